Background: an optimization exercise with open tools, aiming at small area. Do not read the settings as production practice.
At most, simulation tests tie the RTL to the original design; equivalence was not proved.
The runs stand in the order in which they began. Some may have run side by side, so a run need not build on the results above it, and the first need not be the original design.
Some runs may be left out. An edit can pass the tests and still lose a function that they never use.
The RTL of runs 4 to 7, 9 to 17, 20 and 21 was laid out without a check of its function.
Power is estimated from default activity; no workload was simulated. The flow treats the clock pin as an ideal source, which a real chip does not have.

$ cat flow/config.mk
export PLATFORM = sky130hd
export DESIGN_NAME = gpio_32_top
export DESIGN_NICKNAME = gpio_32_top
export VERILOG_FILES = /design/flow/design.v
export SDC_FILE = /design/flow/constraint.sdc
export NUM_CORES = 4
export LEC_CHECK = 0
export CAP_MARGIN = 20
export CORE_MARGIN = 2
export CORE_UTILIZATION = 40
export SLEW_MARGIN = 20
$ cat flow/constraint.sdc
create_clock -name core_clock -period 10.0 [get_ports {PCLK}]
set_input_delay 2.0000 -clock core_clock [delete_from_list [all_inputs] [get_ports {PCLK}]]
set_output_delay 2.0000 -clock core_clock [all_outputs]
set_load 0.01 [all_outputs]
$ cat flow/design.v
package gpio_32_pkg;
  localparam int NUM_GPIO = 32;
  localparam int DB_CNT_W = 16;
  localparam logic [7:0] ADDR_GPIO_DIR     = 8'h00;
  localparam logic [7:0] ADDR_GPIO_OUT     = 8'h04;
  localparam logic [7:0] ADDR_GPIO_IN      = 8'h08;
  localparam logic [7:0] ADDR_INT_MASK     = 8'h0C;
  localparam logic [7:0] ADDR_INT_STATUS   = 8'h10;
  localparam logic [7:0] ADDR_INT_TYPE     = 8'h14;
  localparam logic [7:0] ADDR_INT_POLARITY = 8'h18;
  localparam logic [7:0] ADDR_DEBOUNCE_CFG = 8'h1C;
  function automatic logic addr_in_range(input logic [2:0] addr_hi);
    addr_in_range = (addr_hi == 3'b000);
  endfunction
endpackage
module gpio_debounce
(
  input  logic                PCLK,
  input  logic                PRESETn,
  input  logic                pin_raw,
  input  logic [gpio_32_pkg::DB_CNT_W-1:0] db_thresh,
  output logic                pin_stb
);
  logic                meta_r;
  logic                sync_r;
  logic                stb_r;
  logic [gpio_32_pkg::DB_CNT_W-1:0] cnt_r;
  logic                thresh_hit_s;
  always_comb begin
    thresh_hit_s = 1'b0;
    if (db_thresh == {gpio_32_pkg::DB_CNT_W{1'b0}}) begin
      thresh_hit_s = 1'b1;
    end else begin
      thresh_hit_s = (cnt_r >= (db_thresh - {{(gpio_32_pkg::DB_CNT_W-1){1'b0}}, 1'b1}));
    end
  end
  always_ff @(posedge PCLK) begin
    if (PRESETn) begin
      meta_r <= 1'b0;
      sync_r <= 1'b0;
      stb_r  <= 1'b0;
      cnt_r  <= {gpio_32_pkg::DB_CNT_W{1'b0}};
    end else begin
      meta_r <= pin_raw;
      sync_r <= meta_r;
      if (sync_r == stb_r) begin
        cnt_r <= {gpio_32_pkg::DB_CNT_W{1'b0}};
      end else if (thresh_hit_s) begin
        stb_r <= sync_r;
        cnt_r <= {gpio_32_pkg::DB_CNT_W{1'b0}};
      end else begin
        cnt_r <= cnt_r + {{(gpio_32_pkg::DB_CNT_W-1){1'b0}}, 1'b1};
      end
    end
  end
  assign pin_stb = stb_r;
endmodule
module gpio_32_top
(
  input  logic                PCLK,
  input  logic                PRESETn,
  input  logic                PSEL,
  input  logic                PENABLE,
  input  logic                PWRITE,
  input  logic [7:0]          PADDR,
  input  logic [31:0]         PWDATA,
  output logic [31:0]         PRDATA,
  output logic                PREADY,
  output logic                PSLVERR,
  input  logic [gpio_32_pkg::NUM_GPIO-1:0] gpio_in_raw,
  output logic [gpio_32_pkg::NUM_GPIO-1:0] gpio_out,
  output logic [gpio_32_pkg::NUM_GPIO-1:0] gpio_oe,
  output logic                gpio_irq
);
  logic [31:0]         dir_r;
  logic [31:0]         out_r;
  logic [31:0]         mask_r;
  logic [31:0]         status_r;
  logic [31:0]         type_r;
  logic [31:0]         pol_r;
  logic [31:0]         prev_r;
  logic [gpio_32_pkg::DB_CNT_W-1:0] db_cfg_r;
  logic [31:0]         stb_s;
  logic [31:0]         edge_evt_s;
  logic [31:0]         level_evt_s;
  logic [31:0]         evt_s;
  logic [31:0]         clr_s;
  logic [31:0]         prdata_s;
  logic [7:0]          addr_s;
  logic                in_range_s;
  logic                wr_en_s;
  logic                unused_addr_s;
  assign addr_s        = {PADDR[7:2], 2'b00};
  assign unused_addr_s = ^PADDR[1:0];
  assign in_range_s    = (PADDR[7:5] == 3'b000);
  assign wr_en_s       = PSEL & PENABLE & PWRITE & in_range_s;
  for (genvar g = 0; g < gpio_32_pkg::NUM_GPIO; g++) begin : g_db
    gpio_debounce u_db (
      .PCLK      (PCLK),
      .PRESETn   (PRESETn),
      .pin_raw   (gpio_in_raw[g]),
      .db_thresh (db_cfg_r),
      .pin_stb   (stb_s[g])
    );
  end
  assign edge_evt_s  = (pol_r & stb_s & ~prev_r) | (~pol_r & ~stb_s & prev_r);
  assign level_evt_s = ~(stb_s ^ pol_r);
  assign evt_s       = (type_r & edge_evt_s) | (~type_r & level_evt_s);
  always_comb begin
    clr_s = 32'h0000_0000;
    if (wr_en_s && (addr_s == gpio_32_pkg::ADDR_INT_STATUS)) begin
      clr_s = PWDATA;
    end else begin
      clr_s = 32'h0000_0000;
    end
  end
  always_ff @(posedge PCLK) begin
    if (PRESETn) begin
      dir_r    <= 32'h0000_0000;
      out_r    <= 32'h0000_0000;
      mask_r   <= 32'h0000_0000;
      type_r   <= 32'h0000_0000;
      pol_r    <= 32'h0000_0000;
      db_cfg_r <= {gpio_32_pkg::DB_CNT_W{1'b0}};
    end else if (wr_en_s) begin
      case (addr_s)
        gpio_32_pkg::ADDR_GPIO_DIR:     dir_r    <= PWDATA;
        gpio_32_pkg::ADDR_GPIO_OUT:     out_r    <= PWDATA;
        gpio_32_pkg::ADDR_INT_MASK:     mask_r   <= PWDATA;
        gpio_32_pkg::ADDR_INT_TYPE:     type_r   <= PWDATA;
        gpio_32_pkg::ADDR_INT_POLARITY: pol_r    <= PWDATA;
        gpio_32_pkg::ADDR_DEBOUNCE_CFG: db_cfg_r <= PWDATA[gpio_32_pkg::DB_CNT_W-1:0];
        default:           ;
      endcase
    end
  end
  always_ff @(posedge PCLK) begin
    if (PRESETn) begin
      status_r <= 32'h0000_0000;
      prev_r   <= 32'h0000_0000;
    end else begin
      status_r <= (status_r & ~clr_s) | evt_s;
      prev_r   <= stb_s;
    end
  end
  always_comb begin
    prdata_s = 32'h0000_0000;
    if (PSEL && !PWRITE && in_range_s) begin
      case (addr_s)
        gpio_32_pkg::ADDR_GPIO_DIR:     prdata_s = dir_r;
        gpio_32_pkg::ADDR_GPIO_OUT:     prdata_s = out_r;
        gpio_32_pkg::ADDR_GPIO_IN:      prdata_s = stb_s;
        gpio_32_pkg::ADDR_INT_MASK:     prdata_s = mask_r;
        gpio_32_pkg::ADDR_INT_STATUS:   prdata_s = status_r;
        gpio_32_pkg::ADDR_INT_TYPE:     prdata_s = type_r;
        gpio_32_pkg::ADDR_INT_POLARITY: prdata_s = pol_r;
        gpio_32_pkg::ADDR_DEBOUNCE_CFG: prdata_s = {16'h0000, db_cfg_r};
        default:           prdata_s = 32'h0000_0000;
      endcase
    end else begin
      prdata_s = 32'h0000_0000;
    end
  end
  assign PRDATA   = prdata_s;
  assign PREADY   = 1'b1;
  assign PSLVERR  = PSEL & PENABLE & ~in_range_s;
  assign gpio_out = out_r;
  assign gpio_oe  = dir_r;
  assign gpio_irq = |(status_r & mask_r);
endmodule
$ cat flow/run.sh
#!/bin/bash
# synth_recipe.tcl (not shown) runs the flow's synth.tcl, then flattens the netlist and writes it again
# the make line also repeats each setting of config.mk as NAME=value (left out here)
make -C /OpenROAD-flow-scripts/flow DESIGN_CONFIG=/design/flow/config.mk WORK_HOME=/design/flow/orfs CLKGATE_MAP_FILE= SYNTH_SCRIPT=/design/flow/synth_recipe.tcl finish
==> run notes, run 1 <==
* Vias in the first global route at 37895
* Total of fill cells in the finished design at 11506
* Most frequent CP cell: clkdlybuf4s50_1
* HP Class: flop to flop
* CP startpoint kind: input port
* Remaining Overflow, GRT at 0
* Post-Syn Area at 0.0472 mm²
* Worst endpoint required time at 8000 ps
* Tcrit/Tclk final at 0.814
* R2R Setup Slk at 4790 ps
* Xor and xnor area share after synthesis at 0.0913
* Multi-input logic area at 0.0287 mm²
* Port Buffer Count at 172
* Clk buf depth at 3
* Largest net degree at the start of global routing at 109
* Final non-filler cell total at 7220
* Post-DRT Antenna Nets at 0
* Mux share of post-synthesis cell area at 0.00676
* Post-synth EDFFs at 0
* Cells after synthesis at 5490
* Clock Sinks at 848
* Remaining design rule violation count at 0
* Inst Count DP at 7041
* Register area share after synthesis at 0.360
* Clock power share at 0.509
* Peak supply drop at 151 µV
* Most common cell after layout, fill and taps aside: dfxtp_1
* Final core utilization at 0.458
* CP Capture Type: output port
* Synthesized-area fraction occupied by adder cells at 0.153
* Drt first pass iters at 6
* Slew of the pin with the lowest slew margin at 1160 ps
* Origin of the critical flop-to-flop path: db_cfg_r[2]
* Avg Cell Area, Syn at 8.60 µm²
* Slew Viols, Final at 0
* First-pass GRT wire length at 227 mm
* CTS tree: built
* Detail Placement HPWL at 100 mm
* Std-Cell Rows at 126
* CP cell instances: clkdlybuf4s50_1 > nor3_1 > buf_4 > nand2_1 > nor2_4 > a22oi_1 > a41oi_1 > clkdlybuf4s50_1
* Post-synth ARST share at 0
* I/O pins at 176
* Starting density of the core at 0.402
* Total track usage at 0.240
* Switching power total at 1.65 mW
* Initial antenna violation count at 9
* Compound-gate portion of the synthesized area at 0.136
* Chip width at 348 µm
* Total internal power at 5.72 mW
* Die Footprint at 0.121 mm²
* Worst-skew pair later-pin latency at 680 ps
* Post-CTS setup buffers at 0
* Cts repair resizes at 0
* Yosys cell types at 71
* Sequential power share at 0.465
* Die Ht at 348 µm
* Slew Limit Headroom at 0.228
* LEAKAGE at 20.6 nW
* Max stage delay on crit path at 1020 ps
* Crit Path Class: input port to output port
* Nets at 6258
* Total power at 7.38 mW
* Main combinational cell family by area after synthesis: simple AND/OR/NAND/NOR gates
* DR vias/cell at 5.58
* Initial drt markers at 3281
* Routed len/inst at 20.5 µm
* H-tree depth at 3
* Root Driver: clkbuf_16
* DRT Wirelength at 148 mm
* Hold Crit Start: g_db[29].u_db.meta_r
* Yosys Warn Count at 2
* Fin Clk Skew at 32.3 ps
* Layout cell share with drive strength beyond 1 at 0.0556
* FF/Latch Area at 0.0170 mm²
* Core area at 0.118 mm²
* Flip-flop and latch count after synthesis at 848
* Setup TNS at 0 ps
* Area grow syn2layout at 14.1%
* CTS Hold Bufs at 0
* CP arrival at 6140 ps
* Clk pin slew, worst setup/hold paths at 60 ps
* Final Hold Vio Count at 0
* Hold Path Sink: g_db[29].u_db.sync_r
* Final setup fails at 0
* RSZ-0062 raised after global routing: false
* Combinational fraction of design power at 0.026
* Worst-path fanout max at 23
* Fmax at 123 MHz
* Net Sw Frac at 0.224
* Power Density at 137 mW/mm²
* Hold Crit Depth at 1
* Tmin final at 8140 ps
* Simple-Gate Fraction of Synth Area at 0.217
* Placer's final routability congestion estimate at 0.896
* Max cap viols at 0
* Num CTS Buffers at 97
* Top_reg_cell synth: dfxtp_1
* Via count at 40280
* Slowest cell on crit path: nor2_4
* R2r endpoint: g_db[18].u_db.cnt_r[8]
* Path depth of the worst reg2reg path at 14
* Most frequent cells in the layout: 848 x dfxtp_1, 723 x nor2_1, 586 x nand2_1, 576 x ha_1, 308 x a21oi_1
* Outcome: no timing/DRC/antenna violations
## cell type report
class                           count  area share
Timing Repair Buffer              222      0.0395
Clock buffer                      148      0.0552
Clock inverter                     29     0.00739
Tap cell                         1536      0.0357
Multi-Input combinational cell   4243       0.534
Inverter                          192      0.0134
Sequential cell                   848       0.315
Antenna cell                        2   0.0000929
## registers in the layout (all words and copies together), names as in the netlist
name              flops
type_r               32
g_db.u_db.meta_r     32
pol_r                32
dir_r                32
out_r                32
g_db.u_db.cnt_r     512
db_cfg_r             16
g_db.u_db.sync_r     32
status_r             32
g_db.u_db.stb_r      32
mask_r               32
prev_r               32
## stage by stage
stage	setup slack, ps	hold WS (ps)	instance area (µm²)
after floorplan	4060	414	47200
after global placement	2050	422	50400
after detailed placement	2110	431	50500
after CTS	2090	446	53900
after global routing	1870	456	53900
final	1860	441	53900
## layer usage
| metal | routed length, µm | vias to the layer above | track usage |
|---|---|---|---|
| li1 | - | 19641 | - |
| met4 | 5400 | 6 | 0.0867 |
| met3 | 11000 | 271 | 0.0367 |
| met5 | 37 | - | 0 |
| met2 | 64700 | 1292 | 0.380 |
| met1 | 66900 | 19070 | 0.330 |
## cell usage after synthesis (8+ instances only)
master / count / area (µm²)
a2111oi_0: 64 / 561
a2111oi_2: 11 / 165
a211o_1: 30 / 263
a211oi_1: 19 / 143
a21oi_1: 309 / 1550
a221oi_1: 53 / 464
a22oi_1: 98 / 736
a31oi_1: 17 / 106
a41oi_1: 25 / 219
and2_1: 13 / 81.3
and3_1: 104 / 651
and4_1: 34 / 298
buf_2: 25 / 125
buf_4: 31 / 233
clkbuf_1: 141 / 529
dfxtp_1: 848 / 17000
ha_1: 577 / 7220
inv_1: 192 / 721
mux2_2: 21 / 236
nand2_1: 589 / 2210
nand2b_1: 38 / 238
nand3_1: 243 / 1220
nand4_1: 119 / 744
nand4b_2: 11 / 165
nor2_1: 728 / 2730
nor2b_1: 97 / 607
nor3_1: 89 / 445
nor3b_1: 43 / 323
o2111ai_1: 18 / 158
o211ai_1: 82 / 616
o21a_1: 13 / 97.6
o21ai_0: 153 / 766
o21bai_1: 11 / 82.6
o31a_1: 16 / 140
o41ai_1: 15 / 131
or2_1: 14 / 87.6
or2_2: 8 / 50.1
or3_1: 26 / 163
xnor2_1: 191 / 1670
xor2_1: 301 / 2640
## power groups by stage
stage | clock network (mW) | registers [mW] | logic [mW]
4_1_cts | 3.82 | 3.43 | 0.190
5_1_grt | 3.96 | 3.43 | 0.205
2_1_floorplan | 0 | 3.49 | 0.0908
6_report | 3.75 | 3.43 | 0.191
3_3_place_gp | 0 | 3.51 | 0.186
3_5_place_dp | 0 | 3.51 | 0.189
## worst max path at each step
stage                   from  depth (start not counted)    endpoint  slack (ps)
floorplan           PADDR[5]                          7  PRDATA[15]        4060
global placement    PADDR[5]                          8   PRDATA[8]        2050
detailed placement  PADDR[5]                          8   PRDATA[8]        2110
CTS                 PADDR[5]                          8   PRDATA[8]        2090
global route        PADDR[5]                          8   PRDATA[2]        1870
finish              PADDR[5]                          8   PRDATA[8]        1860
## critical path: cells and delay by family
kind            cells  cell delay (ps)
simple gates        3             1810
buf+inv             3             1310
compound gates      2             1000
## logic make-up (layout without fill, tap and decap cells)
| group | Yosys count | after routing |
|---|---|---|
| AND/OR/NAND/NOR | 2184 | 2184 |
| AO/OA/AOI/OAI | 960 | 960 |
| flip-flops | 848 | 848 |
| adder cells (fa/ha/maj) | 577 | 577 |
| XOR/XNOR | 492 | 492 |
| buffers and inverters | 399 | 591 |
| multiplexers | 29 | 29 |
| other | 1 | 3 |
==> run 2: changes to the inputs <==
==> flow/design.v (replaced) <==
package gpio_32_pkg;
  localparam int NUM_GPIO = 32;
  localparam int DB_CNT_W = 16;
  localparam logic [7:0] ADDR_GPIO_DIR     = 8'h00;
  localparam logic [7:0] ADDR_GPIO_OUT     = 8'h04;
  localparam logic [7:0] ADDR_GPIO_IN      = 8'h08;
  localparam logic [7:0] ADDR_INT_MASK     = 8'h0C;
  localparam logic [7:0] ADDR_INT_STATUS   = 8'h10;
  localparam logic [7:0] ADDR_INT_TYPE     = 8'h14;
  localparam logic [7:0] ADDR_INT_POLARITY = 8'h18;
  localparam logic [7:0] ADDR_DEBOUNCE_CFG = 8'h1C;
  function automatic logic addr_in_range(input logic [2:0] addr_hi);
    addr_in_range = (addr_hi == 3'b000);
  endfunction
endpackage
module gpio_g_nand (input logic a, b, output logic y);
  assign y = ~(a & b);
endmodule
module gpio_g_nor (input logic a, b, output logic y);
  assign y = ~(a | b);
endmodule
module gpio_g_inv (input logic a, output logic y);
  assign y = ~a;
endmodule
module gpio_g_xor_clr (input logic a, b, c, output logic y);
  assign y = ~(~(a ^ b) | c);
endmodule
module gpio_g_xnor_clr (input logic a, b, c, output logic y);
  assign y = ~((a ^ b) | c);
endmodule
module gpio_g_xor (input logic a, b, output logic y);
  assign y = a ^ b;
endmodule
module gpio_g_or (input logic a, b, output logic y);
  assign y = a | b;
endmodule
module gpio_g_andn (input logic a, b, output logic y);
  assign y = ~a & b;
endmodule
module gpio_g_maj (input logic a, b, c, output logic y);
  assign y = (a & b) | (c & (a | b));
endmodule
module gpio_debounce
(
  input  logic                PCLK,
  input  logic                PRESETn,
  input  logic                sync_en,
  input  logic                pin_raw,
  input  logic [gpio_32_pkg::DB_CNT_W-1:0] db_ntm,
  output logic                pin_stb,
  output logic                pin_chg
);
  localparam int W = gpio_32_pkg::DB_CNT_W;
  logic          meta_r;
  logic          sync_r;
  logic          stb_r;
  logic [W-1:0]  cnt_r;
  logic [W-1:0]  cnt_d;
  logic [W:0]    ge_s;     
  logic [W:0]    cy_s;     
  logic [W:0]    ncy_s;    
  logic          hit_s;
  logic          clr_s;
  logic          flip_s;
  logic          chg_r;
  gpio_g_or u_ge0 (.a(cnt_r[0]), .b(db_ntm[0]), .y(ge_s[1]));
  for (genvar i = 1; i < W; i++) begin : g_cmp
    gpio_g_maj u_maj (.a(cnt_r[i]), .b(ge_s[i]), .c(db_ntm[i]), .y(ge_s[i+1]));
  end
  assign hit_s = ge_s[W];
  gpio_g_nor u_b0 (.a(cnt_r[0]), .b(clr_s), .y(cnt_d[0]));
  assign cy_s[1] = cnt_r[0];
  for (genvar i = 1; i < W; i++) begin : g_inc
    if (i % 2 == 1) begin : g_odd
      gpio_g_xor_clr u_d (.a(cnt_r[i]), .b(cy_s[i]), .c(clr_s), .y(cnt_d[i]));
      if (i < W - 1) begin : g_c
        gpio_g_nand u_c (.a(cnt_r[i]), .b(cy_s[i]), .y(ncy_s[i+1]));
      end
    end else begin : g_even
      logic ncnt_s;
      gpio_g_xnor_clr u_d (.a(cnt_r[i]), .b(ncy_s[i]), .c(clr_s), .y(cnt_d[i]));
      gpio_g_inv u_n (.a(cnt_r[i]), .y(ncnt_s));
      gpio_g_nor u_c (.a(ncnt_s), .b(ncy_s[i]), .y(cy_s[i+1]));
    end
  end
  logic nsync_s;
  logic ndiff_s;
  logic stb_d;
  gpio_g_nand u_ns   (.a(sync_r), .b(sync_en), .y(nsync_s));
  gpio_g_xor  u_nd   (.a(nsync_s), .b(stb_r), .y(ndiff_s));
  gpio_g_or   u_clr  (.a(ndiff_s), .b(hit_s), .y(clr_s));
  gpio_g_andn u_flip (.a(ndiff_s), .b(hit_s), .y(flip_s));
  gpio_g_xor_clr u_stb (.a(stb_r), .b(flip_s), .c(PRESETn), .y(stb_d));
  always_ff @(posedge PCLK) begin
    meta_r <= pin_raw;
    sync_r <= meta_r;
    stb_r  <= stb_d;
    chg_r  <= flip_s;
    cnt_r  <= cnt_d;
  end
  assign pin_stb = stb_r;
  assign pin_chg = chg_r;
endmodule
module gpio_stat_bit
(
  input  logic st,
  input  logic in_lvl,
  input  logic in_chg,
  input  logic pol,
  input  logic typ,
  input  logic wdat,
  input  logic wclr,
  input  logic rst,
  output logic st_d
);
  logic evt;
  assign evt  = ~(in_lvl ^ pol) & (~typ | in_chg);
  assign st_d = ~rst & ((st & ~(wdat & wclr)) | evt);
endmodule
module gpio_rd_bit
(
  input  logic [7:0] sel,
  input  logic [7:0] dat,
  output logic       y
);
  assign y = |(sel & dat);
endmodule
module gpio_32_top
(
  input  logic                PCLK,
  input  logic                PRESETn,
  input  logic                PSEL,
  input  logic                PENABLE,
  input  logic                PWRITE,
  input  logic [7:0]          PADDR,
  input  logic [31:0]         PWDATA,
  output logic [31:0]         PRDATA,
  output logic                PREADY,
  output logic                PSLVERR,
  input  logic [gpio_32_pkg::NUM_GPIO-1:0] gpio_in_raw,
  output logic [gpio_32_pkg::NUM_GPIO-1:0] gpio_out,
  output logic [gpio_32_pkg::NUM_GPIO-1:0] gpio_oe,
  output logic                gpio_irq
);
  logic [31:0]         dir_r;
  logic [31:0]         out_r;
  logic [31:0]         mask_r;
  logic [31:0]         status_r;
  logic [31:0]         status_d;
  logic [31:0]         type_r;
  logic [31:0]         pol_r;
  logic [gpio_32_pkg::DB_CNT_W-1:0] db_cfg_r;
  logic [gpio_32_pkg::DB_CNT_W-1:0] db_ntm_s;
  logic                rst_d1_r;
  logic                rst_d2_r;
  logic                sync_en_s;
  logic [31:0]         stb_s;
  logic [31:0]         chg_s;
  logic [31:0]         wdata_s;
  logic [2:0]          idx_s;
  logic                in_range_s;
  logic                wr_en_s;
  logic                rd_en_s;
  logic [7:0]          sel_s;
  logic [7:0]          ld_s;
  logic [7:0]          rd_sel_s;
  assign idx_s      = PADDR[4:2];
  assign in_range_s = (PADDR[7:5] == 3'b000);
  assign wr_en_s    = PENABLE & PWRITE & in_range_s;
  assign rd_en_s    = PSEL & ~PWRITE & in_range_s;
  always_comb begin
    sel_s = 8'h00;
    sel_s[idx_s] = 1'b1;
  end
  assign ld_s     = {8{PRESETn}} | ({8{wr_en_s}} & sel_s);
  assign wdata_s  = PWDATA & {32{~PRESETn}};
  assign rd_sel_s = {8{rd_en_s}} & sel_s;
  always_ff @(posedge PCLK) begin
    rst_d1_r <= PRESETn;
    rst_d2_r <= rst_d1_r;
  end
  assign sync_en_s = ~(rst_d1_r | rst_d2_r);
  assign db_ntm_s = ~(db_cfg_r - {15'd0, (db_cfg_r != 16'd0)});
  for (genvar g = 0; g < gpio_32_pkg::NUM_GPIO; g++) begin : g_pin
    gpio_debounce u_db (
      .PCLK      (PCLK),
      .PRESETn   (PRESETn),
      .sync_en   (sync_en_s),
      .pin_raw   (gpio_in_raw[g]),
      .db_ntm    (db_ntm_s),
      .pin_stb   (stb_s[g]),
      .pin_chg   (chg_s[g])
    );
    gpio_stat_bit u_st (
      .st     (status_r[g]),
      .in_lvl (stb_s[g]),
      .in_chg (chg_s[g]),
      .pol    (pol_r[g]),
      .typ    (type_r[g]),
      .wdat   (PWDATA[g]),
      .wclr   (wr_en_s & sel_s[4]),
      .rst    (PRESETn),
      .st_d   (status_d[g])
    );
    gpio_rd_bit u_rd (
      .sel (rd_sel_s),
      .dat ({(g < 16) ? db_cfg_r[g % 16] : 1'b0, pol_r[g], type_r[g], status_r[g],
             mask_r[g], stb_s[g], out_r[g], dir_r[g]}),
      .y   (PRDATA[g])
    );
  end
  always_ff @(posedge PCLK) begin
    if (ld_s[0]) dir_r    <= wdata_s;
    if (ld_s[1]) out_r    <= wdata_s;
    if (ld_s[3]) mask_r   <= wdata_s;
    if (ld_s[5]) type_r   <= wdata_s;
    if (ld_s[6]) pol_r    <= wdata_s;
    if (ld_s[7]) db_cfg_r <= wdata_s[15:0];
    status_r <= status_d;
  end
  assign PREADY   = 1'b1;
  assign PSLVERR  = PSEL & PENABLE & ~in_range_s;
  assign gpio_out = out_r;
  assign gpio_oe  = dir_r;
  assign gpio_irq = |(status_r & mask_r);
endmodule
==> flow/flow/run.sh (new file) <==
#!/bin/bash
# Layout flow: the standard synthesis unchanged, then the standard
# ORFS layout with two changes:
#   - ports are buffered with the smallest buffer (buf_1) instead of the
#     default choice;
#   - after floorplan, combinational cells that synthesis upsized are set back
#     to their smallest drive strength (flip-flops are left as they are);
#     the later repair steps upsize again wherever slew, load or timing need it.
# Each step's full output goes to its own log file in this folder.
set -euo pipefail
here=$(pwd)
bash standard.sh synth > "$here/flow_synth.log" 2>&1
bash standard.sh \
  "BUFFER_PORTS_ARGS=-buffer_cell sky130_fd_sc_hd__buf_1" \
  "POST_FLOORPLAN_TCL=$here/flow/downsize.tcl" \
  finish > "$here/flow_layout.log" 2>&1
==> flow/flow/downsize.tcl (new file) <==
# Set every combinational standard cell to the smallest drive strength of its
# family (same function and pins). Flip-flops keep the cell synthesis gave them.
set db [ord::get_db]
set block [[$db getChip] getBlock]
set n_swapped 0
set area_before 0.0
set area_after 0.0
foreach inst [$block getInsts] {
  set master [$inst getMaster]
  set name [$master getName]
  if {![regexp {^(sky130_fd_sc_hd__[a-z0-9]+)_([0-9]+)$} $name -> base size]} { continue }
  if {[regexp {df|dl|sdf|edf|tap|fill|decap|conb|clkbuf|clkinv|clkdly|dlygate|diode} $base]} { continue }
  set best ""
  set best_area 0
  foreach sz {0 1 2} {
    if {$sz >= $size} { break }
    set cand [$db findMaster "${base}_${sz}"]
    if {$cand eq "NULL" || $cand eq ""} { continue }
    set a [expr {[$cand getWidth] * [$cand getHeight]}]
    set cur [expr {[$master getWidth] * [$master getHeight]}]
    if {$a < $cur && ($best eq "" || $a <= $best_area)} {
      set best $cand
      set best_area $a
    }
  }
  if {$best ne ""} {
    set area_before [expr {$area_before + [$master getWidth] * [$master getHeight] / 1e6}]
    set area_after [expr {$area_after + $best_area / 1e6}]
    $inst swapMaster $best
    incr n_swapped
  }
}
puts "downsize: swapped $n_swapped instances, area $area_before -> $area_after um2"
==> flow/standard.sh (new file) <==
#!/bin/bash
# synth_recipe.tcl (not shown) runs the flow's synth.tcl, then flattens the netlist and writes it again
# the make line also repeats each setting of config.mk as NAME=value (left out here)
make -C /OpenROAD-flow-scripts/flow DESIGN_CONFIG=/design/flow/config.mk WORK_HOME=/design/flow/orfs CLKGATE_MAP_FILE= SYNTH_SCRIPT=/design/flow/synth_recipe.tcl "${@:-finish}"
--- a/flow/config.mk
+++ b/flow/config.mk
@@ -7,5 +7,9 @@
 export LEC_CHECK = 0
 export CAP_MARGIN = 20
 export CORE_MARGIN = 2
-export CORE_UTILIZATION = 40
+export CORE_UTILIZATION = 60
+export CTS_CLUSTER_DIAMETER = 50
+export CTS_CLUSTER_SIZE = 24
 export SLEW_MARGIN = 20
+export SYNTH_HIERARCHICAL = 1
+export SYNTH_MINIMUM_KEEP_SIZE = 0
removed: flow/run.sh
==> run 2 against run 1 <==
Power is 0.91% higher. Flip-flop and latch count is 2 higher. Largest cell class is now flip-flops and latches. Via count is 34% lower. Wire length is 34% lower. Clock power is 11% lower. Still clean. Worst hold slack worse by 110 ps. Maximum frequency is 9.0% lower.
==> run notes, run 2 <==
* Outcome: no timing/DRC/antenna violations
* Post-Syn Area at 0.0378 mm²
* Worst-path fanout max at 23
* Vias in the first global route at 26208
* Flip-flop and latch count after synthesis at 850
* Clock Sinks at 850
* Placer's final routability congestion estimate at 0.859
* Max stage delay on crit path at 640 ps
* Starting density of the core at 0.604
* Num CTS Buffers at 84
* Fin Clk Skew at 19.0 ps
* Largest net degree at the start of global routing at 69
* Avg Cell Area, Syn at 10.3 µm²
* I/O pins at 176
* Detail Placement HPWL at 63.2 mm
* Yosys Warn Count at 8
* Peak supply drop at 134 µV
* Routed len/inst at 19.8 µm
* Post-synth top cells: 782 x nor2_1, 674 x dfxtp_1, 480 x maj3_2
* Initial antenna violation count at 5
* Die Footprint at 0.0650 mm²
* Remaining design rule violation count at 0
* Share of the synthesized area in the top cell type at 0.357
* Post-DRT Antenna Nets at 0
* HP Class: flop to flop
* Nets at 4078
* Most common cell after layout, fill and taps aside: nor2_1
* Fmax at 112 MHz
* CP cell instances: nor4_1 > buf_4 > nand4_1 > or2_1 > ha_2 > ha_2 > buf_4 > maj3_1 > maj3_1 > maj3_1 > maj3_1 > maj3_1 > maj3_1 > maj3_1 > maj3_1 > maj3_1 > maj3_1 > maj3_1 > maj3_1 > maj3_1 > maj3_1 > maj3_1 > or2_1 > nor2_1
* Most frequent cells in the layout: 775 x nor2_1, 674 x dfxtp_1, 480 x maj3_1, 289 x xnor2_1, 288 x xor2_1
* Slew Viols, Final at 0
* Tmin final at 8950 ps
* Setup TNS at 0 ps
* Power Density at 176 mW/mm²
* CP startpoint kind: flop
* Clk buf depth at 3
* Most flop-heavy register: g_pin.u_db.cnt_r
* Post-CTS setup buffers at 0
* RSZ-0062 raised after global routing: false
* Area leader, netlist: dfxtp_1
* Std-Cell Rows at 92
* Final core utilization at 0.675
* Die Ht at 255 µm
* Cts repair resizes at 0
* Remaining Overflow, GRT at 0
* Port Buffer Count at 172
* Register area share after synthesis at 0.497
* DRT Wirelength at 97.1 mm
* Final Hold Vio Count at 0
* Final setup fails at 0
* Core area at 0.0626 mm²
* Post-synth EDFFs at 176
* CP Capture Type: flop
* Worst endpoint required time at 10560 ps
* H-tree depth at 3
* Crit Path Class: flop to flop
* Drt first pass iters at 5
* Tcrit/Tclk final at 0.895
* Layout cell share with drive strength beyond 1 at 0.0556
* Top_reg_cell synth: dfxtp_1
* Max FFs per register at 512
* Chip width at 255 µm
* Root Driver: clkbuf_16
* DR vias/cell at 5.41
* Via count at 26572
* Yosys cell types at 41
* Largest cells by area after synthesis: dfxtp_1 36%, maj3_2 14%, edfxtp_1 14%, nor2_1 7.8%, xor2_1 6.9%
* Cells after synthesis at 3683
* Slew Limit Headroom at 0.301
* Post-synth ARST share at 0
* Slew of the pin with the lowest slew margin at 1050 ps
* Slowest cell on crit path: ha_2
* Area grow syn2layout at 11.9%
* CTS tree: built
* Most frequent CP cell: maj3_1
* Max cap viols at 0
* Count leader, synth: nor2_1
* Total track usage at 0.297
* Clk pin slew, worst setup/hold paths at 80 ps
* CTS Hold Bufs at 0
* Initial drt markers at 1621
* First-pass GRT wire length at 147 mm
* LEAKAGE at 13.1 nW
* Worst-skew pair later-pin latency at 640 ps
* CP arrival at 9510 ps
[run 2: changes by cell type in the layout (fill, tap and decap cells not counted), moves of 109 or more]
cell             before  now
ha_1                576    3
maj3_1                0  480
nand2_1             586  261
a21oi_1             308    0
nand3_1             241    4
edfxtp_1              0  176
dfxtp_1             848  674
buf_1                 0  171
clkdlybuf4s50_1     171    0
o21ai_0             153    1
xnor2_1             180  289
[run 2: worst max-delay path: cells and delay by family, from the launching register on]
family,cells,cell delay (ps)
flip-flops,1,540
AND/OR/NAND/NOR,5,1400
buffers and inverters,2,610
adder cells (fa/ha/maj),17,6290
[run 2: path summary, 6_finish.rpt]
path	start	to	slack (ps)	cells past startpoint
hold / removal	g_pin[15].u_db.meta_r	g_pin[15].u_db.sync_r	330	0
hold reg to reg	g_pin[15].u_db.meta_r	g_pin[15].u_db.sync_r	330	0
setup / recovery	db_cfg_r[9]	g_pin[11].u_db.cnt_r[2]	1050	24
setup reg to reg	db_cfg_r[9]	g_pin[11].u_db.cnt_r[2]	1050	24
[run 2: Yosys stat by module, one instance, submodules excluded, excerpt]
module | cells | flip-flops and latches
gpio_stat_bit | 5 | 0
gpio_g_xor | 1 | 0
gpio_g_xor_clr | 2 | 0
gpio_g_or | 1 | 0
gpio_debounce | 20 | 20
gpio_g_xnor_clr | 2 | 0
gpio_g_inv | 1 | 0
[run 2: area by class of cell]
type	count	area (µm²)
antenna	1	2.50
clock inverter	59	642
inverter	229	860
tap	846	1060
timing repair buffer	217	987
fill	4948	20300
clock buffer	99	2330
sequential	850	18800
multi-input combinational	2614	17600
[run 2: report_power, final]
group	internal, mW	switching (mW)	leakage [nW]
clock	1.82	1.50	1.45
combinational	0.129	0.316	4.49
sequential	3.60	0.0806	7.16
total	5.55	1.89	13.1
[run 2: cell families after synthesis]
group	count (synthesis)	share of synthesized area
AOI/OAI and AO/OA	184	0.0376
adders and majority gates	485	0.145
xor gates and xnor gates	590	0.137
muxes	1	0.000265
DFF	850	0.497
and+or+nand+nor	1337	0.160
other	2	0.000199
buffers and inverters	234	0.0233
[run 2: through the flow]
stage	power (mW)	instance area (µm²)	hold slack [ps]	std cells	setup WS [ps]
after floorplan	3.98	37900	310	3698	2670
after global placement	4.18	39300	310	4756	1240
after detailed placement	4.20	39300	312	4756	1090
after CTS	7.50	42300	325	4914	1020
after global routing	7.67	42300	329	4915	782
final	7.45	42300	326	4915	1050
[run 2: per-layer routing]
metal  share of wire  wire length (µm)  up-vias  global-route usage
li1                -                 -    12768                   -
met2            0.47             45200      742               0.491
met1            0.43             41600    12865               0.385
met3           0.070              6760      195              0.0637
met4           0.035              3410        2               0.109
met5         0.00082                80        -             0.00977
==> run 3: changes to the inputs <==
--- a/flow/config.mk
+++ b/flow/config.mk
@@ -8,8 +8,8 @@
 export CAP_MARGIN = 20
 export CORE_MARGIN = 2
 export CORE_UTILIZATION = 60
-export CTS_CLUSTER_DIAMETER = 50
-export CTS_CLUSTER_SIZE = 24
+export CTS_CLUSTER_DIAMETER = 60
+export CTS_CLUSTER_SIZE = 30
 export SLEW_MARGIN = 20
 export SYNTH_HIERARCHICAL = 1
 export SYNTH_MINIMUM_KEEP_SIZE = 0
==> run 3 against run 2 <==
Still clean on timing, DRC and antenna. Synthesized cell count did not move. Die area did not move. Register-to-register slack barely moved. Clock-buffer cell count fell by 44. Sequential share of layout area rose by 1.1 points. Clock skew rose by 14 ps. Synthesized area did not move. Critical path depth did not move. Core utilization fell by 1.7 points. Wire length fell by 0.98%. Flip-flop and latch count did not move.
==> run notes, run 3 <==
* Routed len/inst at 19.8 µm
* Drt first pass iters at 5
* First-pass GRT wire length at 146 mm
* Detail Placement HPWL at 63.2 mm
* Area leader, netlist: dfxtp_1
* Tmin final at 8960 ps
* Net Sw Frac at 0.261
* Post-synth EDFFs at 176
* R2R Setup Slk at 1040 ps
* Port Buffer Count at 172
* Fmax at 112 MHz
* Path depth of the worst reg2reg path at 24
* Inst Count DP at 4756
* CTS Hold Bufs at 0
* Pre-CTS setup slack at 1090 ps
* Die Footprint at 0.0650 mm²
* Power Density at 160 mW/mm²
* Critical Path End: g_pin[11].u_db.cnt_r[13]
* H-tree depth at 2
* Cell area after layout at 0.0412 mm²
* Post-DRT Antenna Nets at 0
* Peak supply drop at 156 µV
* Cts repair resizes at 0
* Max FFs per register at 512
* Yosys cell types at 41
* Via count at 26258
* Setup ws final at 1040 ps
* Layout cell share with drive strength beyond 1 at 0.0427
* Most frequent cells in the layout: 775 x nor2_1, 674 x dfxtp_1, 480 x maj3_1, 289 x xnor2_1, 288 x xor2_1
* Worst-skew pair later-pin latency at 640 ps
* Largest net degree at the start of global routing at 69
* Fin Clk Skew at 32.8 ps
* Count leader, synth: nor2_1
* Clock Sinks at 850
* Post-synth ARST share at 0
* CP arrival at 9530 ps
* Setup TNS at 0 ps
* Core area at 0.0626 mm²
* Post-synth top cells: 782 x nor2_1, 674 x dfxtp_1, 480 x maj3_2
* Final hold slack at 315 ps
* Worst endpoint required time at 10570 ps
* Largest cells by area after synthesis: dfxtp_1 36%, maj3_2 14%, edfxtp_1 14%, nor2_1 7.8%, xor2_1 6.9%
* Cells after synthesis at 3683
* Remaining design rule violation count at 0
* Initial drt markers at 1788
* LEAKAGE at 12.6 nW
* Crit path from: db_cfg_r[8]
* Initial antenna violation count at 6
* Flip-flop and latch count after synthesis at 850
* Yosys Warn Count at 8
* Final setup fails at 0
* Placer's final routability congestion estimate at 0.859
* Most common cell after layout, fill and taps aside: nor2_1
* Clock power share at 0.376
* Total internal power at 4.88 mW
* Most flop-heavy register: g_pin.u_db.cnt_r
* Slew Viols, Final at 0
* DRT Wirelength at 96.2 mm
* CP startpoint kind: flop
* Worst-path fanout max at 23
* CTS tree: built
* Total power at 6.60 mW
* Final non-filler cell total at 4854
* Top_reg_cell synth: dfxtp_1
* Die Ht at 255 µm
* Remaining Overflow, GRT at 0
* Post-placement cell area at 0.0393 mm²
* Register area share after synthesis at 0.497
* HP Class: flop to flop
* Num CTS Buffers at 53
* Slew of the pin with the lowest slew margin at 1080 ps
* Sequential power share at 0.557
* Post-Syn Area at 0.0378 mm²
* DR vias/cell at 5.41
* Starting density of the core at 0.604
* Total of fill cells in the finished design at 5071
* Final Hold Vio Count at 0
* I/O pins at 176
* Outcome: no timing/DRC/antenna violations
* Chip width at 255 µm
* Post-CTS setup buffers at 0
* Combinational fraction of design power at 0.067
* RSZ-0062 raised after global routing: false
* Clk buf depth at 3
* Vias in the first global route at 25752
* Tcrit/Tclk final at 0.896
* Root Driver: clkbuf_16
* Total track usage at 0.294
* Avg Cell Area, Syn at 10.3 µm²
* Switching power total at 1.73 mW
* Nets at 4047
* Clk pin slew, worst setup/hold paths at 100 ps
* Slew Limit Headroom at 0.282
* Origin of the critical flop-to-flop path: db_cfg_r[8]
* Max cap viols at 0
* CP Capture Type: flop
* Std-Cell Rows at 92
* Crit Path Class: flop to flop
* Share of the synthesized area in the top cell type at 0.357
* R2r endpoint: g_pin[11].u_db.cnt_r[13]
* Area grow syn2layout at 9.07%
* Final core utilization at 0.658
-- run 3: cell counts after synthesis --
No cell type changed its count.
-- run 3: critical path, cell delays in order (launching register included) --
cell and delay (ps):
edfxtp_1 560, nor4_1 470, buf_4 230, nand4_1 70, or2_1 240, ha_2 190
ha_2 640, buf_4 380, maj3_1 370, maj3_1 350, maj3_1 360, maj3_1 360
maj3_1 370, maj3_1 370, maj3_1 370, maj3_1 360, maj3_1 370, maj3_1 360
maj3_1 350, maj3_1 370, maj3_1 370, maj3_1 370, maj3_1 370, or2_1 450
nor2_1 190
-- run 3: logic make-up (layout without fill, tap and decap cells) --
family | after synthesis | in the layout | synth area share
simple gates | 1337 | 1337 | 0.160
flops | 850 | 850 | 0.497
xor+xnor | 590 | 590 | 0.137
fa+ha+maj | 485 | 485 | 0.145
buf+inv | 234 | 543 | 0.0233
compound gates | 184 | 184 | 0.0376
other cells | 2 | 18 | 0.000199
mux | 1 | 1 | 0.000265
-- run 3: final cells by class --
type                    count  area (µm²)  share of cell area
diodes                      1        2.50           0.0000607
clock buffers              55        1360              0.0329
clock inverters            42         559              0.0136
inverters                 229         860              0.0209
multi-input cells        2614       17600               0.427
flip-flops and latches    850       18800               0.456
well taps                 846        1060              0.0257
repair buffers            217         987              0.0239
-- run 3: worst min-delay path by stage --
stage | startpoint | end | slack (ps) | cells past startpoint
2_1_floorplan | g_pin[0].u_db.meta_r | g_pin[0].u_db.sync_r | 310 | 0
3_3_place_gp | g_pin[9].u_db.meta_r | g_pin[9].u_db.sync_r | 310 | 0
3_5_place_dp | g_pin[13].u_db.meta_r | g_pin[13].u_db.sync_r | 310 | 0
4_1_cts | g_pin[4].u_db.meta_r | g_pin[4].u_db.sync_r | 310 | 0
5_1_grt | g_pin[4].u_db.meta_r | g_pin[4].u_db.sync_r | 310 | 0
6_report | g_pin[4].u_db.meta_r | g_pin[4].u_db.sync_r | 310 | 0
-- run 3: modules after synthesis (local to each module, per instance) --
module           flip-flops and latches  cells  area [µm²]
gpio_32_top                         210    355        6960
gpio_debounce                        20     20         400
gpio_g_andn                           0      1        13.8
gpio_g_inv                            0      1        3.75
gpio_g_maj                            0      1        11.3
gpio_g_nand                           0      1        3.75
gpio_g_nor                            0      1        3.75
gpio_g_or                             0      1        6.26
gpio_g_xnor_clr                       0      2        12.5
gpio_g_xor                            0      1        8.76
gpio_g_xor_clr                        0      2        12.5
gpio_rd_bit                           0      5        36.3
gpio_stat_bit                         0      5        36.3
-- run 3: power by group through the flow --
stage | Clock (mW) | Combinational (mW) | Sequential [mW]
after floorplan | 0 | 0.246 | 3.73
after global placement | 0 | 0.434 | 3.75
after detailed placement | 0 | 0.442 | 3.75
after CTS | 2.53 | 0.444 | 3.68
after global routing | 2.65 | 0.470 | 3.69
final | 2.48 | 0.445 | 3.68
-- run 3: per-layer routing --
layer | global-route usage | vias to the layer above | part of all wire
met2 | 0.490 | 697 | 0.47
met3 | 0.0547 | 183 | 0.070
met4 | 0.0952 | 0 | 0.033
li1 | - | 12671 | -
met5 | 0 | - | 0
met1 | 0.387 | 12707 | 0.43
==> run 4: changes to the inputs <==
--- a/flow/design.v
+++ b/flow/design.v
@@ -19,9 +19,6 @@
 module gpio_g_nor (input logic a, b, output logic y);
   assign y = ~(a | b);
 endmodule
-module gpio_g_inv (input logic a, output logic y);
-  assign y = ~a;
-endmodule
 module gpio_g_xor_clr (input logic a, b, c, output logic y);
   assign y = ~(~(a ^ b) | c);
 endmodule
@@ -77,10 +74,8 @@
         gpio_g_nand u_c (.a(cnt_r[i]), .b(cy_s[i]), .y(ncy_s[i+1]));
       end
     end else begin : g_even
-      logic ncnt_s;
       gpio_g_xnor_clr u_d (.a(cnt_r[i]), .b(ncy_s[i]), .c(clr_s), .y(cnt_d[i]));
-      gpio_g_inv u_n (.a(cnt_r[i]), .y(ncnt_s));
-      gpio_g_nor u_c (.a(ncnt_s), .b(ncy_s[i]), .y(cy_s[i+1]));
+      gpio_g_andn u_c (.a(ncy_s[i]), .b(cnt_r[i]), .y(cy_s[i+1]));
     end
   end
   logic nsync_s;
@@ -117,10 +112,18 @@
   assign evt  = ~(in_lvl ^ pol) & (~typ | in_chg);
   assign st_d = ~rst & ((st & ~(wdat & wclr)) | evt);
 endmodule
-module gpio_rd_bit
+module gpio_rd8
 (
   input  logic [7:0] sel,
   input  logic [7:0] dat,
+  output logic       y
+);
+  assign y = |(sel & dat);
+endmodule
+module gpio_rd7
+(
+  input  logic [6:0] sel,
+  input  logic [6:0] dat,
   output logic       y
 );
   assign y = |(sel & dat);
@@ -202,12 +205,20 @@
       .rst    (PRESETn),
       .st_d   (status_d[g])
     );
-    gpio_rd_bit u_rd (
-      .sel (rd_sel_s),
-      .dat ({(g < 16) ? db_cfg_r[g % 16] : 1'b0, pol_r[g], type_r[g], status_r[g],
-             mask_r[g], stb_s[g], out_r[g], dir_r[g]}),
-      .y   (PRDATA[g])
-    );
+    if (g < gpio_32_pkg::DB_CNT_W) begin : g_rd8
+      gpio_rd8 u_rd (
+        .sel (rd_sel_s),
+        .dat ({db_cfg_r[g % gpio_32_pkg::DB_CNT_W], pol_r[g], type_r[g], status_r[g],
+               mask_r[g], stb_s[g], out_r[g], dir_r[g]}),
+        .y   (PRDATA[g])
+      );
+    end else begin : g_rd7
+      gpio_rd7 u_rd (
+        .sel (rd_sel_s[6:0]),
+        .dat ({pol_r[g], type_r[g], status_r[g], mask_r[g], stb_s[g], out_r[g], dir_r[g]}),
+        .y   (PRDATA[g])
+      );
+    end
   end
   always_ff @(posedge PCLK) begin
     if (ld_s[0]) dir_r    <= wdata_s;
==> run 4 against run 3 <==
Core utilization fell by 2.4 points. Maximum frequency rose by 2.3%. Combinational power fell by 1%. Critical path depth fell by 1. First-iteration DRC count fell by 5.7%. Sequential power barely moved. Still clean. Clock-buffer cell count rose by 6. Register-to-register slack improved by 210 ps.
==> run notes, run 4 <==
* Outcome: no timing/DRC/antenna violations
* Slew of the pin with the lowest slew margin at 1060 ps
* Worst endpoint required time at 10590 ps
* Most frequent cells in the layout: 674 x dfxtp_1, 551 x nor2_1, 480 x maj3_1, 314 x nor2b_1, 289 x xnor2_1
* Crit Path Class: flop to flop
* Most common cell after layout, fill and taps aside: dfxtp_1
* Remaining Overflow, GRT at 0
* Clk pin slew, worst setup/hold paths at 100 ps
* Diode count at 0
* CP startpoint kind: flop
* Num CTS Buffers at 54
* Multi-input logic area at 0.0180 mm²
* Worst-path fanout max at 23
* Register area share after synthesis at 0.480
* Total track usage at 0.281
* Cells after synthesis at 3442
* Max cap viols at 0
* Die Footprint at 0.0672 mm²
* Final Hold Vio Count at 0
* H-tree depth at 2
* Yosys Warn Count at 8
* Max FFs per register at 512
* Core area at 0.0645 mm²
* Tcrit/Tclk final at 0.875
* HP Class: flop to flop
* Slowest cell on crit path: ha_2
* Vias in the first global route at 24657
* Tmin final at 8750 ps
* First-pass GRT wire length at 143 mm
* Die Ht at 259 µm
* Yosys cell types at 42
* Area leader, netlist: dfxtp_1
* CTS Hold Bufs at 0
* DRT Wirelength at 95.2 mm
* Cts repair resizes at 0
* Layout cell share with drive strength beyond 1 at 0.0461
* Post-CTS setup buffers at 0
* Share of the synthesized area in the top cell type at 0.345
* RSZ-0062 raised after global routing: false
* Power Density at 164 mW/mm²
* CP arrival at 9340 ps
* Post-synth top cells: 674 x dfxtp_1, 558 x nor2_1, 480 x maj3_2
* Avg Cell Area, Syn at 11.4 µm²
* Area grow syn2layout at 4.65%
* DR vias/cell at 5.45
* Max stage delay on crit path at 610 ps
* Placer's final routability congestion estimate at 0.800
* Final setup fails at 0
* Slew Viols, Final at 0
* LEAKAGE at 12.6 nW
* Via count at 25107
* Most flop-heavy register: g_pin.u_db.cnt_r
* Drt first pass iters at 5
* Worst-skew pair later-pin latency at 660 ps
* CP cell instances: nor4_1 > nand4_1 > or2_1 > ha_2 > ha_2 > buf_4 > maj3_1 > maj3_1 > maj3_1 > maj3_1 > maj3_1 > maj3_1 > maj3_1 > maj3_1 > maj3_1 > maj3_1 > maj3_1 > maj3_1 > maj3_1 > maj3_1 > maj3_1 > or2_1 > nor2_1
* Final non-filler cell total at 4605
* Port Buffer Count at 172
* Largest cells by area after synthesis: dfxtp_1 35%, maj3_2 14%, edfxtp_1 14%, nor2b_4 9.0%, xor2_1 6.7%
* Inst Count DP at 4502
* Detail Placement HPWL at 60.7 mm
* Post-DRT Antenna Nets at 0
* FF/Latch Area at 0.0188 mm²
* Std-Cell Rows at 93
* Fin Clk Skew at 35.5 ps
* Most frequent CP cell: maj3_1
* Post-synth EDFFs at 176
* Count leader, synth: dfxtp_1
* Total of fill cells in the finished design at 5207
* Remaining design rule violation count at 0
* Starting density of the core at 0.606
* Initial drt markers at 1686
* CTS tree: built
* Clk buf depth at 3
* Post-Syn Area at 0.0391 mm²
* Routed len/inst at 20.7 µm
* I/O pins at 176
* CP Capture Type: flop
* Chip width at 259 µm
* Slew Limit Headroom at 0.292
* Nets at 3786
* Peak supply drop at 186 µV
* Setup TNS at 0 ps
* Flip-flop and latch count after synthesis at 850
* Largest net degree at the start of global routing at 70
* Clock Sinks at 850
* Top_reg_cell synth: dfxtp_1
* Post-synth ARST share at 0
* Fmax at 114 MHz
* Initial antenna violation count at 6
* Root Driver: clkbuf_16
[run 4: cell type report]
class | count | share of cell area
multi-input cells | 2582 | 0.441
repair buffers | 211 | 0.0235
flip-flops and latches | 850 | 0.459
well taps | 855 | 0.0261
clock inverters | 41 | 0.0140
clock buffers | 61 | 0.0358
inverters | 5 | 0.000459
[run 4: final timing paths]
| check | from | to | slack (ps) | cells after the start |
|---|---|---|---|---|
| setup / recovery | db_cfg_r[11] | g_pin[20].u_db.cnt_r[10] | 1250 | 23 |
| setup reg to reg | db_cfg_r[11] | g_pin[20].u_db.cnt_r[10] | 1250 | 23 |
| hold reg to reg | g_pin[11].u_db.meta_r | g_pin[11].u_db.sync_r | 320 | 0 |
| hold / removal | g_pin[11].u_db.meta_r | g_pin[11].u_db.sync_r | 320 | 0 |
[run 4: Yosys stat by module (local to each module, per instance), excerpt]
module,cell area (µm²),times used,flops+latches,cells
gpio_rd8,36.3,16,0,5
gpio_32_top,6960,1,210,354
gpio_g_or,6.26,64,0,1
gpio_g_xnor_clr,12.5,224,0,2
gpio_g_xor_clr,12.5,288,0,2
gpio_g_xor,8.76,32,0,1
gpio_g_nor,3.75,32,0,1
gpio_g_maj,11.3,480,0,1
[run 4: report_power, final]
group,leakage (nW),internal (mW),switching [mW]
Sequential,7.16,3.60,0.0844
Combinational,4.45,0.128,0.312
Clock,0.992,1.21,1.38
Total,12.6,4.94,1.78
[run 4: kinds of logic (layout without fill, tap and decap cells)]
family | count (synthesis) | after routing | synth area share
AND/OR/NAND/NOR | 1337 | 1337 | 0.212
flip-flops | 850 | 850 | 0.480
XOR/XNOR | 590 | 590 | 0.132
adder cells (fa/ha/maj) | 485 | 485 | 0.140
AO/OA/AOI/OAI | 168 | 168 | 0.0343
buffers and inverters | 10 | 318 | 0.00106
other | 1 | 1 | 0.0000959
multiplexers | 1 | 1 | 0.000256
[run 4: stage by stage]
step	hold slack (ps)	instance area, µm²	power, mW	worst slack (ps)	util
after floorplan	310	39100	3.98	2670	-
after global placement	312	38800	4.19	1310	0.603
after detailed placement	312	38800	4.20	1250	0.603
after CTS	318	40900	6.76	1190	0.634
after global routing	319	40900	6.92	807	0.635
final	317	40900	6.71	1250	0.635
[run 4: routing by layer]
layer / up-vias / track usage / part of all wire
met5: - / 0 / 0.00043
met3: 179 / 0.0427 / 0.065
li1: 12129 / - / -
met4: 6 / 0.0963 / 0.032
met1: 12139 / 0.373 / 0.43
met2: 654 / 0.469 / 0.47
[run 4: critical path, delay by kind of cell, from the launching register on]
family        cells  cell delay [ps]
simple gates      5             1470
buf+inv           1              370
fa+ha+maj        17             6230
flops             1              580
==> run 5: changes to the inputs <==
--- a/flow/flow/run.sh
+++ b/flow/flow/run.sh
@@ -3,6 +3,7 @@
 # ORFS layout with two changes:
 #   - ports are buffered with the smallest buffer (buf_1) instead of the
 #     default choice;
+#   - clock tree synthesis inserts no dummy loads (clkload cells);
 #   - after floorplan, combinational cells that synthesis upsized are set back
 #     to their smallest drive strength (flip-flops are left as they are);
 #     the later repair steps upsize again wherever slew, load or timing need it.
@@ -13,4 +14,5 @@
 bash standard.sh \
   "BUFFER_PORTS_ARGS=-buffer_cell sky130_fd_sc_hd__buf_1" \
   "POST_FLOORPLAN_TCL=$here/flow/downsize.tcl" \
+  "CTS_ARGS=-sink_clustering_enable -repair_clock_nets -sink_clustering_size 30 -sink_clustering_max_diameter 60 -dont_use_dummy_load" \
   finish > "$here/flow_layout.log" 2>&1
==> flow/config.mk (replaced) <==
export PLATFORM = sky130hd
export DESIGN_NAME = gpio_32_top
export DESIGN_NICKNAME = gpio_32_top
export VERILOG_FILES = /design/flow/design.v
export SDC_FILE = /design/flow/constraint.sdc
export NUM_CORES = 4
export LEC_CHECK = 0
export CAP_MARGIN = 10
export CORE_MARGIN = 2
export CORE_UTILIZATION = 70
export CTS_CLUSTER_DIAMETER = 60
export CTS_CLUSTER_SIZE = 30
export SLEW_MARGIN = 10
export SYNTH_HIERARCHICAL = 1
export SYNTH_MINIMUM_KEEP_SIZE = 0
==> run 5 against run 4 <==
Critical path depth is 1 lower. Clock power is 25% lower. Worst hold slack better by 2.5 ps. Flip-flop and latch count stayed put. Critical path type unchanged. Largest power group unchanged. Highest routed layer unchanged.
==> run notes, run 5 <==
* Outcome: no timing/DRC/antenna violations
* Most common cell after layout, fill and taps aside: dfxtp_1
* Slew Viols, Final at 0
* Inst Count DP at 4394
* Final hold slack at 319 ps
* HP Class: flop to flop
* I/O pins at 176
* Placer's final routability congestion estimate at 0.840
* Most frequent cells in the layout: 674 x dfxtp_1, 551 x nor2_1, 480 x maj3_1, 314 x nor2b_1, 289 x xnor2_1
* Post-Syn Area at 0.0391 mm²
* Total internal power at 4.59 mW
* Slew Limit Headroom at 0.129
* Crit Path Class: flop to flop
* Post-CTS setup buffers at 0
* Core area at 0.0552 mm²
* CTS tree: built
* Worst-skew pair later-pin latency at 630 ps
* Pre-CTS setup slack at 1360 ps
* Setup TNS at 0 ps
* Worst endpoint required time at 10540 ps
* Max FFs per register at 512
* Vias in the first global route at 25304
* Chip width at 240 µm
* Cts repair resizes at 0
* Switching power total at 1.46 mW
* CP Capture Type: flop
* R2R Setup Slk at 1320 ps
* Final non-filler cell total at 4443
* CP startpoint kind: flop
* Via count at 25390
* DR vias/cell at 5.71
* Clk buf depth at 3
* Die Footprint at 0.0578 mm²
* First-pass GRT wire length at 140 mm
* Initial drt markers at 1779
* Diode count at 0
* Initial antenna violation count at 4
* Cells after synthesis at 3442
* Num CTS Buffers at 49
* Std-Cell Rows at 86
* Power Density at 152 mW/mm²
* Clock power share at 0.321
* H-tree depth at 2
* Total track usage at 0.316
* Detail Placement HPWL at 60.2 mm
* Worst-path fanout max at 32
* Die Ht at 240 µm
* Clk pin slew, worst setup/hold paths at 110 ps
* Share of the synthesized area in the top cell type at 0.345
* Largest cells by area after synthesis: dfxtp_1 35%, maj3_2 14%, edfxtp_1 14%, nor2b_4 9.0%, xor2_1 6.7%
* Avg Cell Area, Syn at 11.4 µm²
* Post-synth ARST share at 0
* Remaining Overflow, GRT at 0
* DRT Wirelength at 91.4 mm
* Count leader, synth: dfxtp_1
* Tcrit/Tclk final at 0.868
* Area grow syn2layout at 2.09%
* Root Driver: clkbuf_16
* LEAKAGE at 12.2 nW
* Largest net degree at the start of global routing at 87
* Peak supply drop at 171 µV
* Max cap viols at 0
* Tmin final at 8680 ps
* RSZ-0062 raised after global routing: false
* Slew of the pin with the lowest slew margin at 1300 ps
* Register area share after synthesis at 0.480
* Top_reg_cell synth: dfxtp_1
* Routed len/inst at 20.6 µm
* Post-DRT Antenna Nets at 0
* Yosys Warn Count at 8
* CTS Hold Bufs at 0
* Setup ws final at 1320 ps
* Final Hold Vio Count at 0
* Starting density of the core at 0.708
* Drt first pass iters at 5
* Most flop-heavy register: g_pin.u_db.cnt_r
* Layout cell share with drive strength beyond 1 at 0.0319
* Yosys cell types at 42
* Sequential power share at 0.609
* Combinational fraction of design power at 0.070
* Nets at 3779
* Remaining design rule violation count at 0
* Post-synth EDFFs at 176
* Flip-flop and latch count after synthesis at 850
* Post-synth top cells: 674 x dfxtp_1, 558 x nor2_1, 480 x maj3_2
* CP arrival at 9220 ps
* Net Sw Frac at 0.241
* Fin Clk Skew at 50.9 ps
* Area leader, netlist: dfxtp_1
* Clock Sinks at 850
* Final setup fails at 0
* Fmax at 115 MHz
* Port Buffer Count at 172
## run 5: final timing paths
| path | cells after the start | end | from |
|---|---|---|---|
| max | 22 | g_pin[27].u_db.cnt_r[13] | db_cfg_r[11] |
| min | 0 | g_pin[12].u_db.sync_r | g_pin[12].u_db.meta_r |
| max reg2reg | 22 | g_pin[27].u_db.cnt_r[13] | db_cfg_r[11] |
| min reg2reg | 0 | g_pin[12].u_db.sync_r | g_pin[12].u_db.meta_r |
## run 5: power groups by stage
stage                     clock network, mW  registers, mW  logic, mW
after floorplan                           0           3.73      0.245
after global placement                    0           3.75      0.410
after detailed placement                  0           3.76      0.421
after CTS                              1.98           3.68      0.423
after global routing                   2.09           3.69      0.450
final                                  1.94           3.68      0.424
## run 5: kinds of logic after synthesis
logic type	synth area share
other cells	0.0000959
compound gates	0.0343
fa+ha+maj	0.140
mux	0.000256
simple gates	0.212
xor+xnor	0.132
buf+inv	0.00106
flops	0.480
## run 5: per-stage QoR
stage	util	instance area [µm²]	power, mW
floorplan	-	39100	3.98
global placement	0.701	38700	4.16
detailed placement	0.701	38700	4.18
CTS	0.723	39900	6.08
global route	0.723	39900	6.23
finish	0.723	39900	6.05
## run 5: modules after synthesis (local to each module, per instance), a selection
module           copies in the design  flip-flops and latches
gpio_rd7                           16                       0
gpio_g_xnor_clr                   224                       0
gpio_32_top                         1                     210
gpio_g_xor                         32                       0
gpio_rd8                           16                       0
gpio_g_xor_clr                    288                       0
gpio_g_andn                       256                       0
gpio_g_nor                         32                       0
gpio_stat_bit                      32                       0
gpio_g_or                          64                       0
## run 5: cell type report
cell class	count	area [µm²]
clock buffer	49	1230
sequential	850	18800
multi-input combinational	2582	18000
timing repair buffer	209	927
fill	4184	15300
tap	748	936
inverter	5	18.8
## run 5: worst max-delay path: stages, from the launching register on
cell and delay [ps]:
edfxtp_1 570, nor4_1 510, nand4_1 150, or2_1 240
ha_2 610, or2_1 380, maj3_1 370, maj3_1 370
maj3_1 360, maj3_1 360, maj3_1 360, maj3_1 360
maj3_1 350, maj3_1 360, maj3_1 390, maj3_1 360
maj3_1 360, maj3_1 360, maj3_1 350, maj3_1 370
maj3_1 390, or2_1 450, nor2_1 190
## run 5: layer usage
layer	up-vias	share of wire	GRT usage
met3	172	0.076	0.0586
met2	783	0.47	0.536
met5	-	0.00059	0
met4	8	0.033	0.109
met1	12371	0.42	0.407
li1	12056	-	-
==> run 6: changes to the inputs <==
--- a/flow/design.v
+++ b/flow/design.v
@@ -16,14 +16,17 @@
 module gpio_g_nand (input logic a, b, output logic y);
   assign y = ~(a & b);
 endmodule
+module gpio_g_and (input logic a, b, output logic y);
+  assign y = a & b;
+endmodule
+module gpio_g_nor3 (input logic a, b, c, output logic y);
+  assign y = ~(a | b | c);
+endmodule
 module gpio_g_nor (input logic a, b, output logic y);
   assign y = ~(a | b);
 endmodule
 module gpio_g_xor_clr (input logic a, b, c, output logic y);
   assign y = ~(~(a ^ b) | c);
-endmodule
-module gpio_g_xnor_clr (input logic a, b, c, output logic y);
-  assign y = ~((a ^ b) | c);
 endmodule
 module gpio_g_xor (input logic a, b, output logic y);
   assign y = a ^ b;
@@ -54,8 +57,7 @@
   logic [W-1:0]  cnt_r;
   logic [W-1:0]  cnt_d;
   logic [W:0]    ge_s;     
-  logic [W:0]    cy_s;     
-  logic [W:0]    ncy_s;    
+  logic [W-1:0]  cy_s;     
   logic          hit_s;
   logic          clr_s;
   logic          flip_s;
@@ -67,17 +69,13 @@
   assign hit_s = ge_s[W];
   gpio_g_nor u_b0 (.a(cnt_r[0]), .b(clr_s), .y(cnt_d[0]));
   assign cy_s[1] = cnt_r[0];
-  for (genvar i = 1; i < W; i++) begin : g_inc
-    if (i % 2 == 1) begin : g_odd
-      gpio_g_xor_clr u_d (.a(cnt_r[i]), .b(cy_s[i]), .c(clr_s), .y(cnt_d[i]));
-      if (i < W - 1) begin : g_c
-        gpio_g_nand u_c (.a(cnt_r[i]), .b(cy_s[i]), .y(ncy_s[i+1]));
-      end
-    end else begin : g_even
-      gpio_g_xnor_clr u_d (.a(cnt_r[i]), .b(ncy_s[i]), .c(clr_s), .y(cnt_d[i]));
-      gpio_g_andn u_c (.a(ncy_s[i]), .b(cnt_r[i]), .y(cy_s[i+1]));
-    end
-  end
+  for (genvar i = 1; i < W - 1; i++) begin : g_inc
+    logic nor_s;
+    gpio_g_and  u_c (.a(cnt_r[i]), .b(cy_s[i]), .y(cy_s[i+1]));
+    gpio_g_nor  u_o (.a(cnt_r[i]), .b(cy_s[i]), .y(nor_s));
+    gpio_g_nor3 u_d (.a(nor_s), .b(cy_s[i+1]), .c(clr_s), .y(cnt_d[i]));
+  end
+  gpio_g_xor_clr u_bw (.a(cnt_r[W-1]), .b(cy_s[W-1]), .c(clr_s), .y(cnt_d[W-1]));
   logic nsync_s;
   logic ndiff_s;
   logic stb_d;
--- a/flow/config.mk
+++ b/flow/config.mk
@@ -7,7 +7,7 @@
 export LEC_CHECK = 0
 export CAP_MARGIN = 10
 export CORE_MARGIN = 2
-export CORE_UTILIZATION = 70
+export CORE_UTILIZATION = 80
 export CTS_CLUSTER_DIAMETER = 60
 export CTS_CLUSTER_SIZE = 30
 export SLEW_MARGIN = 10
==> run 6 against run 5 <==
Final cell count shrank 3.0%. Die area shrank 14%. Non-clock buffer count shrank 2. Synthesized cell count is the same. Combinational power is essentially flat. Flip-flop and latch count is the same. Sequential power is essentially flat. Critical path type unchanged. Largest cell class unchanged.
==> run notes, run 6 <==
* Outcome: no timing/DRC/antenna violations
* Num CTS Buffers at 47
* Starting density of the core at 0.809
* Layout cell share with drive strength beyond 1 at 0.0309
* Drt first pass iters at 5
* Fmax at 111 MHz
* Largest net degree at the start of global routing at 74
* H-tree depth at 2
* Most common cell after layout, fill and taps aside: dfxtp_1
* Hold Crit Start: g_pin[12].u_db.meta_r
* Register area share after synthesis at 0.487
* Initial drt markers at 2607
* Remaining design rule violation count at 0
* Slowest cell on crit path: nor4_1
* Area grow syn2layout at 0.110%
* Largest cells by area after synthesis: dfxtp_1 35%, maj3_2 14%, edfxtp_1 14%, nor3_2 12%, and2_1 7.3%
* Buffers & Inverters on Critical Path at 0
* Final hold slack at 313 ps
* Cts repair resizes at 0
* Core area at 0.0476 mm²
* Slew Viols, Final at 0
* Post-DRT Antenna Nets at 0
* Path depth of the worst reg2reg path at 22
* Detail Placement HPWL at 60.6 mm
* DR vias/cell at 6.20
* Max stage delay on crit path at 780 ps
* CP cell instances: nor4_1 > nand4_1 > or2_1 > ha_2 > ha_2 > maj3_1 > maj3_1 > maj3_1 > maj3_1 > maj3_1 > maj3_1 > maj3_1 > maj3_1 > maj3_1 > maj3_1 > maj3_1 > maj3_1 > maj3_1 > maj3_1 > maj3_1 > or2_1 > nor3_1
* RSZ-0062 raised after global routing: false
* Area leader, netlist: dfxtp_1
* Post-synth ARST share at 0
* Slew of the pin with the lowest slew margin at 1380 ps
* I/O pins at 176
* Post-synth top cells: 674 x dfxtp_1, 558 x nor2_1, 480 x maj3_2
* Post-synth EDFFs at 176
* First-pass GRT wire length at 139 mm
* Top_reg_cell synth: dfxtp_1
* Final Hold Vio Count at 0
* Yosys Warn Count at 8
* Cells after synthesis at 3442
* Hold Crit Depth at 0
* Port Buffer Count at 172
* LEAKAGE at 12.8 nW
* CP startpoint kind: flop
* Routed len/inst at 21.1 µm
* Stages on worst setup path at 22
* HP Class: flop to flop
* Most flop-heavy register: g_pin.u_db.cnt_r
* Worst endpoint required time at 10490 ps
* R2R Setup Slk at 960 ps
* Vias in the first global route at 26448
* Total track usage at 0.359
* Met3 usage at 0.0732
* Max cap viols at 0
* Crit path max-delay family: adder cells
* Worst-skew pair later-pin latency at 630 ps
* Fin Clk Skew at 49.6 ps
* Post-CTS setup buffers at 0
* Slew Limit Headroom at 0.0763
* Std-Cell Rows at 80
* Clk pin slew, worst setup/hold paths at 90 ps
* CTS tree: built
* Power Density at 155 mW/mm²
* Post-Syn Area at 0.0385 mm²
* Count leader, synth: dfxtp_1
* Setup TNS at 0 ps
* Total of fill cells in the finished design at 3021
* Yosys cell types at 42
* Hold Path Sink: g_pin[12].u_db.sync_r
* Avg Cell Area, Syn at 11.2 µm²
* Crit Path Class: flop to flop
* Root Driver: clkbuf_16
* Most frequent CP cell: maj3_1
* CP Capture Type: flop
* Chip width at 223 µm
* Tmin final at 9040 ps
* Origin of the critical flop-to-flop path: db_cfg_r[9]
* CTS Hold Bufs at 0
* Flip-flop and latch count after synthesis at 850
* Die Ht at 223 µm
* CP arrival at 9530 ps
* Met1 usage at 0.430
* Max FFs per register at 512
* Initial antenna violation count at 8
* Most frequent cells in the layout: 674 x dfxtp_1, 551 x nor2_1, 480 x maj3_1, 452 x nor3_1, 449 x and2_1
* Final setup fails at 0
* R2r endpoint: g_pin[0].u_db.cnt_r[14]
* Placer's final routability congestion estimate at 0.872
* Nets at 3775
* Peak supply drop at 139 µV
* Top Usage Layer GRT: met2
* DRT Wirelength at 90.8 mm
* Via count at 26742
* Remaining Overflow, GRT at 0
* Die Footprint at 0.0499 mm²
* Worst-path fanout max at 32
* Clk buf depth at 3
* Tcrit/Tclk final at 0.904
* Share of the synthesized area in the top cell type at 0.350
* Clock Sinks at 850
* Grt met2 use at 0.608
-- run 6: cell count changes after synthesis, sizes merged --
cell / delta
and2: +448
xnor2: -224
nor3: +448
nor2b: -224
nand2: -224
xor2: -224
-- run 6: worst max path at each step --
stage,start,end,slack (ps)
final,db_cfg_r[9],g_pin[0].u_db.cnt_r[14],960
after floorplan,db_cfg_r[9],g_pin[0].u_db.cnt_r[10],2530
after CTS,db_cfg_r[9],g_pin[9].u_db.cnt_r[13],980
after detailed placement,db_cfg_r[9],g_pin[7].u_db.cnt_r[5],1020
after global placement,db_cfg_r[9],g_pin[27].u_db.cnt_r[1],1250
after global routing,db_cfg_r[9],g_pin[22].u_db.cnt_r[1],650
-- run 6: Yosys stat by module, one instance, submodules excluded, excerpt --
module         copies in the design  cell area, µm²  cells  flops+latches
gpio_32_top                       1            6960    354            210
gpio_debounce                    32             400     20             20
gpio_rd8                         16            36.3      5              0
gpio_stat_bit                    32            36.3      5              0
gpio_rd7                         16            30.0      4              0
gpio_g_andn                      32            13.8      1              0
gpio_g_maj                      480            11.3      1              0
gpio_g_nor3                     448            10.0      1              0
gpio_g_xor                       32            8.76      1              0
gpio_g_and                      448            6.26      1              0
gpio_g_or                        64            6.26      1              0
gpio_g_nor                      480            3.75      1              0
gpio_g_nand                      32            3.75      1              0
-- run 6: metrics by stage --
stage | instance area, µm² | instances | utilization | setup slack (ps) | total power, mW
floorplan | 38500 | 3442 | - | 2530 | 3.99
global placement | 37400 | 4259 | 0.785 | 1250 | 4.15
detailed placement | 37400 | 4259 | 0.785 | 1020 | 4.17
CTS | 38600 | 4306 | 0.809 | 981 | 5.99
global route | 38600 | 4309 | 0.809 | 649 | 6.14
finish | 38600 | 4311 | 0.810 | 960 | 5.99
-- run 6: power by group --
| group | leakage, nW | internal (mW) | switching, mW |
|---|---|---|---|
| registers | 7.16 | 3.60 | 0.0828 |
| logic | 5.09 | 0.124 | 0.298 |
| clock network | 0.579 | 0.836 | 1.05 |
-- run 6: cells by family after synthesis --
family | Yosys count | share of synthesized area
AND/OR/NAND/NOR | 1785 | 0.302
flip-flops | 850 | 0.487
adder cells (fa/ha/maj) | 485 | 0.142
AO/OA/AOI/OAI | 168 | 0.0348
XOR/XNOR | 142 | 0.0323
buffers and inverters | 10 | 0.00107
other | 1 | 0.0000973
multiplexers | 1 | 0.000260
-- run 6: area by class of cell --
type	instances	area, µm²	share of cell area
Sequential cell	850	18800	0.487
Antenna cell	5	12.5	0.000324
Inverter	5	18.8	0.000487
Clock buffer	47	1180	0.0305
Timing Repair Buffer	207	912	0.0236
Multi-Input combinational cell	2582	16900	0.438
Tap cell	615	769	0.0199
-- run 6: layer usage --
metal,up-vias,wire (µm)
met5,-,15
met4,4,5320
met3,342,7700
met2,1057,43000
met1,12779,34700
li1,12560,-
==> run 7: changes to the inputs <==
--- a/flow/config.mk
+++ b/flow/config.mk
@@ -7,7 +7,7 @@
 export LEC_CHECK = 0
 export CAP_MARGIN = 10
 export CORE_MARGIN = 2
-export CORE_UTILIZATION = 80
+export CORE_UTILIZATION = 70
 export CTS_CLUSTER_DIAMETER = 60
 export CTS_CLUSTER_SIZE = 30
 export SLEW_MARGIN = 10
==> run 7 against run 6 <==
Still clean on timing, DRC and antenna. Core utilization shrank 9.5 points. Via count shrank 1.3%. Register-to-register slack gained 360 ps. Global-route usage shrank 4.1 points. Highest routed layer unchanged.
==> run notes, run 7 <==
* Placer's final routability congestion estimate at 0.837
* DR vias/cell at 6.02
* Layout cell share with drive strength beyond 1 at 0.0311
* Initial drt markers at 2086
* Outcome: no timing/DRC/antenna violations
* Fmax at 115 MHz
* Most frequent cells in the layout: 674 x dfxtp_1, 551 x nor2_1, 480 x maj3_1, 452 x nor3_1, 449 x and2_1
* Cells after synthesis at 3442
* Post-synth top cells: 674 x dfxtp_1, 558 x nor2_1, 480 x maj3_2
* Post-Syn Area at 0.0385 mm²
* Most frequent CP cell: maj3_1
* Total of fill cells in the finished design at 3997
* Std-Cell Rows at 85
* Initial antenna violation count at 5
* Worst endpoint required time at 10530 ps
* Final non-filler cell total at 4388
* Hold Path Sink: g_pin[16].u_db.sync_r
* CTS Hold Bufs at 0
* CP Capture Type: flop
* Flip-flop and latch count after synthesis at 850
* Post-synth ARST share at 0
* Clk pin slew, worst setup/hold paths at 100 ps
* Largest cells by area after synthesis: dfxtp_1 35%, maj3_2 14%, edfxtp_1 14%, nor3_2 12%, and2_1 7.3%
* Routed len/inst at 20.9 µm
* Yosys Warn Count at 8
* Multi-input logic area at 0.0169 mm²
* Total internal power at 4.57 mW
* Area grow syn2layout at 0.390%
* CP startpoint kind: flop
* Remaining design rule violation count at 0
* Buffers & Inverters on Critical Path at 1
* Worst-skew pair later-pin latency at 640 ps
* Origin of the critical flop-to-flop path: db_cfg_r[11]
* Post-DRT Antenna Nets at 0
* Post-synth EDFFs at 176
* H-tree depth at 2
* Max FFs per register at 512
* Count leader, synth: dfxtp_1
* Final setup fails at 0
* Die Footprint at 0.0569 mm²
* Switching power total at 1.44 mW
* LEAKAGE at 12.8 nW
* Largest net degree at the start of global routing at 57
* DRT Wirelength at 91.6 mm
* Clock Sinks at 850
* Vias in the first global route at 25465
* Slew Limit Headroom at 0.0883
* Share of the synthesized area in the top cell type at 0.350
* Total track usage at 0.318
* Slowest cell on crit path: edfxtp_1
* Die Ht at 239 µm
* Path depth of the worst reg2reg path at 23
* Nets at 3776
* Max cap viols at 0
* Area leader, netlist: dfxtp_1
* Net Sw Frac at 0.240
* CTS tree: built
* Post-CTS setup buffers at 0
* Peak supply drop at 157 µV
* Avg Cell Area, Syn at 11.2 µm²
* Clk buf depth at 3
* Num CTS Buffers at 48
* Final Hold Vio Count at 0
* R2R Setup Slk at 1320 ps
* Most common cell after layout, fill and taps aside: dfxtp_1
* Tmin final at 8680 ps
* Cts repair resizes at 0
* RSZ-0062 raised after global routing: false
* Crit Path Class: flop to flop
* Yosys cell types at 42
* Setup TNS at 0 ps
* Clock power share at 0.317
* Detail Placement HPWL at 60.5 mm
* FF/Latch Area at 0.0188 mm²
* Core area at 0.0541 mm²
* Root Driver: clkbuf_16
* Starting density of the core at 0.712
* Hold Crit Start: g_pin[16].u_db.meta_r
* Slew of the pin with the lowest slew margin at 1360 ps
* Max stage delay on crit path at 590 ps
* I/O pins at 176
* Top_reg_cell synth: dfxtp_1
* Hold Crit Depth at 0
* HP Class: flop to flop
* Register area share after synthesis at 0.487
* CP arrival at 9210 ps
* Inst Count DP at 4340
* Chip width at 239 µm
* Worst-path fanout max at 25
* Most flop-heavy register: g_pin.u_db.cnt_r
* CP cell instances: nor4_1 > nand4_1 > or2_1 > ha_2 > ha_2 > buf_4 > maj3_1 > maj3_1 > maj3_1 > maj3_1 > maj3_1 > maj3_1 > maj3_1 > maj3_1 > maj3_1 > maj3_1 > maj3_1 > maj3_1 > maj3_1 > maj3_1 > maj3_1 > or2_1 > nor3_1
* Crit path max-delay family: adder cells
* Fin Clk Skew at 71.6 ps
* R2r endpoint: g_pin[22].u_db.cnt_r[10]
* Drt first pass iters at 6
* Port Buffer Count at 172
* Sequential power share at 0.612
* Remaining Overflow, GRT at 0
* First-pass GRT wire length at 140 mm
* Power Density at 156 mW/mm²
* Combinational fraction of design power at 0.071
* Via count at 26394
* Slew Viols, Final at 0
* Tcrit/Tclk final at 0.868
* Diode count at 0
==> run 7: cell counts after synthesis <==
Identical to the previous run, type by type.
==> run 7: area by class of cell <==
type | count | area share
Clock buffer | 48 | 0.0311
Inverter | 5 | 0.000485
Multi-Input combinational cell | 2582 | 0.437
Sequential cell | 850 | 0.485
Tap cell | 696 | 0.0225
Timing Repair Buffer | 207 | 0.0236
==> run 7: worst max path at each step <==
stage | from | end | slack [ps] | depth (start not counted)
2_1_floorplan | db_cfg_r[9] | g_pin[0].u_db.cnt_r[10] | 2530 | 22
3_3_place_gp | db_cfg_r[11] | g_pin[22].u_db.cnt_r[1] | 1560 | 23
3_5_place_dp | db_cfg_r[11] | g_pin[20].u_db.cnt_r[6] | 1400 | 23
4_1_cts | db_cfg_r[11] | g_pin[20].u_db.cnt_r[6] | 1340 | 23
5_1_grt | db_cfg_r[11] | g_pin[20].u_db.cnt_r[5] | 980 | 23
6_report | db_cfg_r[11] | g_pin[22].u_db.cnt_r[10] | 1320 | 23
==> run 7: per-stage QoR <==
step	total power [mW]	worst slack, ps	hold WS [ps]	utilization	cell area [µm²]
after CTS	6.05	1340	312	0.715	38700
after detailed placement	4.18	1400	313	0.692	37500
after global placement	4.17	1560	311	0.692	37500
final	6.02	1320	311	0.715	38700
after global routing	6.20	978	316	0.715	38700
after floorplan	3.99	2530	310	-	38500
==> run 7: layer usage <==
layer | part of all wire | wire [µm] | GRT usage | vias up
li1 | - | - | - | 12572
met1 | 0.42 | 38300 | 0.413 | 12737
met2 | 0.47 | 42800 | 0.536 | 875
met3 | 0.076 | 6990 | 0.0576 | 202
met4 | 0.038 | 3460 | 0.113 | 8
met5 | 0.00060 | 55 | 0 | -
==> run 7: per-module statistics from Yosys, one instance, submodules excluded, excerpt <==
module | cell area (µm²) | flops+latches
gpio_32_top | 6960 | 210
gpio_debounce | 400 | 20
gpio_stat_bit | 36.3 | 0
gpio_rd8 | 36.3 | 0
gpio_rd7 | 30.0 | 0
gpio_g_andn | 13.8 | 0
gpio_g_maj | 11.3 | 0
gpio_g_nor3 | 10.0 | 0
gpio_g_xor | 8.76 | 0
gpio_g_and | 6.26 | 0
gpio_g_nand | 3.75 | 0
gpio_g_nor | 3.75 | 0
==> run 7: worst register-to-register path, stage by stage (launching register included) <==
cell,delay (ps)
edfxtp_1,590
nor4_1,450
nand4_1,130
or2_1,230
ha_2,200
ha_2,400
buf_4,370
maj3_1,460
maj3_1,370
maj3_1,360
maj3_1,370
maj3_1,370
maj3_1,370
maj3_1,360
maj3_1,360
maj3_1,370
maj3_1,370
maj3_1,370
maj3_1,360
maj3_1,360
maj3_1,360
maj3_1,370
or2_1,430
nor3_1,220
==> run 7: cells by family after synthesis <==
logic type,synth area share
compound gates,0.0348
xor+xnor,0.0323
fa+ha+maj,0.142
buf+inv,0.00107
flops,0.487
mux,0.000260
other cells,0.0000973
simple gates,0.302
==> run 7: power by group through the flow <==
stage | logic (mW) | clock network, mW | registers, mW
floorplan | 0.257 | 0 | 3.73
global placement | 0.413 | 0 | 3.75
detailed placement | 0.422 | 0 | 3.76
CTS | 0.424 | 1.94 | 3.68
global route | 0.449 | 2.06 | 3.69
finish | 0.429 | 1.91 | 3.68
==> run 8: changes to the inputs <==
--- a/flow/design.v
+++ b/flow/design.v
@@ -28,6 +28,18 @@
 module gpio_g_xor_clr (input logic a, b, c, output logic y);
   assign y = ~(~(a ^ b) | c);
 endmodule
+module gpio_g_xnor (input logic a, b, output logic y);
+  assign y = ~(a ^ b);
+endmodule
+module gpio_g_nand3 (input logic a, b, c, output logic y);
+  assign y = ~(a & b & c);
+endmodule
+module gpio_g_a22oi (input logic a, b, c, d, output logic y);
+  assign y = ~((a & b) | (c & d));
+endmodule
+module gpio_g_a222oi (input logic a, b, c, d, e, f, output logic y);
+  assign y = ~((a & b) | (c & d) | (e & f));
+endmodule
 module gpio_g_xor (input logic a, b, output logic y);
   assign y = a ^ b;
 endmodule
@@ -36,6 +48,9 @@
 endmodule
 module gpio_g_andn (input logic a, b, output logic y);
   assign y = ~a & b;
+endmodule
+module gpio_g_orn (input logic a, b, output logic y);
+  assign y = ~a | b;
 endmodule
 module gpio_g_maj (input logic a, b, c, output logic y);
   assign y = (a & b) | (c & (a | b));
@@ -48,7 +63,7 @@
   input  logic                pin_raw,
   input  logic [gpio_32_pkg::DB_CNT_W-1:0] db_ntm,
   output logic                pin_stb,
-  output logic                pin_chg
+  output logic                pin_nchg
 );
   localparam int W = gpio_32_pkg::DB_CNT_W;
   logic          meta_r;
@@ -61,7 +76,8 @@
   logic          hit_s;
   logic          clr_s;
   logic          flip_s;
-  logic          chg_r;
+  logic          nflip_s;
+  logic          nchg_r;
   gpio_g_or u_ge0 (.a(cnt_r[0]), .b(db_ntm[0]), .y(ge_s[1]));
   for (genvar i = 1; i < W; i++) begin : g_cmp
     gpio_g_maj u_maj (.a(cnt_r[i]), .b(ge_s[i]), .c(db_ntm[i]), .y(ge_s[i+1]));
@@ -83,22 +99,23 @@
   gpio_g_xor  u_nd   (.a(nsync_s), .b(stb_r), .y(ndiff_s));
   gpio_g_or   u_clr  (.a(ndiff_s), .b(hit_s), .y(clr_s));
   gpio_g_andn u_flip (.a(ndiff_s), .b(hit_s), .y(flip_s));
+  gpio_g_orn  u_nflp (.a(hit_s), .b(ndiff_s), .y(nflip_s));
   gpio_g_xor_clr u_stb (.a(stb_r), .b(flip_s), .c(PRESETn), .y(stb_d));
   always_ff @(posedge PCLK) begin
     meta_r <= pin_raw;
     sync_r <= meta_r;
     stb_r  <= stb_d;
-    chg_r  <= flip_s;
+    nchg_r <= nflip_s;
     cnt_r  <= cnt_d;
   end
   assign pin_stb = stb_r;
-  assign pin_chg = chg_r;
+  assign pin_nchg = nchg_r;
 endmodule
 module gpio_stat_bit
 (
   input  logic st,
   input  logic in_lvl,
-  input  logic in_chg,
+  input  logic in_nchg,
   input  logic pol,
   input  logic typ,
   input  logic wdat,
@@ -106,9 +123,15 @@
   input  logic rst,
   output logic st_d
 );
-  logic evt;
-  assign evt  = ~(in_lvl ^ pol) & (~typ | in_chg);
-  assign st_d = ~rst & ((st & ~(wdat & wclr)) | evt);
+  logic keep;
+  logic lvl;
+  logic edg;
+  logic nst_d;
+  gpio_g_nand  u_keep (.a(wdat), .b(wclr), .y(keep));
+  gpio_g_xnor  u_lvl  (.a(in_lvl), .b(pol), .y(lvl));
+  gpio_g_nand  u_edg  (.a(typ), .b(in_nchg), .y(edg));
+  gpio_g_a22oi u_or   (.a(st), .b(keep), .c(lvl), .d(edg), .y(nst_d));
+  gpio_g_nor   u_rst  (.a(nst_d), .b(rst), .y(st_d));
 endmodule
 module gpio_rd8
 (
@@ -116,7 +139,13 @@
   input  logic [7:0] dat,
   output logic       y
 );
-  assign y = |(sel & dat);
+  logic [2:0] part;
+  gpio_g_a222oi u_p0 (.a(sel[0]), .b(dat[0]), .c(sel[1]), .d(dat[1]), .e(sel[2]), .f(dat[2]),
+                      .y(part[0]));
+  gpio_g_a222oi u_p1 (.a(sel[3]), .b(dat[3]), .c(sel[4]), .d(dat[4]), .e(sel[5]), .f(dat[5]),
+                      .y(part[1]));
+  gpio_g_a22oi  u_p2 (.a(sel[6]), .b(dat[6]), .c(sel[7]), .d(dat[7]), .y(part[2]));
+  gpio_g_nand3  u_y  (.a(part[0]), .b(part[1]), .c(part[2]), .y(y));
 endmodule
 module gpio_rd7
 (
@@ -156,7 +185,7 @@
   logic                rst_d2_r;
   logic                sync_en_s;
   logic [31:0]         stb_s;
-  logic [31:0]         chg_s;
+  logic [31:0]         nchg_s;
   logic [31:0]         wdata_s;
   logic [2:0]          idx_s;
   logic                in_range_s;
@@ -190,12 +219,12 @@
       .pin_raw   (gpio_in_raw[g]),
       .db_ntm    (db_ntm_s),
       .pin_stb   (stb_s[g]),
-      .pin_chg   (chg_s[g])
+      .pin_nchg  (nchg_s[g])
     );
     gpio_stat_bit u_st (
       .st     (status_r[g]),
       .in_lvl (stb_s[g]),
-      .in_chg (chg_s[g]),
+      .in_nchg (nchg_s[g]),
       .pol    (pol_r[g]),
       .typ    (type_r[g]),
       .wdat   (PWDATA[g]),
--- a/flow/flow/run.sh
+++ b/flow/flow/run.sh
@@ -1,6 +1,6 @@
 #!/bin/bash
 # Layout flow: the standard synthesis unchanged, then the standard
-# ORFS layout with two changes:
+# ORFS layout with these changes:
 #   - ports are buffered with the smallest buffer (buf_1) instead of the
 #     default choice;
 #   - clock tree synthesis inserts no dummy loads (clkload cells);
==> run 8 against run 7 <==
Still clean on timing, DRC and antenna. Core utilization shrank 1.1 points. Synthesized area grew 0.26%. Clock power about the same. Final cell count is 0.62% higher. Synthesized cell count increased by 0.46%. Flip-flop and latch count stayed put. Die area rose by 0.26%. Sequential share of layout area is 0.099 points higher. Maximum frequency is 1.3% lower. Setup slack lost 110 ps. Sequential power barely moved.
==> run notes, run 8 <==
* Vias in the first global route at 25025
* Layout cell share with drive strength beyond 1 at 0.0318
* Chip width at 239 µm
* Total power at 6.03 mW
* Final setup fails at 0
* Yosys Warn Count at 8
* Max cap viols at 0
* Compound-gate portion of the synthesized area at 0.0389
* Largest net degree at the start of global routing at 56
* CTS Hold Bufs at 0
* Placer's final routability congestion estimate at 0.838
* Remaining design rule violation count at 0
* I/O pins at 176
* Xor and xnor area share after synthesis at 0.0322
* Cells after synthesis at 3458
* Slew Viols, Final at 0
* Tmin final at 8800 ps
* Most common cell after layout, fill and taps aside: dfxtp_1
* Drt first pass iters at 8
* Register area share after synthesis at 0.486
* H-tree depth at 2
* Path depth of the worst reg2reg path at 23
* Fmax at 114 MHz
* Main combinational cell family by area after synthesis: simple AND/OR/NAND/NOR gates
* Port Buffer Count at 172
* Post-synth EDFFs at 176
* Most frequent CP cell: maj3_1
* Final Hold Vio Count at 0
* Area leader, netlist: dfxtp_1
* Routed len/inst at 20.3 µm
* Die Ht at 239 µm
* Starting density of the core at 0.704
* LEAKAGE at 12.8 nW
* Flip-flop and latch count after synthesis at 850
* Core area at 0.0549 mm²
* HP Class: flop to flop
* Synthesized-area fraction occupied by adder cells at 0.142
* Simple-Gate Fraction of Synth Area at 0.300
* Final hold slack at 291 ps
* Outcome: no timing/DRC/antenna violations
* Hold Crit Depth at 0
* Largest cells by area after synthesis: dfxtp_1 35%, maj3_2 14%, edfxtp_1 14%, nor3_2 12%, and2_1 7.3%
* Slew Limit Headroom at 0.308
* Most flop-heavy register: g_pin.u_db.cnt_r
* Cts repair resizes at 0
* Post-synth top cells: 674 x dfxtp_1, 590 x nor2_1, 480 x maj3_2
* Max stage delay on crit path at 610 ps
* Setup TNS at 0 ps
* Total track usage at 0.310
* Yosys cell types at 41
* Crit path max-delay family: adder cells
* Slowest cell on crit path: edfxtp_1
* CP cell instances: nor4_1 > nand4_1 > or2_1 > ha_2 > ha_2 > buf_4 > maj3_1 > maj3_1 > maj3_1 > maj3_1 > maj3_1 > maj3_1 > maj3_1 > maj3_1 > maj3_1 > maj3_1 > maj3_1 > maj3_1 > maj3_1 > maj3_1 > maj3_1 > or2_1 > nor3_1
* CP Capture Type: flop
* Max FFs per register at 512
* Clock Sinks at 850
* Worst endpoint required time at 10530 ps
* Clk pin slew, worst setup/hold paths at 100 ps
* Post-synth ARST share at 0
* R2R Setup Slk at 1200 ps
* Die Footprint at 0.0571 mm²
* Num CTS Buffers at 49
* Avg Cell Area, Syn at 11.2 µm²
* Count leader, synth: dfxtp_1
* Peak supply drop at 157 µV
* Worst-path fanout max at 21
* Remaining Overflow, GRT at 0
* Fin Clk Skew at 77.0 ps
* Detail Placement HPWL at 58.3 mm
* Origin of the critical flop-to-flop path: db_cfg_r[11]
* Post-DRT Antenna Nets at 0
* CP arrival at 9320 ps
* R2r endpoint: g_pin[20].u_db.cnt_r[3]
* Buffers & Inverters on Critical Path at 1
* CTS tree: built
* Most frequent cells in the layout: 674 x dfxtp_1, 583 x nor2_1, 480 x maj3_1, 452 x nor3_1, 449 x and2_1
* Via count at 26144
* CP startpoint kind: flop
* DR vias/cell at 5.92
* Stages on worst setup path at 23
* Power Density at 156 mW/mm²
* Std-Cell Rows at 86
* Area grow syn2layout at -0.0746%
* Initial drt markers at 1868
* Diode count at 0
* Slew of the pin with the lowest slew margin at 1040 ps
* Post-Syn Area at 0.0386 mm²
* Clk buf depth at 3
* Crit Path Class: flop to flop
* Root Driver: clkbuf_16
* Worst-skew pair later-pin latency at 640 ps
* Top_reg_cell synth: dfxtp_1
* RSZ-0062 raised after global routing: false
* Final core utilization at 0.703
* Share of the synthesized area in the top cell type at 0.349
* Hold Path Sink: g_pin[3].u_db.sync_r
* DRT Wirelength at 89.4 mm
* Tcrit/Tclk final at 0.880
* Nets at 3795
* First-pass GRT wire length at 137 mm
* Hold Crit Start: g_pin[3].u_db.meta_r
* Mux share of post-synthesis cell area at 0.000259
* Initial antenna violation count at 3
* Post-CTS setup buffers at 0
## run 8: changes by cell type after synthesis, sizes merged, moves of 32 or more
cell,previous run,this run
nand2,37,101
a222oi,16,48
and2,481,449
nor2,558,590
nor2b,90,58
o32ai,32,0
xnor2,68,100
xor2,74,42
## run 8: cells by family after synthesis
group,after synthesis
adders and majority gates,485
muxes,1
xor gates and xnor gates,142
other,1
buffers and inverters,10
and+or+nand+nor,1817
AOI/OAI and AO/OA,152
DFF,850
## run 8: how the worst max path moves through the flow
stage,startpoint,endpoint
5_1_grt,db_cfg_r[11],g_pin[4].u_db.cnt_r[13]
4_1_cts,db_cfg_r[11],g_pin[20].u_db.cnt_r[3]
3_3_place_gp,db_cfg_r[11],g_pin[19].u_db.cnt_r[4]
2_1_floorplan,db_cfg_r[9],g_pin[0].u_db.cnt_r[10]
6_report,db_cfg_r[11],g_pin[20].u_db.cnt_r[3]
3_5_place_dp,db_cfg_r[11],g_pin[20].u_db.cnt_r[3]
## run 8: area by class of cell
class | instances | area, µm²
sequential | 850 | 18800
multi-input combinational | 2598 | 16800
fill | 4199 | 16300
clock buffer | 49 | 1230
timing repair buffer | 209 | 927
tap | 704 | 881
inverter | 5 | 18.8
## run 8: where the power goes
group	switching (mW)	internal, mW
Combinational	0.297	0.125
Clock	1.07	0.870
Sequential	0.0780	3.60
Total	1.44	4.59
## run 8: modules after synthesis (local to each module, per instance), a selection
module / flip-flops and latches / times used
gpio_debounce: 20 / 32
gpio_g_a222oi: 0 / 32
gpio_g_a22oi: 0 / 48
gpio_g_and: 0 / 448
gpio_g_andn: 0 / 32
gpio_g_nand: 0 / 96
gpio_g_nand3: 0 / 16
gpio_g_nor: 0 / 512
gpio_g_nor3: 0 / 448
gpio_g_or: 0 / 64
gpio_g_xor: 0 / 32
gpio_g_xor_clr: 0 / 64
gpio_rd7: 0 / 16
## run 8: worst register-to-register path, cell delays in order (launching register included)
cell,delay (ps)
edfxtp_1,610
nor4_1,480
nand4_1,140
or2_1,230
ha_2,190
ha_2,600
buf_4,390
maj3_1,390
maj3_1,360
maj3_1,370
maj3_1,360
maj3_1,350
maj3_1,350
maj3_1,350
maj3_1,350
maj3_1,350
maj3_1,360
maj3_1,370
maj3_1,350
maj3_1,350
maj3_1,350
maj3_1,370
or2_1,440
nor3_1,230
## run 8: through the flow
stage	setup WS, ps	std cells	cell area [µm²]
2_1_floorplan	2510	3458	38600
3_3_place_gp	1370	4366	37400
3_5_place_dp	1260	4366	37400
4_1_cts	1200	4415	38600
5_1_grt	869	4415	38600
6_report	1200	4415	38600
## run 8: per-layer routing
layer | GRT usage | wire length [µm]
met5 | 0 | 25
met4 | 0.0983 | 2640
met3 | 0.0438 | 6230
met2 | 0.544 | 43400
met1 | 0.395 | 37100
==> run 9: changes to the inputs <==
--- a/flow/design.v
+++ b/flow/design.v
@@ -46,8 +46,8 @@
 module gpio_g_or (input logic a, b, output logic y);
   assign y = a | b;
 endmodule
-module gpio_g_andn (input logic a, b, output logic y);
-  assign y = ~a & b;
+module gpio_g_xnor_clr (input logic a, b, c, output logic y);
+  assign y = ~((a ^ b) | c);
 endmodule
 module gpio_g_orn (input logic a, b, output logic y);
   assign y = ~a | b;
@@ -75,7 +75,6 @@
   logic [W-1:0]  cy_s;     
   logic          hit_s;
   logic          clr_s;
-  logic          flip_s;
   logic          nflip_s;
   logic          nchg_r;
   gpio_g_or u_ge0 (.a(cnt_r[0]), .b(db_ntm[0]), .y(ge_s[1]));
@@ -98,9 +97,8 @@
   gpio_g_nand u_ns   (.a(sync_r), .b(sync_en), .y(nsync_s));
   gpio_g_xor  u_nd   (.a(nsync_s), .b(stb_r), .y(ndiff_s));
   gpio_g_or   u_clr  (.a(ndiff_s), .b(hit_s), .y(clr_s));
-  gpio_g_andn u_flip (.a(ndiff_s), .b(hit_s), .y(flip_s));
   gpio_g_orn  u_nflp (.a(hit_s), .b(ndiff_s), .y(nflip_s));
-  gpio_g_xor_clr u_stb (.a(stb_r), .b(flip_s), .c(PRESETn), .y(stb_d));
+  gpio_g_xnor_clr u_stb (.a(stb_r), .b(nflip_s), .c(PRESETn), .y(stb_d));
   always_ff @(posedge PCLK) begin
     meta_r <= pin_raw;
     sync_r <= meta_r;
==> run 9 against run 8 <==
Worst hold slack improved by 24 ps. Critical path depth did not move. Non-clock buffer count rose by 1. Register-to-register slack got worse by 70 ps. Largest cell class unchanged.
==> run notes, run 9 <==
* I/O pins at 176
* Diode count at 0
* Total track usage at 0.318
* DR vias/cell at 5.97
* Initial drt markers at 1934
* H-tree depth at 2
* Post-CTS setup buffers at 0
* Sequential power share at 0.610
* Total internal power at 4.59 mW
* CP startpoint kind: flop
* Top_reg_cell synth: dfxtp_1
* Die Ht at 238 µm
* Max stage delay on crit path at 600 ps
* Path depth of the worst reg2reg path at 23
* Port Buffer Count at 172
* DRT Wirelength at 91.3 mm
* Initial antenna violation count at 3
* Post-Syn Area at 0.0382 mm²
* CP cell instances: nor4_1 > nand4_1 > or2_1 > ha_2 > ha_2 > buf_4 > maj3_1 > maj3_1 > maj3_1 > maj3_1 > maj3_1 > maj3_1 > maj3_1 > maj3_1 > maj3_1 > maj3_1 > maj3_1 > maj3_1 > maj3_1 > maj3_1 > maj3_1 > or2_1 > nor3_1
* Remaining design rule violation count at 0
* Largest net degree at the start of global routing at 66
* CP Capture Type: flop
* Most common cell after layout, fill and taps aside: dfxtp_1
* Combinational fraction of design power at 0.071
* Cts repair resizes at 0
* Final setup fails at 0
* Layout cell share with drive strength beyond 1 at 0.0323
* Worst-path fanout max at 23
* Yosys cell types at 40
* Crit Path Class: flop to flop
* Cells after synthesis at 3426
* Most frequent cells in the layout: 674 x dfxtp_1, 583 x nor2_1, 480 x maj3_1, 452 x nor3_1, 449 x and2_1
* Outcome: no timing/DRC/antenna violations
* Post-synth top cells: 674 x dfxtp_1, 590 x nor2_1, 480 x maj3_2
* HP Class: flop to flop
* Cell area after layout at 0.0384 mm²
* Total power at 6.02 mW
* Post-DRT Antenna Nets at 0
* Share of the synthesized area in the top cell type at 0.353
* Nets at 3764
* Setup TNS at 0 ps
* Origin of the critical flop-to-flop path: db_cfg_r[13]
* Final Hold Vio Count at 0
* Area leader, netlist: dfxtp_1
* Detail Placement HPWL at 60.2 mm
* Post-placement cell area at 0.0372 mm²
* Post-synth EDFFs at 176
* CP arrival at 9380 ps
* Via count at 26143
* Worst-skew pair later-pin latency at 640 ps
* Slew Limit Headroom at 0.251
* LEAKAGE at 12.8 nW
* Num CTS Buffers at 49
* Drt first pass iters at 9
* Peak supply drop at 127 µV
* Clock Sinks at 850
* Crit path from: db_cfg_r[13]
* Slew Viols, Final at 0
* Most flop-heavy register: g_pin.u_db.cnt_r
* Yosys Warn Count at 8
* Tcrit/Tclk final at 0.886
* Net Sw Frac at 0.238
* Slew of the pin with the lowest slew margin at 1120 ps
* Slowest cell on crit path: ha_2
* Clock power share at 0.319
* Placer's final routability congestion estimate at 0.854
* Clk buf depth at 3
* Post-synth ARST share at 0
* Critical Path End: g_pin[23].u_db.cnt_r[5]
* Max FFs per register at 512
* Root Driver: clkbuf_16
* Most frequent CP cell: maj3_1
* Register area share after synthesis at 0.492
* Switching power total at 1.43 mW
* Starting density of the core at 0.708
* Routed len/inst at 20.9 µm
* Count leader, synth: dfxtp_1
* CTS tree: built
* Vias in the first global route at 25121
* Max cap viols at 0
* Clk pin slew, worst setup/hold paths at 100 ps
* Remaining Overflow, GRT at 0
* Core area at 0.0539 mm²
* Power Density at 157 mW/mm²
* CTS Hold Bufs at 0
* Total of fill cells in the finished design at 4039
* Chip width at 238 µm
* Fin Clk Skew at 80.9 ps
* Worst endpoint required time at 10510 ps
* Largest cells by area after synthesis: dfxtp_1 35%, maj3_2 14%, edfxtp_1 14%, nor3_2 12%, and2_1 7.4%
* Die Footprint at 0.0564 mm²
* First-pass GRT wire length at 139 mm
* Flip-flop and latch count after synthesis at 850
* Area grow syn2layout at 0.547%
* Fmax at 113 MHz
* Avg Cell Area, Syn at 11.1 µm²
* Tmin final at 8860 ps
* R2r endpoint: g_pin[23].u_db.cnt_r[5]
* R2R Setup Slk at 1140 ps
* Std-Cell Rows at 85
* RSZ-0062 raised after global routing: false
==> run 9: metal layers <==
layer  vias up  global-route usage  share of wire
met1     12595               0.407           0.42
met3       201              0.0606          0.076
li1      12517                   -              -
met4         8               0.110          0.034
met2       822               0.540           0.47
met5         -              0.0121         0.0014
==> run 9: per-module statistics from Yosys (local to each module, per instance), a selection <==
module          times used  area [µm²]  flip-flops and latches  cells inside
gpio_g_xor              32        8.76                       0             1
gpio_g_a222oi           32        10.0                       0             1
gpio_g_orn              32        6.26                       0             1
gpio_g_nand             96        3.75                       0             1
gpio_debounce           32         400                      20            20
gpio_g_a22oi            48        12.5                       0             1
gpio_g_xor_clr          32        12.5                       0             2
gpio_rd7                16        30.0                       0             4
==> run 9: area by class of cell <==
type                    count  area (µm²)  share of cell area
inverters                   5        18.8            0.000489
flip-flops and latches    850       18800               0.489
repair buffers            210         935              0.0243
clock buffers              49        1230              0.0319
well taps                 696         871              0.0227
multi-input cells        2566       16600               0.432
==> run 9: kinds of logic after synthesis <==
group	after synthesis	share of synthesized area
other	1	0.0000982
AOI/OAI and AO/OA	152	0.0393
buffers and inverters	10	0.00108
muxes	1	0.000262
xor gates and xnor gates	142	0.0326
and+or+nand+nor	1785	0.292
DFF	850	0.492
adders and majority gates	485	0.143
==> run 9: critical path, delay by kind of cell, from the launching register on <==
kind	cells	cell delay, ps
adders and majority gates	17	6180
and+or+nand+nor	5	1580
buffers and inverters	1	390
DFF	1	580
==> run 9: worst min path at each step <==
| stage | from | end | slack (ps) | cells after the start |
|---|---|---|---|---|
| floorplan | g_pin[0].u_db.meta_r | g_pin[0].u_db.sync_r | 310 | 0 |
| global placement | g_pin[16].u_db.meta_r | g_pin[16].u_db.sync_r | 310 | 0 |
| detailed placement | g_pin[5].u_db.meta_r | g_pin[5].u_db.sync_r | 310 | 0 |
| CTS | g_pin[24].u_db.meta_r | g_pin[24].u_db.sync_r | 320 | 0 |
| global route | g_pin[24].u_db.meta_r | g_pin[24].u_db.sync_r | 310 | 0 |
| finish | g_pin[24].u_db.meta_r | g_pin[24].u_db.sync_r | 320 | 0 |
==> run 9: power groups by stage <==
stage / Sequential, mW / Combinational (mW) / Clock [mW]
after floorplan: 3.73 / 0.266 / 0
after global placement: 3.74 / 0.415 / 0
after detailed placement: 3.75 / 0.423 / 0
after CTS: 3.67 / 0.426 / 1.96
after global routing: 3.68 / 0.451 / 2.08
final: 3.67 / 0.430 / 1.92
==> run 9: stage by stage <==
step                setup slack (ps)  instances   util  hold slack, ps
floorplan                       2520       3426      -             310
global placement                1320       4327  0.689             311
detailed placement              1190       4327  0.689             312
CTS                             1130       4376  0.712             317
global route                     787       4376  0.712             309
finish                          1140       4376  0.712             315
==> run 10: changes to the inputs <==
--- a/flow/config.mk
+++ b/flow/config.mk
@@ -10,6 +10,7 @@
 export CORE_UTILIZATION = 70
 export CTS_CLUSTER_DIAMETER = 60
 export CTS_CLUSTER_SIZE = 30
+export GPL_TIMING_DRIVEN = 0
 export SLEW_MARGIN = 10
 export SYNTH_HIERARCHICAL = 1
 export SYNTH_MINIMUM_KEEP_SIZE = 0
==> run 10 against run 9 <==
Largest cell class unchanged. Critical path type unchanged. Clock-buffer cell count stayed put. Core utilization is 1.6 points higher. Setup slack worse by 190 ps. Register-to-register slack got worse by 190 ps. Synthesized cell count unchanged. Sequential share of layout area down 1.1 points. Combinational power grew 14%. Flip-flop and latch count is the same. Sequential power about the same.
==> run notes, run 10 <==
* Slew of the pin with the lowest slew margin at 1400 ps
* Initial antenna violation count at 6
* Fin Clk Skew at 52.0 ps
* Tcrit/Tclk final at 0.905
* Total of fill cells in the finished design at 3897
* Path depth of the worst reg2reg path at 23
* Share of the synthesized area in the top cell type at 0.353
* Worst-skew pair later-pin latency at 630 ps
* Area leader, netlist: dfxtp_1
* R2R Setup Slk at 950 ps
* Num CTS Buffers at 49
* Flip-flop and latch count after synthesis at 850
* First-pass GRT wire length at 140 mm
* Avg Cell Area, Syn at 11.1 µm²
* Cells after synthesis at 3426
* Layout cell share with drive strength beyond 1 at 0.0388
* Final Hold Vio Count at 0
* Power Density at 155 mW/mm²
* Fmax at 110 MHz
* Register area share after synthesis at 0.492
* Port Buffer Count at 172
* DRT Wirelength at 91.6 mm
* I/O pins at 176
* Yosys Warn Count at 8
* Drt first pass iters at 9
* Worst endpoint required time at 10500 ps
* DR vias/cell at 6.00
* FF/Latch Area at 0.0188 mm²
* CTS Hold Bufs at 0
* Starting density of the core at 0.708
* Origin of the critical flop-to-flop path: db_cfg_r[6]
* Slew Limit Headroom at 0.0642
* Final setup fails at 0
* Root Driver: clkbuf_16
* Most frequent cells in the layout: 674 x dfxtp_1, 583 x nor2_1, 480 x maj3_1, 452 x nor3_1, 449 x and2_1
* Mux share of post-synthesis cell area at 0.000262
* Compound-gate portion of the synthesized area at 0.0393
* Yosys cell types at 40
* Count leader, synth: dfxtp_1
* Post-synth top cells: 674 x dfxtp_1, 590 x nor2_1, 480 x maj3_2
* Worst-path fanout max at 22
* CP arrival at 9550 ps
* Clk buf depth at 3
* Top_reg_cell synth: dfxtp_1
* Remaining Overflow, GRT at 0
* RSZ-0062 raised after global routing: false
* CP startpoint kind: flop
* Placer's final routability congestion estimate at 0.825
* Hold Path Sink: g_pin[26].u_db.sync_r
* Detail Placement HPWL at 66.0 mm
* Post-synth ARST share at 0
* R2r endpoint: g_pin[7].u_db.cnt_r[1]
* Clk pin slew, worst setup/hold paths at 110 ps
* Total power at 6.10 mW
* Hold Crit Start: g_pin[26].u_db.meta_r
* Xor and xnor area share after synthesis at 0.0326
* Via count at 26417
* Total track usage at 0.321
* Vias in the first global route at 25868
* Most common cell after layout, fill and taps aside: dfxtp_1
* LEAKAGE at 13.2 nW
* Nets at 3793
* Outcome: no timing/DRC/antenna violations
* Largest net degree at the start of global routing at 31
* Initial drt markers at 2311
* Main combinational cell family by area after synthesis: simple AND/OR/NAND/NOR gates
* Peak supply drop at 141 µV
* CP Capture Type: flop
* CTS tree: built
* Post-DRT Antenna Nets at 0
* Die Footprint at 0.0564 mm²
* Max FFs per register at 512
* Synthesized-area fraction occupied by adder cells at 0.143
* Final hold slack at 328 ps
* Chip width at 238 µm
* Area grow syn2layout at 2.85%
* Routed len/inst at 20.8 µm
* HP Class: flop to flop
* Slew Viols, Final at 0
* Hold Crit Depth at 0
* Cts repair resizes at 0
* H-tree depth at 2
* Remaining design rule violation count at 0
* Post-synth EDFFs at 176
* Core area at 0.0539 mm²
* Largest cells by area after synthesis: dfxtp_1 35%, maj3_2 14%, edfxtp_1 14%, nor3_2 12%, and2_1 7.4%
* Most flop-heavy register: g_pin.u_db.cnt_r
* Max cap viols at 0
* Tmin final at 9050 ps
* Multi-input logic area at 0.0166 mm²
* Die Ht at 238 µm
* Crit Path Class: flop to flop
* Post-Syn Area at 0.0382 mm²
* Clock Sinks at 850
* Post-CTS setup buffers at 0
* Std-Cell Rows at 85
* Simple-Gate Fraction of Synth Area at 0.292
run 10: changes by cell type in the layout (fill, tap and decap cells not counted), sizes merged:
cell    previous run  this run
buf              209       235
diode              0         1
clkbuf            50        53
run 10: cell type report:
cell class	instances	area share
sequential	850	0.478
antenna	1	0.0000637
buffer	5	0.000478
timing repair buffer	234	0.0458
clock buffer	49	0.0312
tap	696	0.0222
inverter	5	0.000478
multi-input combinational	2566	0.422
run 10: per-stage QoR:
stage          setup TNS [ps]  worst slack (ps)  utilization  instances  instance area (µm²)
3_3_place_gp           -10510              -512        0.678       4294                36600
2_1_floorplan               0              2520            -       3426                38200
4_1_cts                     0              1090        0.728       4405                39300
6_report                    0               949        0.728       4406                39300
5_1_grt                     0               540        0.728       4405                39300
3_5_place_dp                0              1130        0.706       4356                38000
run 10: worst max-delay path, stage by stage (launching register included):
cell	delay [ps]
edfxtp_1	530
nor3_1	870
nand4_1	150
or2_1	260
ha_2	450
buf_12	260
or2_1	250
maj3_1	370
maj3_1	400
maj3_1	360
maj3_1	370
maj3_1	360
maj3_1	360
maj3_1	370
maj3_1	360
maj3_1	360
maj3_1	360
maj3_1	350
maj3_1	350
maj3_1	350
maj3_1	350
maj3_1	360
or2_1	450
nor3_1	240
run 10: where the power goes:
group	internal [mW]	switching, mW	total, mW
registers	3.60	0.0784	3.67
clock network	0.869	1.07	1.94
logic	0.174	0.315	0.489
total	4.64	1.46	6.10
run 10: Yosys stat by module, one instance, submodules excluded, a selection:
module          cells inside  flops+latches  area [µm²]
gpio_g_and                 1              0        6.26
gpio_g_a222oi              1              0        10.0
gpio_g_a22oi               1              0        12.5
gpio_rd7                   4              0        30.0
gpio_g_nor3                1              0        10.0
gpio_g_nand                1              0        3.75
gpio_g_nand3               1              0        5.00
gpio_g_xor_clr             2              0        12.5
run 10: logic make-up after synthesis:
| family | after synthesis |
|---|---|
| other | 1 |
| AO/OA/AOI/OAI | 152 |
| flip-flops | 850 |
| XOR/XNOR | 142 |
| buffers and inverters | 10 |
| adder cells (fa/ha/maj) | 485 |
| AND/OR/NAND/NOR | 1785 |
| multiplexers | 1 |
run 10: layer usage:
layer	track usage	wire (µm)	vias up
met5	0	66	-
met4	0.144	3990	10
met3	0.0682	8230	236
met2	0.533	42900	974
met1	0.403	36400	12619
li1	-	-	12578
run 10: worst max-delay path by stage:
stage	startpoint	end	cells past startpoint
finish	db_cfg_r[6]	g_pin[7].u_db.cnt_r[1]	23
global route	db_cfg_r[6]	g_pin[27].u_db.cnt_r[9]	23
CTS	db_cfg_r[6]	g_pin[24].u_db.cnt_r[9]	23
detailed placement	db_cfg_r[6]	g_pin[7].u_db.cnt_r[1]	23
global placement	PADDR[2]	PRDATA[2]	8
floorplan	db_cfg_r[9]	g_pin[0].u_db.cnt_r[10]	22
==> run 11: changes to the inputs <==
--- a/flow/flow/run.sh
+++ b/flow/flow/run.sh
@@ -14,5 +14,5 @@
 bash standard.sh \
   "BUFFER_PORTS_ARGS=-buffer_cell sky130_fd_sc_hd__buf_1" \
   "POST_FLOORPLAN_TCL=$here/flow/downsize.tcl" \
-  "CTS_ARGS=-sink_clustering_enable -repair_clock_nets -sink_clustering_size 30 -sink_clustering_max_diameter 60 -dont_use_dummy_load" \
+  "CTS_ARGS=-sink_clustering_enable -repair_clock_nets -sink_clustering_size 36 -sink_clustering_max_diameter 50 -dont_use_dummy_load" \
   finish > "$here/flow_layout.log" 2>&1
--- a/flow/config.mk
+++ b/flow/config.mk
@@ -10,7 +10,6 @@
 export CORE_UTILIZATION = 70
 export CTS_CLUSTER_DIAMETER = 60
 export CTS_CLUSTER_SIZE = 30
-export GPL_TIMING_DRIVEN = 0
 export SLEW_MARGIN = 10
 export SYNTH_HIERARCHICAL = 1
 export SYNTH_MINIMUM_KEEP_SIZE = 0
==> run 11 against run 10 <==
Largest cell class unchanged. Highest routed layer unchanged. First-iteration DRC count down 13%. Register-to-register slack gained 200 ps. Non-clock buffer count down 29.
==> run notes, run 11 <==
* CP Capture Type: flop
* Std-Cell Rows at 85
* Pre-CTS setup slack at 1190 ps
* Worst-path fanout max at 23
* Worst-skew pair later-pin latency at 630 ps
* H-tree depth at 3
* Inst Count DP at 4327
* Slowest cell on crit path: ha_2
* Yosys Warn Count at 8
* Initial antenna violation count at 3
* Starting density of the core at 0.708
* I/O pins at 176
* Root Driver: clkbuf_16
* Post-CTS setup buffers at 0
* Power Density at 168 mW/mm²
* CP arrival at 9350 ps
* Initial drt markers at 2001
* Yosys cell types at 40
* Setup ws final at 1150 ps
* Max stage delay on crit path at 600 ps
* Nets at 3790
* DRT Wirelength at 92.1 mm
* Die Ht at 238 µm
* Port Buffer Count at 172
* Peak supply drop at 143 µV
* Fin Clk Skew at 52.7 ps
* Most flop-heavy register: g_pin.u_db.cnt_r
* Final non-filler cell total at 4403
* CP cell instances: nor4_1 > nand4_1 > or2_1 > ha_2 > ha_2 > buf_4 > maj3_1 > maj3_1 > maj3_1 > maj3_1 > maj3_1 > maj3_1 > maj3_1 > maj3_1 > maj3_1 > maj3_1 > maj3_1 > maj3_1 > maj3_1 > maj3_1 > maj3_1 > or2_1 > nor3_1
* Origin of the critical flop-to-flop path: db_cfg_r[13]
* Clock Sinks at 850
* Area grow syn2layout at 2.26%
* Vias in the first global route at 25317
* Die Footprint at 0.0564 mm²
* Top_reg_cell synth: dfxtp_1
* Cells after synthesis at 3426
* Outcome: no timing/DRC/antenna violations
* CP startpoint kind: flop
* Remaining Overflow, GRT at 0
* Hold Crit Depth at 0
* Register area share after synthesis at 0.492
* Post-synth top cells: 674 x dfxtp_1, 590 x nor2_1, 480 x maj3_2
* CTS tree: built
* Total track usage at 0.321
* Post-Syn Area at 0.0382 mm²
* Post-DRT Antenna Nets at 0
* Tcrit/Tclk final at 0.885
* LEAKAGE at 13.1 nW
* Area leader, netlist: dfxtp_1
* Most frequent CP cell: maj3_1
* Slew Limit Headroom at 0.232
* Chip width at 238 µm
* Most frequent cells in the layout: 674 x dfxtp_1, 583 x nor2_1, 480 x maj3_1, 452 x nor3_1, 449 x and2_1
* Max cap viols at 0
* HP Class: flop to flop
* Post-synth ARST share at 0
* Worst endpoint required time at 10490 ps
* Setup TNS at 0 ps
* Clk buf depth at 3
* First-pass GRT wire length at 140 mm
* Num CTS Buffers at 75
* Cts repair resizes at 0
* Placer's final routability congestion estimate at 0.854
* Count leader, synth: dfxtp_1
* Fmax at 113 MHz
* Via count at 26378
* DR vias/cell at 5.99
* Detail Placement HPWL at 60.2 mm
* Max FFs per register at 512
* Path depth of the worst reg2reg path at 23
* Share of the synthesized area in the top cell type at 0.353
* R2r endpoint: g_pin[19].u_db.cnt_r[11]
* Slew Viols, Final at 0
* Layout cell share with drive strength beyond 1 at 0.0391
* Most common cell after layout, fill and taps aside: dfxtp_1
* Tmin final at 8850 ps
* Final Hold Vio Count at 0
* Hold Path Sink: g_pin[24].u_db.sync_r
* Drt first pass iters at 6
* Clk pin slew, worst setup/hold paths at 70 ps
* Slew of the pin with the lowest slew margin at 1150 ps
* Remaining design rule violation count at 0
* Largest net degree at the start of global routing at 66
* Core area at 0.0539 mm²
* Flip-flop and latch count after synthesis at 850
* RSZ-0062 raised after global routing: false
* CTS Hold Bufs at 0
* R2R Setup Slk at 1150 ps
* Largest cells by area after synthesis: dfxtp_1 35%, maj3_2 14%, edfxtp_1 14%, nor3_2 12%, and2_1 7.4%
* Final setup fails at 0
* Hold Crit Start: g_pin[24].u_db.meta_r
* Crit Path Class: flop to flop
* Avg Cell Area, Syn at 11.1 µm²
* Crit path from: db_cfg_r[13]
* Routed len/inst at 20.9 µm
* Post-synth EDFFs at 176
run 11: where the power goes:
group | switching (mW) | internal (mW) | total, mW
Sequential | 0.0761 | 3.60 | 3.68
Combinational | 0.304 | 0.126 | 0.430
Clock | 1.15 | 1.32 | 2.47
run 11: area by class of cell:
type,count,area (µm²)
Inverter,5,18.8
Clock buffer,75,1880
Sequential cell,850,18800
Multi-Input combinational cell,2566,16600
Antenna cell,1,2.50
Timing Repair Buffer,210,935
Tap cell,696,871
Fill cell,3955,14900
run 11: stage by stage:
step	instance area [µm²]	utilization	hold slack, ps	total power, mW
finish	39100	0.724	317	6.58
global route	39100	0.724	308	6.77
CTS	39100	0.724	317	6.61
detailed placement	37200	0.689	312	4.17
global placement	37200	0.689	311	4.16
floorplan	38200	-	310	4.00
run 11: worst max-delay path, delay by kind of cell, from the launching register on:
kind          cells  cell delay [ps]
flops             1              560
simple gates      5             1610
fa+ha+maj        17             6140
buf+inv           1              390
run 11: cell families (layout without fill, tap and decap cells):
kind of cell	Yosys count	in the layout	synth area share
AO/OA/AOI/OAI	152	152	0.0393
XOR/XNOR	142	142	0.0326
adder cells (fa/ha/maj)	485	485	0.143
buffers and inverters	10	290	0.00108
flip-flops	850	850	0.492
multiplexers	1	1	0.000262
other	1	2	0.0000982
AND/OR/NAND/NOR	1785	1785	0.292
run 11: worst max path at each step:
stage                                          end  slack [ps]  cells past startpoint
after CTS                 g_pin[19].u_db.cnt_r[11]        1160                     23
after global placement     g_pin[15].u_db.cnt_r[4]        1320                     23
after detailed placement  g_pin[19].u_db.cnt_r[11]        1190                     23
final                     g_pin[19].u_db.cnt_r[11]        1150                     23
after global routing      g_pin[19].u_db.cnt_r[11]         800                     23
after floorplan            g_pin[0].u_db.cnt_r[10]        2520                     22
run 11: metal layers:
layer	wire, µm	track usage	part of all wire
met4	3260	0.109	0.035
met5	27	0	0.00029
met2	43300	0.542	0.47
met1	38600	0.412	0.42
met3	6860	0.0693	0.075
run 11: per-module statistics from Yosys (local to each module, per instance), excerpt:
module | copies in the design | cell area [µm²] | cells
gpio_32_top | 1 | 6960 | 354
gpio_debounce | 32 | 400 | 20
gpio_g_a222oi | 32 | 10.0 | 1
gpio_g_and | 448 | 6.26 | 1
gpio_g_maj | 480 | 11.3 | 1
gpio_g_nand | 96 | 3.75 | 1
gpio_g_nand3 | 16 | 5.00 | 1
gpio_g_nor | 512 | 3.75 | 1
gpio_g_nor3 | 448 | 10.0 | 1
gpio_g_or | 64 | 6.26 | 1
gpio_g_orn | 32 | 6.26 | 1
gpio_g_xnor | 32 | 8.76 | 1
gpio_g_xnor_clr | 32 | 12.5 | 2
gpio_g_xor | 32 | 8.76 | 1
gpio_g_xor_clr | 32 | 12.5 | 2
gpio_rd7 | 16 | 30.0 | 4
==> run 12: changes to the inputs <==
--- a/flow/flow/run.sh
+++ b/flow/flow/run.sh
@@ -14,5 +14,5 @@
 bash standard.sh \
   "BUFFER_PORTS_ARGS=-buffer_cell sky130_fd_sc_hd__buf_1" \
   "POST_FLOORPLAN_TCL=$here/flow/downsize.tcl" \
-  "CTS_ARGS=-sink_clustering_enable -repair_clock_nets -sink_clustering_size 36 -sink_clustering_max_diameter 50 -dont_use_dummy_load" \
+  "CTS_ARGS=-sink_clustering_enable -repair_clock_nets -sink_clustering_size 40 -sink_clustering_max_diameter 60 -dont_use_dummy_load" \
   finish > "$here/flow_layout.log" 2>&1
==> run 12 against run 11 <==
Core utilization down 1.2 points. Highest routed layer unchanged. Worst hold slack worse by 5.9 ps. Register-to-register slack worse by 30 ps. Largest cell class unchanged. Maximum frequency down 0.35%.
==> run notes, run 12 <==
* Most frequent CP cell: maj3_1
* HP Class: flop to flop
* CTS tree: built
* H-tree depth at 2
* Final setup fails at 0
* Routed len/inst at 20.9 µm
* Port Buffer Count at 172
* Flip-flop and latch count after synthesis at 850
* Cts repair resizes at 0
* Initial drt markers at 2012
* Post-CTS setup buffers at 0
* Core area at 0.0539 mm²
* CP arrival at 9400 ps
* Setup TNS at 0 ps
* Placer's final routability congestion estimate at 0.854
* Drt first pass iters at 6
* LEAKAGE at 12.8 nW
* Max stage delay on crit path at 590 ps
* DR vias/cell at 5.96
* Worst-path fanout max at 23
* Slew of the pin with the lowest slew margin at 1130 ps
* DRT Wirelength at 91.3 mm
* Vias in the first global route at 25100
* Post-synth top cells: 674 x dfxtp_1, 590 x nor2_1, 480 x maj3_2
* I/O pins at 176
* Remaining design rule violation count at 0
* Clk pin slew, worst setup/hold paths at 100 ps
* Avg Cell Area, Syn at 11.1 µm²
* Power Density at 157 mW/mm²
* CP cell instances: nor4_1 > nand4_1 > or2_1 > ha_2 > ha_2 > buf_4 > maj3_1 > maj3_1 > maj3_1 > maj3_1 > maj3_1 > maj3_1 > maj3_1 > maj3_1 > maj3_1 > maj3_1 > maj3_1 > maj3_1 > maj3_1 > maj3_1 > maj3_1 > or2_1 > nor3_1
* Detail Placement HPWL at 60.2 mm
* Tmin final at 8890 ps
* Register area share after synthesis at 0.492
* First-pass GRT wire length at 139 mm
* Die Footprint at 0.0564 mm²
* Cells after synthesis at 3426
* Post-Syn Area at 0.0382 mm²
* Std-Cell Rows at 85
* Worst-skew pair later-pin latency at 660 ps
* Worst endpoint required time at 10510 ps
* Layout cell share with drive strength beyond 1 at 0.0323
* Total of fill cells in the finished design at 4047
* Count leader, synth: dfxtp_1
* Peak supply drop at 127 µV
* Root Driver: clkbuf_16
* CP Capture Type: flop
* Slowest cell on crit path: ha_2
* Final hold slack at 311 ps
* Via count at 26102
* CTS Hold Bufs at 0
* Clk buf depth at 3
* Cell area after layout at 0.0384 mm²
* Post-DRT Antenna Nets at 0
* Total track usage at 0.318
* Tcrit/Tclk final at 0.889
* Clock Sinks at 850
* Starting density of the core at 0.708
* Largest net degree at the start of global routing at 66
* Largest cells by area after synthesis: dfxtp_1 35%, maj3_2 14%, edfxtp_1 14%, nor3_2 12%, and2_1 7.4%
* Most flop-heavy register: g_pin.u_db.cnt_r
* Top_reg_cell synth: dfxtp_1
* Remaining Overflow, GRT at 0
* Share of the synthesized area in the top cell type at 0.353
* Crit Path Class: flop to flop
* R2R Setup Slk at 1110 ps
* Fin Clk Skew at 101 ps
* Final Hold Vio Count at 0
* Post-synth EDFFs at 176
* Chip width at 238 µm
* Num CTS Buffers at 49
* Yosys Warn Count at 8
* Most frequent cells in the layout: 674 x dfxtp_1, 583 x nor2_1, 480 x maj3_1, 452 x nor3_1, 449 x and2_1
* Post-placement cell area at 0.0372 mm²
* Post-synth ARST share at 0
* RSZ-0062 raised after global routing: false
* Max FFs per register at 512
* Fmax at 113 MHz
* Die Ht at 238 µm
* Max cap viols at 0
* Slew Limit Headroom at 0.243
* CP startpoint kind: flop
* Nets at 3764
* Most common cell after layout, fill and taps aside: dfxtp_1
* Outcome: no timing/DRC/antenna violations
* Area leader, netlist: dfxtp_1
* Initial antenna violation count at 3
* Area grow syn2layout at 0.547%
* Slew Viols, Final at 0
* Yosys cell types at 40
* Diode count at 0
-- run 12: cell counts after synthesis --
Identical to the previous run, type by type.
-- run 12: kinds of logic (layout without fill, tap and decap cells) --
kind of cell | Yosys count | count (layout) | synth area share
buffers and inverters | 10 | 264 | 0.00108
AO/OA/AOI/OAI | 152 | 152 | 0.0393
flip-flops | 850 | 850 | 0.492
other | 1 | 1 | 0.0000982
adder cells (fa/ha/maj) | 485 | 485 | 0.143
XOR/XNOR | 142 | 142 | 0.0326
multiplexers | 1 | 1 | 0.000262
AND/OR/NAND/NOR | 1785 | 1785 | 0.292
-- run 12: area by class of cell --
type | instances | area [µm²] | share of cell area
sequential | 850 | 18800 | 0.489
inverter | 5 | 18.8 | 0.000489
tap | 696 | 871 | 0.0227
clock buffer | 49 | 1230 | 0.0319
multi-input combinational | 2566 | 16600 | 0.432
timing repair buffer | 210 | 935 | 0.0243
-- run 12: metrics by stage --
| stage | utilization | worst slack (ps) | std cells | power [mW] |
|---|---|---|---|---|
| finish | 0.712 | 1110 | 4376 | 6.02 |
| global placement | 0.689 | 1320 | 4327 | 4.16 |
| detailed placement | 0.689 | 1190 | 4327 | 4.17 |
| global route | 0.712 | 782 | 4376 | 6.21 |
| CTS | 0.712 | 1130 | 4376 | 6.06 |
| floorplan | - | 2520 | 3426 | 4.00 |
-- run 12: modules after synthesis, one instance, submodules excluded, a selection --
module	copies in the design	area, µm²
gpio_g_maj	480	11.3
gpio_debounce	32	400
gpio_g_xor_clr	32	12.5
gpio_g_xnor_clr	32	12.5
gpio_g_nor	512	3.75
gpio_rd7	16	30.0
gpio_g_xnor	32	8.76
-- run 12: routing by layer --
layer | global-route usage | vias up | wire length [µm]
li1 | - | 12507 | -
met1 | 0.410 | 12591 | 38000
met2 | 0.542 | 814 | 43500
met3 | 0.0575 | 182 | 6800
met4 | 0.105 | 8 | 2860
met5 | 0.0121 | - | 135
-- run 12: report_power, final --
group / switching [mW] / internal, mW / total, mW
Sequential: 0.0762 / 3.60 / 3.67
Clock: 1.05 / 0.869 / 1.92
Combinational: 0.305 / 0.126 / 0.430
Total: 1.43 / 4.59 / 6.02
-- run 12: path summary, 6_finish.rpt --
path	startpoint	endpoint	cells after the start
min	g_pin[21].u_db.meta_r	g_pin[21].u_db.sync_r	0
max	db_cfg_r[13]	g_pin[23].u_db.cnt_r[5]	23
max reg2reg	db_cfg_r[13]	g_pin[23].u_db.cnt_r[5]	23
min reg2reg	g_pin[21].u_db.meta_r	g_pin[21].u_db.sync_r	0
-- run 12: critical path: cells and delay by family, from the launching register on --
kind / cells / cell delay, ps
and+or+nand+nor: 5 / 1630
adders and majority gates: 17 / 6180
buffers and inverters: 1 / 390
DFF: 1 / 570
==> run 13: changes to the inputs <==
--- a/flow/flow/run.sh
+++ b/flow/flow/run.sh
@@ -14,5 +14,5 @@
 bash standard.sh \
   "BUFFER_PORTS_ARGS=-buffer_cell sky130_fd_sc_hd__buf_1" \
   "POST_FLOORPLAN_TCL=$here/flow/downsize.tcl" \
-  "CTS_ARGS=-sink_clustering_enable -repair_clock_nets -sink_clustering_size 40 -sink_clustering_max_diameter 60 -dont_use_dummy_load" \
+  "CTS_ARGS=-sink_clustering_enable -repair_clock_nets -sink_clustering_size 30 -sink_clustering_max_diameter 75 -dont_use_dummy_load" \
   finish > "$here/flow_layout.log" 2>&1
==> run 13 against run 12 <==
Still clean on timing, DRC and antenna. Synthesized cell count stayed put. Setup slack better by 71 ps. Clock skew down 40 ps. Register-to-register slack improved by 70 ps. Final cell count decreased by 0.21%. Core utilization decreased by 0.50 points. Flip-flop and latch count unchanged. Clock power shrank 11%. Via count fell by 0.30%. Critical path type unchanged. Largest power group unchanged.
==> run notes, run 13 <==
* Top_reg_cell synth: dfxtp_1
* Port Buffer Count at 172
* Core area at 0.0539 mm²
* CP arrival at 9330 ps
* Cts repair resizes at 0
* CTS Hold Bufs at 0
* Remaining Overflow, GRT at 0
* Yosys cell types at 40
* Post-synth ARST share at 0
* Fmax at 113 MHz
* DRT Wirelength at 90.7 mm
* H-tree depth at 2
* CTS tree: built
* Layout cell share with drive strength beyond 1 at 0.0294
* Cells after synthesis at 3426
* Power Density at 152 mW/mm²
* Flip-flop and latch count after synthesis at 850
* Std-Cell Rows at 85
* Clock Sinks at 850
* Area grow syn2layout at -0.160%
* Peak supply drop at 137 µV
* Total of fill cells in the finished design at 4074
* Nets at 3753
* Initial drt markers at 2013
* First-pass GRT wire length at 137 mm
* Chip width at 238 µm
* Placer's final routability congestion estimate at 0.854
* Post-synth EDFFs at 176
* Setup TNS at 0 ps
* Tmin final at 8810 ps
* Post-synth top cells: 674 x dfxtp_1, 590 x nor2_1, 480 x maj3_2
* Total track usage at 0.316
* I/O pins at 176
* Largest net degree at the start of global routing at 66
* Root Driver: clkbuf_16
* RSZ-0062 raised after global routing: false
* LEAKAGE at 12.7 nW
* Most common cell after layout, fill and taps aside: dfxtp_1
* Post-Syn Area at 0.0382 mm²
* Count leader, synth: dfxtp_1
* DR vias/cell at 5.96
* Starting density of the core at 0.708
* Tcrit/Tclk final at 0.881
* Share of the synthesized area in the top cell type at 0.353
* Most flop-heavy register: g_pin.u_db.cnt_r
* Avg Cell Area, Syn at 11.1 µm²
* Most frequent cells in the layout: 674 x dfxtp_1, 583 x nor2_1, 480 x maj3_1, 452 x nor3_1, 449 x and2_1
* HP Class: flop to flop
* CP startpoint kind: flop
* Routed len/inst at 20.8 µm
* Max cap viols at 0
* Worst-path fanout max at 23
* Post-CTS setup buffers at 0
* Initial antenna violation count at 3
* Via count at 26024
* Register area share after synthesis at 0.492
* Clk pin slew, worst setup/hold paths at 110 ps
* Final setup fails at 0
* Vias in the first global route at 24864
* Remaining design rule violation count at 0
* Largest cells by area after synthesis: dfxtp_1 35%, maj3_2 14%, edfxtp_1 14%, nor3_2 12%, and2_1 7.4%
* Outcome: no timing/DRC/antenna violations
* Cell area after layout at 0.0381 mm²
* Detail Placement HPWL at 60.2 mm
* Hold Crit Start: g_pin[16].u_db.meta_r
* Num CTS Buffers at 38
* Slew Limit Headroom at 0.269
* Crit Path Class: flop to flop
* Drt first pass iters at 7
* Slew Viols, Final at 0
* Slew of the pin with the lowest slew margin at 1090 ps
* Crit path from: db_cfg_r[13]
* Worst-skew pair later-pin latency at 610 ps
* Die Ht at 238 µm
* Origin of the critical flop-to-flop path: db_cfg_r[13]
* Die Footprint at 0.0564 mm²
* Max FFs per register at 512
* Yosys Warn Count at 8
* Post-placement cell area at 0.0372 mm²
* Area leader, netlist: dfxtp_1
* Setup ws final at 1190 ps
* Final Hold Vio Count at 0
* CP Capture Type: flop
* Fin Clk Skew at 60.9 ps
* Worst endpoint required time at 10520 ps
* Post-DRT Antenna Nets at 0
* Pre-CTS setup slack at 1190 ps
* Clk buf depth at 3
[run 13: cell counts after synthesis]
Identical to the previous run, type by type.
[run 13: cell type report]
type,instances,area (µm²),share of cell area
Clock buffer,38,951,0.0249
Antenna cell,2,5.00,0.000131
Tap cell,696,871,0.0228
Sequential cell,850,18800,0.492
Multi-Input combinational cell,2566,16600,0.435
Inverter,5,18.8,0.000492
Timing Repair Buffer,210,935,0.0245
[run 13: final timing paths]
check                           slack [ps]  depth (start not counted)                      end
worst max-delay path                  1190                         23  g_pin[31].u_db.cnt_r[4]
worst min-delay path                   330                          0    g_pin[16].u_db.sync_r
worst max register to register        1190                         23  g_pin[31].u_db.cnt_r[4]
worst min register to register         330                          0    g_pin[16].u_db.sync_r
[run 13: where the power goes]
group / leakage [nW] / switching [mW] / internal, mW / total, mW
Clock: 0.468 / 1.02 / 0.686 / 1.71
Combinational: 5.05 / 0.303 / 0.125 / 0.429
Sequential: 7.16 / 0.0761 / 3.60 / 3.67
[run 13: cells by family after synthesis]
family,after synthesis,synth area share
simple gates,1785,0.292
fa+ha+maj,485,0.143
other cells,1,0.0000982
compound gates,152,0.0393
buf+inv,10,0.00108
xor+xnor,142,0.0326
mux,1,0.000262
flops,850,0.492
[run 13: critical path: stages (launching register included)]
cell and delay, ps:
edfxtp_1 570, nor4_1 510, nand4_1 140, or2_1 230
ha_2 180, ha_2 590, buf_4 390, maj3_1 380
maj3_1 360, maj3_1 350, maj3_1 370, maj3_1 360
maj3_1 370, maj3_1 360, maj3_1 350, maj3_1 350
maj3_1 360, maj3_1 350, maj3_1 350, maj3_1 350
maj3_1 360, maj3_1 380, or2_1 450, nor3_1 240
[run 13: layer usage]
metal  GRT usage  routed length (µm)
met1       0.401               37400
met2       0.530               42500
met3      0.0670                7290
met4       0.122                3510
met5           0                  23
[run 13: per-module statistics from Yosys (local to each module, per instance), a selection]
module / flip-flops and latches / copies in the design / cells inside / cell area (µm²)
gpio_rd7: 0 / 16 / 4 / 30.0
gpio_g_xnor_clr: 0 / 32 / 2 / 12.5
gpio_g_a22oi: 0 / 48 / 1 / 12.5
gpio_g_maj: 0 / 480 / 1 / 11.3
gpio_g_nor3: 0 / 448 / 1 / 10.0
gpio_g_orn: 0 / 32 / 1 / 6.26
gpio_g_or: 0 / 64 / 1 / 6.26
gpio_g_nand: 0 / 96 / 1 / 3.75
gpio_g_nor: 0 / 512 / 1 / 3.75
[run 13: stage by stage]
step / power, mW / instances / hold WS, ps / utilization
after CTS: 5.83 / 4365 / 333 / 0.707
after floorplan: 4.00 / 3426 / 310 / -
after detailed placement: 4.17 / 4327 / 312 / 0.689
final: 5.81 / 4367 / 331 / 0.707
after global placement: 4.16 / 4327 / 311 / 0.689
after global routing: 5.98 / 4365 / 341 / 0.707
==> run 14: changes to the inputs <==
--- a/flow/flow/run.sh
+++ b/flow/flow/run.sh
@@ -14,5 +14,5 @@
 bash standard.sh \
   "BUFFER_PORTS_ARGS=-buffer_cell sky130_fd_sc_hd__buf_1" \
   "POST_FLOORPLAN_TCL=$here/flow/downsize.tcl" \
-  "CTS_ARGS=-sink_clustering_enable -repair_clock_nets -sink_clustering_size 30 -sink_clustering_max_diameter 75 -dont_use_dummy_load" \
+  "CTS_ARGS=-sink_clustering_enable -repair_clock_nets -sink_clustering_size 30 -sink_clustering_max_diameter 90 -dont_use_dummy_load" \
   finish > "$here/flow_layout.log" 2>&1
==> run 14 against run 13 <==
Sequential power barely moved. Highest routed layer unchanged. Still clean. Power fell by 0.97%. Critical endpoint is now g_pin[19].u_db.cnt_r[11]. Flip-flop and latch count did not move.
==> run notes, run 14 <==
* Mux share of post-synthesis cell area at 0.000262
* Port Buffer Count at 172
* Max stage delay on crit path at 600 ps
* Most frequent CP cell: maj3_1
* Compound-gate portion of the synthesized area at 0.0393
* Worst-skew pair later-pin latency at 600 ps
* H-tree depth at 2
* CP cell instances: nor4_1 > nand4_1 > or2_1 > ha_2 > ha_2 > buf_4 > maj3_1 > maj3_1 > maj3_1 > maj3_1 > maj3_1 > maj3_1 > maj3_1 > maj3_1 > maj3_1 > maj3_1 > maj3_1 > maj3_1 > maj3_1 > maj3_1 > maj3_1 > or2_1 > nor3_1
* Path depth of the worst reg2reg path at 23
* Peak supply drop at 129 µV
* Post-CTS setup buffers at 0
* Slew Viols, Final at 0
* Starting density of the core at 0.708
* Slew of the pin with the lowest slew margin at 1100 ps
* Flip-flop and latch count after synthesis at 850
* Count leader, synth: dfxtp_1
* Xor and xnor area share after synthesis at 0.0326
* Routed len/inst at 20.9 µm
* RSZ-0062 raised after global routing: false
* Cells after synthesis at 3426
* Switching power total at 1.39 mW
* Chip width at 238 µm
* Fmax at 114 MHz
* HP Class: flop to flop
* Share of the synthesized area in the top cell type at 0.353
* Total track usage at 0.317
* CP startpoint kind: flop
* Yosys Warn Count at 8
* DRT Wirelength at 91.0 mm
* Most common cell after layout, fill and taps aside: dfxtp_1
* Die Ht at 238 µm
* Simple-Gate Fraction of Synth Area at 0.292
* Combinational fraction of design power at 0.075
* Most frequent cells in the layout: 674 x dfxtp_1, 583 x nor2_1, 480 x maj3_1, 452 x nor3_1, 449 x and2_1
* Avg Cell Area, Syn at 11.1 µm²
* Fin Clk Skew at 44.2 ps
* Crit Path Class: flop to flop
* Root Driver: clkbuf_16
* Crit path from: db_cfg_r[13]
* Outcome: no timing/DRC/antenna violations
* Clk buf depth at 3
* Main combinational cell family by area after synthesis: simple AND/OR/NAND/NOR gates
* Net Sw Frac at 0.242
* Detail Placement HPWL at 60.2 mm
* Cts repair resizes at 0
* Area grow syn2layout at -0.364%
* Top_reg_cell synth: dfxtp_1
* Post-synth EDFFs at 176
* Core area at 0.0539 mm²
* Worst-path fanout max at 23
* Total power at 5.75 mW
* Clock Sinks at 850
* Most flop-heavy register: g_pin.u_db.cnt_r
* Slew Limit Headroom at 0.265
* CTS Hold Bufs at 0
* Final setup fails at 0
* Power Density at 151 mW/mm²
* Remaining design rule violation count at 0
* R2r endpoint: g_pin[19].u_db.cnt_r[11]
* Total of fill cells in the finished design at 4093
* CTS tree: built
* Nets at 3750
* DR vias/cell at 5.98
* Slowest cell on crit path: ha_2
* Post-synth top cells: 674 x dfxtp_1, 590 x nor2_1, 480 x maj3_2
* I/O pins at 176
* Initial drt markers at 2044
* Initial antenna violation count at 3
* Crit path max-delay family: adder cells
* Final hold slack at 337 ps
* Vias in the first global route at 24851
* Origin of the critical flop-to-flop path: db_cfg_r[13]
* Area leader, netlist: dfxtp_1
* Die Footprint at 0.0564 mm²
* Hold Crit Depth at 0
* Yosys cell types at 40
* Setup TNS at 0 ps
* Post-Syn Area at 0.0382 mm²
* Total internal power at 4.36 mW
* Tcrit/Tclk final at 0.880
* Hold Path Sink: g_pin[28].u_db.sync_r
* Layout cell share with drive strength beyond 1 at 0.0286
* Max cap viols at 0
* Final Hold Vio Count at 0
* Clock power share at 0.287
* Sequential power share at 0.639
* Max FFs per register at 512
* Drt first pass iters at 7
* Remaining Overflow, GRT at 0
* Tmin final at 8800 ps
* Synthesized-area fraction occupied by adder cells at 0.143
* Register area share after synthesis at 0.492
* Std-Cell Rows at 85
* Worst endpoint required time at 10520 ps
* Placer's final routability congestion estimate at 0.854
* Post-synth ARST share at 0
* R2R Setup Slk at 1200 ps
* CP arrival at 9330 ps
* Final core utilization at 0.706
* Buffers & Inverters on Critical Path at 1
* First-pass GRT wire length at 138 mm
* CP Capture Type: flop
* LEAKAGE at 12.6 nW
* Largest net degree at the start of global routing at 66
* Num CTS Buffers at 35
* Pre-CTS setup slack at 1190 ps
* Post-DRT Antenna Nets at 0
* Via count at 26104
* Hold Crit Start: g_pin[28].u_db.meta_r
* Clk pin slew, worst setup/hold paths at 110 ps
* Largest cells by area after synthesis: dfxtp_1 35%, maj3_2 14%, edfxtp_1 14%, nor3_2 12%, and2_1 7.4%
* Setup ws final at 1200 ps
## run 14: per-stage QoR
step / cell area (µm²) / std cells
after global routing: 38000 / 4362
after CTS: 38000 / 4362
after floorplan: 38200 / 3426
final: 38100 / 4363
after global placement: 37200 / 4327
after detailed placement: 37200 / 4327
## run 14: power by group through the flow
stage                     clock network, mW  logic, mW  registers (mW)
after floorplan                           0      0.266            3.73
after global placement                    0      0.415            3.74
after detailed placement                  0      0.423            3.75
after CTS                              1.68      0.425            3.67
after global routing                   1.79      0.451            3.68
final                                  1.65      0.430            3.67
## run 14: how the worst max path moves through the flow
stage / cells after the start / end
4_1_cts: 23 / g_pin[23].u_db.cnt_r[5]
2_1_floorplan: 22 / g_pin[0].u_db.cnt_r[10]
5_1_grt: 23 / g_pin[19].u_db.cnt_r[11]
3_5_place_dp: 23 / g_pin[19].u_db.cnt_r[11]
3_3_place_gp: 23 / g_pin[15].u_db.cnt_r[4]
6_report: 23 / g_pin[19].u_db.cnt_r[11]
## run 14: worst reg2reg max path, cell delays in order, from the launching register on
cell      delay [ps]
edfxtp_1         570
nor4_1           500
nand4_1          140
or2_1            230
ha_2             180
ha_2             600
buf_4            400
maj3_1           390
maj3_1           360
maj3_1           360
maj3_1           350
maj3_1           360
maj3_1           350
maj3_1           350
maj3_1           350
maj3_1           350
maj3_1           350
maj3_1           350
maj3_1           350
maj3_1           360
maj3_1           350
maj3_1           390
or2_1            460
nor3_1           260
## run 14: cell type report
type	instances	area, µm²	share of cell area
tap	696	871	0.0229
timing repair buffer	210	935	0.0246
sequential	850	18800	0.493
multi-input combinational	2566	16600	0.435
clock buffer	35	876	0.0230
inverter	5	18.8	0.000493
antenna	1	2.50	0.0000658
## run 14: per-layer routing
layer,global-route usage,part of all wire,vias up
li1,-,-,12477
met1,0.408,0.42,12622
met2,0.543,0.48,838
met3,0.0626,0.077,161
met4,0.0926,0.029,6
met5,0,0.00045,-
## run 14: cells by family (layout without fill, tap and decap cells)
family | after synthesis | in the layout
AO/OA/AOI/OAI | 152 | 152
XOR/XNOR | 142 | 142
adder cells (fa/ha/maj) | 485 | 485
buffers and inverters | 10 | 250
flip-flops | 850 | 850
multiplexers | 1 | 1
other | 1 | 2
AND/OR/NAND/NOR | 1785 | 1785
## run 14: per-module statistics from Yosys (local to each module, per instance), excerpt
module	cell area, µm²	copies in the design	cells inside	flip-flops and latches
gpio_g_and	6.26	448	1	0
gpio_g_maj	11.3	480	1	0
gpio_g_nand3	5.00	16	1	0
gpio_g_xnor	8.76	32	1	0
gpio_g_xnor_clr	12.5	32	2	0
gpio_g_xor	8.76	32	1	0
gpio_rd7	30.0	16	4	0
==> run 15: changes to the inputs <==
--- a/flow/flow/run.sh
+++ b/flow/flow/run.sh
@@ -14,5 +14,5 @@
 bash standard.sh \
   "BUFFER_PORTS_ARGS=-buffer_cell sky130_fd_sc_hd__buf_1" \
   "POST_FLOORPLAN_TCL=$here/flow/downsize.tcl" \
-  "CTS_ARGS=-sink_clustering_enable -repair_clock_nets -sink_clustering_size 30 -sink_clustering_max_diameter 90 -dont_use_dummy_load" \
+  "CTS_ARGS=-sink_clustering_enable -repair_clock_nets -sink_clustering_size 25 -sink_clustering_max_diameter 110 -dont_use_dummy_load" \
   finish > "$here/flow_layout.log" 2>&1
==> run 15 against run 14 <==
Die area did not move. Wire length rose by 0.23%. Clock power rose by 5%. Flip-flop and latch count did not move. Final cell count barely moved. Non-clock buffer count did not move. Worst hold slack got worse by 28 ps. Register-to-register slack got worse by 20 ps. Via count barely moved. Synthesized area did not move. Synthesized cell count did not move. Highest routed layer unchanged.
==> run notes, run 15 <==
* Slew Limit Headroom at 0.246
* First-pass GRT wire length at 138 mm
* Total internal power at 4.42 mW
* Tmin final at 8830 ps
* R2R Setup Slk at 1170 ps
* Top_reg_cell synth: dfxtp_1
* Count leader, synth: dfxtp_1
* DRT Wirelength at 91.2 mm
* Post-CTS setup buffers at 0
* Max cap viols at 0
* Num CTS Buffers at 39
* Avg Cell Area, Syn at 11.1 µm²
* Largest net degree at the start of global routing at 66
* Setup TNS at 0 ps
* Post-synth ARST share at 0
* Hold Path Sink: g_pin[21].u_db.sync_r
* H-tree depth at 2
* Area grow syn2layout at -0.108%
* Tcrit/Tclk final at 0.883
* Area leader, netlist: dfxtp_1
* Vias in the first global route at 24928
* Yosys Warn Count at 8
* Path depth of the worst reg2reg path at 23
* CTS tree: built
* Placer's final routability congestion estimate at 0.854
* Port Buffer Count at 172
* Most flop-heavy register: g_pin.u_db.cnt_r
* Cts repair resizes at 0
* Initial drt markers at 2163
* Diode count at 0
* Post-placement cell area at 0.0372 mm²
* Clock Sinks at 850
* Post-synth top cells: 674 x dfxtp_1, 590 x nor2_1, 480 x maj3_2
* Fin Clk Skew at 45.1 ps
* Clk buf depth at 3
* Starting density of the core at 0.708
* Initial antenna violation count at 4
* Largest cells by area after synthesis: dfxtp_1 35%, maj3_2 14%, edfxtp_1 14%, nor3_2 12%, and2_1 7.4%
* Cells after synthesis at 3426
* Remaining Overflow, GRT at 0
* Via count at 26092
* Cell area after layout at 0.0381 mm²
* Origin of the critical flop-to-flop path: db_cfg_r[13]
* Chip width at 238 µm
* Combinational fraction of design power at 0.074
* I/O pins at 176
* Worst endpoint required time at 10500 ps
* CTS Hold Bufs at 0
* Yosys cell types at 40
* CP startpoint kind: flop
* Setup ws final at 1170 ps
* Hold Crit Start: g_pin[21].u_db.meta_r
* Final Hold Vio Count at 0
* Flip-flop and latch count after synthesis at 850
* HP Class: flop to flop
* Max FFs per register at 512
* Drt first pass iters at 8
* RSZ-0062 raised after global routing: false
* Share of the synthesized area in the top cell type at 0.353
* Register area share after synthesis at 0.492
* Sequential power share at 0.630
* Crit Path Class: flop to flop
* Most common cell after layout, fill and taps aside: dfxtp_1
* Die Footprint at 0.0564 mm²
* CP Capture Type: flop
* Switching power total at 1.41 mW
* Remaining design rule violation count at 0
* Final setup fails at 0
* Net Sw Frac at 0.241
* Root Driver: clkbuf_16
* Detail Placement HPWL at 60.2 mm
* CP arrival at 9320 ps
* R2r endpoint: g_pin[21].u_db.cnt_r[12]
* Layout cell share with drive strength beyond 1 at 0.0297
* Clk pin slew, worst setup/hold paths at 90 ps
* Total track usage at 0.318
* Routed len/inst at 20.9 µm
* Most frequent cells in the layout: 674 x dfxtp_1, 583 x nor2_1, 480 x maj3_1, 452 x nor3_1, 449 x and2_1
* Die Ht at 238 µm
* Power Density at 153 mW/mm²
* Hold Crit Depth at 0
* Worst-path fanout max at 23
* Peak supply drop at 116 µV
* Post-synth EDFFs at 176
* Worst-skew pair later-pin latency at 610 ps
* Clock power share at 0.296
* Post-DRT Antenna Nets at 0
* Post-Syn Area at 0.0382 mm²
* Pre-CTS setup slack at 1190 ps
* Fmax at 113 MHz
* Slew of the pin with the lowest slew margin at 1130 ps
* Core area at 0.0539 mm²
* Slew Viols, Final at 0
* LEAKAGE at 12.7 nW
* Std-Cell Rows at 85
* Outcome: no timing/DRC/antenna violations
* DR vias/cell at 5.98
* Nets at 3754
==> run 15: cell counts after synthesis <==
No cell type changed its count.
==> run 15: how the worst max path moves through the flow <==
stage,startpoint,end,cells after the start
global placement,db_cfg_r[13],g_pin[15].u_db.cnt_r[4],23
CTS,db_cfg_r[13],g_pin[21].u_db.cnt_r[12],23
floorplan,db_cfg_r[9],g_pin[0].u_db.cnt_r[10],22
detailed placement,db_cfg_r[13],g_pin[19].u_db.cnt_r[11],23
finish,db_cfg_r[13],g_pin[21].u_db.cnt_r[12],23
global route,db_cfg_r[13],g_pin[19].u_db.cnt_r[11],23
==> run 15: per-layer routing <==
metal  part of all wire  vias up  global-route usage
met1               0.42    12572               0.411
met5            0.00045        -                   0
met2               0.47      815               0.536
met4              0.037        6               0.110
li1                   -    12489                   -
met3              0.076      210              0.0596
==> run 15: per-stage QoR <==
| step | power [mW] | utilization | hold slack [ps] | std cells |
|---|---|---|---|---|
| 6_report | 5.83 | 0.708 | 309 | 4366 |
| 5_1_grt | 6.01 | 0.708 | 316 | 4366 |
| 4_1_cts | 5.86 | 0.708 | 302 | 4366 |
| 3_5_place_dp | 4.17 | 0.689 | 312 | 4327 |
| 3_3_place_gp | 4.16 | 0.689 | 311 | 4327 |
| 2_1_floorplan | 4.00 | - | 310 | 3426 |
==> run 15: cells by family (layout without fill, tap and decap cells) <==
logic type	count (synthesis)	count (layout)	share of synthesized area
buf+inv	10	254	0.00108
simple gates	1785	1785	0.292
other cells	1	1	0.0000982
compound gates	152	152	0.0393
fa+ha+maj	485	485	0.143
flops	850	850	0.492
xor+xnor	142	142	0.0326
mux	1	1	0.000262
==> run 15: final cells by class <==
cell class                 instances  area, µm²
sequential                       850      18800
multi-input combinational       2566      16600
fill                            4068      15800
clock buffer                      39        976
timing repair buffer             210        935
tap                              696        871
inverter                           5       18.8
==> run 15: modules after synthesis, one instance, submodules excluded, excerpt <==
module,flops+latches,copies in the design,cells
gpio_rd7,0,16,4
gpio_g_orn,0,32,1
gpio_g_maj,0,480,1
gpio_g_a222oi,0,32,1
gpio_g_nor3,0,448,1
gpio_32_top,210,1,354
gpio_debounce,20,32,20
==> run 15: power by group through the flow <==
stage / clock, mW / sequential [mW] / combinational (mW)
4_1_cts: 1.77 / 3.67 / 0.425
2_1_floorplan: 0 / 3.73 / 0.266
3_5_place_dp: 0 / 3.75 / 0.423
6_report: 1.73 / 3.67 / 0.431
3_3_place_gp: 0 / 3.74 / 0.415
5_1_grt: 1.88 / 3.68 / 0.450
==> run 15: critical path: stages, from the launching register on <==
cell      delay (ps)
edfxtp_1         580
nor4_1           510
nand4_1          140
or2_1            230
ha_2             190
ha_2             600
buf_4            390
maj3_1           390
maj3_1           370
maj3_1           360
maj3_1           360
maj3_1           350
maj3_1           360
maj3_1           350
maj3_1           360
maj3_1           360
maj3_1           360
maj3_1           350
maj3_1           350
maj3_1           350
maj3_1           350
maj3_1           370
or2_1            430
nor3_1           220
==> run 16: changes to the inputs <==
--- a/flow/flow/run.sh
+++ b/flow/flow/run.sh
@@ -14,5 +14,5 @@
 bash standard.sh \
   "BUFFER_PORTS_ARGS=-buffer_cell sky130_fd_sc_hd__buf_1" \
   "POST_FLOORPLAN_TCL=$here/flow/downsize.tcl" \
-  "CTS_ARGS=-sink_clustering_enable -repair_clock_nets -sink_clustering_size 25 -sink_clustering_max_diameter 110 -dont_use_dummy_load" \
+  "CTS_ARGS=-sink_clustering_enable -repair_clock_nets -sink_clustering_size 33 -sink_clustering_max_diameter 100 -dont_use_dummy_load" \
   finish > "$here/flow_layout.log" 2>&1
==> run 16 against run 15 <==
Design area shrank 0.58%. Maximum frequency about the same. Clock-buffer cell count down 9. Synthesized cell count is the same. Sequential power barely moved. Non-clock buffer count unchanged. Worst hold slack better by 31 ps. Die area is the same. Via count is 0.55% lower. Global-route usage down 0.41 points. Final cell count down 0.18%. Largest cell class unchanged.
==> run notes, run 16 <==
* Final setup fails at 0
* Starting density of the core at 0.708
* Net Sw Frac at 0.242
* Yosys cell types at 40
* RSZ-0062 raised after global routing: false
* Setup TNS at 0 ps
* Final non-filler cell total at 4358
* Combinational fraction of design power at 0.076
* HP Class: flop to flop
* I/O pins at 176
* Clk pin slew, worst setup/hold paths at 120 ps
* Tcrit/Tclk final at 0.882
* Total track usage at 0.313
* Crit path from: db_cfg_r[13]
* Post-synth ARST share at 0
* Detail Placement HPWL at 60.2 mm
* Fin Clk Skew at 59.7 ps
* Routed len/inst at 20.7 µm
* Total power at 5.63 mW
* Most frequent CP cell: maj3_1
* Total internal power at 4.26 mW
* Root Driver: clkbuf_16
* Outcome: no timing/DRC/antenna violations
* Flip-flop and latch count after synthesis at 850
* Critical Path End: g_pin[31].u_db.cnt_r[4]
* Chip width at 238 µm
* Remaining Overflow, GRT at 0
* Post-synth top cells: 674 x dfxtp_1, 590 x nor2_1, 480 x maj3_2
* Cells after synthesis at 3426
* Slew of the pin with the lowest slew margin at 1070 ps
* Port Buffer Count at 172
* Tmin final at 8820 ps
* Placer's final routability congestion estimate at 0.854
* Cts repair resizes at 0
* Buffers & Inverters on Critical Path at 1
* R2R Setup Slk at 1180 ps
* Post-CTS setup buffers at 0
* CP startpoint kind: flop
* Most flop-heavy register: g_pin.u_db.cnt_r
* Share of the synthesized area in the top cell type at 0.353
* LEAKAGE at 12.6 nW
* Pre-CTS setup slack at 1190 ps
* Peak supply drop at 141 µV
* Count leader, synth: dfxtp_1
* Power Density at 148 mW/mm²
* Total of fill cells in the finished design at 4089
* Initial antenna violation count at 3
* Clock Sinks at 850
* Die Footprint at 0.0564 mm²
* R2r endpoint: g_pin[31].u_db.cnt_r[4]
* Vias in the first global route at 24810
* Max cap viols at 0
* Slowest cell on crit path: ha_2
* Largest cells by area after synthesis: dfxtp_1 35%, maj3_2 14%, edfxtp_1 14%, nor3_2 12%, and2_1 7.4%
* Clock power share at 0.271
* Crit path max-delay family: adder cells
* Post-Syn Area at 0.0382 mm²
* CP cell instances: nor4_1 > nand4_1 > or2_1 > ha_2 > ha_2 > buf_4 > maj3_1 > maj3_1 > maj3_1 > maj3_1 > maj3_1 > maj3_1 > maj3_1 > maj3_1 > maj3_1 > maj3_1 > maj3_1 > maj3_1 > maj3_1 > maj3_1 > maj3_1 > or2_1 > nor3_1
* Most frequent cells in the layout: 674 x dfxtp_1, 583 x nor2_1, 480 x maj3_1, 452 x nor3_1, 449 x and2_1
* CTS Hold Bufs at 0
* Max stage delay on crit path at 590 ps
* Num CTS Buffers at 30
* Initial drt markers at 1856
* Sequential power share at 0.653
* Crit Path Class: flop to flop
* First-pass GRT wire length at 137 mm
* Final Hold Vio Count at 0
* Setup ws final at 1180 ps
* Largest net degree at the start of global routing at 66
* Via count at 25949
* Most common cell after layout, fill and taps aside: dfxtp_1
* Switching power total at 1.36 mW
* CP Capture Type: flop
* H-tree depth at 1
* Clk buf depth at 3
* Worst-skew pair later-pin latency at 650 ps
* DR vias/cell at 5.95
* Top_reg_cell synth: dfxtp_1
* Hold Crit Depth at 0
* CTS tree: built
* Die Ht at 238 µm
* Avg Cell Area, Syn at 11.1 µm²
* Origin of the critical flop-to-flop path: db_cfg_r[13]
* Layout cell share with drive strength beyond 1 at 0.0273
* Area grow syn2layout at -0.691%
* Yosys Warn Count at 8
* Nets at 3745
* Core area at 0.0539 mm²
* DRT Wirelength at 90.4 mm
* Slew Limit Headroom at 0.281
* Final hold slack at 340 ps
* CP arrival at 9390 ps
* Slew Viols, Final at 0
* Fmax at 113 MHz
* Drt first pass iters at 6
* Stages on worst setup path at 23
* Remaining design rule violation count at 0
* Worst-path fanout max at 23
* Std-Cell Rows at 85
* Register area share after synthesis at 0.492
* Max FFs per register at 512
* Post-synth EDFFs at 176
* Inst Count DP at 4327
* Post-DRT Antenna Nets at 0
* Path depth of the worst reg2reg path at 23
* Worst endpoint required time at 10570 ps
* Area leader, netlist: dfxtp_1
==> run 16: worst min path at each step <==
stage | startpoint | endpoint | slack [ps]
floorplan | g_pin[0].u_db.meta_r | g_pin[0].u_db.sync_r | 310
global placement | g_pin[16].u_db.meta_r | g_pin[16].u_db.sync_r | 310
detailed placement | g_pin[5].u_db.meta_r | g_pin[5].u_db.sync_r | 310
CTS | g_pin[6].u_db.meta_r | g_pin[6].u_db.sync_r | 340
global route | g_pin[13].u_db.meta_r | g_pin[13].u_db.sync_r | 350
finish | g_pin[16].u_db.meta_r | g_pin[16].u_db.sync_r | 340
==> run 16: per-module statistics from Yosys (local to each module, per instance), excerpt <==
module	times used	cell area, µm²	cells inside	flip-flops and latches
gpio_debounce	32	400	20	20
gpio_g_or	64	6.26	1	0
gpio_g_maj	480	11.3	1	0
gpio_g_a222oi	32	10.0	1	0
gpio_g_xor_clr	32	12.5	2	0
gpio_g_xnor	32	8.76	1	0
gpio_g_a22oi	48	12.5	1	0
gpio_g_nand	96	3.75	1	0
gpio_32_top	1	6960	354	210
gpio_g_and	448	6.26	1	0
gpio_g_nor3	448	10.0	1	0
gpio_g_orn	32	6.26	1	0
gpio_g_xnor_clr	32	12.5	2	0
gpio_rd7	16	30.0	4	0
gpio_g_xor	32	8.76	1	0
==> run 16: metal layers <==
layer | GRT usage | vias to the layer above | part of all wire
met1 | 0.410 | 12493 | 0.42
met5 | 0 | - | 0.00045
met4 | 0.0919 | 6 | 0.031
met2 | 0.536 | 823 | 0.48
met3 | 0.0539 | 172 | 0.074
li1 | - | 12455 | -
==> run 16: layout make-up <==
type,count,area (µm²),share of cell area
Sequential cell,850,18800,0.495
Inverter,5,18.8,0.000495
Timing Repair Buffer,210,935,0.0246
Antenna cell,1,2.50,0.0000660
Clock buffer,30,751,0.0198
Tap cell,696,871,0.0230
Multi-Input combinational cell,2566,16600,0.437
==> run 16: cell families (layout without fill, tap and decap cells) <==
| family | count (synthesis) | after routing | synth area share |
|---|---|---|---|
| and+or+nand+nor | 1785 | 1785 | 0.292 |
| DFF | 850 | 850 | 0.492 |
| adders and majority gates | 485 | 485 | 0.143 |
| AOI/OAI and AO/OA | 152 | 152 | 0.0393 |
| xor gates and xnor gates | 142 | 142 | 0.0326 |
| buffers and inverters | 10 | 245 | 0.00108 |
| other | 1 | 2 | 0.0000982 |
| muxes | 1 | 1 | 0.000262 |
==> run 16: power by group through the flow <==
| stage | registers [mW] | clock network [mW] | logic [mW] |
|---|---|---|---|
| after floorplan | 3.73 | 0 | 0.266 |
| after global placement | 3.74 | 0 | 0.415 |
| after detailed placement | 3.75 | 0 | 0.423 |
| after CTS | 3.67 | 1.56 | 0.425 |
| after global routing | 3.68 | 1.66 | 0.450 |
| final | 3.67 | 1.52 | 0.429 |
==> run 16: per-stage QoR <==
stage                     cell area (µm²)  utilization
after floorplan                     38200            -
after global placement              37200        0.689
after detailed placement            37200        0.689
after CTS                           37900        0.703
after global routing                37900        0.703
final                               37900        0.703
==> run 17: changes to the inputs <==
--- a/flow/flow/run.sh
+++ b/flow/flow/run.sh
@@ -14,5 +14,5 @@
 bash standard.sh \
   "BUFFER_PORTS_ARGS=-buffer_cell sky130_fd_sc_hd__buf_1" \
   "POST_FLOORPLAN_TCL=$here/flow/downsize.tcl" \
-  "CTS_ARGS=-sink_clustering_enable -repair_clock_nets -sink_clustering_size 33 -sink_clustering_max_diameter 100 -dont_use_dummy_load" \
+  "CTS_ARGS=-sink_clustering_enable -repair_clock_nets -sink_clustering_size 30 -sink_clustering_max_diameter 90 -dont_use_dummy_load" \
   finish > "$here/flow_layout.log" 2>&1
--- a/flow/config.mk
+++ b/flow/config.mk
@@ -7,7 +7,7 @@
 export LEC_CHECK = 0
 export CAP_MARGIN = 10
 export CORE_MARGIN = 2
-export CORE_UTILIZATION = 70
+export CORE_UTILIZATION = 80
 export CTS_CLUSTER_DIAMETER = 60
 export CTS_CLUSTER_SIZE = 30
 export SLEW_MARGIN = 10
==> run 17 against run 16 <==
Register-to-register slack barely moved. Die area fell by 12%. Maximum frequency fell by 0.13%. Still clean on timing, DRC and antenna. Non-clock buffer count fell by 4. Critical path type unchanged. Critical endpoint is now g_pin[3].u_db.cnt_r[5]. Critical path depth did not move. Global-route usage rose by 3.4 points. Largest power group unchanged.
==> run notes, run 17 <==
* Max stage delay on crit path at 600 ps
* CP startpoint kind: flop
* Power Density at 151 mW/mm²
* Initial antenna violation count at 6
* Worst-path fanout max at 28
* Die Ht at 222 µm
* Most flop-heavy register: g_pin.u_db.cnt_r
* I/O pins at 176
* Via count at 26552
* R2R Setup Slk at 1170 ps
* Crit path from: db_cfg_r[13]
* Detail Placement HPWL at 58.0 mm
* Fin Clk Skew at 59.1 ps
* Final setup fails at 0
* Flip-flop and latch count after synthesis at 850
* Post-synth ARST share at 0
* Yosys Warn Count at 8
* LEAKAGE at 12.6 nW
* Post-CTS setup buffers at 0
* DR vias/cell at 6.21
* Post-placement cell area at 0.0370 mm²
* Worst-skew pair later-pin latency at 600 ps
* Share of the synthesized area in the top cell type at 0.353
* Post-synth EDFFs at 176
* Total of fill cells in the finished design at 3100
* Root Driver: clkbuf_16
* Initial drt markers at 2506
* Core area at 0.0474 mm²
* FF/Latch Area at 0.0188 mm²
* Origin of the critical flop-to-flop path: db_cfg_r[13]
* Total track usage at 0.348
* Slowest cell on crit path: nor4_1
* Cell area after layout at 0.0379 mm²
* RSZ-0062 raised after global routing: false
* Outcome: no timing/DRC/antenna violations
* Setup TNS at 0 ps
* Max FFs per register at 512
* First-pass GRT wire length at 134 mm
* Avg Cell Area, Syn at 11.1 µm²
* CTS tree: built
* Placer's final routability congestion estimate at 0.855
* Post-Syn Area at 0.0382 mm²
* Post-DRT Antenna Nets at 0
* Most frequent CP cell: maj3_1
* Slew of the pin with the lowest slew margin at 1280 ps
* Slew Limit Headroom at 0.148
* Port Buffer Count at 172
* Count leader, synth: dfxtp_1
* Slew Viols, Final at 0
* Worst endpoint required time at 10510 ps
* Post-synth top cells: 674 x dfxtp_1, 590 x nor2_1, 480 x maj3_2
* Multi-input logic area at 0.0166 mm²
* Final Hold Vio Count at 0
* Area grow syn2layout at -0.744%
* DRT Wirelength at 88.0 mm
* Most frequent cells in the layout: 674 x dfxtp_1, 583 x nor2_1, 480 x maj3_1, 452 x nor3_1, 449 x and2_1
* Clock Sinks at 850
* Fmax at 113 MHz
* Remaining design rule violation count at 0
* Crit Path Class: flop to flop
* Num CTS Buffers at 35
* Area leader, netlist: dfxtp_1
* Peak supply drop at 151 µV
* Cts repair resizes at 0
* Tcrit/Tclk final at 0.883
* Routed len/inst at 20.6 µm
* Max cap viols at 0
* Starting density of the core at 0.805
* CTS Hold Bufs at 0
* Layout cell share with drive strength beyond 1 at 0.0273
* HP Class: flop to flop
* Most common cell after layout, fill and taps aside: dfxtp_1
* Hold Crit Start: g_pin[26].u_db.meta_r
* Nets at 3746
* Yosys cell types at 40
* Vias in the first global route at 25578
* Top_reg_cell synth: dfxtp_1
* Tmin final at 8830 ps
* Clk buf depth at 3
* CP cell instances: nor4_1 > nand4_1 > or2_1 > ha_2 > ha_1 > buf_4 > maj3_1 > maj3_1 > maj3_1 > maj3_1 > maj3_1 > maj3_1 > maj3_1 > maj3_1 > maj3_1 > maj3_1 > maj3_1 > maj3_1 > maj3_1 > maj3_1 > maj3_1 > or2_1 > nor3_1
* CP Capture Type: flop
* CP arrival at 9340 ps
* Clk pin slew, worst setup/hold paths at 110 ps
* Register area share after synthesis at 0.492
* Cells after synthesis at 3426
* Largest cells by area after synthesis: dfxtp_1 35%, maj3_2 14%, edfxtp_1 14%, nor3_2 12%, and2_1 7.4%
* Die Footprint at 0.0495 mm²
* H-tree depth at 2
* Drt first pass iters at 7
* Chip width at 222 µm
* Largest net degree at the start of global routing at 67
* Remaining Overflow, GRT at 0
* Std-Cell Rows at 80
run 17: cell types whose count changed in the layout (fill, tap and decap cells not counted):
cell | previous run | this run
clkbuf_16 | 30 | 35
ha_1 | 3 | 4
buf_4 | 38 | 34
ha_2 | 2 | 1
xnor2_4 | 1 | 0
xnor2_2 | 2 | 3
run 17: cell families after synthesis:
kind of cell	Yosys count	share of synthesized area
buffers and inverters	10	0.00108
and+or+nand+nor	1785	0.292
xor gates and xnor gates	142	0.0326
AOI/OAI and AO/OA	152	0.0393
other	1	0.0000982
adders and majority gates	485	0.143
DFF	850	0.492
muxes	1	0.000262
run 17: through the flow:
| stage | instances | util | power (mW) | setup slack, ps | hold slack [ps] |
|---|---|---|---|---|---|
| after floorplan | 3426 | - | 4.00 | 2520 | 310 |
| after global placement | 4242 | 0.780 | 4.15 | 1520 | 312 |
| after detailed placement | 4242 | 0.780 | 4.16 | 1230 | 312 |
| after CTS | 4277 | 0.799 | 5.74 | 1210 | 338 |
| after global routing | 4277 | 0.799 | 5.88 | 908 | 347 |
| final | 4278 | 0.799 | 5.73 | 1170 | 336 |
run 17: per-module statistics from Yosys (local to each module, per instance), a selection:
module         flip-flops and latches  cells  copies in the design  area [µm²]
gpio_debounce                      20     20                    32         400
gpio_rd7                            0      4                    16        30.0
gpio_g_a22oi                        0      1                    48        12.5
gpio_g_a222oi                       0      1                    32        10.0
gpio_g_nor3                         0      1                   448        10.0
gpio_g_or                           0      1                    64        6.26
gpio_g_and                          0      1                   448        6.26
gpio_g_nand3                        0      1                    16        5.00
gpio_g_nand                         0      1                    96        3.75
run 17: per-layer routing:
metal / up-vias / routed length, µm / GRT usage
met5: - / 50 / 0
met4: 8 / 3540 / 0.143
met3: 247 / 7960 / 0.0544
met2: 1094 / 41800 / 0.593
met1: 12726 / 34700 / 0.444
li1: 12477 / - / -
run 17: final cells by class:
type,instances,share of cell area
well taps,615,0.0203
repair buffers,206,0.0239
multi-input cells,2566,0.437
clock buffers,35,0.0231
diodes,1,0.0000660
inverters,5,0.000495
flip-flops and latches,850,0.495
run 17: critical path: cells and delay by family (launching register included):
kind / cells / cell delay, ps
buffers and inverters: 1 / 380
AND/OR/NAND/NOR: 5 / 1690
flip-flops: 1 / 560
adder cells (fa/ha/maj): 17 / 6090
run 17: final timing paths:
check,end,cells after the start
hold / removal,g_pin[26].u_db.sync_r,0
setup reg to reg,g_pin[3].u_db.cnt_r[5],23
setup / recovery,g_pin[3].u_db.cnt_r[5],23
hold reg to reg,g_pin[26].u_db.sync_r,0
run 17: report_power, final:
group	total (mW)	switching [mW]	internal, mW
Combinational	0.425	0.301	0.123
Sequential	3.67	0.0770	3.60
Clock	1.63	0.999	0.636
Total	5.73	1.38	4.36
==> run 18: changes to the inputs <==
--- a/flow/design.v
+++ b/flow/design.v
@@ -61,7 +61,7 @@
   input  logic                PRESETn,
   input  logic                sync_en,
   input  logic                pin_raw,
-  input  logic [gpio_32_pkg::DB_CNT_W-1:0] db_ntm,
+  input  logic [gpio_32_pkg::DB_CNT_W-1:0] db_nt,
   output logic                pin_stb,
   output logic                pin_nchg
 );
@@ -69,7 +69,7 @@
   logic          meta_r;
   logic          sync_r;
   logic          stb_r;
-  logic [W-1:0]  cnt_r;
+  logic [W-1:0]  cnt_r;    
   logic [W-1:0]  cnt_d;
   logic [W:0]    ge_s;     
   logic [W-1:0]  cy_s;     
@@ -77,12 +77,12 @@
   logic          clr_s;
   logic          nflip_s;
   logic          nchg_r;
-  gpio_g_or u_ge0 (.a(cnt_r[0]), .b(db_ntm[0]), .y(ge_s[1]));
+  gpio_g_or u_ge0 (.a(cnt_r[0]), .b(db_nt[0]), .y(ge_s[1]));
   for (genvar i = 1; i < W; i++) begin : g_cmp
-    gpio_g_maj u_maj (.a(cnt_r[i]), .b(ge_s[i]), .c(db_ntm[i]), .y(ge_s[i+1]));
+    gpio_g_maj u_maj (.a(cnt_r[i]), .b(ge_s[i]), .c(db_nt[i]), .y(ge_s[i+1]));
   end
   assign hit_s = ge_s[W];
-  gpio_g_nor u_b0 (.a(cnt_r[0]), .b(clr_s), .y(cnt_d[0]));
+  gpio_g_orn u_b0 (.a(cnt_r[0]), .b(clr_s), .y(cnt_d[0]));
   assign cy_s[1] = cnt_r[0];
   for (genvar i = 1; i < W - 1; i++) begin : g_inc
     logic nor_s;
@@ -178,7 +178,7 @@
   logic [31:0]         type_r;
   logic [31:0]         pol_r;
   logic [gpio_32_pkg::DB_CNT_W-1:0] db_cfg_r;
-  logic [gpio_32_pkg::DB_CNT_W-1:0] db_ntm_s;
+  logic [gpio_32_pkg::DB_CNT_W-1:0] db_nt_s;
   logic                rst_d1_r;
   logic                rst_d2_r;
   logic                sync_en_s;
@@ -208,14 +208,14 @@
     rst_d2_r <= rst_d1_r;
   end
   assign sync_en_s = ~(rst_d1_r | rst_d2_r);
-  assign db_ntm_s = ~(db_cfg_r - {15'd0, (db_cfg_r != 16'd0)});
+  assign db_nt_s = ~db_cfg_r;
   for (genvar g = 0; g < gpio_32_pkg::NUM_GPIO; g++) begin : g_pin
     gpio_debounce u_db (
       .PCLK      (PCLK),
       .PRESETn   (PRESETn),
       .sync_en   (sync_en_s),
       .pin_raw   (gpio_in_raw[g]),
-      .db_ntm    (db_ntm_s),
+      .db_nt     (db_nt_s),
       .pin_stb   (stb_s[g]),
       .pin_nchg  (nchg_s[g])
     );
==> flow/config.mk (replaced) <==
export PLATFORM = sky130hd
export DESIGN_NAME = gpio_32_top
export DESIGN_NICKNAME = gpio_32_top
export VERILOG_FILES = /design/flow/design.v
export SDC_FILE = /design/flow/constraint.sdc
export NUM_CORES = 4
export LEC_CHECK = 0
export CAP_MARGIN = 0
export CORE_MARGIN = 2
export CORE_UTILIZATION = 70
export CTS_CLUSTER_DIAMETER = 90
export CTS_CLUSTER_SIZE = 30
export SLEW_MARGIN = 0
export SYNTH_HIERARCHICAL = 1
export SYNTH_MINIMUM_KEEP_SIZE = 0
==> run 18 against run 17 <==
Still clean on timing, DRC and antenna. Synthesized cell count fell by 0.79%. Flip-flop and latch count did not move. Register-to-register slack improved by 1400 ps. Worst hold slack got worse by 27 ps. First-iteration DRC count fell by 16%. Sequential share of layout area rose by 0.34 points. Clock skew rose by 2.5 ps. Non-clock buffer count fell by 1. Critical path type unchanged. Critical endpoint is now g_pin[6].u_db.cnt_r[0]. Largest power group unchanged.
==> run notes, run 18 <==
* Std-Cell Rows at 85
* Worst-skew pair later-pin latency at 600 ps
* RSZ-0062 raised after global routing: false
* HP Class: flop to flop
* Slew of the pin with the lowest slew margin at 1160 ps
* Max FFs per register at 512
* Post-synth ARST share at 0
* Initial drt markers at 2101
* Path depth of the worst reg2reg path at 19
* Setup TNS at 0 ps
* Top_reg_cell synth: dfxtp_1
* Num CTS Buffers at 36
* Post-DRT Antenna Nets at 0
* Final Hold Vio Count at 0
* Most frequent CP cell: maj3_1
* Yosys cell types at 33
* Total of fill cells in the finished design at 4096
* Yosys Warn Count at 8
* R2r endpoint: g_pin[6].u_db.cnt_r[0]
* Most flop-heavy register: g_pin.u_db.cnt_r
* Post-synth EDFFs at 176
* Port Buffer Count at 172
* CP startpoint kind: flop
* Initial antenna violation count at 3
* Worst-path fanout max at 32
* CTS Hold Bufs at 0
* Die Footprint at 0.0562 mm²
* Outcome: no timing/DRC/antenna violations
* Largest cells by area after synthesis: dfxtp_1 36%, maj3_2 14%, edfxtp_1 14%, nor3_2 12%, and2_1 7.4%
* Slew Limit Headroom at 0.229
* Largest net degree at the start of global routing at 56
* Register area share after synthesis at 0.494
* Crit Path Class: flop to flop
* DR vias/cell at 5.90
* Hold Crit Depth at 0
* Cts repair resizes at 0
* Starting density of the core at 0.707
* Layout cell share with drive strength beyond 1 at 0.0242
* Post-synth top cells: 674 x dfxtp_1, 554 x nor2_1, 480 x maj3_2
* Post-Syn Area at 0.0380 mm²
* Tcrit/Tclk final at 0.741
* Die Ht at 237 µm
* Fmax at 135 MHz
* Hold Path Sink: g_pin[10].u_db.sync_r
* Flip-flop and latch count after synthesis at 850
* Clk buf depth at 3
* Tmin final at 7410 ps
* CTS tree: built
* Max stage delay on crit path at 450 ps
* Drt first pass iters at 6
* Cells after synthesis at 3399
* Root Driver: clkbuf_16
* Remaining design rule violation count at 0
* Final core utilization at 0.701
* Slowest cell on crit path: or2_1
* Crit path from: db_cfg_r[0]
* Most frequent cells in the layout: 674 x dfxtp_1, 548 x nor2_1, 480 x maj3_1, 450 x nor3_1, 449 x and2_1
* Nets at 3717
* Most common cell after layout, fill and taps aside: dfxtp_1
* Final setup fails at 0
* CP cell instances: inv_2 > or2_1 > maj3_1 > maj3_1 > maj3_1 > maj3_1 > maj3_1 > maj3_1 > maj3_1 > maj3_1 > maj3_1 > maj3_1 > maj3_1 > maj3_1 > maj3_1 > maj3_1 > maj3_1 > or2_1 > nand2b_1
* Detail Placement HPWL at 57.7 mm
* Placer's final routability congestion estimate at 0.848
* FF/Latch Area at 0.0188 mm²
* Origin of the critical flop-to-flop path: db_cfg_r[0]
* Slew Viols, Final at 0
* DRT Wirelength at 89.5 mm
* Buffers & Inverters on Critical Path at 1
* I/O pins at 176
* Clock Sinks at 850
* R2R Setup Slk at 2590 ps
* First-pass GRT wire length at 136 mm
* Multi-input logic area at 0.0161 mm²
* Remaining Overflow, GRT at 0
* Max cap viols at 0
* Worst endpoint required time at 10480 ps
* Routed len/inst at 20.7 µm
* CP Capture Type: flop
* Via count at 25565
* Avg Cell Area, Syn at 11.2 µm²
* Count leader, synth: dfxtp_1
* Core area at 0.0537 mm²
* Area grow syn2layout at -0.896%
* Power Density at 152 mW/mm²
* Vias in the first global route at 24591
* Fin Clk Skew at 61.6 ps
* Share of the synthesized area in the top cell type at 0.355
* Peak supply drop at 159 µV
* Total track usage at 0.315
* H-tree depth at 2
* CP arrival at 7880 ps
* Hold Crit Start: g_pin[10].u_db.meta_r
* Post-CTS setup buffers at 0
* Clk pin slew, worst setup/hold paths at 110 ps
* Crit path max-delay family: adder cells
* LEAKAGE at 12.6 nW
* Chip width at 237 µm
* Area leader, netlist: dfxtp_1
run 18: cell count changes in the layout (fill, tap and decap cells not counted), sizes merged, moves of 4 or more:
cell	previous run	this run
clkinv	0	6
inv	5	12
nand2b	33	65
nand4	8	4
nor2	590	554
xor2	74	64
run 18: layout make-up:
cell class,instances,share of cell area
inverters,18,0.00179
multi-input cells,2526,0.428
clock buffers,36,0.0239
flip-flops and latches,850,0.499
repair buffers,205,0.0238
well taps,696,0.0231
diodes,2,0.000133
run 18: worst max-delay path by stage:
stage | to | slack (ps) | depth (start not counted)
after floorplan | PRDATA[0] | 2710 | 5
after global placement | g_pin[19].u_db.cnt_r[0] | 2770 | 19
after detailed placement | g_pin[6].u_db.cnt_r[0] | 2670 | 19
after CTS | g_pin[6].u_db.cnt_r[0] | 2620 | 19
after global routing | g_pin[0].u_db.cnt_r[8] | 2380 | 19
final | g_pin[6].u_db.cnt_r[0] | 2590 | 19
run 18: worst reg2reg max path, delay by kind of cell (launching register included):
kind / cells / cell delay (ps)
buffers and inverters: 1 / 400
DFF: 1 / 380
and+or+nand+nor: 3 / 1090
adders and majority gates: 15 / 5380
run 18: routing by layer:
metal	wire length [µm]	global-route usage	vias up	share of wire
li1	-	-	12357	-
met4	3090	0.113	0	0.035
met5	0	0	-	0
met2	43700	0.554	836	0.49
met1	35900	0.394	12202	0.40
met3	6810	0.0501	170	0.076
run 18: power breakdown:
group	switching, mW	internal (mW)	leakage [nW]
clock network	1.02	0.653	0.444
logic	0.278	0.110	4.98
registers	0.0695	3.60	7.17
run 18: cell families after synthesis:
family | after synthesis | synth area share
compound gates | 151 | 0.0394
buf+inv | 23 | 0.00237
flops | 850 | 0.494
xor+xnor | 129 | 0.0297
other cells | 1 | 0.0000987
mux | 1 | 0.000263
fa+ha+maj | 483 | 0.143
simple gates | 1761 | 0.291
run 18: modules after synthesis (local to each module, per instance), a selection:
module	copies in the design	flip-flops and latches	cells inside
gpio_g_a222oi	32	0	1
gpio_g_a22oi	48	0	1
gpio_g_and	448	0	1
gpio_g_maj	480	0	1
gpio_g_nor	480	0	1
gpio_g_nor3	448	0	1
gpio_g_or	64	0	1
gpio_g_orn	64	0	1
run 18: metrics by stage:
stage / cells / worst slack [ps] / hold slack, ps / total power, mW / cell area, µm²
floorplan: 3399 / 2710 / 310 / 3.98 / 38000
global placement: 4295 / 2770 / 310 / 4.12 / 36700
detailed placement: 4295 / 2670 / 312 / 4.13 / 36700
CTS: 4331 / 2620 / 314 / 5.76 / 37600
global route: 4333 / 2380 / 312 / 5.91 / 37700
finish: 4333 / 2590 / 308 / 5.73 / 37700
==> run 19: changes to the inputs <==
--- a/flow/config.mk
+++ b/flow/config.mk
@@ -5,11 +5,11 @@
 export SDC_FILE = /design/flow/constraint.sdc
 export NUM_CORES = 4
 export LEC_CHECK = 0
-export CAP_MARGIN = 0
+export CAP_MARGIN = 10
 export CORE_MARGIN = 2
 export CORE_UTILIZATION = 70
 export CTS_CLUSTER_DIAMETER = 90
 export CTS_CLUSTER_SIZE = 30
-export SLEW_MARGIN = 0
+export SLEW_MARGIN = 10
 export SYNTH_HIERARCHICAL = 1
 export SYNTH_MINIMUM_KEEP_SIZE = 0
==> run 19 against run 18 <==
Clock-buffer cell count did not move. Critical endpoint unchanged. Core utilization did not move. Sequential power barely moved.
==> run notes, run 19 <==
* Outcome: no timing/DRC/antenna violations
* Post-synth EDFFs at 176
* Slew Viols, Final at 0
* Hold Crit Depth at 0
* I/O pins at 176
* Post-synth top cells: 674 x dfxtp_1, 554 x nor2_1, 480 x maj3_2
* Nets at 3717
* Cts repair resizes at 0
* Area grow syn2layout at -0.896%
* Fmax at 135 MHz
* Path depth of the worst reg2reg path at 19
* Yosys cell types at 33
* Remaining design rule violation count at 0
* Largest net degree at the start of global routing at 56
* Register area share after synthesis at 0.494
* Hold Crit Start: g_pin[10].u_db.meta_r
* Hold Path Sink: g_pin[10].u_db.sync_r
* Die Footprint at 0.0562 mm²
* Post-CTS setup buffers at 0
* CP arrival at 7880 ps
* Chip width at 237 µm
* RSZ-0062 raised after global routing: false
* Tmin final at 7410 ps
* Die Ht at 237 µm
* Core area at 0.0537 mm²
* Final Hold Vio Count at 0
* CTS Hold Bufs at 0
* Drt first pass iters at 6
* Top_reg_cell synth: dfxtp_1
* Clock Sinks at 850
* Final setup fails at 0
* Remaining Overflow, GRT at 0
* Std-Cell Rows at 85
* Most flop-heavy register: g_pin.u_db.cnt_r
* Post-DRT Antenna Nets at 0
* Post-placement cell area at 0.0367 mm²
* Origin of the critical flop-to-flop path: db_cfg_r[0]
* R2r endpoint: g_pin[6].u_db.cnt_r[0]
* Slew of the pin with the lowest slew margin at 1160 ps
* Count leader, synth: dfxtp_1
* Largest cells by area after synthesis: dfxtp_1 36%, maj3_2 14%, edfxtp_1 14%, nor3_2 12%, and2_1 7.4%
* Placer's final routability congestion estimate at 0.848
* Post-synth ARST share at 0
* Peak supply drop at 159 µV
* Inst Count DP at 4295
* Root Driver: clkbuf_16
* Port Buffer Count at 172
* CP Capture Type: flop
* Power Density at 152 mW/mm²
* R2R Setup Slk at 2590 ps
* Cell area after layout at 0.0377 mm²
* Clk buf depth at 3
* Slew Limit Headroom at 0.229
* Flip-flop and latch count after synthesis at 850
* Total power at 5.73 mW
* Vias in the first global route at 24591
* Cells after synthesis at 3399
* Crit Path Class: flop to flop
* Clk pin slew, worst setup/hold paths at 110 ps
* Fin Clk Skew at 61.6 ps
* Via count at 25565
* Final non-filler cell total at 4333
* Worst-path fanout max at 32
* Worst-skew pair later-pin latency at 600 ps
* Post-Syn Area at 0.0380 mm²
* Tcrit/Tclk final at 0.741
* Most common cell after layout, fill and taps aside: dfxtp_1
* Share of the synthesized area in the top cell type at 0.355
* Initial antenna violation count at 3
* Max cap viols at 0
* Most frequent cells in the layout: 674 x dfxtp_1, 548 x nor2_1, 480 x maj3_1, 450 x nor3_1, 449 x and2_1
* CP startpoint kind: flop
* LEAKAGE at 12.6 nW
* DR vias/cell at 5.90
* Avg Cell Area, Syn at 11.2 µm²
* Setup TNS at 0 ps
* CTS tree: built
* H-tree depth at 2
* Starting density of the core at 0.707
* Max FFs per register at 512
* Yosys Warn Count at 8
* Initial drt markers at 2101
* First-pass GRT wire length at 136 mm
* Worst endpoint required time at 10480 ps
* Area leader, netlist: dfxtp_1
* Total track usage at 0.315
* Layout cell share with drive strength beyond 1 at 0.0242
* Num CTS Buffers at 36
* Routed len/inst at 20.7 µm
* DRT Wirelength at 89.5 mm
* HP Class: flop to flop
* Detail Placement HPWL at 57.7 mm
-- run 19: through the flow --
stage / hold slack [ps] / util / setup slack, ps
after floorplan: 310 / - / 2710
after global placement: 310 / 0.684 / 2770
after detailed placement: 312 / 0.684 / 2670
after CTS: 314 / 0.701 / 2620
after global routing: 312 / 0.701 / 2380
final: 308 / 0.701 / 2590
-- run 19: final cells by class --
| class | instances | area, µm² |
|---|---|---|
| inverters | 18 | 67.6 |
| multi-input cells | 2526 | 16100 |
| flip-flops and latches | 850 | 18800 |
| clock buffers | 36 | 901 |
| repair buffers | 205 | 897 |
| diodes | 2 | 5.00 |
| fillers | 4096 | 16100 |
| well taps | 696 | 871 |
-- run 19: kinds of logic (layout without fill, tap and decap cells) --
logic type	after synthesis	after routing	synth area share
mux	1	1	0.000263
other cells	1	3	0.0000987
simple gates	1761	1761	0.291
fa+ha+maj	483	483	0.143
buf+inv	23	259	0.00237
flops	850	850	0.494
compound gates	151	151	0.0394
xor+xnor	129	129	0.0297
-- run 19: power by group --
group / switching, mW / internal, mW / leakage [nW] / total, mW
registers: 0.0695 / 3.60 / 7.17 / 3.67
clock network: 1.02 / 0.653 / 0.444 / 1.67
logic: 0.278 / 0.110 / 4.98 / 0.388
total: 1.36 / 4.36 / 12.6 / 5.73
-- run 19: worst max path at each step --
stage	from	to
after floorplan	PADDR[6]	PRDATA[0]
after global placement	db_cfg_r[0]	g_pin[19].u_db.cnt_r[0]
after detailed placement	db_cfg_r[0]	g_pin[6].u_db.cnt_r[0]
after CTS	db_cfg_r[0]	g_pin[6].u_db.cnt_r[0]
after global routing	db_cfg_r[0]	g_pin[0].u_db.cnt_r[8]
final	db_cfg_r[0]	g_pin[6].u_db.cnt_r[0]
-- run 19: worst max-delay path: stages, from the launching register on --
cell and delay, ps:
edfxtp_1 380, inv_2 400, or2_1 380, maj3_1 340, maj3_1 360, maj3_1 360
maj3_1 370, maj3_1 360, maj3_1 370, maj3_1 360, maj3_1 360, maj3_1 350
maj3_1 350, maj3_1 360, maj3_1 350, maj3_1 350, maj3_1 360, maj3_1 380
or2_1 450, nand2b_1 250
-- run 19: routing by layer --
| layer | track usage | routed length [µm] |
|---|---|---|
| met2 | 0.554 | 43700 |
| met1 | 0.394 | 35900 |
| met4 | 0.113 | 3090 |
| met3 | 0.0501 | 6810 |
| met5 | 0 | 0 |
-- run 19: Yosys stat by module, one instance, submodules excluded, a selection --
module	flip-flops and latches	cells	area, µm²
gpio_32_top	210	327	6680
gpio_debounce	20	20	400
gpio_rd7	0	4	30.0
gpio_g_xor_clr	0	2	12.5
gpio_g_a22oi	0	1	12.5
gpio_g_maj	0	1	11.3
gpio_g_nor3	0	1	10.0
gpio_g_a222oi	0	1	10.0
gpio_g_xnor	0	1	8.76
gpio_g_and	0	1	6.26
gpio_g_or	0	1	6.26
gpio_g_orn	0	1	6.26
gpio_g_nand3	0	1	5.00
gpio_g_nand	0	1	3.75
gpio_g_nor	0	1	3.75
==> run 20: changes to the inputs <==
--- a/flow/design.v
+++ b/flow/design.v
@@ -49,6 +49,9 @@
 module gpio_g_xnor_clr (input logic a, b, c, output logic y);
   assign y = ~((a ^ b) | c);
 endmodule
+module gpio_g_andn (input logic a, b, output logic y);
+  assign y = ~a & b;
+endmodule
 module gpio_g_orn (input logic a, b, output logic y);
   assign y = ~a | b;
 endmodule
@@ -61,6 +64,7 @@
   input  logic                PRESETn,
   input  logic                sync_en,
   input  logic                pin_raw,
+  input  logic                db_t0,
   input  logic [gpio_32_pkg::DB_CNT_W-1:0] db_nt,
   output logic                pin_stb,
   output logic                pin_nchg
@@ -70,6 +74,7 @@
   logic          sync_r;
   logic          stb_r;
   logic [W-1:0]  cnt_r;    
+  logic [W-1:0]  cnt_s;    
   logic [W-1:0]  cnt_d;
   logic [W:0]    ge_s;     
   logic [W-1:0]  cy_s;     
@@ -77,14 +82,23 @@
   logic          clr_s;
   logic          nflip_s;
   logic          nchg_r;
-  gpio_g_or u_ge0 (.a(cnt_r[0]), .b(db_nt[0]), .y(ge_s[1]));
+  assign ge_s[0] = 1'b1;
+  gpio_g_nand u_ge0 (.a(cnt_r[0]), .b(db_t0), .y(ge_s[1]));   
   for (genvar i = 1; i < W; i++) begin : g_cmp
-    gpio_g_maj u_maj (.a(cnt_r[i]), .b(ge_s[i]), .c(db_nt[i]), .y(ge_s[i+1]));
+    gpio_g_maj u_maj (.a(cnt_s[i]), .b(ge_s[i]), .c(db_nt[i]), .y(ge_s[i+1]));
   end
   assign hit_s = ge_s[W];
-  gpio_g_orn u_b0 (.a(cnt_r[0]), .b(clr_s), .y(cnt_d[0]));
-  assign cy_s[1] = cnt_r[0];
-  for (genvar i = 1; i < W - 1; i++) begin : g_inc
+  gpio_g_nor u_b0 (.a(cnt_r[0]), .b(clr_s), .y(cnt_d[0]));
+  assign cnt_s = {cnt_r[W-1:1], ~cnt_r[0]};
+  assign cy_s[0] = 1'b1;
+  assign cy_s[1] = cnt_s[0];
+  if (1) begin : g_b1
+    logic nor_s;
+    gpio_g_andn u_c (.a(cnt_r[0]), .b(cnt_r[1]), .y(cy_s[2]));
+    gpio_g_andn u_o (.a(cnt_r[1]), .b(cnt_r[0]), .y(nor_s));
+    gpio_g_nor3 u_d (.a(nor_s), .b(cy_s[2]), .c(clr_s), .y(cnt_d[1]));
+  end
+  for (genvar i = 2; i < W - 1; i++) begin : g_inc
     logic nor_s;
     gpio_g_and  u_c (.a(cnt_r[i]), .b(cy_s[i]), .y(cy_s[i+1]));
     gpio_g_nor  u_o (.a(cnt_r[i]), .b(cy_s[i]), .y(nor_s));
@@ -215,6 +229,7 @@
       .PRESETn   (PRESETn),
       .sync_en   (sync_en_s),
       .pin_raw   (gpio_in_raw[g]),
+      .db_t0     (db_cfg_r[0]),
       .db_nt     (db_nt_s),
       .pin_stb   (stb_s[g]),
       .pin_nchg  (nchg_s[g])
==> run 20 against run 19 <==
Still clean. Wire length decreased by 2.0%. First-iteration DRC count is 13% lower. Register-to-register slack worse by 180 ps. Synthesized area is 1.0% higher. Power is 0.31% higher. Critical path type unchanged. Critical endpoint is now g_pin[28].u_db.cnt_r[3]. Largest cell class unchanged. Highest routed layer is now met5.
==> run notes, run 20 <==
* I/O pins at 176
* Crit Path Class: flop to flop
* Power Density at 153 mW/mm²
* Post-CTS setup buffers at 0
* Cts repair resizes at 0
* Setup ws final at 2420 ps
* Tmin final at 7580 ps
* Worst-path fanout max at 25
* Most frequent cells in the layout: 674 x dfxtp_1, 548 x nor2_1, 480 x maj3_1, 450 x nor3_1, 417 x and2_1
* Fmax at 132 MHz
* Total track usage at 0.307
* Top Usage Layer GRT: met2
* Area grow syn2layout at -2.09%
* Placer's final routability congestion estimate at 0.822
* R2R Setup Slk at 2420 ps
* Cell area after layout at 0.0376 mm²
* Combinational fraction of design power at 0.066
* Outcome: no timing/DRC/antenna violations
* Initial antenna violation count at 1
* Sequential power share at 0.639
* Port Buffer Count at 172
* Nets at 3717
* Vias in the first global route at 24597
* Final setup fails at 0
* Drt first pass iters at 8
* Slew of the pin with the lowest slew margin at 1200 ps
* CP startpoint kind: flop
* Chip width at 238 µm
* Setup TNS at 0 ps
* Worst-skew pair later-pin latency at 600 ps
* Routed len/inst at 20.3 µm
* Tcrit/Tclk final at 0.758
* Most flop-heavy register: g_pin.u_db.cnt_r
* Crit path from: db_cfg_r[0]
* Met3 usage at 0.0441
* Num CTS Buffers at 37
* H-tree depth at 2
* Worst endpoint required time at 10520 ps
* Die Footprint at 0.0567 mm²
* Critical Path End: g_pin[28].u_db.cnt_r[3]
* Peak supply drop at 135 µV
* Total of fill cells in the finished design at 4194
* Clock power share at 0.295
* DR vias/cell at 5.90
* R2r endpoint: g_pin[28].u_db.cnt_r[3]
* Path depth of the worst reg2reg path at 19
* Clock Sinks at 850
* Diode count at 0
* Max cap viols at 0
* Clk buf depth at 3
* Cells after synthesis at 3398
* Grt met2 use at 0.525
* Met1 usage at 0.402
* Std-Cell Rows at 85
* Detail Placement HPWL at 56.2 mm
* Remaining Overflow, GRT at 0
* CTS tree: built
* Slew Viols, Final at 0
* Hold Crit Start: g_pin[21].u_db.meta_r
* Post-DRT Antenna Nets at 0
* RSZ-0062 raised after global routing: false
* Switching power total at 1.36 mW
* Origin of the critical flop-to-flop path: db_cfg_r[0]
* Largest net degree at the start of global routing at 64
* Final Hold Vio Count at 0
* Clk pin slew, worst setup/hold paths at 110 ps
* Root Driver: clkbuf_16
* Starting density of the core at 0.711
* Net Sw Frac at 0.238
* Die Ht at 238 µm
* Remaining design rule violation count at 0
* CP arrival at 8110 ps
* CP Capture Type: flop
* Core area at 0.0540 mm²
* Total internal power at 4.38 mW
* Layout cell share with drive strength beyond 1 at 0.0237
* Post-Syn Area at 0.0384 mm²
* Final core utilization at 0.696
* CTS Hold Bufs at 0
* Avg Cell Area, Syn at 11.3 µm²
* Pre-CTS setup slack at 2500 ps
* DRT Wirelength at 87.7 mm
* Slew Limit Headroom at 0.196
* First-pass GRT wire length at 135 mm
* Fin Clk Skew at 56.5 ps
* Via count at 25560
* Yosys Warn Count at 8
* HP Class: flop to flop
* Most common cell after layout, fill and taps aside: dfxtp_1
* Max FFs per register at 512
* Initial drt markers at 1823
* Post-placement cell area at 0.0367 mm²
* LEAKAGE at 12.7 nW
-- run 20: critical path, stage by stage (launching register included) --
cell      delay [ps]
edfxtp_1         700
buf_4            520
nand2_1          100
maj3_1           370
maj3_1           350
maj3_1           360
maj3_1           370
maj3_1           360
maj3_1           360
maj3_1           360
maj3_1           360
maj3_1           360
maj3_1           370
maj3_1           370
maj3_1           360
maj3_1           380
maj3_1           380
maj3_1           370
or2_1            450
nor3_1           240
-- run 20: area by class of cell --
| type | instances | area [µm²] | area share |
|---|---|---|---|
| Tap cell | 696 | 871 | 0.0232 |
| Sequential cell | 850 | 18800 | 0.500 |
| Multi-Input combinational cell | 2526 | 16100 | 0.427 |
| Timing Repair Buffer | 205 | 897 | 0.0239 |
| Clock buffer | 37 | 926 | 0.0246 |
| Inverter | 17 | 63.8 | 0.00170 |
-- run 20: how the worst min path moves through the flow --
stage | endpoint | cells past startpoint
floorplan | g_pin[0].u_db.sync_r | 0
global placement | g_pin[19].u_db.sync_r | 0
detailed placement | g_pin[30].u_db.sync_r | 0
CTS | g_pin[20].u_db.sync_r | 0
global route | g_pin[29].u_db.sync_r | 0
finish | g_pin[21].u_db.sync_r | 0
-- run 20: routing by layer --
layer / routed length, µm / part of all wire / up-vias
met5: 13 / 0.00015 / -
met1: 37600 / 0.43 / 12311
met4: 2600 / 0.030 / 2
li1: - / - / 12361
met2: 41500 / 0.47 / 731
met3: 5990 / 0.068 / 155
-- run 20: per-stage QoR --
| step | power (mW) | hold WS [ps] | instances |
|---|---|---|---|
| after floorplan | 4.00 | 310 | 3398 |
| after global placement | 4.11 | 310 | 4294 |
| after detailed placement | 4.12 | 312 | 4294 |
| after CTS | 5.78 | 332 | 4331 |
| after global routing | 5.93 | 341 | 4331 |
| final | 5.75 | 325 | 4331 |
-- run 20: power by group through the flow --
stage | logic [mW] | registers (mW) | clock network (mW)
after detailed placement | 0.378 | 3.75 | 0
final | 0.381 | 3.67 | 1.69
after CTS | 0.379 | 3.67 | 1.73
after global placement | 0.370 | 3.74 | 0
after global routing | 0.404 | 3.68 | 1.85
after floorplan | 0.253 | 3.74 | 0
==> run 21: changes to the inputs <==
--- a/flow/design.v
+++ b/flow/design.v
@@ -104,7 +104,11 @@
     gpio_g_nor  u_o (.a(cnt_r[i]), .b(cy_s[i]), .y(nor_s));
     gpio_g_nor3 u_d (.a(nor_s), .b(cy_s[i+1]), .c(clr_s), .y(cnt_d[i]));
   end
-  gpio_g_xor_clr u_bw (.a(cnt_r[W-1]), .b(cy_s[W-1]), .c(clr_s), .y(cnt_d[W-1]));
+  if (1) begin : g_bw
+    logic nor_s;
+    gpio_g_nor u_o (.a(cnt_r[W-1]), .b(cy_s[W-1]), .y(nor_s));
+    gpio_g_nor u_d (.a(nor_s), .b(clr_s), .y(cnt_d[W-1]));
+  end
   logic nsync_s;
   logic ndiff_s;
   logic stb_d;
==> run 21 against run 20 <==
Still clean on timing, DRC and antenna. Via count is 0.15% higher. Synthesized area is 0.42% lower. Clock skew is 23 ps lower. Critical path depth stayed put. First-iteration DRC count is 15% higher. Flip-flop and latch count stayed put. Design area is 0.49% lower. Setup slack better by 32 ps. Register-to-register slack better by 30 ps. Clock power hardly changed. Non-clock buffer count stayed put. Sequential power hardly changed.
==> run notes, run 21 <==
* Setup TNS at 0 ps
* Hold Crit Depth at 0
* Inst Count DP at 4294
* Power Density at 153 mW/mm²
* CP startpoint kind: flop
* DR vias/cell at 5.91
* Diode count at 0
* Tmin final at 7550 ps
* Cts repair resizes at 0
* Tcrit/Tclk final at 0.755
* Final Hold Vio Count at 0
* Total power at 5.73 mW
* Clk buf depth at 3
* Detail Placement HPWL at 56.1 mm
* Most flop-heavy register: g_pin.u_db.cnt_r
* Fmax at 132 MHz
* Hold Crit Start: g_pin[11].u_db.meta_r
* Max FFs per register at 512
* Std-Cell Rows at 85
* I/O pins at 176
* Post-Syn Area at 0.0382 mm²
* LEAKAGE at 12.6 nW
* Starting density of the core at 0.709
* Fin Clk Skew at 33.5 ps
* CTS Hold Bufs at 0
* Slew of the pin with the lowest slew margin at 973 ps
* Area grow syn2layout at -2.16%
* Num CTS Buffers at 36
* Yosys Warn Count at 8
* Most frequent cells in the layout: 674 x dfxtp_1, 580 x nor2_1, 480 x maj3_1, 450 x nor3_1, 417 x and2_1
* CTS tree: built
* DRT Wirelength at 89.6 mm
* R2R Setup Slk at 2450 ps
* Vias in the first global route at 24663
* HP Class: flop to flop
* Post-CTS setup buffers at 0
* Root Driver: clkbuf_16
* Origin of the critical flop-to-flop path: db_cfg_r[0]
* Via count at 25598
* Worst-path fanout max at 23
* Total of fill cells in the finished design at 4134
* Largest net degree at the start of global routing at 62
* Path depth of the worst reg2reg path at 19
* Initial drt markers at 2090
* Placer's final routability congestion estimate at 0.801
* Remaining design rule violation count at 0
* Routed len/inst at 20.7 µm
* Crit path from: db_cfg_r[0]
* Clk pin slew, worst setup/hold paths at 110 ps
* Final setup fails at 0
* Layout cell share with drive strength beyond 1 at 0.0234
* First-pass GRT wire length at 136 mm
* Die Ht at 238 µm
* Initial antenna violation count at 0
* Chip width at 238 µm
* Post-placement cell area at 0.0365 mm²
* Hold Path Sink: g_pin[11].u_db.sync_r
* Most common cell after layout, fill and taps aside: dfxtp_1
* Port Buffer Count at 172
* CP Capture Type: flop
* Avg Cell Area, Syn at 11.3 µm²
* Worst-skew pair later-pin latency at 600 ps
* RSZ-0062 raised after global routing: false
* Total track usage at 0.313
* Crit Path Class: flop to flop
* Worst endpoint required time at 10490 ps
* Drt first pass iters at 6
* Slew Limit Headroom at 0.351
* H-tree depth at 2
* Nets at 3716
* Remaining Overflow, GRT at 0
* Clock Sinks at 850
* CP arrival at 8040 ps
* Die Footprint at 0.0565 mm²
* Post-DRT Antenna Nets at 0
* Slew Viols, Final at 0
* Max cap viols at 0
* Cell area after layout at 0.0374 mm²
* Final non-filler cell total at 4330
* Outcome: no timing/DRC/antenna violations
* Peak supply drop at 158 µV
* R2r endpoint: g_pin[7].u_db.cnt_r[13]
* Cells after synthesis at 3398
* Core area at 0.0539 mm²
## run 21: changes by cell type in the layout (fill, tap and decap cells not counted), sizes merged
cell,change
xnor2,-32
clkbuf,-1
clkinv,+4
inv,-4
nor2,+32
## run 21: worst max path at each step
stage	end	depth (start not counted)	slack [ps]
global placement	g_pin[30].u_db.cnt_r[1]	19	2640
CTS	g_pin[7].u_db.cnt_r[13]	19	2430
floorplan	PRDATA[0]	5	2710
finish	g_pin[7].u_db.cnt_r[13]	19	2450
global route	g_pin[7].u_db.cnt_r[13]	19	2140
detailed placement	g_pin[11].u_db.cnt_r[14]	19	2480
## run 21: power by group
group	leakage (nW)	switching, mW	total (mW)	internal [mW]
clock network	0.444	1.02	1.67	0.653
logic	5.03	0.274	0.384	0.110
registers	7.17	0.0699	3.67	3.60
total	12.6	1.36	5.73	4.36
## run 21: critical path, cell delays in order, from the launching register on
cell and delay [ps]:
edfxtp_1 720, buf_4 500, nand2_1 130, maj3_1 380, maj3_1 360, maj3_1 360, maj3_1 350, maj3_1 350
maj3_1 350, maj3_1 350, maj3_1 350, maj3_1 350, maj3_1 350, maj3_1 360, maj3_1 360, maj3_1 380
maj3_1 370, maj3_1 370, or2_1 430, nor3_1 270
## run 21: stage by stage
stage	utilization	hold slack, ps	worst slack [ps]
finish	0.694	327	2450
detailed placement	0.677	312	2480
global placement	0.677	310	2640
floorplan	-	310	2710
global route	0.694	330	2140
CTS	0.694	327	2430
## run 21: layout make-up
| class | count | area, µm² | share of cell area |
|---|---|---|---|
| clock buffers | 36 | 901 | 0.0241 |
| inverters | 17 | 63.8 | 0.00171 |
| multi-input cells | 2526 | 15900 | 0.425 |
| flip-flops and latches | 850 | 18800 | 0.502 |
| well taps | 696 | 871 | 0.0233 |
| repair buffers | 205 | 897 | 0.0240 |
## run 21: routing by layer
metal	vias up	GRT usage	share of wire
li1	12368	-	-
met3	137	0.0468	0.075
met5	-	0	0
met4	0	0.105	0.030
met2	766	0.544	0.48
met1	12327	0.401	0.41
==> run 22: changes to the inputs <==
--- a/flow/design.v
+++ b/flow/design.v
@@ -25,9 +25,6 @@
 module gpio_g_nor (input logic a, b, output logic y);
   assign y = ~(a | b);
 endmodule
-module gpio_g_xor_clr (input logic a, b, c, output logic y);
-  assign y = ~(~(a ^ b) | c);
-endmodule
 module gpio_g_xnor (input logic a, b, output logic y);
   assign y = ~(a ^ b);
 endmodule
@@ -40,20 +37,17 @@
 module gpio_g_a222oi (input logic a, b, c, d, e, f, output logic y);
   assign y = ~((a & b) | (c & d) | (e & f));
 endmodule
-module gpio_g_xor (input logic a, b, output logic y);
-  assign y = a ^ b;
-endmodule
-module gpio_g_or (input logic a, b, output logic y);
-  assign y = a | b;
-endmodule
 module gpio_g_xnor_clr (input logic a, b, c, output logic y);
   assign y = ~((a ^ b) | c);
 endmodule
 module gpio_g_andn (input logic a, b, output logic y);
   assign y = ~a & b;
 endmodule
-module gpio_g_orn (input logic a, b, output logic y);
-  assign y = ~a | b;
+module gpio_g_or3 (input logic a, b, c, output logic y);
+  assign y = a | b | c;
+endmodule
+module gpio_g_or3n (input logic a, b, c, output logic y);
+  assign y = a | b | ~c;
 endmodule
 module gpio_g_maj (input logic a, b, c, output logic y);
   assign y = (a & b) | (c & (a | b));
@@ -62,7 +56,7 @@
 (
   input  logic                PCLK,
   input  logic                PRESETn,
-  input  logic                sync_en,
+  input  logic                sync_dis,
   input  logic                pin_raw,
   input  logic                db_t0,
   input  logic [gpio_32_pkg::DB_CNT_W-1:0] db_nt,
@@ -109,13 +103,11 @@
     gpio_g_nor u_o (.a(cnt_r[W-1]), .b(cy_s[W-1]), .y(nor_s));
     gpio_g_nor u_d (.a(nor_s), .b(clr_s), .y(cnt_d[W-1]));
   end
-  logic nsync_s;
   logic ndiff_s;
   logic stb_d;
-  gpio_g_nand u_ns   (.a(sync_r), .b(sync_en), .y(nsync_s));
-  gpio_g_xor  u_nd   (.a(nsync_s), .b(stb_r), .y(ndiff_s));
-  gpio_g_or   u_clr  (.a(ndiff_s), .b(hit_s), .y(clr_s));
-  gpio_g_orn  u_nflp (.a(hit_s), .b(ndiff_s), .y(nflip_s));
+  gpio_g_xnor u_nd   (.a(sync_r), .b(stb_r), .y(ndiff_s));
+  gpio_g_or3  u_clr  (.a(ndiff_s), .b(hit_s), .c(sync_dis), .y(clr_s));
+  gpio_g_or3n u_nflp (.a(ndiff_s), .b(sync_dis), .c(hit_s), .y(nflip_s));
   gpio_g_xnor_clr u_stb (.a(stb_r), .b(nflip_s), .c(PRESETn), .y(stb_d));
   always_ff @(posedge PCLK) begin
     meta_r <= pin_raw;
@@ -199,7 +191,7 @@
   logic [gpio_32_pkg::DB_CNT_W-1:0] db_nt_s;
   logic                rst_d1_r;
   logic                rst_d2_r;
-  logic                sync_en_s;
+  logic                sync_dis_s;
   logic [31:0]         stb_s;
   logic [31:0]         nchg_s;
   logic [31:0]         wdata_s;
@@ -225,13 +217,13 @@
     rst_d1_r <= PRESETn;
     rst_d2_r <= rst_d1_r;
   end
-  assign sync_en_s = ~(rst_d1_r | rst_d2_r);
+  assign sync_dis_s = rst_d1_r | rst_d2_r;
   assign db_nt_s = ~db_cfg_r;
   for (genvar g = 0; g < gpio_32_pkg::NUM_GPIO; g++) begin : g_pin
     gpio_debounce u_db (
       .PCLK      (PCLK),
       .PRESETn   (PRESETn),
-      .sync_en   (sync_en_s),
+      .sync_dis  (sync_dis_s),
       .pin_raw   (gpio_in_raw[g]),
       .db_t0     (db_cfg_r[0]),
       .db_nt     (db_nt_s),
==> run 22 against run 21 <==
Critical path depth is the same. Non-clock buffer count grew 3. Critical endpoint is now g_pin[11].u_db.cnt_r[12]. First-iteration DRC count shrank 6.9%. Largest power group unchanged.
==> run notes, run 22 <==
* Diode count at 0
* H-tree depth at 2
* DR vias/cell at 5.97
* Worst-path fanout max at 32
* Cts repair resizes at 0
* Nets at 3687
* Detail Placement HPWL at 56.3 mm
* CTS tree: built
* LEAKAGE at 12.5 nW
* Tcrit/Tclk final at 0.745
* First-pass GRT wire length at 134 mm
* Worst-skew pair later-pin latency at 600 ps
* Cells after synthesis at 3366
* Root Driver: clkbuf_16
* CP arrival at 7940 ps
* Std-Cell Rows at 85
* Placer's final routability congestion estimate at 0.822
* Most common cell after layout, fill and taps aside: dfxtp_1
* Remaining Overflow, GRT at 0
* Origin of the critical flop-to-flop path: db_cfg_r[0]
* Crit Path Class: flop to flop
* RSZ-0062 raised after global routing: false
* Port Buffer Count at 172
* Fin Clk Skew at 42.2 ps
* Inst Count DP at 4265
* Starting density of the core at 0.708
* R2R Setup Slk at 2550 ps
* Area grow syn2layout at -2.12%
* Die Ht at 238 µm
* Post-CTS setup buffers at 0
* Clk buf depth at 3
* Avg Cell Area, Syn at 11.3 µm²
* Routed len/inst at 20.3 µm
* Most frequent cells in the layout: 674 x dfxtp_1, 580 x nor2_1, 480 x maj3_1, 450 x nor3_1, 417 x and2_1
* Initial antenna violation count at 0
* R2r endpoint: g_pin[11].u_db.cnt_r[12]
* Worst endpoint required time at 10490 ps
* Largest net degree at the start of global routing at 65
* CP startpoint kind: flop
* Post-Syn Area at 0.0382 mm²
* Max FFs per register at 512
* Post-DRT Antenna Nets at 0
* Drt first pass iters at 8
* Num CTS Buffers at 36
* Final non-filler cell total at 4301
* Layout cell share with drive strength beyond 1 at 0.0244
* Yosys Warn Count at 8
* Fmax at 134 MHz
* Hold Path Sink: g_pin[28].u_db.sync_r
* Most flop-heavy register: g_pin.u_db.cnt_r
* Final setup fails at 0
* Chip width at 238 µm
* Core area at 0.0539 mm²
* Die Footprint at 0.0564 mm²
* Power Density at 153 mW/mm²
* I/O pins at 176
* Path depth of the worst reg2reg path at 19
* Setup TNS at 0 ps
* HP Class: flop to flop
* CTS Hold Bufs at 0
* Tmin final at 7450 ps
* Max cap viols at 0
* Clock Sinks at 850
* DRT Wirelength at 87.3 mm
* Final Hold Vio Count at 0
* Peak supply drop at 125 µV
* Remaining design rule violation count at 0
* Total track usage at 0.306
* Initial drt markers at 1945
* Vias in the first global route at 24694
* Outcome: no timing/DRC/antenna violations
* Slew Viols, Final at 0
* CP Capture Type: flop
* Clk pin slew, worst setup/hold paths at 100 ps
* Slew of the pin with the lowest slew margin at 917 ps
* Hold Crit Depth at 0
* Hold Crit Start: g_pin[28].u_db.meta_r
* Slew Limit Headroom at 0.387
* Via count at 25667
[run 22: critical path, cell delays in order, from the launching register on]
cell      delay [ps]
edfxtp_1         360
buf_4            530
nand2_1          110
maj3_1           380
maj3_1           360
maj3_1           360
maj3_1           360
maj3_1           350
maj3_1           350
maj3_1           350
maj3_1           360
maj3_1           370
maj3_1           360
maj3_1           360
maj3_1           360
maj3_1           360
maj3_1           360
maj3_1           400
or3_1            620
nor3_1           260
[run 22: cell type report]
| type | count | area, µm² |
|---|---|---|
| timing repair buffer | 208 | 920 |
| multi-input combinational | 2494 | 15800 |
| sequential | 850 | 18800 |
| inverter | 17 | 63.8 |
| clock buffer | 36 | 901 |
| fill | 4151 | 16500 |
| tap | 696 | 871 |
[run 22: worst max path at each step]
stage,startpoint,to,slack [ps]
CTS,db_cfg_r[0],g_pin[12].u_db.cnt_r[14],2530
floorplan,PADDR[6],PRDATA[0],2710
detailed placement,db_cfg_r[0],g_pin[1].u_db.cnt_r[14],2610
finish,db_cfg_r[0],g_pin[11].u_db.cnt_r[12],2550
global placement,db_cfg_r[0],g_pin[12].u_db.cnt_r[14],2720
global route,db_cfg_r[0],g_pin[12].u_db.cnt_r[11],2260
[run 22: per-layer routing]
layer  GRT usage  routed length (µm)  vias to the layer above
li1            -                   -                    12332
met1       0.400               36800                    12356
met2       0.523               41700                      808
met3      0.0448                6040                      171
met4       0.101                2660                        0
met5           0                   0                        -
[run 22: through the flow]
stage / hold WS (ps) / total power, mW / utilization / setup WS (ps) / area, µm²
CTS: 330 / 5.74 / 0.693 / 2530 / 37400
detailed placement: 313 / 4.12 / 0.677 / 2610 / 36500
global placement: 310 / 4.11 / 0.677 / 2720 / 36500
finish: 327 / 5.71 / 0.693 / 2550 / 37400
floorplan: 310 / 4.00 / - / 2710 / 38200
global route: 340 / 5.90 / 0.693 / 2260 / 37400
[run 22: where the power goes]
| part | switching, mW | internal, mW |
|---|---|---|
| sequential | 0.0688 | 3.60 |
| combinational | 0.272 | 0.110 |
| clock | 1.01 | 0.653 |
| total | 1.35 | 4.36 |
==> run 23: changes to the inputs <==
--- a/flow/config.mk
+++ b/flow/config.mk
@@ -7,7 +7,7 @@
 export LEC_CHECK = 0
 export CAP_MARGIN = 10
 export CORE_MARGIN = 2
-export CORE_UTILIZATION = 70
+export CORE_UTILIZATION = 75
 export CTS_CLUSTER_DIAMETER = 90
 export CTS_CLUSTER_SIZE = 30
 export SLEW_MARGIN = 10
==> run 23 against run 22 <==
Critical endpoint is now g_pin[6].u_db.cnt_r[12]. Die area down 6.6%. Sequential power about the same. Critical path depth unchanged. Power down 0.56%. Clock skew down 7.9 ps.
==> run notes, run 23 <==
* Vias in the first global route at 24945
* Net Sw Frac at 0.234
* Chip width at 230 µm
* Most common cell after layout, fill and taps aside: dfxtp_1
* DR WL met3 at 6.53 mm
* Die Footprint at 0.0527 mm²
* Clock power share at 0.288
* Most flop-heavy register: g_pin.u_db.cnt_r
* Std-Cell Rows at 82
* Port Buffer Count at 172
* Core area at 0.0502 mm²
* Fmax at 122 MHz
* Fin Clk Skew at 34.3 ps
* Via count at 25709
* Final hold slack at 333 ps
* DR WL met2 at 41.0 mm
* Post-placement cell area at 0.0365 mm²
* CTS Hold Bufs at 0
* Slowest cell on crit path: edfxtp_1
* Routed len/inst at 19.8 µm
* Layout cell share with drive strength beyond 1 at 0.0244
* Switching power total at 1.33 mW
* DRT Wirelength at 84.8 mm
* CTS tree: built
* Worst-skew pair later-pin latency at 600 ps
* Cts repair resizes at 0
* Tmin final at 8170 ps
* Worst endpoint required time at 10480 ps
* Most frequent CP cell: maj3_1
* Total internal power at 4.35 mW
* Avg Cell Area, Syn at 11.3 µm²
* Pre-CTS setup slack at 1920 ps
* Worst-path fanout max at 17
* Post-CTS setup buffers at 0
* Total track usage at 0.318
* Setup ws final at 1830 ps
* Post-DRT Antenna Nets at 0
* Power Density at 152 mW/mm²
* Drt first pass iters at 6
* CP Capture Type: flop
* CP cell instances: buf_4 > nand2_1 > maj3_1 > maj3_1 > maj3_1 > maj3_1 > maj3_1 > maj3_1 > maj3_1 > maj3_1 > maj3_1 > maj3_1 > maj3_1 > maj3_1 > maj3_1 > maj3_1 > maj3_1 > or3_1 > nor3_1
* Sequential power share at 0.647
* Final setup fails at 0
* DR vias/cell at 6.01
* LEAKAGE at 12.5 nW
* Initial drt markers at 2043
* Total power at 5.68 mW
* Tcrit/Tclk final at 0.817
* Clk pin slew, worst setup/hold paths at 100 ps
* Remaining Overflow, GRT at 0
* CP startpoint kind: flop
* Slew Limit Headroom at 0.238
* Outcome: no timing/DRC/antenna violations
* Remaining design rule violation count at 0
* Slew Viols, Final at 0
* H-tree depth at 2
* Area grow syn2layout at -2.22%
* Yosys Warn Count at 8
* Max cap viols at 0
* I/O pins at 176
* Num CTS Buffers at 35
* Setup TNS at 0 ps
* First-pass GRT wire length at 132 mm
* Slew of the pin with the lowest slew margin at 1140 ps
* Clk buf depth at 3
* CP arrival at 8660 ps
* Nets at 3687
* Clock Sinks at 850
* Starting density of the core at 0.761
* Die Ht at 230 µm
* Largest net degree at the start of global routing at 65
* Crit Path Class: flop to flop
* Cell area after layout at 0.0373 mm²
* Root Driver: clkbuf_16
* Initial antenna violation count at 5
* Final Hold Vio Count at 0
* Highest Signal Layer: met5
* RSZ-0062 raised after global routing: false
* Detail Placement HPWL at 53.8 mm
* Buffers & Inverters on Critical Path at 1
* Max stage delay on crit path at 1120 ps
* Combinational fraction of design power at 0.065
* Max FFs per register at 512
* Peak supply drop at 123 µV
* Most frequent cells in the layout: 674 x dfxtp_1, 580 x nor2_1, 480 x maj3_1, 450 x nor3_1, 417 x and2_1
* Wl on met1 at 34.3 mm
* Crit path max-delay family: adder cells
* Placer's final routability congestion estimate at 0.813
* HP Class: flop to flop
* Post-Syn Area at 0.0382 mm²
* Cells after synthesis at 3366
[run 23: final timing paths]
| path | depth (start not counted) | endpoint | from | slack (ps) |
|---|---|---|---|---|
| worst max-delay path | 19 | g_pin[6].u_db.cnt_r[12] | db_cfg_r[0] | 1830 |
| worst min-delay path | 0 | g_pin[15].u_db.sync_r | g_pin[15].u_db.meta_r | 330 |
| worst max register to register | 19 | g_pin[6].u_db.cnt_r[12] | db_cfg_r[0] | 1830 |
| worst min register to register | 0 | g_pin[15].u_db.sync_r | g_pin[15].u_db.meta_r | 330 |
[run 23: power groups by stage]
| stage | logic (mW) | clock network (mW) | registers, mW |
|---|---|---|---|
| after floorplan | 0.253 | 0 | 3.74 |
| after global placement | 0.357 | 0 | 3.74 |
| after detailed placement | 0.366 | 0 | 3.75 |
| after CTS | 0.368 | 1.66 | 3.67 |
| after global routing | 0.393 | 1.77 | 3.68 |
| final | 0.371 | 1.63 | 3.67 |
[run 23: metrics by stage]
stage | utilization | instances
3_5_place_dp | 0.727 | 4242
5_1_grt | 0.744 | 4277
6_report | 0.744 | 4279
3_3_place_gp | 0.726 | 4241
4_1_cts | 0.744 | 4277
2_1_floorplan | - | 3366
[run 23: final cells by class]
cell class              instances  area, µm²
flip-flops and latches        850      18800
multi-input cells            2494      15800
fillers                      3582      12800
repair buffers                209        931
clock buffers                  35        876
well taps                     672        841
inverters                      17       63.8
diodes                          2       5.00
[run 23: routing by layer]
metal,up-vias,global-route usage
met5,-,0
met4,8,0.118
met3,188,0.0559
met2,864,0.552
met1,12302,0.397
li1,12347,-
[run 23: worst reg2reg max path, stage by stage, from the launching register on]
cell and delay, ps:
edfxtp_1 1120, buf_4 480, nand2_1 130, maj3_1 390, maj3_1 360, maj3_1 360, maj3_1 360, maj3_1 380
maj3_1 360, maj3_1 360, maj3_1 360, maj3_1 380, maj3_1 360, maj3_1 360, maj3_1 350, maj3_1 360
maj3_1 360, maj3_1 370, or3_1 600, nor3_1 260
==> run 24: changes to the inputs <==
--- a/flow/flow/run.sh
+++ b/flow/flow/run.sh
@@ -14,5 +14,5 @@
 bash standard.sh \
   "BUFFER_PORTS_ARGS=-buffer_cell sky130_fd_sc_hd__buf_1" \
   "POST_FLOORPLAN_TCL=$here/flow/downsize.tcl" \
-  "CTS_ARGS=-sink_clustering_enable -repair_clock_nets -sink_clustering_size 30 -sink_clustering_max_diameter 90 -dont_use_dummy_load" \
+  "CTS_ARGS=-sink_clustering_enable -repair_clock_nets -sink_clustering_size 32 -sink_clustering_max_diameter 90 -dont_use_dummy_load" \
   finish > "$here/flow_layout.log" 2>&1
--- a/flow/config.mk
+++ b/flow/config.mk
@@ -7,7 +7,7 @@
 export LEC_CHECK = 0
 export CAP_MARGIN = 10
 export CORE_MARGIN = 2
-export CORE_UTILIZATION = 75
+export CORE_UTILIZATION = 70
 export CTS_CLUSTER_DIAMETER = 90
 export CTS_CLUSTER_SIZE = 30
 export SLEW_MARGIN = 10
==> run 24 against run 23 <==
Via count is 0.17% lower. Synthesized cell count stayed put. Maximum frequency is 9.5% higher. Clock-buffer cell count is 1 higher. Register-to-register slack better by 710 ps. Final cell count is 0.51% higher. Sequential power hardly changed. Clock power hardly changed. Design area is 0.10% higher. Wire length is 3.2% higher. Worst hold slack worse by 69 ps. Global-route usage is 1.2 points lower. Largest power group unchanged.
==> run notes, run 24 <==
* Path depth of the worst reg2reg path at 19
* Max cap viols at 0
* Combinational fraction of design power at 0.067
* Post-DRT Antenna Nets at 0
* Largest net degree at the start of global routing at 65
* Std-Cell Rows at 85
* Avg Cell Area, Syn at 11.3 µm²
* Pre-CTS setup slack at 2610 ps
* CTS Hold Bufs at 0
* Slowest cell on crit path: or3_1
* HP Class: flop to flop
* Fin Clk Skew at 71.4 ps
* Cells after synthesis at 3366
* Remaining Overflow, GRT at 0
* Num CTS Buffers at 36
* Die Footprint at 0.0564 mm²
* First-pass GRT wire length at 134 mm
* Chip width at 238 µm
* Initial antenna violation count at 0
* Core area at 0.0539 mm²
* Area grow syn2layout at -2.12%
* Sequential power share at 0.643
* Net Sw Frac at 0.236
* Tcrit/Tclk final at 0.746
* Cts repair resizes at 0
* Clock power share at 0.290
* Tmin final at 7460 ps
* Diode count at 0
* Crit path max-delay family: adder cells
* Most flop-heavy register: g_pin.u_db.cnt_r
* Crit Path Class: flop to flop
* Post-CTS setup buffers at 0
* Post-Syn Area at 0.0382 mm²
* R2R Setup Slk at 2540 ps
* Yosys Warn Count at 8
* Initial drt markers at 2131
* Vias in the first global route at 24633
* Starting density of the core at 0.708
* Slew Viols, Final at 0
* Most frequent cells in the layout: 674 x dfxtp_1, 580 x nor2_1, 480 x maj3_1, 450 x nor3_1, 417 x and2_1
* Total internal power at 4.36 mW
* Setup ws final at 2540 ps
* Crit path from: db_cfg_r[0]
* Slew of the pin with the lowest slew margin at 898 ps
* Routed len/inst at 20.4 µm
* Stages on worst setup path at 19
* CTS tree: built
* Remaining design rule violation count at 0
* Final Hold Vio Count at 0
* Most frequent CP cell: maj3_1
* Nets at 3687
* Final setup fails at 0
* Clk buf depth at 3
* LEAKAGE at 12.5 nW
* Via count at 25666
* Fmax at 134 MHz
* Total track usage at 0.306
* Worst-skew pair later-pin latency at 600 ps
* CP cell instances: buf_4 > nand2_1 > maj3_1 > maj3_1 > maj3_1 > maj3_1 > maj3_1 > maj3_1 > maj3_1 > maj3_1 > maj3_1 > maj3_1 > maj3_1 > maj3_1 > maj3_1 > maj3_1 > maj3_1 > or3_1 > nor3_1
* Power Density at 153 mW/mm²
* Switching power total at 1.35 mW
* CP arrival at 7950 ps
* R2r endpoint: g_pin[11].u_db.cnt_r[12]
* Origin of the critical flop-to-flop path: db_cfg_r[0]
* Port Buffer Count at 172
* CP startpoint kind: flop
* DR vias/cell at 5.97
* Critical Path End: g_pin[11].u_db.cnt_r[12]
* Max stage delay on crit path at 630 ps
* DRT Wirelength at 87.5 mm
* Buffers & Inverters on Critical Path at 1
* CP Capture Type: flop
* Most common cell after layout, fill and taps aside: dfxtp_1
* Peak supply drop at 146 µV
* Outcome: no timing/DRC/antenna violations
* H-tree depth at 2
* Layout cell share with drive strength beyond 1 at 0.0244
* Drt first pass iters at 8
* I/O pins at 176
* Detail Placement HPWL at 56.3 mm
* RSZ-0062 raised after global routing: false
* Placer's final routability congestion estimate at 0.822
* Setup TNS at 0 ps
* Worst endpoint required time at 10490 ps
* Die Ht at 238 µm
* Clk pin slew, worst setup/hold paths at 110 ps
* Clock Sinks at 850
* Max FFs per register at 512
* Worst-path fanout max at 32
* Slew Limit Headroom at 0.400
* Root Driver: clkbuf_16
-- run 24: worst min-delay path by stage --
stage                       endpoint  slack (ps)                  start  depth (start not counted)
2_1_floorplan   g_pin[0].u_db.sync_r         310   g_pin[0].u_db.meta_r                          0
6_report       g_pin[19].u_db.sync_r         260  g_pin[19].u_db.meta_r                          0
3_5_place_dp   g_pin[28].u_db.sync_r         310  g_pin[28].u_db.meta_r                          0
5_1_grt        g_pin[19].u_db.sync_r         250  g_pin[19].u_db.meta_r                          0
4_1_cts        g_pin[19].u_db.sync_r         260  g_pin[19].u_db.meta_r                          0
3_3_place_gp    g_pin[1].u_db.sync_r         310   g_pin[1].u_db.meta_r                          0
-- run 24: layout make-up --
type / count / area (µm²)
flip-flops and latches: 850 / 18800
fillers: 4161 / 16500
multi-input cells: 2494 / 15800
repair buffers: 208 / 920
clock buffers: 36 / 901
well taps: 696 / 871
inverters: 17 / 63.8
-- run 24: layer usage --
| layer | track usage | up-vias | routed length (µm) | share of wire |
|---|---|---|---|---|
| met5 | 0 | - | 0 | 0 |
| met4 | 0.0949 | 0 | 2310 | 0.026 |
| li1 | - | 12335 | - | - |
| met2 | 0.528 | 812 | 42200 | 0.48 |
| met3 | 0.0409 | 150 | 6180 | 0.071 |
| met1 | 0.400 | 12369 | 36900 | 0.42 |
-- run 24: worst reg2reg max path, stage by stage (launching register included) --
cell and delay, ps:
edfxtp_1 370, buf_4 540, nand2_1 140, maj3_1 380
maj3_1 360, maj3_1 360, maj3_1 360, maj3_1 350
maj3_1 350, maj3_1 350, maj3_1 360, maj3_1 360
maj3_1 360, maj3_1 360, maj3_1 360, maj3_1 360
maj3_1 360, maj3_1 400, or3_1 630, nor3_1 270
-- run 24: power groups by stage --
stage          clock network (mW)  logic [mW]  registers [mW]
2_1_floorplan                   0       0.253            3.74
3_3_place_gp                    0       0.370            3.74
3_5_place_dp                    0       0.378            3.75
4_1_cts                      1.69       0.379            3.67
5_1_grt                      1.81       0.403            3.68
6_report                     1.66       0.381            3.67
-- run 24: stage by stage --
step | power (mW) | instance area [µm²] | cells | hold slack, ps | utilization
2_1_floorplan | 4.00 | 38200 | 3366 | 310 | -
3_5_place_dp | 4.12 | 36500 | 4265 | 313 | 0.677
4_1_cts | 5.74 | 37400 | 4301 | 264 | 0.693
5_1_grt | 5.89 | 37400 | 4301 | 253 | 0.693
3_3_place_gp | 4.11 | 36500 | 4265 | 310 | 0.677
6_report | 5.71 | 37400 | 4301 | 264 | 0.693
==> run 25: changes to the inputs <==
--- a/flow/flow/run.sh
+++ b/flow/flow/run.sh
@@ -14,5 +14,5 @@
 bash standard.sh \
   "BUFFER_PORTS_ARGS=-buffer_cell sky130_fd_sc_hd__buf_1" \
   "POST_FLOORPLAN_TCL=$here/flow/downsize.tcl" \
-  "CTS_ARGS=-sink_clustering_enable -repair_clock_nets -sink_clustering_size 32 -sink_clustering_max_diameter 90 -dont_use_dummy_load" \
+  "CTS_ARGS=-sink_clustering_enable -repair_clock_nets -sink_clustering_size 30 -sink_clustering_max_diameter 110 -dont_use_dummy_load" \
   finish > "$here/flow_layout.log" 2>&1
==> run 25 against run 24 <==
Largest power group unchanged. Via count grew 0.30%. Combinational power is essentially flat. Critical path depth is the same. Clock power is essentially flat. Setup slack lost 0.51 ps. Critical path type unchanged. Synthesized area is the same. Core utilization shrank 0.093 points. First-iteration DRC count shrank 7.9%. Register-to-register slack is essentially flat.
==> run notes, run 25 <==
* Post-Syn Area at 0.0382 mm²
* CTS tree: built
* Final setup fails at 0
* Root Driver: clkbuf_16
* I/O pins at 176
* Std-Cell Rows at 85
* Slew Viols, Final at 0
* Remaining Overflow, GRT at 0
* CP arrival at 7960 ps
* Starting density of the core at 0.708
* Chip width at 238 µm
* Tmin final at 7460 ps
* Setup TNS at 0 ps
* Critical Path End: g_pin[24].u_db.cnt_r[7]
* Cell area after layout at 0.0373 mm²
* Origin of the critical flop-to-flop path: db_cfg_r[0]
* R2R Setup Slk at 2540 ps
* H-tree depth at 2
* Worst-skew pair later-pin latency at 600 ps
* Diode count at 0
* Port Buffer Count at 172
* Final Hold Vio Count at 0
* DRT Wirelength at 87.4 mm
* DR vias/cell at 5.99
* Cts repair resizes at 0
* Area grow syn2layout at -2.25%
* Worst-path fanout max at 32
* Power Density at 152 mW/mm²
* Via count at 25743
* Grt met2 use at 0.519
* Most frequent cells in the layout: 674 x dfxtp_1, 580 x nor2_1, 480 x maj3_1, 450 x nor3_1, 417 x and2_1
* Fin Clk Skew at 52.0 ps
* Initial drt markers at 1962
* Worst endpoint required time at 10500 ps
* Slew of the pin with the lowest slew margin at 890 ps
* CP Capture Type: flop
* Peak supply drop at 144 µV
* LEAKAGE at 12.5 nW
* Max cap viols at 0
* Most common cell after layout, fill and taps aside: dfxtp_1
* Avg Cell Area, Syn at 11.3 µm²
* Total of fill cells in the finished design at 4163
* Setup ws final at 2540 ps
* RSZ-0062 raised after global routing: false
* Remaining design rule violation count at 0
* Pre-CTS setup slack at 2610 ps
* Largest net degree at the start of global routing at 65
* Num CTS Buffers at 34
* Final non-filler cell total at 4299
* Crit Path Class: flop to flop
* Yosys Warn Count at 8
* FF/Latch Area at 0.0188 mm²
* Placer's final routability congestion estimate at 0.822
* Detail Placement HPWL at 56.3 mm
* Final core utilization at 0.692
* Top Usage Layer GRT: met2
* Vias in the first global route at 24682
* Path depth of the worst reg2reg path at 19
* Clock Sinks at 850
* Inst Count DP at 4265
* Layout cell share with drive strength beyond 1 at 0.0239
* Multi-input logic area at 0.0158 mm²
* Initial antenna violation count at 0
* Met3 usage at 0.0468
* Die Ht at 238 µm
* Routed len/inst at 20.3 µm
* CP startpoint kind: flop
* Fmax at 134 MHz
* R2r endpoint: g_pin[24].u_db.cnt_r[7]
* Nets at 3685
* Clk buf depth at 3
* Tcrit/Tclk final at 0.746
* Post-DRT Antenna Nets at 0
* CTS Hold Bufs at 0
* Most flop-heavy register: g_pin.u_db.cnt_r
* Max FFs per register at 512
* HP Class: flop to flop
* Cells after synthesis at 3366
* Outcome: no timing/DRC/antenna violations
* Drt first pass iters at 9
* Crit path from: db_cfg_r[0]
* Total track usage at 0.306
* First-pass GRT wire length at 134 mm
* Slew Limit Headroom at 0.405
* Post-placement cell area at 0.0365 mm²
* Die Footprint at 0.0564 mm²
* Met1 usage at 0.398
* Clk pin slew, worst setup/hold paths at 110 ps
* Core area at 0.0539 mm²
* Post-CTS setup buffers at 0
## run 25: worst min path at each step
stage,startpoint,to,slack [ps],cells after the start
6_report,g_pin[28].u_db.meta_r,g_pin[28].u_db.sync_r,340,0
3_5_place_dp,g_pin[28].u_db.meta_r,g_pin[28].u_db.sync_r,310,0
3_3_place_gp,g_pin[1].u_db.meta_r,g_pin[1].u_db.sync_r,310,0
5_1_grt,g_pin[24].u_db.meta_r,g_pin[24].u_db.sync_r,340,0
2_1_floorplan,g_pin[0].u_db.meta_r,g_pin[0].u_db.sync_r,310,0
4_1_cts,g_pin[23].u_db.meta_r,g_pin[23].u_db.sync_r,340,0
## run 25: stage by stage
| stage | hold slack, ps | total power [mW] |
|---|---|---|
| CTS | 340 | 5.71 |
| floorplan | 310 | 4.00 |
| finish | 335 | 5.68 |
| detailed placement | 313 | 4.12 |
| global placement | 310 | 4.11 |
| global route | 343 | 5.86 |
## run 25: final cells by class
cell class,instances,share of cell area
Inverter,17,0.00171
Tap cell,696,0.0233
Timing Repair Buffer,208,0.0246
Sequential cell,850,0.503
Clock buffer,34,0.0228
Multi-Input combinational cell,2494,0.424
## run 25: per-layer routing
metal / routed length [µm] / up-vias
li1: - / 12319
met1: 36600 / 12431
met2: 41500 / 808
met3: 6240 / 185
met4: 3050 / 0
met5: 0 / -
## run 25: where the power goes
group / switching (mW) / total, mW / internal [mW]
clock: 1.01 / 1.63 / 0.620
combinational: 0.271 / 0.380 / 0.110
sequential: 0.0692 / 3.67 / 3.60
## run 25: worst max-delay path, cell delays in order (launching register included)
cell	delay, ps
edfxtp_1	370
buf_4	540
nand2_1	140
maj3_1	380
maj3_1	360
maj3_1	360
maj3_1	350
maj3_1	360
maj3_1	370
maj3_1	360
maj3_1	350
maj3_1	350
maj3_1	360
maj3_1	350
maj3_1	350
maj3_1	360
maj3_1	370
maj3_1	370
or3_1	620
nor3_1	270
==> run 26: changes to the inputs <==
==> flow/flow/run.sh (replaced) <==
#!/bin/bash
# Layout flow: the standard synthesis unchanged, then the standard
# ORFS layout with these changes:
#   - ports are buffered with the smallest buffer (buf_1) instead of the
#     default choice;
#   - clock tree synthesis groups up to 30 flip-flops within 90 um per leaf
#     buffer and inserts no dummy loads (clkload cells);
#   - after floorplan, combinational cells that synthesis upsized are set back
#     to their smallest drive strength (flip-flops are left as they are);
#     the later repair steps upsize again wherever slew, load or timing need it.
# Each step's full output goes to its own log file in this folder.
set -euo pipefail
here=$(pwd)
bash standard.sh synth > "$here/flow_synth.log" 2>&1
bash standard.sh \
  "BUFFER_PORTS_ARGS=-buffer_cell sky130_fd_sc_hd__buf_1" \
  "POST_FLOORPLAN_TCL=$here/flow/downsize.tcl" \
  "CTS_ARGS=-sink_clustering_enable -repair_clock_nets -sink_clustering_size 30 -sink_clustering_max_diameter 90 -dont_use_dummy_load" \
  finish > "$here/flow_layout.log" 2>&1
==> run 26 against run 25 <==
Non-clock buffer count is the same. Sequential share of layout area shrank 0.067 points. Largest cell class unchanged. Critical path depth is the same. Still clean on timing, DRC and antenna. Clock skew shrank 9.8 ps. Register-to-register slack is essentially flat. Sequential power is essentially flat. Critical path type unchanged.
==> run notes, run 26 <==
* Most flop-heavy register: g_pin.u_db.cnt_r
* Setup TNS at 0 ps
* Outcome: no timing/DRC/antenna violations
* Slew of the pin with the lowest slew margin at 917 ps
* Initial antenna violation count at 0
* Highest Signal Layer: met4
* Core area at 0.0539 mm²
* I/O pins at 176
* CP arrival at 7940 ps
* Net Sw Frac at 0.236
* Post-DRT Antenna Nets at 0
* Final core utilization at 0.693
* Area grow syn2layout at -2.12%
* Switching power total at 1.35 mW
* Root Driver: clkbuf_16
* Std-Cell Rows at 85
* Num CTS Buffers at 36
* CTS tree: built
* Total power at 5.71 mW
* Slew Viols, Final at 0
* Remaining design rule violation count at 0
* DRT Wirelength at 87.3 mm
* Pre-CTS setup slack at 2610 ps
* Post-Syn Area at 0.0382 mm²
* Starting density of the core at 0.708
* Port Buffer Count at 172
* Worst endpoint required time at 10490 ps
* Clk pin slew, worst setup/hold paths at 100 ps
* Combinational fraction of design power at 0.067
* CP startpoint kind: flop
* CTS Hold Bufs at 0
* First-pass GRT wire length at 134 mm
* Crit Path Class: flop to flop
* DR WL met3 at 6.04 mm
* Via count at 25667
* Vias in the first global route at 24694
* DR WL met2 at 41.7 mm
* Tmin final at 7450 ps
* Power Density at 153 mW/mm²
* Initial drt markers at 1945
* Post-CTS setup buffers at 0
* Remaining Overflow, GRT at 0
* Total internal power at 4.36 mW
* LEAKAGE at 12.5 nW
* Nets at 3687
* DR vias/cell at 5.97
* Cells after synthesis at 3366
* Avg Cell Area, Syn at 11.3 µm²
* Clock power share at 0.290
* Fmax at 134 MHz
* Final setup fails at 0
* Worst-path fanout max at 32
* Setup ws final at 2550 ps
* Sequential power share at 0.643
* Clock Sinks at 850
* Most frequent cells in the layout: 674 x dfxtp_1, 580 x nor2_1, 480 x maj3_1, 450 x nor3_1, 417 x and2_1
* H-tree depth at 2
* Placer's final routability congestion estimate at 0.822
* Clk buf depth at 3
* Drt first pass iters at 8
* Total track usage at 0.306
* Peak supply drop at 125 µV
* Detail Placement HPWL at 56.3 mm
* Die Ht at 238 µm
* Layout cell share with drive strength beyond 1 at 0.0244
* CP Capture Type: flop
* Fin Clk Skew at 42.2 ps
* Most common cell after layout, fill and taps aside: dfxtp_1
* Worst-skew pair later-pin latency at 600 ps
* Yosys Warn Count at 8
* Max FFs per register at 512
* Routed len/inst at 20.3 µm
* Diode count at 0
* HP Class: flop to flop
* Cts repair resizes at 0
* Die Footprint at 0.0564 mm²
* Slew Limit Headroom at 0.387
* Wl on met1 at 36.8 mm
* Tcrit/Tclk final at 0.745
* Max cap viols at 0
* Largest net degree at the start of global routing at 65
* Chip width at 238 µm
* RSZ-0062 raised after global routing: false
* Final Hold Vio Count at 0
run 26: through the flow:
stage | area, µm² | instances | hold slack (ps)
after floorplan | 38200 | 3366 | 310
after global placement | 36500 | 4265 | 310
after global routing | 37400 | 4301 | 340
after detailed placement | 36500 | 4265 | 313
final | 37400 | 4301 | 327
after CTS | 37400 | 4301 | 330
run 26: power groups by stage:
stage	Sequential (mW)	Combinational [mW]	Clock (mW)
after floorplan	3.74	0.253	0
after global placement	3.74	0.370	0
after detailed placement	3.75	0.378	0
after CTS	3.67	0.380	1.69
after global routing	3.68	0.403	1.81
final	3.67	0.381	1.66
run 26: final cells by class:
class,instances,area [µm²]
fill,4151,16500
inverter,17,63.8
multi-input combinational,2494,15800
timing repair buffer,208,920
tap,696,871
sequential,850,18800
clock buffer,36,901
run 26: final timing paths:
kind                         start                       end  slack, ps  cells past startpoint
max                    db_cfg_r[0]  g_pin[11].u_db.cnt_r[12]       2550                     19
min          g_pin[28].u_db.meta_r     g_pin[28].u_db.sync_r        330                      0
max reg2reg            db_cfg_r[0]  g_pin[11].u_db.cnt_r[12]       2550                     19
min reg2reg  g_pin[28].u_db.meta_r     g_pin[28].u_db.sync_r        330                      0
run 26: worst max-delay path, cell delays in order (launching register included):
cell      delay (ps)
edfxtp_1         360
buf_4            530
nand2_1          110
maj3_1           380
maj3_1           360
maj3_1           360
maj3_1           360
maj3_1           350
maj3_1           350
maj3_1           350
maj3_1           360
maj3_1           370
maj3_1           360
maj3_1           360
maj3_1           360
maj3_1           360
maj3_1           360
maj3_1           400
or3_1            620
nor3_1           260
run 26: layer usage:
metal	vias to the layer above	GRT usage
met5	-	0
met4	0	0.101
met3	171	0.0448
met2	808	0.523
met1	12356	0.400
li1	12332	-

==> static timing again, ports no longer ideal <==
In the flow no input, the clock included, has a driving cell. The finished layouts below were timed again as built, in two steps.
Step 1 (the two cells are an assumption about what drives the block):
set clk [get_ports {PCLK}]
set_driving_cell -lib_cell sky130_fd_sc_hd__clkbuf_16 $clk
set_driving_cell -lib_cell sky130_fd_sc_hd__buf_2 [delete_from_list [all_inputs] $clk]
Step 2 also shifts input and output timing later by t, the mid clock arrival at the registers, as if the neighbouring blocks saw the same clock.
a / b / c = ideal ports / drivers / drivers and shift; a / b = the first two.
run | t, ns | setup WS [ns] | worst register clock-pin slew, ns
run 1 | 0.742 | 1.855 / 1.833 / 1.833 | 0.06 / 0.06
run 2 | 0.697 | 1.052 / 1.052 / 1.052 | 0.08 / 0.08
run 3 | 0.690 | 1.040 / 1.040 / 1.040 | 0.10 / 0.10
run 4 | 0.714 | 1.245 / 1.245 / 1.245 | 0.11 / 0.11
run 5 | 0.669 | 1.320 / 1.320 / 1.320 | 0.11 / 0.11
run 6 | 0.664 | 0.960 / 0.960 / 0.960 | 0.11 / 0.11
run 7 | 0.665 | 1.317 / 1.317 / 1.317 | 0.11 / 0.11
run 8 | 0.660 | 1.203 / 1.203 / 1.203 | 0.11 / 0.11
run 9 | 0.667 | 1.137 / 1.137 / 1.137 | 0.11 / 0.11
run 10 | 0.669 | 0.949 / 0.949 / 0.949 | 0.11 / 0.11
run 11 | 0.661 | 1.146 / 1.146 / 1.146 | 0.08 / 0.08
run 12 | 0.673 | 1.115 / 1.115 / 1.115 | 0.12 / 0.12
run 13 | 0.645 | 1.186 / 1.186 / 1.186 | 0.11 / 0.11
run 14 | 0.647 | 1.196 / 1.196 / 1.196 | 0.11 / 0.11
run 15 | 0.655 | 1.175 / 1.175 / 1.175 | 0.10 / 0.10
run 16 | 0.690 | 1.183 / 1.183 / 1.183 | 0.12 / 0.12
run 17 | 0.633 | 1.172 / 1.172 / 1.172 | 0.12 / 0.12
run 18 | 0.631 | 2.595 / 2.595 / 2.595 | 0.11 / 0.11
run 19 | 0.631 | 2.595 / 2.595 / 2.595 | 0.11 / 0.11
run 20 | 0.637 | 2.419 / 2.419 / 2.419 | 0.11 / 0.11
run 21 | 0.649 | 2.451 / 2.451 / 2.451 | 0.11 / 0.11
run 22 | 0.639 | 2.546 / 2.546 / 2.546 | 0.11 / 0.11
run 23 | 0.647 | 1.830 / 1.830 / 1.830 | 0.11 / 0.11
run 24 | 0.623 | 2.537 / 2.537 / 2.537 | 0.12 / 0.12
run 25 | 0.637 | 2.537 / 2.537 / 2.537 | 0.12 / 0.12
run 26 | 0.639 | 2.546 / 2.546 / 2.546 | 0.11 / 0.11
After both steps every run listed still meets setup and hold. The setup slack of run 1, which loses most, moves by -0.022 ns with the drivers and by -0.022 ns with both steps.
